Context: an optimization exercise on an open-source flow, tuned for small area, a short achievable clock period and few clock cycles. The choices shown serve that exercise and are no tape-out recipe. The RTL was checked by simulation tests, not by an equivalence proof against the original design. The runs stand in the order in which they began. Some may have run side by side, so a run need not build on the results above it, and the first need not be the original design. The series may have gaps, and a smaller design here may also do less where the tests do not look. Power is estimated from default activity; no workload was simulated.

[flow/run.sh]
#!/bin/bash
# synth_recipe.tcl (not shown) runs the flow's synth.tcl, then flattens the netlist and writes it again
# the make line also repeats each setting of config.mk as NAME=value (left out here)
make -C /OpenROAD-flow-scripts/flow DESIGN_CONFIG=/design/flow/config.mk WORK_HOME=/design/flow/orfs CLKGATE_MAP_FILE= SYNTH_SCRIPT=/design/flow/synth_recipe.tcl finish
[flow/config.mk]
export PLATFORM = sky130hd
export DESIGN_NAME = pb_mcast_unroller
export DESIGN_NICKNAME = pb_mcast_unroller
export VERILOG_FILES = /design/flow/design.v
export SDC_FILE = /design/flow/constraint.sdc
export NUM_CORES = 4
export LEC_CHECK = 0
export CAP_MARGIN = 20
export CORE_MARGIN = 2
export CORE_UTILIZATION = 40
export SLEW_MARGIN = 20
[flow/constraint.sdc]
create_clock -name core_clock -period 7.0 [get_ports {clk_i}]
set_input_delay 1.4000 -clock core_clock [delete_from_list [all_inputs] [get_ports {clk_i}]]
set_output_delay 1.4000 -clock core_clock [all_outputs]
set_load 0.01 [all_outputs]
[flow/design.v]
`default_nettype none
package pb_mcast_pkg;
  localparam int unsigned ADDR_W  = 48;
  localparam int unsigned USER_W  = 8;
  localparam int unsigned SEL_W   = 6;
  localparam int unsigned COORD_W = 6;
  typedef struct packed {
    logic [SEL_W-1:0] offset;
    logic [SEL_W-1:0] len;
  } mask_sel_t;
  typedef struct packed {
    logic [ADDR_W-1:0] addr;
    mask_sel_t         sel_x;
    mask_sel_t         sel_y;
    logic [USER_W-1:0] user;
  } mcast_req_t;
  typedef struct packed {
    logic [ADDR_W-1:0]  addr;
    logic [COORD_W-1:0] x;
    logic [COORD_W-1:0] y;
  } mcast_beat_t;
  typedef enum logic [1:0] {
    ST_IDLE      = 2'd0,
    ST_SCAN      = 2'd1,
    ST_HOLD_SCAN = 2'd2,
    ST_EMIT      = 2'd3
  } state_e;
  function automatic logic [ADDR_W-1:0] low_ones(input logic [SEL_W-1:0] len);
    logic [ADDR_W-1:0] r;
    if ({26'd0, len} >= ADDR_W) r = '1;
    else                    r = ({{(ADDR_W-1){1'b0}}, 1'b1} << len) - {{(ADDR_W-1){1'b0}}, 1'b1};
    low_ones = r;
  endfunction
  function automatic logic [ADDR_W-1:0] field_mask(input mask_sel_t sel);
    field_mask = low_ones(sel.len) << sel.offset;
  endfunction
  function automatic logic [ADDR_W-1:0] field_extract(input logic [ADDR_W-1:0] addr,
                                                      input mask_sel_t         sel);
    field_extract = (addr >> sel.offset) & low_ones(sel.len);
  endfunction
endpackage
`default_nettype wire
`default_nettype none
module pb_mcast_subset_iter #(
  parameter int unsigned Width = 48
) (
  input  logic             clk_i,
  input  logic             rst_i,
  input  logic             load_i,
  input  logic [Width-1:0] mask_i,
  input  logic             advance_i,
  output logic             act_o,
  output logic [Width-1:0] s_o,
  output logic [Width-1:0] mask_o,
  output logic             last_o
);
  logic             act_q;
  logic [Width-1:0] s_q;
  logic [Width-1:0] m_q;
  logic [Width-1:0] s_next;
  assign s_next = ((s_q | ~m_q) + {{(Width-1){1'b0}}, 1'b1}) & m_q;
  assign last_o = (s_next == '0);
  assign act_o  = act_q;
  assign s_o    = s_q;
  assign mask_o = m_q;
  always_ff @(posedge clk_i) begin
    if (rst_i) begin
      act_q <= 1'b0;
      s_q   <= '0;
      m_q   <= '0;
    end else if (load_i) begin
      act_q <= 1'b1;
      s_q   <= '0;
      m_q   <= mask_i;
    end else if (advance_i && act_q) begin
      if (last_o) act_q <= 1'b0;
      else        s_q   <= s_next;
    end
  end
endmodule
`default_nettype wire
`default_nettype none
module pb_mcast_unroller #(
  parameter int unsigned AddrWidth  = pb_mcast_pkg::ADDR_W,
  parameter int unsigned UserWidth  = pb_mcast_pkg::USER_W,
  parameter int unsigned SelWidth   = pb_mcast_pkg::SEL_W,
  parameter int unsigned MeshDimX   = 4,
  parameter int unsigned MeshDimY   = 4,
  parameter int unsigned CoordWidth = pb_mcast_pkg::COORD_W
) (
  input  logic                  clk_i,
  input  logic                  rst_i,
  input  logic                  in_valid_i,
  output logic                  in_ready_o,
  input  logic [AddrWidth-1:0]  in_addr_i,
  input  logic [AddrWidth-1:0]  in_mask_i,
  input  logic [2*SelWidth-1:0] in_sel_x_i,
  input  logic [2*SelWidth-1:0] in_sel_y_i,
  input  logic [UserWidth-1:0]  in_user_i,
  output logic                  out_valid_o,
  input  logic                  out_ready_i,
  output logic [AddrWidth-1:0]  out_addr_o,
  output logic [CoordWidth-1:0] out_x_o,
  output logic [CoordWidth-1:0] out_y_o,
  output logic [UserWidth-1:0]  out_user_o,
  output logic                  out_last_o,
  output logic                  busy_o,
  output logic                  err_o
);
  localparam logic [AddrWidth-1:0] MESH_X = MeshDimX;
  localparam logic [AddrWidth-1:0] MESH_Y = MeshDimY;
  pb_mcast_pkg::state_e      state_q, state_d;
  pb_mcast_pkg::mcast_req_t  req_q;
  pb_mcast_pkg::mcast_beat_t hold_q;       
  pb_mcast_pkg::mcast_beat_t nxt_q;        
  pb_mcast_pkg::mcast_beat_t cand_beat;
  logic        last_q, last_d;
  logic        err_q, err_d;
  logic                 it_load, it_adv, it_act, it_last;
  logic [AddrWidth-1:0] it_s, it_m;
  logic [AddrWidth-1:0] in_field_m;
  logic [AddrWidth-1:0] cand_addr, cand_x, cand_y;
  logic                 cand_in;
  logic                 out_fire;
  logic                 hold_ld_cand, hold_ld_nxt, nxt_ld, skip;
  assign in_field_m = in_mask_i & (pb_mcast_pkg::field_mask(in_sel_x_i) |
                                   pb_mcast_pkg::field_mask(in_sel_y_i));
  pb_mcast_subset_iter #(
    .Width (AddrWidth)
  ) u_iter (
    .clk_i     (clk_i),
    .rst_i     (rst_i),
    .load_i    (it_load),
    .mask_i    (in_field_m),
    .advance_i (it_adv),
    .act_o     (it_act),
    .s_o       (it_s),
    .mask_o    (it_m),
    .last_o    (it_last)
  );
  always_comb begin
    cand_addr      = (req_q.addr & ~it_m) | it_s;
    cand_x         = pb_mcast_pkg::field_extract(cand_addr, req_q.sel_x);
    cand_y         = pb_mcast_pkg::field_extract(cand_addr, req_q.sel_y);
    cand_in        = it_act && (cand_x < MESH_X) && (cand_y < MESH_Y);
    cand_beat.addr = cand_addr;
    cand_beat.x    = cand_x[CoordWidth-1:0];
    cand_beat.y    = cand_y[CoordWidth-1:0];
  end
  assign out_fire = (state_q == pb_mcast_pkg::ST_EMIT) && out_ready_i;
  always_ff @(posedge clk_i) begin
    if (rst_i) state_q <= pb_mcast_pkg::ST_IDLE;
    else       state_q <= state_d;
  end
  always_comb begin
    state_d      = state_q;
    last_d       = last_q;
    err_d        = 1'b0;
    it_load      = 1'b0;
    it_adv       = 1'b0;
    hold_ld_cand = 1'b0;
    hold_ld_nxt  = 1'b0;
    nxt_ld       = 1'b0;
    skip         = 1'b0;
    case (state_q)
      pb_mcast_pkg::ST_IDLE: begin
        if (in_valid_i) begin
          it_load = 1'b1;
          state_d = pb_mcast_pkg::ST_SCAN;
        end
      end
      pb_mcast_pkg::ST_SCAN: begin
        it_adv = 1'b1;
        if (cand_in) begin
          hold_ld_cand = 1'b1;
          if (it_last) begin
            last_d  = 1'b1;
            state_d = pb_mcast_pkg::ST_EMIT;
          end else begin
            state_d = pb_mcast_pkg::ST_HOLD_SCAN;
          end
        end else begin
          skip = 1'b1;
          if (it_last) begin
            err_d   = 1'b1;
            state_d = pb_mcast_pkg::ST_IDLE;
          end
        end
      end
      pb_mcast_pkg::ST_HOLD_SCAN: begin
        it_adv = 1'b1;
        if (cand_in) begin
          nxt_ld  = 1'b1;
          last_d  = 1'b0;
          state_d = pb_mcast_pkg::ST_EMIT;
        end else begin
          skip = 1'b1;
          if (it_last) begin
            last_d  = 1'b1;
            state_d = pb_mcast_pkg::ST_EMIT;
          end
        end
      end
      pb_mcast_pkg::ST_EMIT: begin
        if (last_q) begin
          if (out_fire) state_d = pb_mcast_pkg::ST_IDLE;
        end else if (out_fire) begin
          hold_ld_nxt = 1'b1;
          if (!it_act) begin
            last_d = 1'b1;
          end else if (cand_in) begin
            nxt_ld = 1'b1;
            it_adv = 1'b1;
          end else begin
            it_adv = 1'b1;
            skip   = 1'b1;
            if (it_last) last_d  = 1'b1;
            else         state_d = pb_mcast_pkg::ST_HOLD_SCAN;
          end
        end else if (it_act && !cand_in) begin
          it_adv = 1'b1;
          skip   = 1'b1;
        end
      end
      default: state_d = pb_mcast_pkg::ST_IDLE;
    endcase
  end
  always_comb begin
    in_ready_o  = (state_q == pb_mcast_pkg::ST_IDLE);
    busy_o      = (state_q != pb_mcast_pkg::ST_IDLE);
    out_valid_o = (state_q == pb_mcast_pkg::ST_EMIT);
    out_last_o  = (state_q == pb_mcast_pkg::ST_EMIT) && last_q;
    out_addr_o  = hold_q.addr;
    out_x_o     = hold_q.x;
    out_y_o     = hold_q.y;
    out_user_o  = req_q.user;
    err_o       = err_q;
  end
  always_ff @(posedge clk_i) begin
    if (rst_i) begin
      req_q  <= '0;
      hold_q <= '0;
      nxt_q  <= '0;
      last_q <= 1'b0;
      err_q  <= 1'b0;
    end else begin
      if (it_load) begin
        req_q.addr  <= in_addr_i;
        req_q.sel_x <= in_sel_x_i;
        req_q.sel_y <= in_sel_y_i;
        req_q.user  <= in_user_i;
      end
      if (hold_ld_cand)     hold_q <= cand_beat;
      else if (hold_ld_nxt) hold_q <= nxt_q;
      if (nxt_ld) nxt_q <= cand_beat;
      last_q <= last_d;
      err_q  <= err_d;
    end
  end
endmodule
`default_nettype wire
==> results.sh, run 1 <==
export IMPL_slowest_stage="or4_1"
export IMPL_fin_total_pwr_uw=8790
export IMPL_ys_warn_count=2
export IMPL_cp_slowest_stage_delay_ns=0.80
export IMPL_drc=0
export IMPL_drive_above_1_share_pct=9.76
export IMPL_syn_area_per_cell_um2=7.15
export IMPL_first_pass_iters=18
export IMPL_synth_edf_count=0
export IMPL_vias=37900
export IMPL_drtIter0Drc=6342
export IMPL_setup_tns_final_ns=0
export IMPL_first_global_vias=34400
export IMPL_core_um2=78900
export IMPL_layout_common_cells="nor2_1, nand2_1, dfxtp_1"
export IMPL_cp_required_ns=7.47
export IMPL_antenna_found_initial=6
export IMPL_start_kind="register"
export IMPL_clk_path_buf_depth=3
export IMPL_cts_tree="built"
export IMPL_p_leak_uw=0.0128
export IMPL_fin_crit_ns=6.49
export IMPL_nets=4518
export IMPL_cp_max_fo=74
export IMPL_period_share_pct=92.7
export IMPL_ir_worst_vdd_v=0.000174
export IMPL_critPathArrivalTime_ns=6.96
export IMPL_maxSlewViolCount=0
export IMPL_max_slew_margin_pct=26.1
export IMPL_grt_pass1_wl_um=235000
export IMPL_hold_ws_ns=0.447
export IMPL_status="finished clean"
export IMPL_post_cts_setup_buffers=0
export IMPL_grt_max_degree=149
export IMPL_cts_sinks=301
export IMPL_die_h_um=286
export IMPL_synth_area_um2=31800
export IMPL_portBuffers=204
export IMPL_ant_nets=0
export IMPL_clockRootBuffer="clkbuf_16"
export IMPL_min_path_type="register to register"
export IMPL_row_count=103
export IMPL_setup_viol=0
export IMPL_async_reset_ff_share_pct=0
export IMPL_fmax_mhz=154
export IMPL_syn_inst=4454
export IMPL_syn_to_final_growth_pct=11.9
export IMPL_cp_top_family="simple AND/OR/NAND/NOR gates"
export IMPL_path_clk_slew_ns=0.06
export IMPL_viasPerCell=6.94
export IMPL_final_area_um2=35600
export IMPL_io_pins=205
export IMPL_ys_flop_type="dfxtp_1"
export IMPL_numCtsBuffers=38
export IMPL_hold_violations=0
export IMPL_drv_cap=0
export IMPL_cp_end_kind="register"
export IMPL_cts_max_level=2
export IMPL_hold_buffers=0
export IMPL_cts_resized=0
export IMPL_wirelength_um=163000
export IMPL_skew_ns=0.0416
export IMPL_pwr_density_cell_nw_per_um2=247
export IMPL_grt_usage_pct=38.0
export IMPL_placed_cell_area_um2=34400
export IMPL_yosysSeqAreaShare_pct=18.9
export IMPL_grt_overflow=0
export IMPL_synth_cell_types=108
export IMPL_dpl_hpwl_um=124000
export IMPL_rsz0062_at_grt="false"
export IMPL_initial_core_util_pct=40.4
export IMPL_worstSkewPairLatency_ns=0.61
export IMPL_dieArea_um2=81800
export IMPL_final_common_cell="nor2_1"
export IMPL_path_class="register to register"
export IMPL_ys_seq_elements=301
export IMPL_die_w_um=286
export IMPL_crit_buf_inv=3
export IMPL_worst_pin_slew_ns=1.10
export IMPL_place_gp_congestion=1.11
export IMPL_crit_path_cell_trace="nor3_1 -> nand2_1 -> ha_1 -> buf_4 -> or4b_2 -> o21ai_0 -> nor2_1 -> a21oi_1 -> a211oi_1 -> o211ai_1 -> a2111oi_0 -> a41oi_1 -> or4_1 -> buf_4 -> o41ai_4 -> buf_12 -> nor2_1 -> a221o_1"
export IMPL_post_drt_wl_per_cell_um=29.8
-- worst paths after layout --
check | startpoint | endpoint | slack [ns] | cells past startpoint
worst max-delay path | req_q[10]$_SDFFE_PP0P_ | u_iter.s_q[14]$_SDFFE_PP0P_ | 0.51 | 18
worst min-delay path | nxt_q[3]$_SDFFE_PP0P_ | hold_q[3]$_SDFFE_PP0P_ | 0.45 | 2
worst max register to register | req_q[10]$_SDFFE_PP0P_ | u_iter.s_q[14]$_SDFFE_PP0P_ | 0.51 | 18
worst min register to register | nxt_q[3]$_SDFFE_PP0P_ | hold_q[3]$_SDFFE_PP0P_ | 0.45 | 2
-- report_power, final --
part | switching (uW) | internal [uW] | total, uW
clock network | 866 | 1120 | 1990
registers | 176 | 1810 | 1980
logic | 3230 | 1590 | 4820
total | 4270 | 4530 | 8790
-- tightest hold or removal path: stages (launching register included) --
cell     delay, ns
dfxtp_1       0.30
nand2_1       0.05
a21oi_1       0.05
-- logic make-up after synthesis --
kind of cell,after synthesis,share of synthesized area [%]
flops,301,18.9
compound gates,1536,34.3
mux,332,13.3
xor+xnor,35,0.963
simple gates,1671,24.7
fa+ha+maj,10,0.385
buf+inv,569,7.40
-- through the flow --
step           setup WS [ns]  util [%]  std cells
2_1_floorplan           1.83         -       4454
3_3_place_gp           0.685      43.6       5387
3_5_place_dp           0.796      43.6       5387
4_1_cts                0.791      45.1       5456
5_1_grt                0.264      45.1       5456
6_report               0.508      45.1       5459
-- cells in the mapped netlist (16+ instances only) --
cell	number	share of area (%)
a211oi_1	119	2.8
a21o_1	47	1.1
a21oi_1	258	4.1
a221oi_1	31	0.85
a22o_1	91	2.5
a22oi_1	31	0.73
a311oi_1	57	1.6
a31oi_1	43	0.85
a32o_1	38	1.2
a32oi_1	51	1.4
and2_1	46	0.90
and3_1	25	0.49
buf_1	57	0.67
buf_2	75	1.2
buf_4	21	0.50
clkbuf_1	283	3.3
dfxtp_1	301	19
inv_1	113	1.3
mux2_2	71	2.5
mux2i_1	195	6.1
mux4_2	65	4.6
nand2_1	485	5.7
nand2b_1	104	2.0
nand3_1	110	1.7
nand4_1	24	0.47
nor2_1	524	6.2
nor2b_1	75	1.5
nor3_1	97	1.5
nor4_1	36	0.71
o2111ai_1	17	0.47
o211ai_1	55	1.3
o21a_1	25	0.59
o21ai_0	248	3.9
o21ai_1	21	0.33
o221ai_1	22	0.61
o22ai_1	103	2.0
o31a_1	16	0.44
o31ai_1	30	0.71
o32ai_1	36	0.99
o41ai_1	16	0.44
or2_2	32	0.63
or3_1	29	0.57
or4_1	21	0.50
xnor2_1	29	0.80
-- sequential cells by signal, summed over array words and instances (netlist names) --
signal,cells
err_q,1
hold_q,60
last_q,1
nxt_q,60
req_q,80
state_q,2
u_iter.act_q,1
u_iter.m_q,48
u_iter.s_q,48
-- routing by layer --
| layer | vias to the layer above | GRT usage, % | wire (um) |
|---|---|---|---|
| met4 | 6 | 23.1 | 12000 |
| li1 | 16700 | - | - |
| met3 | 547 | 8.44 | 17900 |
| met5 | - | 0 | 36 |
| met2 | 2604 | 56.9 | 69200 |
| met1 | 18000 | 49.6 | 63400 |
-- final cells by class --
type / instances / area [um2]
fillers: 8220 / 43300
multi-input cells: 3584 / 23500
diodes: 3 / 7.51
inverters: 125 / 469
repair buffers: 327 / 3030
clock buffers: 50 / 1070
clock inverters: 19 / 164
flip-flops and latches: 301 / 6040
well taps: 1050 / 1310
Testbench counts, summed over its fixed seeds: cycles 33,658.
==> run 2, diff against run 1 <==
==> flow/design.v (replaced) <==
`default_nettype none
package pb_mcast_pkg;
  localparam int unsigned ADDR_W  = 48;
  localparam int unsigned USER_W  = 8;
  localparam int unsigned SEL_W   = 6;
  localparam int unsigned COORD_W = 6;
endpackage
`default_nettype wire
`default_nettype none
module pb_mcast_subset_iter #(
  parameter int unsigned Width = 48
) (
  input  logic [Width-1:0] val_i,
  input  logic [Width-1:0] mask_i,
  input  logic             cin_i,
  output logic [Width-1:0] val_o,
  output logic             all_o
);
  logic [Width:0] c;
  assign c[0] = 1'b1;
  for (genvar i = 0; i < Width; i++) begin : g_c
    assign c[i+1] = c[i] & (val_i[i] | ~mask_i[i]);
    assign val_o[i] = val_i[i] ^ (mask_i[i] & c[i] & cin_i);
  end
  assign all_o = c[Width];
endmodule
`default_nettype wire
`default_nettype none
module pb_mcast_unroller #(
  parameter int unsigned AddrWidth  = pb_mcast_pkg::ADDR_W,
  parameter int unsigned UserWidth  = pb_mcast_pkg::USER_W,
  parameter int unsigned SelWidth   = pb_mcast_pkg::SEL_W,
  parameter int unsigned MeshDimX   = 4,
  parameter int unsigned MeshDimY   = 4,
  parameter int unsigned CoordWidth = pb_mcast_pkg::COORD_W
) (
  input  logic                  clk_i,
  input  logic                  rst_i,
  input  logic                  in_valid_i,
  output logic                  in_ready_o,
  input  logic [AddrWidth-1:0]  in_addr_i,
  input  logic [AddrWidth-1:0]  in_mask_i,
  input  logic [2*SelWidth-1:0] in_sel_x_i,
  input  logic [2*SelWidth-1:0] in_sel_y_i,
  input  logic [UserWidth-1:0]  in_user_i,
  output logic                  out_valid_o,
  input  logic                  out_ready_i,
  output logic [AddrWidth-1:0]  out_addr_o,
  output logic [CoordWidth-1:0] out_x_o,
  output logic [CoordWidth-1:0] out_y_o,
  output logic [UserWidth-1:0]  out_user_o,
  output logic                  out_last_o,
  output logic                  busy_o,
  output logic                  err_o
);
  localparam int unsigned AW = AddrWidth;
  localparam int unsigned SW = SelWidth;
  logic [SW-1:0] offx, lenx, offy, leny;
  assign offx = in_sel_x_i[2*SW-1:SW];
  assign lenx = in_sel_x_i[SW-1:0];
  assign offy = in_sel_y_i[2*SW-1:SW];
  assign leny = in_sel_y_i[SW-1:0];
  logic [SW:0] endx, endy;
  assign endx = {1'b0, offx} + {1'b0, lenx};
  assign endy = {1'b0, offy} + {1'b0, leny};
  logic [AW-1:0] gex, gey, ltx, lty;    
  logic [AW-1:0] fx, fy, hx, hy;        
  for (genvar i = 0; i < AW; i++) begin : g_dec
    assign gex[i] = (offx <= i);
    assign gey[i] = (offy <= i);
    assign ltx[i] = (endx > i);
    assign lty[i] = (endy > i);
    assign fx[i]  = gex[i] & ltx[i];
    assign fy[i]  = gey[i] & lty[i];
    if (i >= 2) begin : g_h
      assign hx[i] = gex[i-2] & ltx[i];
      assign hy[i] = gey[i-2] & lty[i];
    end else begin : g_nh
      assign hx[i] = 1'b0;
      assign hy[i] = 1'b0;
    end
  end
  logic [AW-1:0] m_in, mp_in, base_in, hi;
  logic          err_in;
  assign hi      = hx | hy;
  assign m_in    = in_mask_i & (fx | fy);
  assign mp_in   = m_in & ~hi;
  assign base_in = in_addr_i & ~m_in;
  assign err_in  = |(in_addr_i & ~in_mask_i & hi);
  logic                  busy_q, err_q;
  logic [AW-1:0]         a_q, mp_q;
  logic [SW-1:0]         offx_q, offy_q;
  logic                  x0_q, x1_q, y0_q, y1_q;
  logic [UserWidth-1:0]  user_q;
  logic [AW-1:0] a_inc;
  logic          last;
  pb_mcast_subset_iter #(
    .Width (AW)
  ) u_iter (
    .val_i  (a_q),
    .mask_i (mp_q),
    .cin_i  (out_ready_i),
    .val_o  (a_inc),
    .all_o  (last)
  );
  always_ff @(posedge clk_i) begin
    if (rst_i) begin
      busy_q <= 1'b0;
      err_q  <= 1'b0;
    end else begin
      err_q <= !busy_q && in_valid_i && err_in;
      if (busy_q) busy_q <= !(out_ready_i && last);
      else        busy_q <= in_valid_i && !err_in;
    end
  end
  always_ff @(posedge clk_i) begin
    if (busy_q) begin
      a_q <= a_inc;
    end else begin
      a_q    <= base_in;
      mp_q   <= mp_in;
      offx_q <= offx;
      offy_q <= offy;
      x0_q   <= (lenx != '0);
      x1_q   <= (lenx > 1);
      y0_q   <= (leny != '0);
      y1_q   <= (leny > 1);
      user_q <= in_user_i;
    end
  end
  logic [AW-1:0] dx, dy;
  for (genvar i = 0; i < AW; i++) begin : g_od
    assign dx[i] = (offx_q == i);
    assign dy[i] = (offy_q == i);
  end
  logic [1:0] cx, cy;
  assign cx[0] = x0_q & |(dx & a_q);
  assign cx[1] = x1_q & |(dx[AW-2:0] & a_q[AW-1:1]);
  assign cy[0] = y0_q & |(dy & a_q);
  assign cy[1] = y1_q & |(dy[AW-2:0] & a_q[AW-1:1]);
  assign in_ready_o  = !busy_q;
  assign busy_o      = busy_q;
  assign out_valid_o = busy_q;
  assign out_last_o  = last;
  assign out_addr_o  = a_q;
  assign out_x_o     = {{(CoordWidth-2){1'b0}}, cx};
  assign out_y_o     = {{(CoordWidth-2){1'b0}}, cy};
  assign out_user_o  = user_q;
  assign err_o       = err_q;
endmodule
`default_nettype wire
--- a/flow/config.mk
+++ b/flow/config.mk
@@ -5,6 +5,7 @@
 export SDC_FILE = /design/flow/constraint.sdc
 export NUM_CORES = 4
 export LEC_CHECK = 0
+export ABC_AREA = 1
 export CAP_MARGIN = 20
 export CORE_MARGIN = 2
 export CORE_UTILIZATION = 40
==> results.sh, run 2 <==
export IMPL_status="finished clean"
export IMPL_setup_tns_final_ns=0
export IMPL_place_gp_congestion=1.11
export IMPL_pwr_density_cell_nw_per_um2=210
export IMPL_die_h_um=166
export IMPL_critPathLaunch="a_q[1]$_DFF_P_"
export IMPL_cts_max_level=4
export IMPL_cts_sinks=122
export IMPL_reg_largest_list="a_q x48, mp_q x48, user_q x8"
export IMPL_syn_inst=1583
export IMPL_wl_met3_um=4980
export IMPL_post_cts_setup_buffers=0
export IMPL_start_kind="register"
export IMPL_r2r_setup_slack_ns=2.82
export IMPL_p_leak_uw=0.00553
export IMPL_row_count=59
export IMPL_worst_pin_slew_ns=0.950
export IMPL_ys_seq_elements=122
export IMPL_rsz0062_at_grt="false"
export IMPL_reg2reg_to="a_q[46]$_DFF_P_"
export IMPL_setup_viol=0
export IMPL_grt_overflow=0
export IMPL_portBuffers=196
export IMPL_io_pins=205
export IMPL_path_class="register to output pin"
export IMPL_numCtsBuffers=17
export IMPL_yosysSeqAreaShare_pct=30.3
export IMPL_viasPerCell=6.07
export IMPL_wirelength_um=51300
export IMPL_cp_max_fo=5
export IMPL_syn_area_per_cell_um2=6.60
export IMPL_maxUsedRoutingLayer="met4"
export IMPL_synthTopCellsByArea="edfxtp_1, dfxtp_1, nand3_1"
export IMPL_layout_common_cells="nand2_1, nor2_1, inv_1"
export IMPL_dieArea_um2=27400
export IMPL_r2r_cells=29
export IMPL_placed_cell_area_um2=12700
export IMPL_ys_warn_count=1
export IMPL_first_pass_iters=7
export IMPL_critPathArrivalTime_ns=4.82
export IMPL_wl_met1_um=21200
export IMPL_first_global_vias=11700
export IMPL_clk_path_buf_depth=2
export IMPL_drc=0
export IMPL_seqCellArea_um2=3160
export IMPL_cp_required_ns=5.60
export IMPL_synth_cell_types=51
export IMPL_met2WireLength_um=22600
export IMPL_cp_end_kind="output pin"
export IMPL_period_share_pct=88.9
export IMPL_final_common_cell="nand2_1"
export IMPL_async_reset_ff_share_pct=0
export IMPL_initial_core_util_pct=40.4
export IMPL_antenna_found_initial=0
export IMPL_crit_end="out_last_o"
export IMPL_synth_area_um2=10400
export IMPL_post_drt_wl_per_cell_um=24.2
export IMPL_hold_violations=0
export IMPL_fmax_mhz=161
export IMPL_maxSlewViolCount=0
export IMPL_vias=12900
export IMPL_grt_max_degree=73
export IMPL_synth_top_area_share_pct=20.7
export IMPL_ir_worst_vdd_v=0.000130
export IMPL_max_slew_margin_pct=36.4
export IMPL_n_fill_cell=2691
export IMPL_dpl_hpwl_um=41700
export IMPL_cts_resized=0
export IMPL_synth_common_cells="nand2_1, nor2_1, inv_1"
export IMPL_grt_usage_pct=37.1
export IMPL_die_w_um=166
export IMPL_multi_input_area_um2=6290
export IMPL_drtIter0Drc=1824
export IMPL_path_clk_slew_ns=0.06
export IMPL_worstSkewPairLatency_ns=0.42
export IMPL_min_path_type="register to register"
export IMPL_drive_above_1_share_pct=4.59
export IMPL_hold_buffers=0
export IMPL_grt_pass1_wl_um=73300
export IMPL_num_antenna_cells=0
export IMPL_skew_ns=0.0144
export IMPL_syn_to_final_growth_pct=27.5
export IMPL_final_area_um2=13300
export IMPL_core_um2=25800
export IMPL_drv_cap=0
export IMPL_ys_flop_type="edfxtp_1"
export IMPL_synth_edf_count=72
export IMPL_ant_nets=0
export IMPL_worstReg2RegStart="a_q[1]$_DFF_P_"
export IMPL_cts_tree="built"
export IMPL_yosysMostFrequentCell="nand2_1"
export IMPL_clockRootBuffer="clkbuf_16"
export IMPL_yosysTopAreaCell="edfxtp_1"
export IMPL_fin_crit_ns=6.22
export IMPL_nets=1918
## run 2: changes by cell type in the layout (fill, tap and decap cells not counted), sizes merged, moves of 90 or more
cell    change
inv        +91
mux2i     -195
a22o       -90
buf       -111
nor2      -295
a21oi     -174
a211oi    -120
dfxtp     -251
nand2     -236
o21ai     -157
nand2b    -104
## run 2: final cells by class
class | count | area share (%)
Timing Repair Buffer | 212 | 15.6
Clock buffer | 19 | 3.33
Sequential cell | 122 | 23.8
Inverter | 213 | 6.03
Multi-Input combinational cell | 1206 | 47.2
Clock inverter | 13 | 0.893
Tap cell | 335 | 3.15
## run 2: worst min-delay path by stage
stage / from / to / slack, ns / cells after the start
3_3_place_gp: a_q[13]$_DFF_P_ / a_q[13]$_DFF_P_ / 0.51 / 2
6_report: a_q[13]$_DFF_P_ / a_q[13]$_DFF_P_ / 0.52 / 2
3_5_place_dp: a_q[13]$_DFF_P_ / a_q[13]$_DFF_P_ / 0.52 / 2
5_1_grt: a_q[13]$_DFF_P_ / a_q[13]$_DFF_P_ / 0.55 / 2
2_1_floorplan: a_q[13]$_DFF_P_ / a_q[13]$_DFF_P_ / 0.51 / 2
4_1_cts: a_q[13]$_DFF_P_ / a_q[13]$_DFF_P_ / 0.53 / 2
## run 2: cells by family after synthesis
kind of cell / after synthesis / share of synthesized area, %
fa+ha+maj: 14 / 1.82
flops: 122 / 30.3
simple gates: 778 / 34.1
other cells: 1 / 0.0359
buf+inv: 262 / 9.75
xor+xnor: 43 / 3.61
compound gates: 363 / 20.3
## run 2: metrics by stage
| stage | setup WS (ns) | hold slack, ns | utilization [%] | power [uW] | instances |
|---|---|---|---|---|---|
| global placement | 0.927 | 0.508 | 49.3 | 1900 | 2088 |
| global route | 0.250 | 0.548 | 51.5 | 2910 | 2120 |
| CTS | 0.742 | 0.527 | 51.5 | 2770 | 2120 |
| floorplan | 2.25 | 0.513 | - | 1450 | 1590 |
| detailed placement | 0.686 | 0.518 | 49.3 | 1900 | 2088 |
| finish | 0.778 | 0.524 | 51.5 | 2790 | 2120 |
## run 2: worst max-delay path, cell delays in order (launching register included)
cell and delay (ns):
dfxtp_1 0.41, inv_2 0.08, nand2_2 0.07, nand2_2 0.06, nor2_4 0.11, nand4_2 0.10, nor2_2 0.15, nand4_1 0.12
nor2_2 0.17, nand4_1 0.13, nor2_2 0.15, nand4_1 0.11, nor2_2 0.15, nand4_1 0.11, nor2_2 0.13, nand4_1 0.11
nor2_2 0.14, nand4_1 0.11, nor2_2 0.26, nand4_2 0.16, nor2_4 0.15, nand4_4 0.11, nor2_4 0.13, nand4_4 0.10
nor2_4 0.16, nand4_4 0.14, nor3b_1 0.21, clkdlybuf4s50_1 0.56
## run 2: routing by layer
metal | global-route usage, % | up-vias
li1 | - | 5916
met1 | 50.1 | 6011
met2 | 57.4 | 774
met3 | 7.39 | 157
met4 | 16.3 | 0
met5 | 0 | -
## run 2: power by group
group          switching [uW]  internal (uW)
Combinational             651            342
Clock                     369            501
Sequential               94.0            835
Total                    1110           1680
Testbench counts for the RTL of run 2, summed over its fixed seeds: cycles 13,033.
==> run 3, diff against run 2 <==
==> flow/design.v (replaced) <==
`default_nettype none
package pb_mcast_pkg;
  localparam int unsigned ADDR_W  = 48;
  localparam int unsigned USER_W  = 8;
  localparam int unsigned SEL_W   = 6;
  localparam int unsigned COORD_W = 6;
endpackage
`default_nettype wire
`default_nettype none
module pb_mcast_subset_iter #(
  parameter int unsigned Width = 48
) (
  input  logic [Width-1:0] val_i,
  input  logic [Width-1:0] mask_i,
  input  logic             cin_i,
  output logic [Width-1:0] val_o,
  output logic             all_o
);
  localparam int unsigned G  = 8;
  localparam int unsigned NG = (Width + G - 1) / G;
  logic [NG*G-1:0] p;
  logic [NG*G-1:0] r;         
  logic [NG-1:0]   g;         
  logic [NG:0]     gc;        
  assign p = {{(NG*G-Width){1'b1}}, val_i | ~mask_i};
  for (genvar k = 0; k < NG; k++) begin : g_grp
    assign r[k*G] = 1'b1;
    for (genvar j = 1; j < G; j++) begin : g_r
      assign r[k*G+j] = r[k*G+j-1] & p[k*G+j-1];
    end
    assign g[k] = &p[k*G +: G];
  end
  assign gc[0] = cin_i;
  for (genvar k = 0; k < NG; k++) begin : g_gc
    assign gc[k+1] = &{cin_i, g[k:0]};
  end
  for (genvar i = 0; i < Width; i++) begin : g_bit
    assign val_o[i] = val_i[i] ^ (mask_i[i] & gc[i/G] & r[i]);
  end
  assign all_o = &p;
endmodule
`default_nettype wire
`default_nettype none
module pb_mcast_unroller #(
  parameter int unsigned AddrWidth  = pb_mcast_pkg::ADDR_W,
  parameter int unsigned UserWidth  = pb_mcast_pkg::USER_W,
  parameter int unsigned SelWidth   = pb_mcast_pkg::SEL_W,
  parameter int unsigned MeshDimX   = 4,
  parameter int unsigned MeshDimY   = 4,
  parameter int unsigned CoordWidth = pb_mcast_pkg::COORD_W
) (
  input  logic                  clk_i,
  input  logic                  rst_i,
  input  logic                  in_valid_i,
  output logic                  in_ready_o,
  input  logic [AddrWidth-1:0]  in_addr_i,
  input  logic [AddrWidth-1:0]  in_mask_i,
  input  logic [2*SelWidth-1:0] in_sel_x_i,
  input  logic [2*SelWidth-1:0] in_sel_y_i,
  input  logic [UserWidth-1:0]  in_user_i,
  output logic                  out_valid_o,
  input  logic                  out_ready_i,
  output logic [AddrWidth-1:0]  out_addr_o,
  output logic [CoordWidth-1:0] out_x_o,
  output logic [CoordWidth-1:0] out_y_o,
  output logic [UserWidth-1:0]  out_user_o,
  output logic                  out_last_o,
  output logic                  busy_o,
  output logic                  err_o
);
  localparam int unsigned AW = 48;    
  localparam int unsigned SW = 6;
  localparam int unsigned NE = 6;     
  function automatic logic [AW-1:0] thermo(input logic [5:0] hgt, input logic [5:0] heq,
                                           input logic [7:0] lgt);
    logic [AW-1:0] t;
    for (int i = 0; i < AW; i++) t[i] = hgt[i/8] | (heq[i/8] & lgt[i%8]);
    thermo = t;
  endfunction
  function automatic logic [2*AW-1:0] field_dec(input logic [2*SW-1:0] sel);
    logic [2:0] oh, ol, lh, ll;
    logic [3:0] slo, shi;
    logic [5:0] hgt, heq, hgt0, heq0, ogt, oeq;
    logic [7:0] lgt, olgt;
    logic       c8;
    {oh, ol} = sel[2*SW-1:SW];
    {lh, ll} = sel[SW-1:0];
    slo = {1'b0, ol} + {1'b0, ll};
    shi = {1'b0, oh} + {1'b0, lh};
    c8  = slo[3];
    for (int a = 0; a < 6; a++) begin
      hgt0[a] = (shi > a);
      heq0[a] = (shi == a);
      ogt[a]  = (oh > a);
      oeq[a]  = (oh == a);
    end
    for (int a = 0; a < 6; a++) begin
      hgt[a] = hgt0[a] | (c8 & heq0[a]);
      heq[a] = c8 ? ((a == 0) ? 1'b0 : heq0[(a == 0) ? 0 : a-1]) : heq0[a];
    end
    for (int b = 0; b < 8; b++) begin
      lgt[b]  = (slo[2:0] > b);
      olgt[b] = (ol > b);
    end
    field_dec = {~thermo(ogt, oeq, olgt), thermo(hgt, heq, lgt)};
  endfunction
  logic [AW-1:0] gex, gey, ltx, lty;
  assign {gex, ltx} = field_dec(in_sel_x_i);
  assign {gey, lty} = field_dec(in_sel_y_i);
  logic [AW-1:0] fb, hb;                
  for (genvar i = 0; i < AW; i++) begin : g_dec
    assign fb[i] = (gex[i] & ltx[i]) | (gey[i] & lty[i]);
    if (i >= 2) begin : g_h
      assign hb[i] = (gex[i-2] & ltx[i]) | (gey[i-2] & lty[i]);
    end else begin : g_nh
      assign hb[i] = 1'b0;
    end
  end
  logic [AW-1:0] m_in, mp_in, base_in, eb;
  logic [NE-1:0] ep_in;
  assign m_in    = in_mask_i & fb;
  assign mp_in   = m_in & ~hb;
  assign base_in = in_addr_i & ~m_in;
  assign eb      = in_addr_i & ~in_mask_i & hb;
  for (genvar k = 0; k < NE; k++) begin : g_ep
    assign ep_in[k] = |eb[k*8 +: 8];
  end
  logic                  pend_q;
  logic [NE-1:0]         ep_q;
  logic [AW-1:0]         a_q, mp_q;
  logic [SW-1:0]         offx_q, offy_q;
  logic                  x0_q, x1_q, y0_q, y1_q;
  logic [UserWidth-1:0]  user_q;
  logic                  err_now, busy, accept;
  logic [AW-1:0]         a_inc;
  logic                  last;
  assign err_now = |ep_q;
  assign busy    = pend_q & ~err_now;
  assign accept  = in_valid_i & ~busy;
  pb_mcast_subset_iter #(
    .Width (AW)
  ) u_iter (
    .val_i  (a_q),
    .mask_i (mp_q),
    .cin_i  (out_ready_i),
    .val_o  (a_inc),
    .all_o  (last)
  );
  always_ff @(posedge clk_i) begin
    if (rst_i) begin
      pend_q <= 1'b0;
    end else if (busy) begin
      pend_q <= ~(out_ready_i & last);
    end else begin
      pend_q <= in_valid_i;
    end
  end
  always_ff @(posedge clk_i) begin
    if (busy) begin
      a_q <= a_inc;
    end else begin
      a_q    <= base_in;
      mp_q   <= mp_in;
      ep_q   <= ep_in;
      offx_q <= in_sel_x_i[2*SW-1:SW];
      offy_q <= in_sel_y_i[2*SW-1:SW];
      x0_q   <= |in_sel_x_i[SW-1:0];
      x1_q   <= |in_sel_x_i[SW-1:1];
      y0_q   <= |in_sel_y_i[SW-1:0];
      y1_q   <= |in_sel_y_i[SW-1:1];
      user_q <= in_user_i;
    end
  end
  function automatic logic [AW-1:0] onehot(input logic [SW-1:0] off);
    logic [7:0] h, l;
    logic [AW-1:0] d;
    for (int b = 0; b < 8; b++) begin
      h[b] = (off[5:3] == b);
      l[b] = (off[2:0] == b);
    end
    for (int i = 0; i < AW; i++) d[i] = h[i/8] & l[i%8];
    onehot = d;
  endfunction
  logic [AW-1:0] dx, dy;
  assign dx = onehot(offx_q);
  assign dy = onehot(offy_q);
  logic [1:0] cx, cy;
  assign cx[0] = x0_q & |(dx & a_q);
  assign cx[1] = x1_q & |(dx[AW-2:0] & a_q[AW-1:1]);
  assign cy[0] = y0_q & |(dy & a_q);
  assign cy[1] = y1_q & |(dy[AW-2:0] & a_q[AW-1:1]);
  assign in_ready_o  = ~busy;
  assign busy_o      = busy;
  assign out_valid_o = busy;
  assign err_o       = pend_q & err_now;
  assign out_last_o  = last;
  assign out_addr_o  = a_q;
  assign out_x_o     = {{(CoordWidth-2){1'b0}}, cx};
  assign out_y_o     = {{(CoordWidth-2){1'b0}}, cy};
  assign out_user_o  = user_q;
endmodule
`default_nettype wire
==> results.sh, run 3 <==
export IMPL_ys_seq_elements=127
export IMPL_cp_required_ns=5.60
export IMPL_fmax_mhz=212
export IMPL_layout_common_cells="nand2_1, nand3_1, inv_1"
export IMPL_cts_resized=0
export IMPL_maxSlewViolCount=0
export IMPL_synth_common_cells="nand2_1, nand3_1, inv_1"
export IMPL_synth_top_area_share_pct=22.9
export IMPL_cts_sinks=127
export IMPL_async_reset_ff_share_pct=0
export IMPL_ir_worst_vdd_v=0.000176
export IMPL_first_global_vias=13900
export IMPL_ys_warn_count=1
export IMPL_yosysTopAreaCell="nand2_1"
export IMPL_grt_overflow=0
export IMPL_n_fill_cell=3168
export IMPL_hold_buffers=0
export IMPL_hold_violations=0
export IMPL_ys_flop_type="edfxtp_1"
export IMPL_path_clk_slew_ns=0.07
export IMPL_pwr_share_seq_pct=33.3
export IMPL_grt_max_degree=77
export IMPL_portBuffers=196
export IMPL_clock_power_share_pct=31.3
export IMPL_power_switching_uw=1170
export IMPL_worst_pin_slew_ns=1.17
export IMPL_power_frac_comb_pct=35.4
export IMPL_synth_edf_count=78
export IMPL_grt_busiest_layer="met2"
export IMPL_p_leak_uw=0.00729
export IMPL_cts_max_level=4
export IMPL_hold_ws_ns=0.562
export IMPL_clk_path_buf_depth=2
export IMPL_cts_tree="built"
export IMPL_status="finished clean"
export IMPL_path_class="register to output pin"
export IMPL_die_h_um=176
export IMPL_initial_core_util_pct=40.3
export IMPL_cp_end_kind="output pin"
export IMPL_use_met1_pct=50.2
export IMPL_met2_usage_pct=56.2
export IMPL_post_drt_wl_per_cell_um=21.5
export IMPL_drv_cap=0
export IMPL_wirelength_um=57100
export IMPL_row_count=63
export IMPL_clockRootBuffer="clkbuf_16"
export IMPL_antenna_found_initial=4
export IMPL_syn_to_final_growth_pct=25.1
export IMPL_synth_cell_types=48
export IMPL_rsz0062_at_grt="false"
export IMPL_place_gp_congestion=1.06
export IMPL_first_pass_iters=8
export IMPL_min_path_type="register to register"
export IMPL_period_share_pct=67.4
export IMPL_ant_nets=0
export IMPL_skew_ns=0.0162
export IMPL_critPathArrivalTime_ns=3.32
export IMPL_yosysMostFrequentCell="nand2_1"
export IMPL_synthTopCellsByArea="nand2_1, edfxtp_1, nand3_1"
export IMPL_max_slew_margin_pct=21.3
export IMPL_worstSkewPairLatency_ns=0.43
export IMPL_pwr_density_cell_nw_per_um2=195
export IMPL_p_int_uw=1730
export IMPL_die_w_um=176
export IMPL_dpl_hpwl_um=46500
export IMPL_drive_above_1_share_pct=3.17
export IMPL_dieArea_um2=31100
export IMPL_fin_crit_ns=4.72
export IMPL_drtIter0Drc=2015
export IMPL_grt_usage_pct=36.5
export IMPL_post_cts_setup_buffers=0
export IMPL_setup_viol=0
export IMPL_cp_max_fo=9
export IMPL_yosysSeqAreaShare_pct=27.9
export IMPL_drc=0
export IMPL_syn_inst=2065
export IMPL_io_pins=205
export IMPL_syn_area_per_cell_um2=5.76
export IMPL_grt_pass1_wl_um=84400
export IMPL_nets=2408
export IMPL_final_common_cell="nand2_1"
export IMPL_use_met3_pct=5.00
export IMPL_reg_largest_list="a_q x48, mp_q x48, user_q x8"
export IMPL_numCtsBuffers=17
export IMPL_viasPerCell=5.66
export IMPL_core_um2=29500
export IMPL_vias=15100
export IMPL_sw_frac_of_total_pct=40.4
export IMPL_setup_tns_final_ns=0
export IMPL_synth_area_um2=11900
export IMPL_start_kind="register"
[run 3: worst paths after layout]
| check | from | end | slack (ns) | cells past startpoint |
|---|---|---|---|---|
| setup / recovery | offy_q[0]$_DFFE_PN_ | out_y_o[0] | 2.28 | 12 |
| hold reg to reg | a_q[44]$_DFF_P_ | a_q[44]$_DFF_P_ | 0.56 | 3 |
| setup reg to reg | ep_q[3]$_DFFE_PN_ | a_q[30]$_DFF_P_ | 3.66 | 7 |
| hold / removal | a_q[44]$_DFF_P_ | a_q[44]$_DFF_P_ | 0.56 | 3 |
[run 3: area by class of cell]
cell class | instances | area (um2) | area share, %
sequential | 127 | 3320 | 22.3
inverter | 254 | 953 | 6.41
tap | 390 | 488 | 3.28
timing repair buffer | 210 | 2070 | 13.9
antenna | 1 | 2.50 | 0.0168
clock buffer | 19 | 464 | 3.12
clock inverter | 13 | 124 | 0.833
multi-input combinational | 1650 | 7450 | 50.1
[run 3: per-layer routing]
| metal | part of all wire (%) | up-vias |
|---|---|---|
| met3 | 9.8 | 184 |
| met2 | 43 | 904 |
| met5 | 0.023 | - |
| li1 | - | 7136 |
| met4 | 5.6 | 2 |
| met1 | 42 | 6848 |
[run 3: cells by family (layout without fill, tap and decap cells)]
kind of cell / Yosys count / count (layout) / synth area share [%]
other: 1 / 9 / 0.0315
xor gates and xnor gates: 7 / 7 / 0.516
buffers and inverters: 295 / 496 / 9.72
and+or+nand+nor: 1405 / 1405 / 50.0
adders and majority gates: 16 / 16 / 1.94
DFF: 127 / 127 / 27.9
AOI/OAI and AO/OA: 214 / 214 / 9.88
[run 3: metrics by stage]
step                      cells  area, um2  setup slack (ns)  utilization [%]  power, uW
after detailed placement   2631      14300              2.01             48.4       1970
after global routing       2663      14900              2.09             50.4       3030
after floorplan            2072      11900              2.50                -       1510
final                      2664      14900              2.28             50.4       2900
after CTS                  2663      14900              2.33             50.4       2880
after global placement     2631      14300              1.99             48.4       1970
[run 3: power groups by stage]
stage	Clock, uW	Sequential, uW	Combinational [uW]
after detailed placement	0	976	997
after CTS	915	960	1000
final	907	965	1020
after floorplan	0	941	568
after global placement	0	975	995
after global routing	942	971	1120
[run 3: worst max-delay path, cell delays in order (launching register included)]
cell	delay (ns)
edfxtp_1	0.53
inv_1	0.18
nand3_1	0.31
clkinv_1	0.44
nand3_1	0.20
nand2_1	0.07
nor3_1	0.15
nand3_1	0.13
nor2_1	0.21
nand3_1	0.09
nand2_1	0.07
inv_1	0.04
clkdlybuf4s50_1	0.47
Testbench counts for the RTL of run 3, summed over its fixed seeds: cycles 13,033.
==> run 4, diff against run 3 <==
==> flow/flow/run.sh (new file) <==
#!/bin/bash
# Standard layout, with the port buffers made from the smallest buffer cell
# (the default pick is a larger delay buffer). Everything else is the standard flow's
# standard flow.
set -euo pipefail
export BUFFER_PORTS_ARGS="-buffer_cell sky130_fd_sc_hd__buf_1"
bash standard.sh 2>&1 | tee standard_flow.log
==> flow/standard.sh (new file) <==
#!/bin/bash
# synth_recipe.tcl (not shown) runs the flow's synth.tcl, then flattens the netlist and writes it again
# the make line also repeats each setting of config.mk as NAME=value (left out here)
make -C /OpenROAD-flow-scripts/flow DESIGN_CONFIG=/design/flow/config.mk WORK_HOME=/design/flow/orfs CLKGATE_MAP_FILE= SYNTH_SCRIPT=/design/flow/synth_recipe.tcl "${@:-finish}"
removed: flow/run.sh
==> results.sh, run 4 <==
export IMPL_io_pins=205
export IMPL_drv_cap=0
export IMPL_wl_met3_um=5380
export IMPL_yosysMostFrequentCell="nand2_1"
export IMPL_synth_edf_count=78
export IMPL_fin_crit_ns=4.46
export IMPL_row_count=63
export IMPL_wl_met1_um=24500
export IMPL_die_h_um=176
export IMPL_critPathLaunch="in_sel_y_i[9]"
export IMPL_synthTopCellsByArea="nand2_1, edfxtp_1, nand3_1"
export IMPL_synth_cell_types=48
export IMPL_yosysSeqAreaShare_pct=27.9
export IMPL_core_um2=29500
export IMPL_min_path_type="register to register"
export IMPL_drive_above_1_share_pct=3.17
export IMPL_cp_required_ns=7.18
export IMPL_maxSlewViolCount=0
export IMPL_setup_tns_final_ns=0
export IMPL_viasPerCell=5.66
export IMPL_antenna_found_initial=1
export IMPL_dp_cells=2632
export IMPL_numCtsBuffers=17
export IMPL_r2r_cells=7
export IMPL_num_antenna_cells=0
export IMPL_critPathArrivalTime_ns=4.65
export IMPL_die_w_um=176
export IMPL_cp_max_fo=13
export IMPL_dieArea_um2=31100
export IMPL_status="finished clean"
export IMPL_portBuffers=196
export IMPL_met2WireLength_um=24300
export IMPL_clk_path_buf_depth=2
export IMPL_place_gp_congestion=1.08
export IMPL_start_kind="primary input"
export IMPL_crit_path_cell_trace="buf_1 -> ha_1 -> inv_1 -> fa_1 -> inv_1 -> nor2_1 -> nand3_1 -> nor2_2 -> inv_1 -> nor2_1 -> o21ai_0 -> nand2_1 -> nand2_1 -> nor2_1 -> nand2_1"
export IMPL_cp_slowest_stage_delay_ns=0.66
export IMPL_pwr_density_cell_nw_per_um2=209
export IMPL_post_drt_wl_per_cell_um=21.4
export IMPL_n_fill_cell=3252
export IMPL_cp_end_kind="register"
export IMPL_cts_tree="built"
export IMPL_fmax_mhz=224
export IMPL_dpl_hpwl_um=46200
export IMPL_worstSkewPairLatency_ns=0.44
export IMPL_setup_viol=0
export IMPL_wirelength_um=57100
export IMPL_nets=2409
export IMPL_fin_cells=2664
export IMPL_path_class="primary input to register"
export IMPL_reg_largest_list="a_q x48, mp_q x48, user_q x8"
export IMPL_first_global_vias=13200
export IMPL_period_share_pct=63.8
export IMPL_layout_common_cells="nand2_1, nand3_1, inv_1"
export IMPL_r2r_setup_slack_ns=3.93
export IMPL_maxUsedRoutingLayer="met4"
export IMPL_ys_flop_type="edfxtp_1"
export IMPL_ir_worst_vdd_v=0.000182
export IMPL_first_pass_iters=8
export IMPL_hold_ws_ns=0.590
export IMPL_rsz0062_at_grt="false"
export IMPL_cts_sinks=127
export IMPL_hold_violations=0
export IMPL_grt_pass1_wl_um=82600
export IMPL_post_route_util_pct=46.4
export IMPL_initial_core_util_pct=40.3
export IMPL_drc=0
export IMPL_hold_buffers=0
export IMPL_vias=15100
export IMPL_clockRootBuffer="clkbuf_16"
export IMPL_ant_nets=0
export IMPL_p_leak_uw=0.00677
export IMPL_synth_top_area_share_pct=22.9
export IMPL_syn_area_per_cell_um2=5.76
export IMPL_cts_max_level=4
export IMPL_grt_overflow=0
export IMPL_worst_pin_slew_ns=1.22
export IMPL_slowest_stage="buf_1"
export IMPL_crit_end="ep_q[0]$_DFFE_PN_"
export IMPL_grt_usage_pct=36.0
export IMPL_ys_seq_elements=127
export IMPL_path_clk_slew_ns=0.06
export IMPL_cts_resized=0
export IMPL_grt_max_degree=67
export IMPL_skew_ns=0.0122
export IMPL_final_common_cell="nand2_1"
export IMPL_async_reset_ff_share_pct=0
export IMPL_syn_inst=2065
export IMPL_reg2reg_to="a_q[40]$_DFF_P_"
export IMPL_max_slew_margin_pct=18.2
export IMPL_syn_to_final_growth_pct=15.0
export IMPL_post_cts_setup_buffers=0
export IMPL_synth_common_cells="nand2_1, nand3_1, inv_1"
export IMPL_worstReg2RegStart="ep_q[1]$_DFFE_PN_"
export IMPL_yosysTopAreaCell="nand2_1"
export IMPL_ys_warn_count=1
export IMPL_synth_area_um2=11900
export IMPL_drtIter0Drc=1821
-- run 4: power by group --
group / switching (uW) / total, uW / internal [uW] / leakage [uW]
Combinational: 699 / 945 / 247 / 0.00519
Clock: 379 / 946 / 567 / 0.000293
Sequential: 98.0 / 965 / 867 / 0.00129
Total: 1180 / 2860 / 1680 / 0.00677
-- run 4: how the worst min path moves through the flow --
stage,startpoint,end,slack [ns],cells after the start
detailed placement,mp_q[31]$_DFFE_PN_,a_q[31]$_DFF_P_,0.58,3
global route,mp_q[31]$_DFFE_PN_,a_q[31]$_DFF_P_,0.61,3
floorplan,mp_q[31]$_DFFE_PN_,a_q[31]$_DFF_P_,0.53,3
global placement,mp_q[31]$_DFFE_PN_,a_q[31]$_DFF_P_,0.56,3
CTS,mp_q[31]$_DFFE_PN_,a_q[31]$_DFF_P_,0.59,3
finish,a_q[33]$_DFF_P_,a_q[33]$_DFF_P_,0.59,3
-- run 4: per-stage QoR --
stage	setup WS, ns	total power (uW)	cell area, um2
finish	2.54	2860	13700
global route	2.43	2980	13700
CTS	2.68	2830	13700
detailed placement	2.23	1890	13100
global placement	2.26	1890	13100
floorplan	2.50	1510	11900
-- run 4: logic make-up after synthesis --
kind of cell / count (synthesis) / synth area share [%]
AOI/OAI and AO/OA: 214 / 9.88
xor gates and xnor gates: 7 / 0.516
adders and majority gates: 16 / 1.94
buffers and inverters: 295 / 9.72
DFF: 127 / 27.9
other: 1 / 0.0315
and+or+nand+nor: 1405 / 50.0
-- run 4: worst max-delay path: cells and delay by family --
family | cells | cell delay (ns)
buffers and inverters | 4 | 0.99
and+or+nand+nor | 8 | 1.21
AOI/OAI and AO/OA | 1 | 0.16
adders and majority gates | 2 | 0.88
-- run 4: layout make-up --
| type | count | area [um2] | area share, % |
|---|---|---|---|
| well taps | 390 | 488 | 3.57 |
| flip-flops and latches | 127 | 3320 | 24.3 |
| clock inverters | 14 | 183 | 1.34 |
| multi-input cells | 1650 | 7450 | 54.5 |
| clock buffers | 18 | 429 | 3.14 |
| inverters | 254 | 953 | 6.97 |
| repair buffers | 211 | 848 | 6.20 |
-- run 4: per-layer routing --
| layer | vias up | GRT usage, % |
|---|---|---|
| li1 | 7132 | - |
| met5 | - | 0 |
| met3 | 158 | 5.28 |
| met2 | 904 | 54.4 |
| met4 | 0 | 17.1 |
| met1 | 6891 | 50.5 |
==> run 5, diff against run 4 <==
--- a/flow/config.mk
+++ b/flow/config.mk
@@ -8,5 +8,6 @@
 export ABC_AREA = 1
 export CAP_MARGIN = 20
 export CORE_MARGIN = 2
-export CORE_UTILIZATION = 40
+export CORE_UTILIZATION = 65
+export SETUP_SLACK_MARGIN = 4.0
 export SLEW_MARGIN = 20
==> results.sh, run 5 <==
export IMPL_status="aborted with a tool error"
export IMPL_stop_stage="global routing"
export IMPL_error_line="[ERROR GRT-0116] Global routing finished with congestion. Check the congestion regions in the DRC Viewer."
export IMPL_portBuffers=196
export IMPL_synth_cell_types=48
export IMPL_yosysTopAreaCell="nand2_1"
export IMPL_synth_area_um2=11900
export IMPL_grt_usage_pct=76.5
export IMPL_grt_overflow=52
export IMPL_syn_area_per_cell_um2=5.76
export IMPL_dpl_hpwl_um=38200
export IMPL_ys_warn_count=1
export IMPL_synth_common_cells="nand2_1, nand3_1, inv_1"
export IMPL_cts_max_level=4
export IMPL_synthTopCellsByArea="nand2_1, edfxtp_1, nand3_1"
export IMPL_async_reset_ff_share_pct=0
export IMPL_first_global_vias=20100
export IMPL_synth_top_area_share_pct=22.9
export IMPL_row_count=49
export IMPL_yosysMostFrequentCell="nand2_1"
export IMPL_clk_path_buf_depth=2
export IMPL_die_w_um=139
export IMPL_die_h_um=139
export IMPL_place_ws_ns=2.52
export IMPL_clockRootBuffer="clkbuf_16"
export IMPL_placed_cell_area_um2=13200
export IMPL_cts_sinks=127
export IMPL_io_pins=205
export IMPL_syn_inst=2065
export IMPL_initial_core_util_pct=66.2
export IMPL_grt_max_degree=62
export IMPL_grt_pass1_wl_um=116000
export IMPL_place_gp_congestion=1.24
export IMPL_ys_flop_type="edfxtp_1"
export IMPL_numCtsBuffers=17
export IMPL_synth_edf_count=78
export IMPL_hold_buffers=0
export IMPL_ys_seq_elements=127
export IMPL_yosysSeqAreaShare_pct=27.9
## run 5: timing repair
action | in CTS
hold endpoints to repair | 0
resized for setup | 455
setup buffers | 101
pin swaps | 136
gates cloned | 12
setup endpoints to repair | 111
## run 5: kinds of logic after synthesis
logic type,synth area share (%)
adders and majority gates,1.94
and+or+nand+nor,50.0
AOI/OAI and AO/OA,9.88
buffers and inverters,9.72
DFF,27.9
xor gates and xnor gates,0.516
other,0.0315
## run 5: metal layers
metal,track usage [%],GRT overflow
met3,59.8,1
met2,94.5,30
met5,24.6,0
met1,78.1,1
met4,72.6,20
## run 5: worst max path at each step
stage	to	slack, ns	cells after the start
after floorplan	ep_q[0]$_DFFE_PN_	3.63	14
after global placement	ep_q[3]$_DFFE_PN_	2.61	14
after detailed placement	ep_q[3]$_DFFE_PN_	2.52	14
after CTS	out_y_o[0]	3.33	12
## run 5: through the flow
step | cells | util (%) | total power, uW
after CTS | 2609 | 91.2 | 3010
after detailed placement | 2464 | 73.4 | 1880
after global placement | 2464 | 73.4 | 1860
after floorplan | 2072 | - | 1560
## run 5: power groups by stage
stage	Sequential [uW]	Combinational [uW]	Clock, uW
floorplan	941	617	0
global placement	965	891	0
detailed placement	969	908	0
CTS	953	1220	840
==> run 6, diff against run 5 <==
--- a/flow/design.v
+++ b/flow/design.v
@@ -70,39 +70,49 @@
 );
   localparam int unsigned AW = 48;    
   localparam int unsigned SW = 6;
-  localparam int unsigned NE = 6;     
-  function automatic logic [AW-1:0] thermo(input logic [5:0] hgt, input logic [5:0] heq,
-                                           input logic [7:0] lgt);
-    logic [AW-1:0] t;
-    for (int i = 0; i < AW; i++) t[i] = hgt[i/8] | (heq[i/8] & lgt[i%8]);
-    thermo = t;
-  endfunction
   function automatic logic [2*AW-1:0] field_dec(input logic [2*SW-1:0] sel);
-    logic [2:0] oh, ol, lh, ll;
-    logic [3:0] slo, shi;
-    logic [5:0] hgt, heq, hgt0, heq0, ogt, oeq;
-    logic [7:0] lgt, olgt;
-    logic       c8;
+    logic [2:0]  oh, ol, lh, ll;
+    logic [5:0]  hgt, heq, ogt, oeq;
+    logic [13:0] sgt;
+    logic [7:0]  olgt;
+    logic [AW-1:0] ge, lt;
     {oh, ol} = sel[2*SW-1:SW];
     {lh, ll} = sel[SW-1:0];
-    slo = {1'b0, ol} + {1'b0, ll};
-    shi = {1'b0, oh} + {1'b0, lh};
-    c8  = slo[3];
+    hgt = '0;
+    heq = '0;
+    sgt = '0;
+    for (int j = 0; j < 8; j++) begin
+      for (int a = 0; a < 6; a++) begin
+        if (a - j < 0)       hgt[a] = hgt[a] | (oh == j);
+        else if (a - j < 7)  hgt[a] = hgt[a] | ((oh == j) & (lh > (a - j)));
+        if (a - j >= 0 && a - j < 8) heq[a] = heq[a] | ((oh == j) & (lh == (a - j)));
+      end
+      for (int k = 0; k < 14; k++) begin
+        if (k - j < 0)       sgt[k] = sgt[k] | (ol == j);
+        else if (k - j < 7)  sgt[k] = sgt[k] | ((ol == j) & (ll > (k - j)));
+      end
+    end
     for (int a = 0; a < 6; a++) begin
-      hgt0[a] = (shi > a);
-      heq0[a] = (shi == a);
-      ogt[a]  = (oh > a);
-      oeq[a]  = (oh == a);
-    end
-    for (int a = 0; a < 6; a++) begin
-      hgt[a] = hgt0[a] | (c8 & heq0[a]);
-      heq[a] = c8 ? ((a == 0) ? 1'b0 : heq0[(a == 0) ? 0 : a-1]) : heq0[a];
-    end
-    for (int b = 0; b < 8; b++) begin
-      lgt[b]  = (slo[2:0] > b);
-      olgt[b] = (ol > b);
-    end
-    field_dec = {~thermo(ogt, oeq, olgt), thermo(hgt, heq, lgt)};
+      ogt[a] = (oh > a);
+      oeq[a] = (oh == a);
+    end
+    for (int b = 0; b < 8; b++) olgt[b] = (ol > b);
+    for (int i = 0; i < AW; i++) begin
+      ge[i] = ~(ogt[i/8] | (oeq[i/8] & olgt[i%8]));
+      lt[i] = hgt[i/8] | (heq[i/8] & sgt[i%8]);
+      if (i >= 8 && (i % 8) < 6) lt[i] = lt[i] | (heq[i/8-1] & sgt[i%8+8]);
+    end
+    field_dec = {ge, lt};
+  endfunction
+  function automatic logic [5:0] dec_h(input logic [2*SW-1:0] sel);
+    logic [5:0] h;
+    for (int a = 0; a < 6; a++) h[a] = (sel[2*SW-1:SW+3] == a) && (sel[SW-1:0] != '0);
+    dec_h = h;
+  endfunction
+  function automatic logic [7:0] dec_l(input logic [2*SW-1:0] sel);
+    logic [7:0] l;
+    for (int b = 0; b < 8; b++) l[b] = (sel[SW+2:SW] == b);
+    dec_l = l;
   endfunction
   logic [AW-1:0] gex, gey, ltx, lty;
   assign {gex, ltx} = field_dec(in_sel_x_i);
@@ -116,27 +126,20 @@
       assign hb[i] = 1'b0;
     end
   end
-  logic [AW-1:0] m_in, mp_in, base_in, eb;
-  logic [NE-1:0] ep_in;
-  assign m_in    = in_mask_i & fb;
-  assign mp_in   = m_in & ~hb;
-  assign base_in = in_addr_i & ~m_in;
-  assign eb      = in_addr_i & ~in_mask_i & hb;
-  for (genvar k = 0; k < NE; k++) begin : g_ep
-    assign ep_in[k] = |eb[k*8 +: 8];
-  end
-  logic                  pend_q;
-  logic [NE-1:0]         ep_q;
+  logic [AW-1:0] m_in, mp_in, base_in;
+  logic          err_in;
+  assign m_in    = in_mask_i & fb;             
+  assign mp_in   = m_in & ~hb;                 
+  assign base_in = in_addr_i & ~m_in;          
+  assign err_in  = |(in_addr_i & ~in_mask_i & hb);
+  logic                  busy_q, ld_q, err_q;
   logic [AW-1:0]         a_q, mp_q;
-  logic [SW-1:0]         offx_q, offy_q;
-  logic                  x0_q, x1_q, y0_q, y1_q;
+  logic [5:0]            xh_q, yh_q;
+  logic [7:0]            xl_q, yl_q;
+  logic                  x1_q, y1_q;
   logic [UserWidth-1:0]  user_q;
-  logic                  err_now, busy, accept;
   logic [AW-1:0]         a_inc;
   logic                  last;
-  assign err_now = |ep_q;
-  assign busy    = pend_q & ~err_now;
-  assign accept  = in_valid_i & ~busy;
   pb_mcast_subset_iter #(
     .Width (AW)
   ) u_iter (
@@ -146,53 +149,48 @@
     .val_o  (a_inc),
     .all_o  (last)
   );
+  logic busy_d;
+  assign busy_d = busy_q ? ~(out_ready_i & last) : (in_valid_i & ~err_in);
   always_ff @(posedge clk_i) begin
     if (rst_i) begin
-      pend_q <= 1'b0;
-    end else if (busy) begin
-      pend_q <= ~(out_ready_i & last);
+      busy_q <= 1'b0;
+      ld_q   <= 1'b1;
+      err_q  <= 1'b0;
     end else begin
-      pend_q <= in_valid_i;
+      busy_q <= busy_d;
+      ld_q   <= ~busy_d;
+      err_q  <= ~busy_q & in_valid_i & err_in;
     end
   end
   always_ff @(posedge clk_i) begin
-    if (busy) begin
+    if (!ld_q) begin
       a_q <= a_inc;
     end else begin
       a_q    <= base_in;
       mp_q   <= mp_in;
-      ep_q   <= ep_in;
-      offx_q <= in_sel_x_i[2*SW-1:SW];
-      offy_q <= in_sel_y_i[2*SW-1:SW];
-      x0_q   <= |in_sel_x_i[SW-1:0];
+      xh_q   <= dec_h(in_sel_x_i);
+      yh_q   <= dec_h(in_sel_y_i);
+      xl_q   <= dec_l(in_sel_x_i);
+      yl_q   <= dec_l(in_sel_y_i);
       x1_q   <= |in_sel_x_i[SW-1:1];
-      y0_q   <= |in_sel_y_i[SW-1:0];
       y1_q   <= |in_sel_y_i[SW-1:1];
       user_q <= in_user_i;
     end
   end
-  function automatic logic [AW-1:0] onehot(input logic [SW-1:0] off);
-    logic [7:0] h, l;
-    logic [AW-1:0] d;
-    for (int b = 0; b < 8; b++) begin
-      h[b] = (off[5:3] == b);
-      l[b] = (off[2:0] == b);
-    end
-    for (int i = 0; i < AW; i++) d[i] = h[i/8] & l[i%8];
-    onehot = d;
-  endfunction
   logic [AW-1:0] dx, dy;
-  assign dx = onehot(offx_q);
-  assign dy = onehot(offy_q);
+  for (genvar i = 0; i < AW; i++) begin : g_od
+    assign dx[i] = xh_q[i/8] & xl_q[i%8];
+    assign dy[i] = yh_q[i/8] & yl_q[i%8];
+  end
   logic [1:0] cx, cy;
-  assign cx[0] = x0_q & |(dx & a_q);
+  assign cx[0] = |(dx & a_q);
   assign cx[1] = x1_q & |(dx[AW-2:0] & a_q[AW-1:1]);
-  assign cy[0] = y0_q & |(dy & a_q);
+  assign cy[0] = |(dy & a_q);
   assign cy[1] = y1_q & |(dy[AW-2:0] & a_q[AW-1:1]);
-  assign in_ready_o  = ~busy;
-  assign busy_o      = busy;
-  assign out_valid_o = busy;
-  assign err_o       = pend_q & err_now;
+  assign in_ready_o  = ~busy_q;
+  assign busy_o      = busy_q;
+  assign out_valid_o = busy_q;
+  assign err_o       = err_q;
   assign out_last_o  = last;
   assign out_addr_o  = a_q;
   assign out_x_o     = {{(CoordWidth-2){1'b0}}, cx};
--- a/flow/config.mk
+++ b/flow/config.mk
@@ -8,6 +8,5 @@
 export ABC_AREA = 1
 export CAP_MARGIN = 20
 export CORE_MARGIN = 2
-export CORE_UTILIZATION = 65
-export SETUP_SLACK_MARGIN = 4.0
+export CORE_UTILIZATION = 40
 export SLEW_MARGIN = 20
==> results.sh, run 6 <==
export IMPL_status="finished clean"
export IMPL_wirelength_um=69700
export IMPL_p_leak_uw=0.00662
export IMPL_worstReg2RegStart="a_q[16]$_DFF_P_"
export IMPL_start_kind="primary input"
export IMPL_critPathArrivalTime_ns=5.06
export IMPL_ys_flop_type="edfxtp_1"
export IMPL_rsz0062_at_grt="false"
export IMPL_wl_met3_um=7450
export IMPL_grt_usage_pct=40.0
export IMPL_synth_compound_area_share_pct=15.8
export IMPL_final_area_um2=14700
export IMPL_ys_seq_elements=137
export IMPL_hold_violations=0
export IMPL_path_class="primary input to register"
export IMPL_place_gp_congestion=1.14
export IMPL_row_count=66
export IMPL_max_slew_margin_pct=11.8
export IMPL_grt_max_degree=87
export IMPL_reg_largest_list="a_q x48, mp_q x48"
export IMPL_worstHoldStart="a_q[16]$_DFF_P_"
export IMPL_setup_tns_final_ns=0
export IMPL_worstSkewPairLatency_ns=0.44
export IMPL_cp_slowest_stage_delay_ns=0.52
export IMPL_yosysSeqAreaShare_pct=27.5
export IMPL_viasPerCell=6.03
export IMPL_num_antenna_cells=0
export IMPL_worst_pin_slew_ns=1.31
export IMPL_dieArea_um2=34200
export IMPL_ant_nets=0
export IMPL_fmax_mhz=211
export IMPL_cp_required_ns=7.32
export IMPL_pwr_density_cell_nw_per_um2=184
export IMPL_core_um2=32400
export IMPL_slowest_stage="nand3_1"
export IMPL_cts_resized=0
export IMPL_die_w_um=185
export IMPL_placed_cell_area_um2=14100
export IMPL_yosysMostFrequentCell="nand2_1"
export IMPL_clockRootBuffer="clkbuf_16"
export IMPL_syn_inst=2171
export IMPL_ir_worst_vdd_v=0.000125
export IMPL_skew_ns=0.0208
export IMPL_syn_to_final_growth_pct=12.5
export IMPL_min_path_type="register to register"
export IMPL_synth_common_cells="nand2_1, inv_1, nor2_1"
export IMPL_syn_area_per_cell_um2=6.03
export IMPL_synth_cell_types=53
export IMPL_met2WireLength_um=29600
export IMPL_drive_above_1_share_pct=5.36
export IMPL_clock_power_share_pct=34.3
export IMPL_setup_viol=0
export IMPL_maxUsedRoutingLayer="met4"
export IMPL_period_share_pct=67.6
export IMPL_drv_cap=0
export IMPL_clk_path_buf_depth=2
export IMPL_first_global_vias=14800
export IMPL_cts_max_level=4
export IMPL_synth_comb_area_leader="simple AND/OR/NAND/NOR gates"
export IMPL_critPathLaunch="in_sel_y_i[10]"
export IMPL_synth_xor_area_share_pct=1.07
export IMPL_dp_cells=2759
export IMPL_crit_buf_inv=2
export IMPL_yosysTopAreaCell="edfxtp_1"
export IMPL_dpl_hpwl_um=56700
export IMPL_synth_fa_ha_area_share_pct=0
export IMPL_wl_met1_um=28400
export IMPL_power_switching_uw=1060
export IMPL_grt_overflow=0
export IMPL_async_reset_ff_share_pct=0
export IMPL_antenna_found_initial=2
export IMPL_initial_core_util_pct=40.5
export IMPL_synthTopCellsByArea="edfxtp_1, nand2_1, nand3_1"
export IMPL_nets=2468
export IMPL_cts_sinks=137
export IMPL_fin_crit_ns=4.73
export IMPL_drc=0
export IMPL_die_h_um=185
export IMPL_hold_buffers=0
export IMPL_post_cts_setup_buffers=0
export IMPL_layout_common_cells="nand2_1, inv_1, nor2_1"
export IMPL_power_frac_comb_pct=29.2
export IMPL_drtIter0Drc=2450
export IMPL_crit_top_cell="nand2_1"
export IMPL_vias=16800
export IMPL_final_common_cell="nand2_1"
export IMPL_fin_cells=2791
export IMPL_p_int_uw=1650
export IMPL_sw_frac_of_total_pct=39.1
export IMPL_first_pass_iters=6
export IMPL_cp_end_kind="register"
export IMPL_numCtsBuffers=17
export IMPL_ys_warn_count=1
export IMPL_post_drt_wl_per_cell_um=25.0
export IMPL_cp_max_fo=13
export IMPL_pwr_share_seq_pct=36.4
export IMPL_maxSlewViolCount=0
export IMPL_synth_area_um2=13100
export IMPL_synth_top_area_share_pct=19.7
export IMPL_cts_tree="built"
export IMPL_io_pins=205
export IMPL_path_clk_slew_ns=0.07
export IMPL_synthSimpleGateAreaFrac_pct=44.8
export IMPL_synth_edf_count=86
export IMPL_grt_pass1_wl_um=98900
export IMPL_cp_top_family="simple AND/OR/NAND/NOR gates"
export IMPL_crit_path_cell_trace="buf_1 -> nor2_4 -> nand2_2 -> inv_2 -> nand3_1 -> nand3_1 -> nand2_1 -> nand3_1 -> nand2_1 -> nand2_1 -> nand2_1 -> nand2_1 -> nor2_1 -> nand2_1 -> nor2_1 -> nand3_2 -> nand2_1 -> nand2_1"
export IMPL_synth_area_mux_share_pct=0
export IMPL_portBuffers=196
-- run 6: changes by cell type after synthesis, moves of 15 or more --
| cell | delta |
|---|---|
| a22o_1 | +35 |
| inv_2 | +19 |
| nand2_1 | -79 |
| nand2_2 | +15 |
| nand3_1 | -91 |
| nor3_1 | +28 |
| nor4_1 | +21 |
| o21ai_0 | +21 |
| o21ai_1 | +28 |
-- run 6: through the flow --
step           setup WS, ns  utilization [%]  hold slack [ns]  total power, uW
4_1_cts                2.45             45.5            0.571             2680
3_3_place_gp           1.92             43.7            0.556             1760
5_1_grt                2.21             45.5            0.620             2800
6_report               2.27             45.5            0.578             2710
2_1_floorplan          3.83                -            0.550             1420
3_5_place_dp           2.00             43.7            0.558             1760
-- run 6: cells by family (layout without fill, tap and decap cells) --
| logic type | after synthesis | count (layout) |
|---|---|---|
| other | 1 | 8 |
| AO/OA/AOI/OAI | 340 | 340 |
| XOR/XNOR | 16 | 16 |
| flip-flops | 137 | 137 |
| AND/OR/NAND/NOR | 1326 | 1326 |
| buffers and inverters | 351 | 522 |
-- run 6: layer usage --
layer	global-route usage (%)	vias up
met5	0	-
met4	20.9	0
met3	6.57	244
met2	61.3	1256
met1	54.2	7755
li1	-	7572
-- run 6: layout make-up --
| cell class | count | area (um2) |
|---|---|---|
| clock inverter | 14 | 160 |
| multi-input combinational | 1690 | 8100 |
| clock buffer | 18 | 439 |
| timing repair buffer | 204 | 796 |
| fill | 3577 | 17600 |
| tap | 442 | 553 |
| inverter | 286 | 1070 |
| sequential | 137 | 3610 |
-- run 6: tightest hold or removal path: cells and delay by family, from the launching register on --
family,cells,cell delay [ns]
DFF,1,0.33
AOI/OAI and AO/OA,2,0.19
-- run 6: final timing paths --
kind | slack [ns] | depth (start not counted) | to
setup reg to reg | 4.04 | 14 | a_q[33]$_DFF_P_
setup / recovery | 2.27 | 18 | ld_q$_SDFF_PP1_
hold reg to reg | 0.58 | 2 | a_q[16]$_DFF_P_
hold / removal | 0.58 | 2 | a_q[16]$_DFF_P_
-- run 6: power groups by stage --
stage / clock (uW) / combinational [uW] / sequential [uW]
after global routing: 967 / 838 / 992
after floorplan: 0 / 446 / 978
after CTS: 937 / 761 / 984
final: 932 / 794 / 989
after detailed placement: 0 / 757 / 1000
after global placement: 0 / 762 / 1000
Testbench counts for the RTL of run 6, summed over its fixed seeds: cycles 13,033.
==> run 7, diff against run 6 <==
--- a/flow/design.v
+++ b/flow/design.v
@@ -70,39 +70,38 @@
 );
   localparam int unsigned AW = 48;    
   localparam int unsigned SW = 6;
+  function automatic logic [AW-1:0] thermo(input logic [5:0] hgt, input logic [5:0] heq,
+                                           input logic [7:0] lgt);
+    logic [AW-1:0] t;
+    for (int i = 0; i < AW; i++) t[i] = hgt[i/8] | (heq[i/8] & lgt[i%8]);
+    thermo = t;
+  endfunction
   function automatic logic [2*AW-1:0] field_dec(input logic [2*SW-1:0] sel);
-    logic [2:0]  oh, ol, lh, ll;
-    logic [5:0]  hgt, heq, ogt, oeq;
-    logic [13:0] sgt;
-    logic [7:0]  olgt;
-    logic [AW-1:0] ge, lt;
+    logic [2:0] oh, ol, lh, ll;
+    logic [3:0] slo, shi;
+    logic [5:0] hgt, heq, hgt0, heq0, ogt, oeq;
+    logic [7:0] lgt, olgt;
+    logic       c8;
     {oh, ol} = sel[2*SW-1:SW];
     {lh, ll} = sel[SW-1:0];
-    hgt = '0;
-    heq = '0;
-    sgt = '0;
-    for (int j = 0; j < 8; j++) begin
-      for (int a = 0; a < 6; a++) begin
-        if (a - j < 0)       hgt[a] = hgt[a] | (oh == j);
-        else if (a - j < 7)  hgt[a] = hgt[a] | ((oh == j) & (lh > (a - j)));
-        if (a - j >= 0 && a - j < 8) heq[a] = heq[a] | ((oh == j) & (lh == (a - j)));
-      end
-      for (int k = 0; k < 14; k++) begin
-        if (k - j < 0)       sgt[k] = sgt[k] | (ol == j);
-        else if (k - j < 7)  sgt[k] = sgt[k] | ((ol == j) & (ll > (k - j)));
-      end
+    slo = {1'b0, ol} + {1'b0, ll};
+    shi = {1'b0, oh} + {1'b0, lh};
+    c8  = slo[3];
+    for (int a = 0; a < 6; a++) begin
+      hgt0[a] = (shi > a);
+      heq0[a] = (shi == a);
+      ogt[a]  = (oh > a);
+      oeq[a]  = (oh == a);
     end
     for (int a = 0; a < 6; a++) begin
-      ogt[a] = (oh > a);
-      oeq[a] = (oh == a);
+      hgt[a] = hgt0[a] | (c8 & heq0[a]);
+      heq[a] = c8 ? ((a == 0) ? 1'b0 : heq0[(a == 0) ? 0 : a-1]) : heq0[a];
     end
-    for (int b = 0; b < 8; b++) olgt[b] = (ol > b);
-    for (int i = 0; i < AW; i++) begin
-      ge[i] = ~(ogt[i/8] | (oeq[i/8] & olgt[i%8]));
-      lt[i] = hgt[i/8] | (heq[i/8] & sgt[i%8]);
-      if (i >= 8 && (i % 8) < 6) lt[i] = lt[i] | (heq[i/8-1] & sgt[i%8+8]);
+    for (int b = 0; b < 8; b++) begin
+      lgt[b]  = (slo[2:0] > b);
+      olgt[b] = (ol > b);
     end
-    field_dec = {ge, lt};
+    field_dec = {~thermo(ogt, oeq, olgt), thermo(hgt, heq, lgt)};
   endfunction
   function automatic logic [5:0] dec_h(input logic [2*SW-1:0] sel);
     logic [5:0] h;
==> results.sh, run 7 <==
export IMPL_status="finished clean"
export IMPL_dieArea_um2=31000
export IMPL_slowest_stage="buf_1"
export IMPL_grt_usage_pct=37.3
export IMPL_grt_overflow=0
export IMPL_drive_above_1_share_pct=4.69
export IMPL_cp_required_ns=7.32
export IMPL_critPathArrivalTime_ns=5.04
export IMPL_synth_edf_count=86
export IMPL_path_clk_slew_ns=0.06
export IMPL_clk_path_buf_depth=2
export IMPL_fin_crit_ns=4.71
export IMPL_cts_max_level=4
export IMPL_skew_ns=0.00946
export IMPL_synth_common_cells="nand2_1, inv_1, nand3_1"
export IMPL_p_leak_uw=0.00625
export IMPL_r2r_cells=5
export IMPL_post_drt_wl_per_cell_um=23.9
export IMPL_syn_area_per_cell_um2=6.39
export IMPL_ir_worst_vdd_v=0.000156
export IMPL_path_class="primary input to register"
export IMPL_post_cts_setup_buffers=0
export IMPL_antenna_found_initial=2
export IMPL_cts_tree="built"
export IMPL_drtIter0Drc=1960
export IMPL_min_path_type="register to register"
export IMPL_worst_pin_slew_ns=1.05
export IMPL_synthTopCellsByArea="edfxtp_1, nand2_1, nand3_1"
export IMPL_setup_viol=0
export IMPL_cp_max_fo=11
export IMPL_viasPerCell=5.85
export IMPL_cts_sinks=137
export IMPL_die_w_um=176
export IMPL_syn_to_final_growth_pct=14.1
export IMPL_ys_seq_elements=137
export IMPL_die_h_um=176
export IMPL_place_gp_congestion=1.09
export IMPL_fmax_mhz=212
export IMPL_start_kind="primary input"
export IMPL_cts_resized=0
export IMPL_synth_area_um2=11900
export IMPL_synth_cell_types=54
export IMPL_reg_largest_list="a_q x48, mp_q x48"
export IMPL_synth_top_area_share_pct=21.8
export IMPL_final_common_cell="nand2_1"
export IMPL_numCtsBuffers=17
export IMPL_pwr_density_cell_nw_per_um2=217
export IMPL_post_route_util_pct=46.0
export IMPL_ant_nets=0
export IMPL_portBuffers=196
export IMPL_first_global_vias=13200
export IMPL_initial_core_util_pct=40.3
export IMPL_crit_top_cell="nand2_1"
export IMPL_drv_cap=0
export IMPL_core_um2=29400
export IMPL_ys_warn_count=1
export IMPL_row_count=63
export IMPL_syn_inst=1855
export IMPL_maxSlewViolCount=0
export IMPL_vias=14200
export IMPL_yosysSeqAreaShare_pct=30.4
export IMPL_cp_slowest_stage_delay_ns=0.57
export IMPL_nets=2181
export IMPL_layout_common_cells="nand2_1, inv_1, nand3_1"
export IMPL_first_pass_iters=5
export IMPL_max_slew_margin_pct=29.7
export IMPL_yosysTopAreaCell="edfxtp_1"
export IMPL_period_share_pct=67.3
export IMPL_dpl_hpwl_um=48200
export IMPL_hold_buffers=0
export IMPL_n_fill_cell=3196
export IMPL_rsz0062_at_grt="false"
export IMPL_clockRootBuffer="clkbuf_16"
export IMPL_whs_path_depth=2
export IMPL_setup_tns_final_ns=0
export IMPL_drc=0
export IMPL_wirelength_um=58400
export IMPL_io_pins=205
export IMPL_async_reset_ff_share_pct=0
export IMPL_cp_end_kind="register"
export IMPL_worstSkewPairLatency_ns=0.43
export IMPL_grt_pass1_wl_um=84000
export IMPL_crit_path_cell_trace="buf_1 -> ha_1 -> inv_1 -> fa_1 -> nand2_1 -> nand2_1 -> a21oi_4 -> nand3_1 -> inv_2 -> o21ai_0 -> nand2_1 -> nand2_1 -> nand2_1 -> nand2_1 -> nor2_1 -> nand2_1 -> nor2_1 -> nand4_1 -> nand2_1 -> inv_2"
export IMPL_yosysMostFrequentCell="nand2_1"
export IMPL_ys_flop_type="edfxtp_1"
export IMPL_grt_max_degree=86
export IMPL_hold_violations=0
==> run 7: changes by cell type in the layout (fill, tap and decap cells not counted), sizes merged, moves of 12 or more <==
cell,previous run,this run
a21oi,78,64
nand3,247,230
nor3,78,65
o21ai,149,95
nand2,667,533
inv,287,263
nor2,268,188
o22ai,6,20
xor2,13,30
ha,0,12
==> run 7: path summary, 6_finish.rpt <==
path / slack [ns] / start / to
max reg2reg: 4.47 / ld_q$_SDFF_PP1_ / a_q[0]$_DFF_P_
max: 2.29 / in_sel_y_i[9] / ld_q$_SDFF_PP1_
min reg2reg: 0.61 / a_q[7]$_DFF_P_ / a_q[7]$_DFF_P_
min: 0.61 / a_q[7]$_DFF_P_ / a_q[7]$_DFF_P_
==> run 7: kinds of logic (layout without fill, tap and decap cells) <==
group                      after synthesis  after routing  synth area share, %
xor gates and xnor gates                32             32                 2.36
other                                    1              9               0.0316
and+or+nand+nor                       1073           1073                 39.8
adders and majority gates               16             16                 1.94
DFF                                    137            137                 30.4
buffers and inverters                  319            503                 10.5
AOI/OAI and AO/OA                      277            277                 15.0
==> run 7: final cells by class <==
class / instances / area, um2 / area share [%]
clock inverter: 12 / 149 / 1.10
clock buffer: 20 / 447 / 3.30
inverter: 267 / 1000 / 7.43
antenna: 1 / 2.50 / 0.0185
tap: 390 / 488 / 3.61
timing repair buffer: 204 / 796 / 5.88
sequential: 137 / 3610 / 26.7
multi-input combinational: 1406 / 7030 / 52.0
==> run 7: per-stage QoR <==
step                      instances  hold WS [ns]  power, uW  cell area [um2]  setup slack (ns)
after floorplan                1862         0.549       1600            11900              3.45
after global routing           2436         0.633       3060            13500              2.07
after detailed placement       2404         0.583       2000            12900              1.95
after CTS                      2436         0.601       2910            13500              2.40
final                          2437         0.610       2930            13500              2.29
after global placement         2404         0.571       2000            12900              1.92
==> run 7: metal layers <==
metal	track usage, %	part of all wire (%)
met1	49.4	41
met2	58.6	44
met3	6.29	9.3
met4	19.1	5.8
met5	0	0
==> run 7: worst max-delay path, delay by kind of cell <==
kind	cells	cell delay, ns
AOI/OAI and AO/OA	2	0.51
and+or+nand+nor	12	1.52
adders and majority gates	2	0.71
buffers and inverters	4	0.89
==> run 7: where the power goes <==
| part | switching, uW | internal, uW |
|---|---|---|
| combinational | 723 | 264 |
| clock | 349 | 567 |
| sequential | 98.9 | 932 |
Testbench counts for the RTL of run 7, summed over its fixed seeds: cycles 13,033.
==> run 8, diff against run 7 <==
--- a/flow/config.mk
+++ b/flow/config.mk
@@ -9,4 +9,6 @@
 export CAP_MARGIN = 20
 export CORE_MARGIN = 2
 export CORE_UTILIZATION = 40
+export SETUP_SLACK_MARGIN = 4.0
 export SLEW_MARGIN = 20
+export TNS_END_PERCENT = 0
==> results.sh, run 8 <==
export IMPL_fin_crit_ns=3.76
export IMPL_layout_common_cells="nand2_1, inv_1, nand3_1"
export IMPL_grt_pass1_wl_um=86400
export IMPL_worst_pin_slew_ns=1.01
export IMPL_ant_nets=0
export IMPL_initial_core_util_pct=40.3
export IMPL_cts_sinks=137
export IMPL_max_slew_margin_pct=32.6
export IMPL_fin_total_pwr_uw=3100
export IMPL_power_frac_comb_pct=36.9
export IMPL_die_w_um=176
export IMPL_cts_max_level=4
export IMPL_drv_cap=0
export IMPL_clk_path_buf_depth=2
export IMPL_skew_ns=0.00783
export IMPL_numCtsBuffers=17
export IMPL_synthTopCellsByArea="edfxtp_1, nand2_1, nand3_1"
export IMPL_min_path_type="register to register"
export IMPL_synth_comb_area_leader="simple AND/OR/NAND/NOR gates"
export IMPL_critPathArrivalTime_ns=3.96
export IMPL_pwr_share_seq_pct=33.2
export IMPL_synth_top_area_share_pct=21.8
export IMPL_slowest_stage="fa_2"
export IMPL_power_switching_uw=1250
export IMPL_synth_common_cells="nand2_1, inv_1, nand3_1"
export IMPL_pwr_density_cell_nw_per_um2=212
export IMPL_io_pins=205
export IMPL_ys_seq_elements=137
export IMPL_worstSkewPairLatency_ns=0.43
export IMPL_die_h_um=176
export IMPL_final_common_cell="nand2_1"
export IMPL_sw_frac_of_total_pct=40.5
export IMPL_crit_path_cell_trace="buf_6 -> ha_4 -> inv_2 -> fa_2 -> nand2_2 -> inv_1 -> nand3_1 -> nand2_2 -> nand3_2 -> o21ai_4 -> a22o_1 -> nand2_1 -> nor2_1"
export IMPL_layout_setup_ws_ns=3.24
export IMPL_portBuffers=196
export IMPL_ys_flop_type="edfxtp_1"
export IMPL_first_pass_iters=8
export IMPL_clockRootBuffer="clkbuf_16"
export IMPL_nets=2244
export IMPL_antenna_found_initial=4
export IMPL_setup_tns_final_ns=0
export IMPL_yosysTopAreaCell="edfxtp_1"
export IMPL_post_drt_wl_per_cell_um=23.8
export IMPL_ys_warn_count=1
export IMPL_crit_top_cell="nand2_2"
export IMPL_status="finished clean"
export IMPL_hold_violations=0
export IMPL_drive_above_1_share_pct=13.2
export IMPL_hold_buffers=0
export IMPL_place_gp_congestion=1.09
export IMPL_cp_max_fo=8
export IMPL_path_class="primary input to register"
export IMPL_synth_area_mux_share_pct=0
export IMPL_grt_overflow=0
export IMPL_synth_fa_ha_area_share_pct=1.94
export IMPL_yosysMostFrequentCell="nand2_1"
export IMPL_yosysSeqAreaShare_pct=30.4
export IMPL_drc=0
export IMPL_dieArea_um2=31000
export IMPL_cp_required_ns=7.20
export IMPL_synthSimpleGateAreaFrac_pct=39.8
export IMPL_wirelength_um=59600
export IMPL_first_global_vias=13500
export IMPL_grt_usage_pct=38.0
export IMPL_maxSlewViolCount=0
export IMPL_core_um2=29400
export IMPL_syn_inst=1855
export IMPL_viasPerCell=5.85
export IMPL_reg_largest_list="a_q x48, mp_q x48"
export IMPL_syn_area_per_cell_um2=6.39
export IMPL_cts_tree="built"
export IMPL_drtIter0Drc=2105
export IMPL_vias=14600
export IMPL_row_count=63
export IMPL_rsz0062_at_grt="true"
export IMPL_start_kind="primary input"
export IMPL_synth_edf_count=86
export IMPL_synth_cell_types=54
export IMPL_cp_slowest_stage_delay_ns=0.63
export IMPL_clock_power_share_pct=29.9
export IMPL_cp_end_kind="register"
export IMPL_syn_to_final_growth_pct=23.0
export IMPL_async_reset_ff_share_pct=0
export IMPL_place_ws_ns=1.74
export IMPL_setup_viol=0
export IMPL_p_leak_uw=0.00669
export IMPL_p_int_uw=1840
export IMPL_synth_area_um2=11900
export IMPL_synth_xor_area_share_pct=2.36
export IMPL_path_clk_slew_ns=0.06
export IMPL_hold_ws_ns=0.598
export IMPL_period_share_pct=53.7
export IMPL_ir_worst_vdd_v=0.000177
export IMPL_fmax_mhz=266
export IMPL_grt_max_degree=78
export IMPL_synth_compound_area_share_pct=15.0
export IMPL_dpl_hpwl_um=47800
## run 8: changes by cell type in the layout (fill, tap and decap cells not counted), sizes merged
cell,before,now
clkinv,8,15
inv,263,259
o21ai,95,96
clkbuf,20,18
buf,204,264
clkinvlp,5,6
diode,1,3
## run 8: cells by family (layout without fill, tap and decap cells)
kind of cell / after synthesis / in the layout
flip-flops: 137 / 137
AND/OR/NAND/NOR: 1073 / 1073
other: 1 / 11
XOR/XNOR: 32 / 32
buffers and inverters: 319 / 565
AO/OA/AOI/OAI: 277 / 278
adder cells (fa/ha/maj): 16 / 16
## run 8: worst paths after layout
check	cells after the start	slack, ns	end	start
worst max register to register	4	4.19	a_q[12]$_DFF_P_	ld_q$_SDFF_PP1_
worst min register to register	3	0.60	a_q[15]$_DFF_P_	mp_q[15]$_DFFE_PP_
worst max-delay path	13	3.24	mp_q[37]$_DFFE_PP_	in_sel_x_i[9]
worst min-delay path	3	0.60	a_q[15]$_DFF_P_	mp_q[15]$_DFFE_PP_
## run 8: per-layer routing
metal / share of wire [%] / track usage (%) / wire length, um / vias to the layer above
li1: - / - / - / 6726
met5: 0.013 / 0 / 8 / -
met4: 6.2 / 20.9 / 3720 / 2
met2: 43 / 58.4 / 25900 / 928
met1: 41 / 51.8 / 24600 / 6789
met3: 9.1 / 5.15 / 5390 / 203
## run 8: cell type report
| type | instances | area (um2) |
|---|---|---|
| fill | 3059 | 14800 |
| multi-input combinational | 1407 | 7480 |
| sequential | 137 | 3610 |
| timing repair buffer | 265 | 1350 |
| inverter | 267 | 1030 |
| tap | 390 | 488 |
| clock buffer | 17 | 425 |
| clock inverter | 15 | 174 |
| antenna | 3 | 7.51 |
| timing repair inverter | 1 | 5.00 |
## run 8: worst max-delay path, delay by kind of cell
kind / cells / cell delay [ns]
adders and majority gates: 2 / 0.78
AOI/OAI and AO/OA: 2 / 0.47
buffers and inverters: 3 / 0.28
and+or+nand+nor: 6 / 1.00
## run 8: per-stage QoR
step	utilization [%]	std cells	area (um2)
2_1_floorplan	-	1862	11900
3_3_place_gp	44.1	2403	13000
3_5_place_dp	44.1	2403	13000
4_1_cts	48.0	2473	14100
5_1_grt	49.6	2499	14600
6_report	49.6	2502	14600
## run 8: repair_timing
action / in CTS / in global routing
pin swaps: 11 / 23
hold endpoints to repair: 0 / 0
setup endpoints to repair: 105 / 104
gates resized for setup: 91 / 74
gates cloned: 0 / 2
setup buffers: 38 / 24
## run 8: power by group through the flow
stage / registers, uW / clock network [uW] / logic, uW
floorplan: 1010 / 0 / 597
global placement: 1040 / 0 / 965
detailed placement: 1040 / 0 / 955
CTS: 1020 / 928 / 1040
global route: 1030 / 960 / 1220
finish: 1030 / 926 / 1140
==> run 9, diff against run 8 <==
--- a/flow/design.v
+++ b/flow/design.v
@@ -70,38 +70,39 @@
 );
   localparam int unsigned AW = 48;    
   localparam int unsigned SW = 6;
-  function automatic logic [AW-1:0] thermo(input logic [5:0] hgt, input logic [5:0] heq,
-                                           input logic [7:0] lgt);
-    logic [AW-1:0] t;
-    for (int i = 0; i < AW; i++) t[i] = hgt[i/8] | (heq[i/8] & lgt[i%8]);
-    thermo = t;
-  endfunction
   function automatic logic [2*AW-1:0] field_dec(input logic [2*SW-1:0] sel);
-    logic [2:0] oh, ol, lh, ll;
-    logic [3:0] slo, shi;
-    logic [5:0] hgt, heq, hgt0, heq0, ogt, oeq;
-    logic [7:0] lgt, olgt;
-    logic       c8;
+    logic [2:0]  oh, ol, lh, ll;
+    logic [5:0]  hgt, heq, ogt, oeq;
+    logic [13:0] sgt;
+    logic [7:0]  olgt;
+    logic [AW-1:0] ge, lt;
     {oh, ol} = sel[2*SW-1:SW];
     {lh, ll} = sel[SW-1:0];
-    slo = {1'b0, ol} + {1'b0, ll};
-    shi = {1'b0, oh} + {1'b0, lh};
-    c8  = slo[3];
+    hgt = '0;
+    heq = '0;
+    sgt = '0;
+    for (int j = 0; j < 8; j++) begin
+      for (int a = 0; a < 6; a++) begin
+        if (a - j < 0)       hgt[a] = hgt[a] | (oh == j);
+        else if (a - j < 7)  hgt[a] = hgt[a] | ((oh == j) & (lh > (a - j)));
+        if (a - j >= 0 && a - j < 8) heq[a] = heq[a] | ((oh == j) & (lh == (a - j)));
+      end
+      for (int k = 0; k < 14; k++) begin
+        if (k - j < 0)       sgt[k] = sgt[k] | (ol == j);
+        else if (k - j < 7)  sgt[k] = sgt[k] | ((ol == j) & (ll > (k - j)));
+      end
+    end
     for (int a = 0; a < 6; a++) begin
-      hgt0[a] = (shi > a);
-      heq0[a] = (shi == a);
-      ogt[a]  = (oh > a);
-      oeq[a]  = (oh == a);
-    end
-    for (int a = 0; a < 6; a++) begin
-      hgt[a] = hgt0[a] | (c8 & heq0[a]);
-      heq[a] = c8 ? ((a == 0) ? 1'b0 : heq0[(a == 0) ? 0 : a-1]) : heq0[a];
-    end
-    for (int b = 0; b < 8; b++) begin
-      lgt[b]  = (slo[2:0] > b);
-      olgt[b] = (ol > b);
-    end
-    field_dec = {~thermo(ogt, oeq, olgt), thermo(hgt, heq, lgt)};
+      ogt[a] = (oh > a);
+      oeq[a] = (oh == a);
+    end
+    for (int b = 0; b < 8; b++) olgt[b] = (ol > b);
+    for (int i = 0; i < AW; i++) begin
+      ge[i] = ~(ogt[i/8] | (oeq[i/8] & olgt[i%8]));
+      lt[i] = hgt[i/8] | (heq[i/8] & sgt[i%8]);
+      if (i >= 8 && (i % 8) < 6) lt[i] = lt[i] | (heq[i/8-1] & sgt[i%8+8]);
+    end
+    field_dec = {ge, lt};
   endfunction
   function automatic logic [5:0] dec_h(input logic [2*SW-1:0] sel);
     logic [5:0] h;
==> results.sh, run 9 <==
export IMPL_status="finished clean"
export IMPL_drc=0
export IMPL_fmax_mhz=249
export IMPL_period_share_pct=57.3
export IMPL_ir_worst_vdd_v=0.000107
export IMPL_die_w_um=185
export IMPL_drtIter0Drc=1964
export IMPL_grt_overflow=0
export IMPL_core_um2=32400
export IMPL_grt_max_degree=79
export IMPL_ys_flop_type="edfxtp_1"
export IMPL_wirelength_um=69700
export IMPL_synth_cell_types=53
export IMPL_syn_to_final_growth_pct=14.3
export IMPL_rsz0062_at_grt="true"
export IMPL_yosysSeqAreaShare_pct=27.5
export IMPL_yosysTopAreaCell="edfxtp_1"
export IMPL_cp_required_ns=7.33
export IMPL_cts_sinks=137
export IMPL_slowest_stage="clkdlybuf4s18_2"
export IMPL_drive_above_1_share_pct=7.72
export IMPL_dieArea_um2=34200
export IMPL_hold_violations=0
export IMPL_p_leak_uw=0.00677
export IMPL_worst_pin_slew_ns=1.13
export IMPL_synth_area_um2=13100
export IMPL_final_common_cell="nand2_1"
export IMPL_cts_tree="built"
export IMPL_final_area_um2=15000
export IMPL_place_ws_ns=2.07
export IMPL_synthTopCellsByArea="edfxtp_1, nand2_1, nand3_1"
export IMPL_start_kind="primary input"
export IMPL_die_h_um=185
export IMPL_ys_seq_elements=137
export IMPL_drv_cap=0
export IMPL_pwr_density_cell_nw_per_um2=178
export IMPL_antenna_found_initial=3
export IMPL_synth_common_cells="nand2_1, inv_1, nor2_1"
export IMPL_grt_usage_pct=40.1
export IMPL_setup_tns_final_ns=0
export IMPL_post_drt_wl_per_cell_um=24.8
export IMPL_row_count=66
export IMPL_crit_path_cell_trace="clkdlybuf4s18_2 -> inv_2 -> nand2_2 -> nor2_1 -> nand2_1 -> nand3_2 -> nand2_1 -> nand3_1 -> nand2_1 -> nand2_1 -> nand2_1 -> nand2_1 -> nor2_1 -> nand2_1 -> nor2_2 -> nand3_2 -> nand2_1 -> nand2_1"
export IMPL_first_pass_iters=6
export IMPL_clk_path_buf_depth=2
export IMPL_layout_setup_ws_ns=2.99
export IMPL_async_reset_ff_share_pct=0
export IMPL_skew_ns=0.0173
export IMPL_portBuffers=196
export IMPL_numCtsBuffers=17
export IMPL_maxSlewViolCount=0
export IMPL_ant_nets=0
export IMPL_yosysMostFrequentCell="nand2_1"
export IMPL_fin_total_pwr_uw=2660
export IMPL_layout_common_cells="nand2_1, inv_1, nor2_1"
export IMPL_cp_end_kind="register"
export IMPL_fin_crit_ns=4.01
export IMPL_crit_top_cell="nand2_1"
export IMPL_syn_area_per_cell_um2=6.03
export IMPL_dpl_hpwl_um=56200
export IMPL_vias=16700
export IMPL_viasPerCell=5.94
export IMPL_place_gp_congestion=1.13
export IMPL_setup_viol=0
export IMPL_initial_core_util_pct=40.5
export IMPL_path_class="primary input to register"
export IMPL_crit_buf_inv=2
export IMPL_synth_edf_count=86
export IMPL_synth_top_area_share_pct=19.7
export IMPL_max_slew_margin_pct=24.5
export IMPL_grt_pass1_wl_um=97900
export IMPL_clockRootBuffer="clkbuf_16"
export IMPL_reg_largest_list="a_q x48, mp_q x48"
export IMPL_ys_warn_count=1
export IMPL_cp_max_fo=15
export IMPL_nets=2491
export IMPL_first_global_vias=14600
export IMPL_cp_slowest_stage_delay_ns=0.46
export IMPL_placed_cell_area_um2=14100
export IMPL_path_clk_slew_ns=0.07
export IMPL_io_pins=205
export IMPL_n_fill_cell=3538
export IMPL_cts_max_level=4
export IMPL_min_path_type="register to register"
export IMPL_cp_top_family="simple AND/OR/NAND/NOR gates"
export IMPL_critPathArrivalTime_ns=4.34
export IMPL_syn_inst=2171
export IMPL_worstSkewPairLatency_ns=0.43
==> run 9: changes by cell type after synthesis, sizes merged, moves of 7 or more <==
cell	delta
a21oi	+14
buf	+19
ha	-12
inv	+18
nand2	+134
nand3	+17
nor2	+80
nor3	+13
o211ai	+7
o21ai	+54
o22ai	-14
xor2	-17
==> run 9: timing repair <==
item | 4_1_cts | 5_1_grt
resized for setup | 31 | 12
endpoints found under the setup margin | 104 | 107
hold buffers | 0 | 0
setup buffers | 14 | 8
pin swaps | 4 | 4
==> run 9: path summary, 6_finish.rpt <==
kind,start,end,slack [ns],cells after the start
max reg2reg,a_q[1]$_DFF_P_,a_q[33]$_DFF_P_,4.23,14
max,in_sel_x_i[8],ld_q$_SDFF_PP1_,2.99,18
min reg2reg,a_q[16]$_DFF_P_,a_q[16]$_DFF_P_,0.58,2
min,a_q[16]$_DFF_P_,a_q[16]$_DFF_P_,0.58,2
==> run 9: routing by layer <==
metal	GRT usage, %	vias to the layer above	wire [um]
met1	53.3	7678	28500
met4	24.1	4	4850
met3	7.26	256	6640
li1	-	7622	-
met5	0	-	32
met2	60.5	1162	29700
==> run 9: final cells by class <==
| class | count | area [um2] | share of cell area (%) |
|---|---|---|---|
| timing repair buffer | 227 | 982 | 6.56 |
| antenna | 1 | 2.50 | 0.0167 |
| clock inverter | 14 | 128 | 0.852 |
| clock buffer | 18 | 429 | 2.87 |
| tap | 442 | 553 | 3.69 |
| multi-input combinational | 1690 | 8180 | 54.6 |
| sequential | 137 | 3610 | 24.1 |
| inverter | 286 | 1090 | 7.30 |
==> run 9: cell families after synthesis <==
kind of cell | Yosys count | share of synthesized area (%)
xor gates and xnor gates | 16 | 1.07
other | 1 | 0.0286
AOI/OAI and AO/OA | 340 | 15.8
DFF | 137 | 27.5
and+or+nand+nor | 1326 | 44.8
buffers and inverters | 351 | 10.8
==> run 9: report_power, final <==
| group | internal (uW) | switching (uW) | leakage, uW |
|---|---|---|---|
| clock network | 468 | 407 | 0.000268 |
| logic | 208 | 596 | 0.00506 |
| registers | 913 | 68.9 | 0.00144 |
| total | 1590 | 1070 | 0.00677 |
==> run 9: worst min-delay path: cells and delay by family (launching register included) <==
kind / cells / cell delay (ns)
AOI/OAI and AO/OA: 2 / 0.21
DFF: 1 / 0.33
==> run 9: metrics by stage <==
stage / std cells / utilization (%) / hold WS (ns)
6_report: 2815 / 46.2 / 0.580
5_1_grt: 2814 / 46.2 / 0.603
2_1_floorplan: 2178 / - / 0.550
3_5_place_dp: 2760 / 43.7 / 0.560
4_1_cts: 2806 / 45.9 / 0.577
3_3_place_gp: 2760 / 43.7 / 0.556
Testbench counts for the RTL of run 9, summed over its fixed seeds: cycles 13,033.
==> run 10, diff against run 9 <==
--- a/flow/design.v
+++ b/flow/design.v
@@ -70,39 +70,38 @@
 );
   localparam int unsigned AW = 48;    
   localparam int unsigned SW = 6;
+  function automatic logic [AW-1:0] thermo(input logic [5:0] hgt, input logic [5:0] heq,
+                                           input logic [7:0] lgt);
+    logic [AW-1:0] t;
+    for (int i = 0; i < AW; i++) t[i] = hgt[i/8] | (heq[i/8] & lgt[i%8]);
+    thermo = t;
+  endfunction
   function automatic logic [2*AW-1:0] field_dec(input logic [2*SW-1:0] sel);
-    logic [2:0]  oh, ol, lh, ll;
-    logic [5:0]  hgt, heq, ogt, oeq;
-    logic [13:0] sgt;
-    logic [7:0]  olgt;
-    logic [AW-1:0] ge, lt;
+    logic [2:0] oh, ol, lh, ll;
+    logic [3:0] slo, shi;
+    logic [5:0] hgt, heq, hgt0, heq0, ogt, oeq;
+    logic [7:0] lgt, olgt;
+    logic       c8;
     {oh, ol} = sel[2*SW-1:SW];
     {lh, ll} = sel[SW-1:0];
-    hgt = '0;
-    heq = '0;
-    sgt = '0;
-    for (int j = 0; j < 8; j++) begin
-      for (int a = 0; a < 6; a++) begin
-        if (a - j < 0)       hgt[a] = hgt[a] | (oh == j);
-        else if (a - j < 7)  hgt[a] = hgt[a] | ((oh == j) & (lh > (a - j)));
-        if (a - j >= 0 && a - j < 8) heq[a] = heq[a] | ((oh == j) & (lh == (a - j)));
-      end
-      for (int k = 0; k < 14; k++) begin
-        if (k - j < 0)       sgt[k] = sgt[k] | (ol == j);
-        else if (k - j < 7)  sgt[k] = sgt[k] | ((ol == j) & (ll > (k - j)));
-      end
-    end
+    slo = {1'b0, ol} + {1'b0, ll};
+    shi = {1'b0, oh} + {1'b0, lh};
+    c8  = slo[3];
     for (int a = 0; a < 6; a++) begin
-      ogt[a] = (oh > a);
-      oeq[a] = (oh == a);
-    end
-    for (int b = 0; b < 8; b++) olgt[b] = (ol > b);
-    for (int i = 0; i < AW; i++) begin
-      ge[i] = ~(ogt[i/8] | (oeq[i/8] & olgt[i%8]));
-      lt[i] = hgt[i/8] | (heq[i/8] & sgt[i%8]);
-      if (i >= 8 && (i % 8) < 6) lt[i] = lt[i] | (heq[i/8-1] & sgt[i%8+8]);
-    end
-    field_dec = {ge, lt};
+      hgt0[a] = (shi > a);
+      heq0[a] = (shi == a);
+      ogt[a]  = (oh > a);
+      oeq[a]  = (oh == a);
+    end
+    for (int a = 0; a < 6; a++) begin
+      hgt[a] = hgt0[a] | (c8 & heq0[a]);
+      heq[a] = c8 ? ((a == 0) ? 1'b0 : heq0[(a == 0) ? 0 : a-1]) : heq0[a];
+    end
+    for (int b = 0; b < 8; b++) begin
+      lgt[b]  = (slo[2:0] > b);
+      olgt[b] = (ol > b);
+    end
+    field_dec = {~thermo(ogt, oeq, olgt), thermo(hgt, heq, lgt)};
   endfunction
   function automatic logic [5:0] dec_h(input logic [2*SW-1:0] sel);
     logic [5:0] h;
@@ -132,14 +131,14 @@
   assign mp_in   = m_in & ~hb;                 
   assign base_in = in_addr_i & ~m_in;          
   assign err_in  = |(in_addr_i & ~in_mask_i & hb);
-  logic                  busy_q, ld_q, err_q;
+  logic                  busy_q, ld_q, err_q, last_q;
   logic [AW-1:0]         a_q, mp_q;
   logic [5:0]            xh_q, yh_q;
   logic [7:0]            xl_q, yl_q;
   logic                  x1_q, y1_q;
   logic [UserWidth-1:0]  user_q;
   logic [AW-1:0]         a_inc;
-  logic                  last;
+  logic                  last_inc;
   pb_mcast_subset_iter #(
     .Width (AW)
   ) u_iter (
@@ -147,10 +146,11 @@
     .mask_i (mp_q),
     .cin_i  (out_ready_i),
     .val_o  (a_inc),
-    .all_o  (last)
+    .all_o  ()
   );
   logic busy_d;
-  assign busy_d = busy_q ? ~(out_ready_i & last) : (in_valid_i & ~err_in);
+  assign busy_d = busy_q ? ~(out_ready_i & last_q) : (in_valid_i & ~err_in);
+  assign last_inc = &(a_inc | ~mp_q);
   always_ff @(posedge clk_i) begin
     if (rst_i) begin
       busy_q <= 1'b0;
@@ -164,10 +164,12 @@
   end
   always_ff @(posedge clk_i) begin
     if (!ld_q) begin
-      a_q <= a_inc;
+      a_q    <= a_inc;
+      last_q <= last_inc;
     end else begin
       a_q    <= base_in;
       mp_q   <= mp_in;
+      last_q <= ~|mp_in;
       xh_q   <= dec_h(in_sel_x_i);
       yh_q   <= dec_h(in_sel_y_i);
       xl_q   <= dec_l(in_sel_x_i);
@@ -191,7 +193,7 @@
   assign busy_o      = busy_q;
   assign out_valid_o = busy_q;
   assign err_o       = err_q;
-  assign out_last_o  = last;
+  assign out_last_o  = last_q;
   assign out_addr_o  = a_q;
   assign out_x_o     = {{(CoordWidth-2){1'b0}}, cx};
   assign out_y_o     = {{(CoordWidth-2){1'b0}}, cy};
==> results.sh, run 10 <==
export IMPL_synth_compound_area_share_pct=11.2
export IMPL_clk_path_buf_depth=2
export IMPL_worstSkewPairLatency_ns=0.44
export IMPL_ys_seq_elements=138
export IMPL_pwr_share_seq_pct=34.2
export IMPL_ant_nets=0
export IMPL_reg_largest_list="a_q x48, mp_q x48"
export IMPL_critPathArrivalTime_ns=2.52
export IMPL_power_switching_uw=1330
export IMPL_drive_above_1_share_pct=11.2
export IMPL_yosysTopAreaCell="edfxtp_1"
export IMPL_min_path_type="register to register"
export IMPL_initial_core_util_pct=40.4
export IMPL_io_pins=205
export IMPL_antenna_found_initial=0
export IMPL_p_int_uw=1740
export IMPL_syn_to_final_growth_pct=19.2
export IMPL_numCtsBuffers=17
export IMPL_cts_tree="built"
export IMPL_r2r_setup_slack_ns=3.93
export IMPL_setup_tns_final_ns=0
export IMPL_cp_max_fo=4
export IMPL_path_class="register to output pin"
export IMPL_wirelength_um=63700
export IMPL_synthSimpleGateAreaFrac_pct=47.2
export IMPL_die_w_um=185
export IMPL_synth_fa_ha_area_share_pct=1.76
export IMPL_synth_top_area_share_pct=19.7
export IMPL_power_frac_comb_pct=38.1
export IMPL_dieArea_um2=34200
export IMPL_drv_cap=0
export IMPL_met2WireLength_um=27000
export IMPL_yosysSeqAreaShare_pct=27.7
export IMPL_ys_warn_count=1
export IMPL_path_clk_slew_ns=0.07
export IMPL_synth_comb_area_leader="simple AND/OR/NAND/NOR gates"
export IMPL_synth_area_um2=13100
export IMPL_cp_end_kind="output pin"
export IMPL_hold_violations=0
export IMPL_cts_sinks=138
export IMPL_maxUsedRoutingLayer="met4"
export IMPL_die_h_um=185
export IMPL_setup_viol=0
export IMPL_portBuffers=196
export IMPL_skew_ns=0.0126
export IMPL_first_global_vias=14600
export IMPL_layout_common_cells="nand2_1, inv_1, nand3_1"
export IMPL_fmax_mhz=255
export IMPL_grt_usage_pct=36.8
export IMPL_final_area_um2=15600
export IMPL_post_drt_wl_per_cell_um=22.4
export IMPL_synth_xor_area_share_pct=0.852
export IMPL_p_leak_uw=0.00747
export IMPL_drc=0
export IMPL_crit_path_cell_trace="clkinvlp_4 -> buf_6 -> nor3_1 -> nor4_1 -> o311ai_2 -> nor4_4 -> nand3_1 -> buf_1"
export IMPL_synth_common_cells="nand2_1, inv_1, nand3_1"
export IMPL_cts_max_level=4
export IMPL_ir_worst_vdd_v=0.000169
export IMPL_cp_top_family="simple AND/OR/NAND/NOR gates"
export IMPL_synth_edf_count=86
export IMPL_placed_cell_area_um2=14200
export IMPL_row_count=66
export IMPL_synthTopCellsByArea="edfxtp_1, nand2_1, nand3_1"
export IMPL_crit_buf_inv=3
export IMPL_final_common_cell="nand2_1"
export IMPL_async_reset_ff_share_pct=0
export IMPL_cp_required_ns=5.60
export IMPL_grt_overflow=0
export IMPL_synth_cell_types=51
export IMPL_pwr_density_cell_nw_per_um2=197
export IMPL_wl_met3_um=7130
export IMPL_worst_pin_slew_ns=1.01
export IMPL_dpl_hpwl_um=51300
export IMPL_clockRootBuffer="clkbuf_16"
export IMPL_slowest_stage="edfxtp_1"
export IMPL_clock_power_share_pct=27.7
export IMPL_period_share_pct=56.0
export IMPL_vias=16500
export IMPL_status="finished clean"
export IMPL_grt_pass1_wl_um=92000
export IMPL_hold_ws_ns=0.549
export IMPL_grt_max_degree=70
export IMPL_syn_inst=2167
export IMPL_rsz0062_at_grt="true"
export IMPL_sw_frac_of_total_pct=43.2
export IMPL_maxSlewViolCount=0
export IMPL_syn_area_per_cell_um2=6.03
export IMPL_synth_area_mux_share_pct=0
export IMPL_first_pass_iters=7
export IMPL_core_um2=32400
export IMPL_max_slew_margin_pct=32.3
export IMPL_wl_met1_um=26800
export IMPL_fin_crit_ns=3.92
export IMPL_nets=2536
export IMPL_drtIter0Drc=2519
export IMPL_ys_flop_type="edfxtp_1"
export IMPL_start_kind="register"
export IMPL_yosysMostFrequentCell="nand2_1"
export IMPL_place_gp_congestion=1.09
export IMPL_cp_slowest_stage_delay_ns=0.49
export IMPL_viasPerCell=5.81
run 10: cell types whose count changed in the layout (fill, tap and decap cells not counted), sizes merged, moves of 6 or more:
| cell | change |
|---|---|
| nand4 | +55 |
| nand3 | +26 |
| inv | +23 |
| ha | +12 |
| o21ai | -55 |
| nand2 | +35 |
| a21oi | -6 |
| a22o | -35 |
| a31o | +22 |
| nor2 | -57 |
| buf | +22 |
| a31oi | -12 |
| o211ai | -8 |
| clkinvlp | +8 |
run 10: through the flow:
stage	power, uW	cells	util (%)	worst slack (ns)
finish	3070	2844	48.1	3.08
global route	3210	2843	48.1	3.05
CTS	3000	2822	47.1	3.18
detailed placement	2110	2760	43.9	1.88
global placement	2120	2760	43.9	1.86
floorplan	1700	2174	-	3.50
run 10: routing by layer:
metal | vias to the layer above | global-route usage (%)
met5 | - | 0
li1 | 7617 | -
met1 | 7712 | 51.5
met3 | 161 | 7.92
met4 | 0 | 13.0
met2 | 1029 | 55.8
run 10: logic make-up after synthesis:
kind of cell             after synthesis
AND/OR/NAND/NOR                     1386
buffers and inverters                374
AO/OA/AOI/OAI                        241
flip-flops                           138
adder cells (fa/ha/maj)               16
XOR/XNOR                              11
other                                  1
run 10: path summary, 6_finish.rpt:
check             cells past startpoint                end         startpoint
setup / recovery                      8         out_x_o[0]  xl_q[1]$_DFFE_PP_
hold / removal                        2  busy_q$_SDFF_PP0_  busy_q$_SDFF_PP0_
setup reg to reg                     16     last_q$_DFF_P_    a_q[17]$_DFF_P_
hold reg to reg                       2  busy_q$_SDFF_PP0_  busy_q$_SDFF_PP0_
run 10: repair_timing:
| action | CTS | global route |
|---|---|---|
| endpoints found under the setup margin | 105 | 104 |
| pin swaps | 13 | 18 |
| setup buffers | 29 | 21 |
| cloned | 1 | 0 |
| gates resized for setup | 87 | 46 |
| hold buffers | 0 | 0 |
run 10: final cells by class:
class	count	area, um2
sequential	138	3630
antenna	1	2.50
timing repair buffer	250	1180
inverter	318	1230
clock buffer	19	453
multi-input combinational	1662	8430
tap	442	553
fill	3558	16800
clock inverter	13	92.6
timing repair inverter	1	5.00
run 10: tightest hold or removal path, stage by stage (launching register included):
cell,delay (ns)
dfxtp_1,0.33
nand3_1,0.11
o21ai_1,0.06
run 10: power by group through the flow:
stage / combinational (uW) / clock [uW] / sequential (uW)
after floorplan: 686 / 0 / 1020
final: 1170 / 850 / 1050
after CTS: 1100 / 858 / 1040
after global placement: 1050 / 0 / 1060
after detailed placement: 1050 / 0 / 1060
after global routing: 1270 / 889 / 1050
Testbench counts for the RTL of run 10, summed over its fixed seeds: cycles 13,033.
==> run 11, diff against run 10 <==
--- a/flow/design.v
+++ b/flow/design.v
@@ -131,14 +131,14 @@
   assign mp_in   = m_in & ~hb;                 
   assign base_in = in_addr_i & ~m_in;          
   assign err_in  = |(in_addr_i & ~in_mask_i & hb);
-  logic                  busy_q, ld_q, err_q, last_q;
+  logic                  busy_q, ld_q, err_q;
   logic [AW-1:0]         a_q, mp_q;
   logic [5:0]            xh_q, yh_q;
   logic [7:0]            xl_q, yl_q;
   logic                  x1_q, y1_q;
   logic [UserWidth-1:0]  user_q;
   logic [AW-1:0]         a_inc;
-  logic                  last_inc;
+  logic                  last;
   pb_mcast_subset_iter #(
     .Width (AW)
   ) u_iter (
@@ -146,11 +146,10 @@
     .mask_i (mp_q),
     .cin_i  (out_ready_i),
     .val_o  (a_inc),
-    .all_o  ()
+    .all_o  (last)
   );
   logic busy_d;
-  assign busy_d = busy_q ? ~(out_ready_i & last_q) : (in_valid_i & ~err_in);
-  assign last_inc = &(a_inc | ~mp_q);
+  assign busy_d = busy_q ? ~(out_ready_i & last) : (in_valid_i & ~err_in);
   always_ff @(posedge clk_i) begin
     if (rst_i) begin
       busy_q <= 1'b0;
@@ -164,12 +163,10 @@
   end
   always_ff @(posedge clk_i) begin
     if (!ld_q) begin
-      a_q    <= a_inc;
-      last_q <= last_inc;
+      a_q <= a_inc;
     end else begin
       a_q    <= base_in;
       mp_q   <= mp_in;
-      last_q <= ~|mp_in;
       xh_q   <= dec_h(in_sel_x_i);
       yh_q   <= dec_h(in_sel_y_i);
       xl_q   <= dec_l(in_sel_x_i);
@@ -179,24 +176,37 @@
       user_q <= in_user_i;
     end
   end
-  logic [AW-1:0] dx, dy;
+  logic [AW-1:0] am, cdat, dx, dy;
+  logic [5:0]    sxh, syh;
+  logic [7:0]    sxl, syl;
+  logic          sx1, sy1;
+  assign am   = in_addr_i & ~in_mask_i;
+  assign cdat = ld_q ? am : a_inc;
+  assign sxh  = ld_q ? dec_h(in_sel_x_i) : xh_q;
+  assign syh  = ld_q ? dec_h(in_sel_y_i) : yh_q;
+  assign sxl  = ld_q ? dec_l(in_sel_x_i) : xl_q;
+  assign syl  = ld_q ? dec_l(in_sel_y_i) : yl_q;
+  assign sx1  = ld_q ? |in_sel_x_i[SW-1:1] : x1_q;
+  assign sy1  = ld_q ? |in_sel_y_i[SW-1:1] : y1_q;
   for (genvar i = 0; i < AW; i++) begin : g_od
-    assign dx[i] = xh_q[i/8] & xl_q[i%8];
-    assign dy[i] = yh_q[i/8] & yl_q[i%8];
-  end
-  logic [1:0] cx, cy;
-  assign cx[0] = |(dx & a_q);
-  assign cx[1] = x1_q & |(dx[AW-2:0] & a_q[AW-1:1]);
-  assign cy[0] = |(dy & a_q);
-  assign cy[1] = y1_q & |(dy[AW-2:0] & a_q[AW-1:1]);
+    assign dx[i] = sxh[i/8] & sxl[i%8];
+    assign dy[i] = syh[i/8] & syl[i%8];
+  end
+  logic [1:0] cx_q, cy_q;
+  always_ff @(posedge clk_i) begin
+    cx_q[0] <= |(dx & cdat);
+    cx_q[1] <= sx1 & |(dx[AW-2:0] & cdat[AW-1:1]);
+    cy_q[0] <= |(dy & cdat);
+    cy_q[1] <= sy1 & |(dy[AW-2:0] & cdat[AW-1:1]);
+  end
   assign in_ready_o  = ~busy_q;
   assign busy_o      = busy_q;
   assign out_valid_o = busy_q;
   assign err_o       = err_q;
-  assign out_last_o  = last_q;
+  assign out_last_o  = last;
   assign out_addr_o  = a_q;
-  assign out_x_o     = {{(CoordWidth-2){1'b0}}, cx};
-  assign out_y_o     = {{(CoordWidth-2){1'b0}}, cy};
+  assign out_x_o     = {{(CoordWidth-2){1'b0}}, cx_q};
+  assign out_y_o     = {{(CoordWidth-2){1'b0}}, cy_q};
   assign out_user_o  = user_q;
 endmodule
 `default_nettype wire
==> results.sh, run 11 <==
export IMPL_placed_cell_area_um2=14200
export IMPL_ys_warn_count=1
export IMPL_syn_to_final_growth_pct=21.9
export IMPL_n_fill_cell=3490
export IMPL_crit_path_cell_trace="buf_2 -> nor2_2 -> inv_1 -> nor2_1 -> inv_1 -> o21ai_0 -> nand2_1 -> nand2_1 -> nand2_1 -> nand2_1 -> nor2_1 -> nand3_2 -> nor2_4 -> nand3_1 -> nand2_2"
export IMPL_cts_tree="built"
export IMPL_critPathArrivalTime_ns=4.25
export IMPL_slowest_stage="nor2_1"
export IMPL_first_global_vias=15300
export IMPL_clk_path_buf_depth=2
export IMPL_final_common_cell="nand2_1"
export IMPL_synth_comb_area_leader="simple AND/OR/NAND/NOR gates"
export IMPL_seqCellArea_um2=3390
export IMPL_final_area_um2=15800
export IMPL_die_w_um=184
export IMPL_path_clk_slew_ns=0.06
export IMPL_row_count=65
export IMPL_multi_input_area_um2=8860
export IMPL_cts_max_level=4
export IMPL_initial_core_util_pct=40.9
export IMPL_min_path_type="register to register"
export IMPL_maxSlewViolCount=0
export IMPL_ir_worst_vdd_v=0.000171
export IMPL_clockRootBuffer="clkbuf_16"
export IMPL_drtIter0Drc=1600
export IMPL_num_antenna_cells=0
export IMPL_use_met1_pct=47.8
export IMPL_path_class="primary input to register"
export IMPL_cts_sinks=141
export IMPL_fin_crit_ns=3.91
export IMPL_portBuffers=196
export IMPL_worst_pin_slew_ns=1.27
export IMPL_dpl_hpwl_um=50900
export IMPL_viasPerCell=5.56
export IMPL_crit_top_cell="nand2_1"
export IMPL_vias=16600
export IMPL_setup_tns_final_ns=0
export IMPL_p_leak_uw=0.00819
export IMPL_cp_required_ns=7.34
export IMPL_skew_ns=0.0142
export IMPL_layout_common_cells="nand2_1, nor2_1, inv_1"
export IMPL_syn_inst=2325
export IMPL_drive_above_1_share_pct=10.6
export IMPL_use_met3_pct=8.24
export IMPL_worstSkewPairLatency_ns=0.46
export IMPL_dieArea_um2=33900
export IMPL_synth_area_mux_share_pct=0
export IMPL_place_gp_congestion=1.02
export IMPL_fin_total_pwr_uw=3100
export IMPL_ys_flop_type="dfxtp_1"
export IMPL_first_pass_iters=6
export IMPL_yosysSeqAreaShare_pct=26.1
export IMPL_status="finished clean"
export IMPL_nets=2722
export IMPL_antenna_found_initial=3
export IMPL_setup_viol=0
export IMPL_grt_busiest_layer="met2"
export IMPL_cp_slowest_stage_delay_ns=0.53
export IMPL_synth_top_area_share_pct=27.5
export IMPL_grt_pass1_wl_um=91700
export IMPL_cp_max_fo=8
export IMPL_rsz0062_at_grt="true"
export IMPL_ant_nets=0
export IMPL_syn_area_per_cell_um2=5.58
export IMPL_ys_seq_elements=141
export IMPL_post_drt_wl_per_cell_um=21.5
export IMPL_start_kind="primary input"
export IMPL_synth_edf_count=56
export IMPL_drc=0
export IMPL_grt_overflow=0
export IMPL_synth_common_cells="nand2_1, nor2_1, inv_1"
export IMPL_max_slew_margin_pct=14.4
export IMPL_cp_end_kind="register"
export IMPL_io_pins=205
export IMPL_reg_largest_list="a_q x48, mp_q x48"
export IMPL_die_h_um=184
export IMPL_synth_cell_types=47
export IMPL_fmax_mhz=256
export IMPL_drv_cap=0
export IMPL_grt_usage_pct=37.1
export IMPL_period_share_pct=55.9
export IMPL_core_um2=31700
export IMPL_grt_max_degree=79
export IMPL_synth_fa_ha_area_share_pct=1.78
export IMPL_met2_usage_pct=59.6
export IMPL_pwr_density_cell_nw_per_um2=196
export IMPL_async_reset_ff_share_pct=0
export IMPL_synth_compound_area_share_pct=10.8
export IMPL_synth_area_um2=13000
export IMPL_post_route_util_pct=49.8
export IMPL_hold_violations=0
export IMPL_numCtsBuffers=17
export IMPL_wirelength_um=64300
export IMPL_synthTopCellsByArea="nand2_1, dfxtp_1, edfxtp_1"
export IMPL_synthSimpleGateAreaFrac_pct=50.6
export IMPL_yosysTopAreaCell="nand2_1"
export IMPL_yosysMostFrequentCell="nand2_1"
export IMPL_synth_xor_area_share_pct=0.396
==> run 11: changes by cell type after synthesis, sizes merged, moves of 34 or more <==
cell   previous run  this run
nand3           273       225
a22o              0        34
nor3             81         7
nor2            211       345
nand4            88        41
nand2           702       964
==> run 11: logic make-up (layout without fill, tap and decap cells) <==
group	Yosys count	count (layout)
fa+ha+maj	16	16
flops	141	141
xor+xnor	5	5
buf+inv	335	588
simple gates	1592	1594
compound gates	235	235
other cells	1	8
==> run 11: layer usage <==
metal	wire length, um	part of all wire [%]
met1	26200	41
met5	28	0.044
met2	28800	45
met3	6430	10
met4	2810	4.4
==> run 11: worst paths after layout <==
check | from | end | slack (ns) | cells past startpoint
max reg2reg | a_q[40]$_DFF_P_ | cx_q[1]$_DFF_P_ | 3.33 | 34
max | in_sel_y_i[7] | busy_q$_SDFF_PP0_ | 3.09 | 15
min | y1_q$_DFF_P_ | y1_q$_DFF_P_ | 0.45 | 2
min reg2reg | y1_q$_DFF_P_ | y1_q$_DFF_P_ | 0.45 | 2
==> run 11: through the flow <==
| stage | worst slack [ns] | std cells | hold WS, ns |
|---|---|---|---|
| after detailed placement | 2.03 | 2895 | 0.440 |
| final | 3.09 | 2989 | 0.452 |
| after CTS | 3.13 | 2953 | 0.456 |
| after floorplan | 3.50 | 2332 | 0.422 |
| after global routing | 3.16 | 2989 | 0.486 |
| after global placement | 1.92 | 2895 | 0.434 |
==> run 11: worst max-delay path, delay by kind of cell <==
family	cells	cell delay, ns
compound gates	1	0.41
buf+inv	3	0.73
simple gates	11	1.70
==> run 11: report_power, final <==
group | switching [uW] | leakage [uW] | internal, uW | total [uW]
combinational | 850 | 0.00656 | 405 | 1260
clock | 370 | 0.000260 | 504 | 874
sequential | 45.3 | 0.00137 | 927 | 973
total | 1270 | 0.00819 | 1840 | 3100
==> run 11: layout make-up <==
class,count,share of cell area (%)
Tap cell,402,3.18
Timing Repair Buffer,267,8.89
Multi-Input combinational cell,1858,56.1
Sequential cell,141,21.5
Clock buffer,25,3.01
Inverter,289,6.99
Clock inverter,7,0.404
==> run 11: what timing repair did <==
item | 4_1_cts | 5_1_grt
hold buffers | 0 | 0
pin swaps | 7 | 37
setup buffers | 25 | 35
endpoints found under the setup margin | 109 | 105
gates cloned | 1 | 1
resized for setup | 70 | 130
Testbench counts for the RTL of run 11, summed over its fixed seeds: cycles 13,033.
==> run 12, diff against run 11 <==
--- a/flow/design.v
+++ b/flow/design.v
@@ -176,37 +176,24 @@
       user_q <= in_user_i;
     end
   end
-  logic [AW-1:0] am, cdat, dx, dy;
-  logic [5:0]    sxh, syh;
-  logic [7:0]    sxl, syl;
-  logic          sx1, sy1;
-  assign am   = in_addr_i & ~in_mask_i;
-  assign cdat = ld_q ? am : a_inc;
-  assign sxh  = ld_q ? dec_h(in_sel_x_i) : xh_q;
-  assign syh  = ld_q ? dec_h(in_sel_y_i) : yh_q;
-  assign sxl  = ld_q ? dec_l(in_sel_x_i) : xl_q;
-  assign syl  = ld_q ? dec_l(in_sel_y_i) : yl_q;
-  assign sx1  = ld_q ? |in_sel_x_i[SW-1:1] : x1_q;
-  assign sy1  = ld_q ? |in_sel_y_i[SW-1:1] : y1_q;
+  logic [AW-1:0] dx, dy;
   for (genvar i = 0; i < AW; i++) begin : g_od
-    assign dx[i] = sxh[i/8] & sxl[i%8];
-    assign dy[i] = syh[i/8] & syl[i%8];
+    assign dx[i] = xh_q[i/8] & xl_q[i%8];
+    assign dy[i] = yh_q[i/8] & yl_q[i%8];
   end
-  logic [1:0] cx_q, cy_q;
-  always_ff @(posedge clk_i) begin
-    cx_q[0] <= |(dx & cdat);
-    cx_q[1] <= sx1 & |(dx[AW-2:0] & cdat[AW-1:1]);
-    cy_q[0] <= |(dy & cdat);
-    cy_q[1] <= sy1 & |(dy[AW-2:0] & cdat[AW-1:1]);
-  end
+  logic [1:0] cx, cy;
+  assign cx[0] = |(dx & a_q);
+  assign cx[1] = x1_q & |(dx[AW-2:0] & a_q[AW-1:1]);
+  assign cy[0] = |(dy & a_q);
+  assign cy[1] = y1_q & |(dy[AW-2:0] & a_q[AW-1:1]);
   assign in_ready_o  = ~busy_q;
   assign busy_o      = busy_q;
   assign out_valid_o = busy_q;
   assign err_o       = err_q;
   assign out_last_o  = last;
   assign out_addr_o  = a_q;
-  assign out_x_o     = {{(CoordWidth-2){1'b0}}, cx_q};
-  assign out_y_o     = {{(CoordWidth-2){1'b0}}, cy_q};
+  assign out_x_o     = {{(CoordWidth-2){1'b0}}, cx};
+  assign out_y_o     = {{(CoordWidth-2){1'b0}}, cy};
   assign out_user_o  = user_q;
 endmodule
 `default_nettype wire
--- a/flow/config.mk
+++ b/flow/config.mk
@@ -9,6 +9,8 @@
 export CAP_MARGIN = 20
 export CORE_MARGIN = 2
 export CORE_UTILIZATION = 40
+export CTS_BUF_LIST = sky130_fd_sc_hd__clkbuf_8
+export CTS_CLUSTER_SIZE = 20
 export SETUP_SLACK_MARGIN = 4.0
 export SLEW_MARGIN = 20
 export TNS_END_PERCENT = 0
==> results.sh, run 12 <==
export IMPL_status="finished clean"
export IMPL_r2r_cells=4
export IMPL_drc=0
export IMPL_fin_total_pwr_uw=2800
export IMPL_whs_path_depth=2
export IMPL_cts_sinks=137
export IMPL_drv_cap=0
export IMPL_cts_tree="built"
export IMPL_hold_ws_ns=0.588
export IMPL_synth_common_cells="nand2_1, inv_1, nand3_1"
export IMPL_place_ws_ns=1.74
export IMPL_drive_above_1_share_pct=11.1
export IMPL_wirelength_um=59500
export IMPL_rsz0062_at_grt="true"
export IMPL_hold_path_endpoint="a_q[17]$_DFF_P_"
export IMPL_die_h_um=176
export IMPL_dpl_hpwl_um=47800
export IMPL_ant_nets=0
export IMPL_nets=2226
export IMPL_row_count=63
export IMPL_fin_crit_ns=3.88
export IMPL_final_area_um2=14100
export IMPL_maxSlewViolCount=0
export IMPL_yosysTopAreaCell="edfxtp_1"
export IMPL_worstHoldStart="a_q[17]$_DFF_P_"
export IMPL_slowest_stage="edfxtp_1"
export IMPL_viasPerCell=5.88
export IMPL_yosysMostFrequentCell="nand2_1"
export IMPL_clk_path_buf_depth=2
export IMPL_grt_max_degree=78
export IMPL_worstReg2RegStart="ld_q$_SDFF_PP1_"
export IMPL_syn_inst=1855
export IMPL_period_share_pct=55.4
export IMPL_grt_pass1_wl_um=86100
export IMPL_cp_top_family="simple AND/OR/NAND/NOR gates"
export IMPL_path_class="register to output pin"
export IMPL_layout_setup_ws_ns=3.12
export IMPL_ir_worst_vdd_v=0.000126
export IMPL_cp_end_kind="output pin"
export IMPL_clockRootBuffer="clkbuf_8"
export IMPL_min_path_type="register to register"
export IMPL_syn_area_per_cell_um2=6.39
export IMPL_max_slew_margin_pct=31.4
export IMPL_reg2reg_to="a_q[12]$_DFF_P_"
export IMPL_cp_required_ns=5.60
export IMPL_worst_pin_slew_ns=1.02
export IMPL_ys_warn_count=1
export IMPL_first_pass_iters=6
export IMPL_final_common_cell="nand2_1"
export IMPL_start_kind="register"
export IMPL_dieArea_um2=31000
export IMPL_grt_overflow=0
export IMPL_die_w_um=176
export IMPL_synth_cell_types=54
export IMPL_ys_seq_elements=137
export IMPL_cts_max_level=4
export IMPL_p_leak_uw=0.00647
export IMPL_skew_ns=0.0144
export IMPL_antenna_found_initial=3
export IMPL_synth_area_um2=11900
export IMPL_critPathArrivalTime_ns=2.48
export IMPL_numCtsBuffers=17
export IMPL_vias=14600
export IMPL_portBuffers=196
export IMPL_post_drt_wl_per_cell_um=24.0
export IMPL_yosysSeqAreaShare_pct=30.4
export IMPL_initial_core_util_pct=40.3
export IMPL_placed_cell_area_um2=13000
export IMPL_synthTopCellsByArea="edfxtp_1, nand2_1, nand3_1"
export IMPL_core_um2=29400
export IMPL_ys_flop_type="edfxtp_1"
export IMPL_setup_tns_final_ns=0
export IMPL_r2r_setup_slack_ns=4.16
export IMPL_place_gp_congestion=1.09
export IMPL_setup_viol=0
export IMPL_reg_largest_list="a_q x48, mp_q x48"
export IMPL_drtIter0Drc=2112
export IMPL_path_clk_slew_ns=0.09
export IMPL_synth_edf_count=86
export IMPL_layout_common_cells="nand2_1, inv_1, nand3_1"
export IMPL_hold_violations=0
export IMPL_io_pins=205
export IMPL_grt_usage_pct=37.9
export IMPL_cp_max_fo=5
export IMPL_syn_to_final_growth_pct=18.6
export IMPL_first_global_vias=13400
export IMPL_async_reset_ff_share_pct=0
export IMPL_crit_buf_inv=2
export IMPL_worstSkewPairLatency_ns=0.47
export IMPL_fmax_mhz=258
export IMPL_pwr_density_cell_nw_per_um2=199
export IMPL_synth_top_area_share_pct=21.8
export IMPL_cp_slowest_stage_delay_ns=0.54
export IMPL_crit_path_cell_trace="buf_4 -> a311oi_1 -> o311ai_0 -> nor3_1 -> nand3_1 -> buf_1"
run 12: cell types whose count changed after synthesis, sizes merged, moves of 18 or more:
cell / previous run / this run
nand2: 964 / 533
nor2: 345 / 188
nor3: 7 / 65
dfxtp: 85 / 51
edfxtp: 56 / 86
inv: 289 / 262
xor2: 4 / 30
clkbuf: 12 / 30
run 12: area by class of cell:
cell class	count	area [um2]
clock buffer	17	234
tap	390	488
antenna	2	5.00
timing repair buffer	249	1170
clock inverter	15	174
inverter	267	1030
multi-input combinational	1406	7340
sequential	137	3620
fill	3130	15300
run 12: worst max path at each step:
| stage | to | cells past startpoint | slack, ns | start |
|---|---|---|---|---|
| 2_1_floorplan | ld_q$_SDFF_PP1_ | 20 | 3.50 | in_sel_y_i[3] |
| 3_3_place_gp | mp_q[37]$_DFFE_PP_ | 13 | 1.68 | in_sel_x_i[9] |
| 3_5_place_dp | mp_q[37]$_DFFE_PP_ | 13 | 1.74 | in_sel_x_i[9] |
| 4_1_cts | out_x_o[1] | 9 | 3.25 | xl_q[3]$_DFFE_PP_ |
| 5_1_grt | ld_q$_SDFF_PP1_ | 19 | 3.09 | in_sel_x_i[0] |
| 6_report | out_y_o[0] | 6 | 3.12 | yl_q[3]$_DFFE_PP_ |
run 12: cell families after synthesis:
kind of cell,count (synthesis),synth area share [%]
adder cells (fa/ha/maj),16,1.94
flip-flops,137,30.4
AO/OA/AOI/OAI,277,15.0
XOR/XNOR,32,2.36
buffers and inverters,319,10.5
other,1,0.0316
AND/OR/NAND/NOR,1073,39.8
run 12: layer usage:
| metal | part of all wire (%) | vias up | track usage [%] |
|---|---|---|---|
| li1 | - | 6663 | - |
| met1 | 41 | 6715 | 52.0 |
| met2 | 43 | 999 | 58.7 |
| met3 | 9.7 | 219 | 5.08 |
| met4 | 6.1 | 0 | 19.0 |
| met5 | 0 | - | 0 |
run 12: power by group:
group	leakage, uW	internal, uW	total [uW]	switching (uW)
combinational	0.00482	319	1090	771
clock	0.000208	352	687	335
sequential	0.00144	931	1030	95.4
total	0.00647	1600	2800	1200
run 12: worst register-to-register path, delay by kind of cell (launching register included):
family          cells  cell delay [ns]
flops               1             0.65
buf+inv             2             1.52
compound gates      1             0.18
simple gates        1             0.41
run 12: timing repair:
action                                  in CTS  in global routing
hold buffers                                 0                  0
pin swaps                                   10                  7
endpoints found under the setup margin     105                104
setup buffers                               31                 15
gates resized for setup                     79                 32
run 12: metrics by stage:
step / utilization (%) / std cells
6_report: 47.8 / 2483
5_1_grt: 47.8 / 2481
4_1_cts: 47.0 / 2466
3_5_place_dp: 44.1 / 2403
3_3_place_gp: 44.1 / 2403
2_1_floorplan: - / 1862
Testbench counts for the RTL of run 12, summed over its fixed seeds: cycles 13,033.
==> run 13, diff against run 12 <==
--- a/flow/config.mk
+++ b/flow/config.mk
@@ -8,9 +8,7 @@
 export ABC_AREA = 1
 export CAP_MARGIN = 20
 export CORE_MARGIN = 2
-export CORE_UTILIZATION = 40
-export CTS_BUF_LIST = sky130_fd_sc_hd__clkbuf_8
-export CTS_CLUSTER_SIZE = 20
+export CORE_UTILIZATION = 50
 export SETUP_SLACK_MARGIN = 4.0
 export SLEW_MARGIN = 20
 export TNS_END_PERCENT = 0
==> results.sh, run 13 <==
export IMPL_status="finished clean"
export IMPL_drive_above_1_share_pct=10.1
export IMPL_post_drt_wl_per_cell_um=23.4
export IMPL_cp_top_family="flip-flops"
export IMPL_portBuffers=196
export IMPL_path_clk_slew_ns=0.06
export IMPL_grt_pass1_wl_um=81300
export IMPL_nets=2208
export IMPL_crit_top_cell="inv_1"
export IMPL_reg_largest_list="a_q x48, mp_q x48"
export IMPL_slowest_stage="edfxtp_1"
export IMPL_pwr_density_cell_nw_per_um2=215
export IMPL_maxSlewViolCount=0
export IMPL_p_leak_uw=0.00647
export IMPL_setup_tns_final_ns=0
export IMPL_critPathArrivalTime_ns=2.53
export IMPL_crit_buf_inv=3
export IMPL_crit_path_cell_trace="inv_1 -> o311ai_0 -> nor4_2 -> nand4_1 -> nand2_1 -> inv_1 -> buf_1"
export IMPL_dieArea_um2=25000
export IMPL_yosysTopAreaCell="edfxtp_1"
export IMPL_ys_seq_elements=137
export IMPL_viasPerCell=6.25
export IMPL_clockRootBuffer="clkbuf_16"
export IMPL_place_ws_ns=2.00
export IMPL_synth_cell_types=54
export IMPL_ys_warn_count=1
export IMPL_layout_setup_ws_ns=3.07
export IMPL_async_reset_ff_share_pct=0
export IMPL_rsz0062_at_grt="true"
export IMPL_synth_edf_count=86
export IMPL_min_path_type="register to register"
export IMPL_cp_slowest_stage_delay_ns=0.71
export IMPL_fmax_mhz=255
export IMPL_synth_top_area_share_pct=21.8
export IMPL_hold_buffers=0
export IMPL_cts_sinks=137
export IMPL_grt_usage_pct=44.4
export IMPL_dpl_hpwl_um=44100
export IMPL_die_h_um=158
export IMPL_ir_worst_vdd_v=0.000167
export IMPL_yosysMostFrequentCell="nand2_1"
export IMPL_drtIter0Drc=2401
export IMPL_first_global_vias=13500
export IMPL_n_fill_cell=2284
export IMPL_drv_cap=0
export IMPL_ant_nets=0
export IMPL_io_pins=205
export IMPL_cp_required_ns=5.60
export IMPL_numCtsBuffers=17
export IMPL_row_count=56
export IMPL_initial_core_util_pct=50.7
export IMPL_post_route_util_pct=59.9
export IMPL_ys_flop_type="edfxtp_1"
export IMPL_synth_area_um2=11900
export IMPL_place_gp_congestion=1.12
export IMPL_grt_max_degree=96
export IMPL_setup_viol=0
export IMPL_cts_max_level=4
export IMPL_worstSkewPairLatency_ns=0.42
export IMPL_wirelength_um=56100
export IMPL_first_pass_iters=6
export IMPL_core_um2=23400
export IMPL_fin_total_pwr_uw=3020
export IMPL_cp_max_fo=9
export IMPL_skew_ns=0.0140
export IMPL_syn_area_per_cell_um2=6.39
export IMPL_path_class="register to output pin"
export IMPL_placed_cell_area_um2=12800
export IMPL_hold_violations=0
export IMPL_clk_path_buf_depth=2
export IMPL_start_kind="register"
export IMPL_cts_tree="built"
export IMPL_antenna_found_initial=1
export IMPL_max_slew_margin_pct=27.9
export IMPL_vias=15000
export IMPL_yosysSeqAreaShare_pct=30.4
export IMPL_fin_crit_ns=3.93
export IMPL_period_share_pct=56.1
export IMPL_final_area_um2=14000
export IMPL_synthTopCellsByArea="edfxtp_1, nand2_1, nand3_1"
export IMPL_final_common_cell="nand2_1"
export IMPL_drc=0
export IMPL_cp_end_kind="output pin"
export IMPL_die_w_um=158
export IMPL_syn_to_final_growth_pct=18.2
export IMPL_grt_overflow=0
export IMPL_syn_inst=1855
export IMPL_worst_pin_slew_ns=1.08
export IMPL_layout_common_cells="nand2_1, inv_1, nand3_1"
export IMPL_synth_common_cells="nand2_1, inv_1, nand3_1"
[run 13: changes by cell type in the layout (fill, tap and decap cells not counted), sizes merged]
cell      delta
clkinvlp     -2
clkbuf       +2
inv          +5
clkinv       -5
diode        -1
buf         -17
bufinv       -1
[run 13: through the flow]
step / cells / hold WS (ns)
after floorplan: 1862 / 0.549
after global placement: 2326 / 0.566
after detailed placement: 2326 / 0.579
after CTS: 2385 / 0.585
after global routing: 2392 / 0.644
final: 2393 / 0.589
[run 13: what timing repair did]
action                                 4_1_cts  5_1_grt
pin swaps                                   13        7
resized for setup                           85       23
endpoints found under the hold margin        0        0
setup buffers                               27        7
setup endpoints to repair                  105      104
[run 13: final cells by class]
cell class	instances	area [um2]	share of cell area (%)
Multi-Input combinational cell	1406	7340	52.4
Inverter	267	1020	7.31
Sequential cell	137	3610	25.8
Tap cell	319	399	2.85
Clock inverter	12	138	0.982
Antenna cell	1	2.50	0.0179
Clock buffer	20	458	3.27
Timing Repair Buffer	231	1040	7.42
[run 13: worst min-delay path: cells and delay by family (launching register included)]
family	cells	cell delay [ns]
AND/OR/NAND/NOR	3	0.20
flip-flops	1	0.35
[run 13: path summary, 6_finish.rpt]
check	startpoint	end	slack [ns]	depth (start not counted)
worst min-delay path	mp_q[15]$_DFFE_PP_	a_q[15]$_DFF_P_	0.59	3
worst min register to register	mp_q[15]$_DFFE_PP_	a_q[15]$_DFF_P_	0.59	3
worst max-delay path	yl_q[4]$_DFFE_PP_	out_y_o[1]	3.07	7
worst max register to register	ld_q$_SDFF_PP1_	a_q[9]$_DFF_P_	4.35	3
[run 13: layer usage]
layer  routed length (um)  vias to the layer above  global-route usage [%]
met5                   13                        -                       0
met2                23600                     1251                    67.1
li1                     -                     6624                       -
met3                 7870                      291                    14.0
met4                 4190                        2                    26.0
met1                20400                     6795                    55.8
[run 13: report_power, final]
part	leakage [uW]	internal, uW	switching (uW)	total (uW)
Sequential	0.00144	932	94.5	1030
Clock	0.000287	550	368	918
Combinational	0.00474	311	760	1070
Total	0.00647	1790	1220	3020
[run 13: cells by family (layout without fill, tap and decap cells)]
| family | count (synthesis) | count (layout) | share of synthesized area [%] |
|---|---|---|---|
| compound gates | 277 | 277 | 15.0 |
| xor+xnor | 32 | 32 | 2.36 |
| fa+ha+maj | 16 | 16 | 1.94 |
| buf+inv | 319 | 530 | 10.5 |
| flops | 137 | 137 | 30.4 |
| other cells | 1 | 9 | 0.0316 |
| simple gates | 1073 | 1073 | 39.8 |
==> run 14, diff against run 13 <==
--- a/flow/design.v
+++ b/flow/design.v
@@ -78,18 +78,27 @@
   endfunction
   function automatic logic [2*AW-1:0] field_dec(input logic [2*SW-1:0] sel);
     logic [2:0] oh, ol, lh, ll;
-    logic [3:0] slo, shi;
+    logic [13:0] sgt;
     logic [5:0] hgt, heq, hgt0, heq0, ogt, oeq;
     logic [7:0] lgt, olgt;
     logic       c8;
     {oh, ol} = sel[2*SW-1:SW];
     {lh, ll} = sel[SW-1:0];
-    slo = {1'b0, ol} + {1'b0, ll};
-    shi = {1'b0, oh} + {1'b0, lh};
-    c8  = slo[3];
+    for (int k = 0; k < 14; k++) begin
+      sgt[k] = 1'b0;
+      for (int j = 0; j <= 7; j++)
+        if (k + 1 - j >= 0 && k + 1 - j <= 7)
+          sgt[k] = sgt[k] | ((ol >= j) & (ll >= (k + 1 - j)));
+    end
+    c8 = sgt[7];
     for (int a = 0; a < 6; a++) begin
-      hgt0[a] = (shi > a);
-      heq0[a] = (shi == a);
+      hgt0[a] = 1'b0;
+      for (int j = 0; j <= a + 1; j++)
+        if (j <= 7 && a + 1 - j <= 7)
+          hgt0[a] = hgt0[a] | ((oh >= j) & (lh >= (a + 1 - j)));
+    end
+    for (int a = 0; a < 6; a++) begin
+      heq0[a] = (a == 0) ? ~hgt0[0] : (hgt0[(a == 0) ? 0 : a-1] & ~hgt0[a]);
       ogt[a]  = (oh > a);
       oeq[a]  = (oh == a);
     end
@@ -98,7 +107,7 @@
       heq[a] = c8 ? ((a == 0) ? 1'b0 : heq0[(a == 0) ? 0 : a-1]) : heq0[a];
     end
     for (int b = 0; b < 8; b++) begin
-      lgt[b]  = (slo[2:0] > b);
+      lgt[b]  = (sgt[b] & ~c8) | ((b < 6) ? sgt[(b < 6) ? b + 8 : 0] : 1'b0);
       olgt[b] = (ol > b);
     end
     field_dec = {~thermo(ogt, oeq, olgt), thermo(hgt, heq, lgt)};
--- a/flow/config.mk
+++ b/flow/config.mk
@@ -8,7 +8,9 @@
 export ABC_AREA = 1
 export CAP_MARGIN = 20
 export CORE_MARGIN = 2
-export CORE_UTILIZATION = 50
+export CORE_UTILIZATION = 40
+export CTS_BUF_LIST = sky130_fd_sc_hd__clkbuf_8
+export CTS_CLUSTER_SIZE = 20
 export SETUP_SLACK_MARGIN = 4.0
 export SLEW_MARGIN = 20
 export TNS_END_PERCENT = 0
==> results.sh, run 14 <==
export IMPL_status="finished clean"
export IMPL_place_gp_congestion=1.17
export IMPL_crit_path_cell_trace="inv_1 -> nor3_1 -> nor4_2 -> nor4b_4 -> nand4_1 -> nand2_1 -> inv_1 -> buf_1"
export IMPL_syn_inst=2035
export IMPL_worst_pin_slew_ns=0.980
export IMPL_vias=15800
export IMPL_synth_edf_count=86
export IMPL_cts_sinks=137
export IMPL_synth_cell_types=54
export IMPL_pwr_density_cell_nw_per_um2=161
export IMPL_worst_path_stages=8
export IMPL_fin_crit_ns=3.90
export IMPL_path_class="register to output pin"
export IMPL_fmax_mhz=257
export IMPL_final_common_cell="nand2_1"
export IMPL_crit_buf_inv=3
export IMPL_worstReg2RegStart="a_q[1]$_DFF_P_"
export IMPL_ir_worst_vdd_v=0.000116
export IMPL_hold_buffers=0
export IMPL_row_count=64
export IMPL_reg2reg_to="a_q[42]$_DFF_P_"
export IMPL_cp_required_ns=5.60
export IMPL_hold_ws_ns=0.604
export IMPL_synthTopCellsByArea="edfxtp_1, nand2_1, nand3_1"
export IMPL_period_share_pct=55.7
export IMPL_grt_overflow=0
export IMPL_grt_max_degree=88
export IMPL_ys_flop_type="edfxtp_1"
export IMPL_drtIter0Drc=2360
export IMPL_crit_end="out_y_o[1]"
export IMPL_maxSlewViolCount=0
export IMPL_placed_cell_area_um2=13500
export IMPL_p_leak_uw=0.00667
export IMPL_r2r_cells=13
export IMPL_cp_max_fo=6
export IMPL_post_drt_wl_per_cell_um=25.0
export IMPL_yosysTopAreaCell="edfxtp_1"
export IMPL_clockRootBuffer="clkbuf_8"
export IMPL_ant_nets=0
export IMPL_numCtsBuffers=17
export IMPL_cts_tree="built"
export IMPL_async_reset_ff_share_pct=0
export IMPL_die_h_um=180
export IMPL_ys_warn_count=1
export IMPL_dpl_hpwl_um=53000
export IMPL_r2r_setup_slack_ns=3.60
export IMPL_ys_seq_elements=137
export IMPL_portBuffers=196
export IMPL_worstSkewPairLatency_ns=0.46
export IMPL_drv_cap=0
export IMPL_hold_violations=0
export IMPL_drc=0
export IMPL_critPathArrivalTime_ns=2.50
export IMPL_cp_top_family="simple AND/OR/NAND/NOR gates"
export IMPL_syn_to_final_growth_pct=15.7
export IMPL_setup_viol=0
export IMPL_critPathLaunch="a_q[44]$_DFF_P_"
export IMPL_synth_common_cells="nand2_1, nand3_1, inv_1"
export IMPL_initial_core_util_pct=40.7
export IMPL_layout_common_cells="nand2_1, nand3_1, inv_1"
export IMPL_yosysSeqAreaShare_pct=28.9
export IMPL_antenna_found_initial=2
export IMPL_core_um2=30600
export IMPL_wirelength_um=66300
export IMPL_yosysMostFrequentCell="nand2_1"
export IMPL_path_clk_slew_ns=0.08
export IMPL_die_w_um=180
export IMPL_syn_area_per_cell_um2=6.12
export IMPL_final_area_um2=14400
export IMPL_grt_pass1_wl_um=95800
export IMPL_setup_tns_final_ns=0
export IMPL_cts_max_level=4
export IMPL_dieArea_um2=32600
export IMPL_cp_end_kind="output pin"
export IMPL_crit_top_cell="inv_1"
export IMPL_max_slew_margin_pct=34.7
export IMPL_rsz0062_at_grt="true"
export IMPL_skew_ns=0.0109
export IMPL_reg_largest_list="a_q x48, mp_q x48"
export IMPL_viasPerCell=5.96
export IMPL_synth_area_um2=12500
export IMPL_min_path_type="register to register"
export IMPL_clk_path_buf_depth=2
export IMPL_first_pass_iters=6
export IMPL_drive_above_1_share_pct=8.70
export IMPL_first_global_vias=14500
export IMPL_start_kind="register"
export IMPL_synth_top_area_share_pct=20.7
export IMPL_cp_slowest_stage_delay_ns=0.59
export IMPL_slowest_stage="nor3_1"
export IMPL_nets=2371
export IMPL_io_pins=205
export IMPL_grt_usage_pct=39.8
run 14: routing by layer:
layer	up-vias	part of all wire, %	GRT usage [%]
met3	249	9.8	6.49
met4	0	7.8	24.9
met5	-	0	0
met2	1088	43	61.2
li1	7158	-	-
met1	7291	39	52.0
run 14: timing repair:
action | 4_1_cts | 5_1_grt
endpoints found under the setup margin | 104 | 104
endpoints found under the hold margin | 0 | 0
pin swaps | 5 | 5
resized for setup | 39 | 33
setup buffers | 25 | 20
run 14: worst min-delay path by stage:
stage | startpoint | end | cells past startpoint
2_1_floorplan | busy_q$_SDFF_PP0_ | busy_q$_SDFF_PP0_ | 2
3_3_place_gp | ld_q$_SDFF_PP1_ | xh_q[4]$_DFFE_PP_ | 0
3_5_place_dp | ld_q$_SDFF_PP1_ | mp_q[25]$_DFFE_PP_ | 0
4_1_cts | ld_q$_SDFF_PP1_ | yl_q[0]$_DFFE_PP_ | 0
5_1_grt | ld_q$_SDFF_PP1_ | yl_q[0]$_DFFE_PP_ | 0
6_report | ld_q$_SDFF_PP1_ | yl_q[0]$_DFFE_PP_ | 0
run 14: cell type report:
| type | instances | area, um2 |
|---|---|---|
| antenna | 1 | 2.50 |
| clock buffer | 18 | 248 |
| clock inverter | 14 | 131 |
| fill | 3321 | 16200 |
| inverter | 261 | 985 |
| multi-input combinational | 1574 | 7760 |
| sequential | 137 | 3620 |
| tap | 396 | 495 |
| timing repair buffer | 248 | 1170 |
run 14: kinds of logic (layout without fill, tap and decap cells):
logic type	count (synthesis)	in the layout	synth area share (%)
xor gates and xnor gates	31	31	2.18
buffers and inverters	331	541	10.7
AOI/OAI and AO/OA	282	282	14.3
DFF	137	137	28.9
other	1	9	0.0301
and+or+nand+nor	1253	1253	43.9
run 14: where the power goes:
group	switching [uW]	total, uW	internal, uW
Sequential	81.9	982	900
Clock	312	631	319
Combinational	506	701	196
run 14: through the flow:
stage | utilization (%) | cells | setup slack, ns | power, uW
after floorplan | - | 2042 | 3.64 | 1350
after global placement | 44.0 | 2571 | 1.72 | 1640
after detailed placement | 44.0 | 2571 | 1.87 | 1630
after CTS | 46.2 | 2628 | 3.11 | 2270
after global routing | 47.1 | 2648 | 3.03 | 2400
final | 47.1 | 2649 | 3.10 | 2310
Testbench counts for the RTL of run 14, summed over its fixed seeds: cycles 13,033.
==> run 15, diff against run 14 <==
--- a/flow/config.mk
+++ b/flow/config.mk
@@ -5,7 +5,7 @@
 export SDC_FILE = /design/flow/constraint.sdc
 export NUM_CORES = 4
 export LEC_CHECK = 0
-export ABC_AREA = 1
+export ABC_AREA = 0
 export CAP_MARGIN = 20
 export CORE_MARGIN = 2
 export CORE_UTILIZATION = 40
==> results.sh, run 15 <==
export IMPL_fin_crit_ns=3.92
export IMPL_synth_compound_area_share_pct=33.3
export IMPL_drc=0
export IMPL_grt_max_degree=149
export IMPL_clockRootBuffer="clkbuf_8"
export IMPL_ys_flop_type="edfxtp_1"
export IMPL_met2_usage_pct=67.6
export IMPL_reg2reg_to="a_q[47]$_DFF_P_"
export IMPL_post_route_util_pct=48.6
export IMPL_clk_path_buf_depth=2
export IMPL_nets=1879
export IMPL_async_reset_ff_share_pct=0
export IMPL_synth_xor_area_share_pct=4.37
export IMPL_pwr_density_cell_nw_per_um2=174
export IMPL_dpl_hpwl_um=53900
export IMPL_p_leak_uw=0.00528
export IMPL_die_h_um=178
export IMPL_crit_top_cell="buf_4"
export IMPL_synth_edf_count=86
export IMPL_ys_warn_count=1
export IMPL_start_kind="primary input"
export IMPL_vias=14900
export IMPL_hold_violations=0
export IMPL_worst_pin_slew_ns=0.825
export IMPL_rsz0062_at_grt="true"
export IMPL_worstSkewPairLatency_ns=0.45
export IMPL_grt_overflow=0
export IMPL_crit_end="busy_q$_SDFF_PP0_"
export IMPL_syn_inst=1576
export IMPL_cts_tree="built"
export IMPL_setup_tns_final_ns=0
export IMPL_crit_path_cell_trace="buf_1 -> buf_4 -> nand2_1 -> a31oi_4 -> buf_4 -> nor2_1 -> maj3_1 -> o22ai_1 -> nand3b_1 -> o2111a_1 -> nand4_1 -> nor2_4 -> a32o_1"
export IMPL_synth_common_cells="nand2_1, o21ai_0, nor2_1"
export IMPL_hold_buffers=0
export IMPL_cts_sinks=137
export IMPL_ant_nets=0
export IMPL_synthTopCellsByArea="edfxtp_1, dfxtp_1, o21ai_0"
export IMPL_ir_worst_vdd_v=0.000102
export IMPL_drv_cap=0
export IMPL_skew_ns=0.0144
export IMPL_wirelength_um=69700
export IMPL_grt_pass1_wl_um=97100
export IMPL_ys_seq_elements=137
export IMPL_syn_to_final_growth_pct=19.0
export IMPL_layout_common_cells="buf_1, nand2_1, o21ai_0"
export IMPL_synth_comb_area_leader="compound AO/OA/AOI/OAI gates"
export IMPL_initial_core_util_pct=40.8
export IMPL_yosysMostFrequentCell="nand2_1"
export IMPL_critPathLaunch="in_sel_x_i[7]"
export IMPL_synthSimpleGateAreaFrac_pct=25.9
export IMPL_r2r_setup_slack_ns=3.91
export IMPL_use_met3_pct=7.89
export IMPL_place_ws_ns=1.65
export IMPL_cp_end_kind="register"
export IMPL_maxSlewViolCount=0
export IMPL_grt_busiest_layer="met2"
export IMPL_viasPerCell=6.92
export IMPL_slowest_stage="maj3_1"
export IMPL_status="finished clean"
export IMPL_cts_max_level=4
export IMPL_place_gp_congestion=1.19
export IMPL_yosysSeqAreaShare_pct=29.6
export IMPL_grt_usage_pct=43.2
export IMPL_max_slew_margin_pct=44.4
export IMPL_row_count=63
export IMPL_drive_above_1_share_pct=15.6
export IMPL_setup_viol=0
export IMPL_fin_total_pwr_uw=2520
export IMPL_worstReg2RegStart="a_q[4]$_DFF_P_"
export IMPL_core_um2=29800
export IMPL_period_share_pct=56.0
export IMPL_synth_cell_types=104
export IMPL_yosysTopAreaCell="edfxtp_1"
export IMPL_path_class="primary input to register"
export IMPL_io_pins=205
export IMPL_portBuffers=196
export IMPL_numCtsBuffers=17
export IMPL_post_drt_wl_per_cell_um=32.4
export IMPL_drtIter0Drc=2400
export IMPL_dieArea_um2=31800
export IMPL_cp_required_ns=7.34
export IMPL_min_path_type="register to register"
export IMPL_use_met1_pct=55.1
export IMPL_n_fill_cell=2978
export IMPL_cp_max_fo=22
export IMPL_cp_slowest_stage_delay_ns=0.38
export IMPL_synth_area_mux_share_pct=0.247
export IMPL_first_global_vias=13700
export IMPL_syn_area_per_cell_um2=7.72
export IMPL_fmax_mhz=255
export IMPL_antenna_found_initial=7
export IMPL_synth_area_um2=12200
export IMPL_critPathArrivalTime_ns=4.26
export IMPL_first_pass_iters=9
export IMPL_layout_setup_ws_ns=3.08
export IMPL_die_w_um=178
export IMPL_path_clk_slew_ns=0.08
export IMPL_reg_largest_list="a_q x48, mp_q x48"
export IMPL_final_common_cell="buf_1"
export IMPL_synth_fa_ha_area_share_pct=0.411
export IMPL_synth_top_area_share_pct=21.2
export IMPL_r2r_cells=10
## run 15: cell types whose count changed after synthesis, sizes merged, moves of 22 or more
| cell | change |
|---|---|
| a211oi | +26 |
| a22oi | +55 |
| buf | +22 |
| inv | -202 |
| nand2 | -484 |
| nand2b | +52 |
| nand3 | -169 |
| nand4 | -33 |
| nor2 | -97 |
| o21a | +22 |
| o21ai | +52 |
## run 15: final cells by class
class | instances | area [um2] | area share [%]
clock buffers | 17 | 234 | 1.62
inverters | 56 | 214 | 1.48
multi-input cells | 1279 | 8420 | 58.2
clock inverters | 15 | 191 | 1.32
repair buffers | 256 | 1290 | 8.90
flip-flops and latches | 137 | 3630 | 25.1
diodes | 2 | 5.00 | 0.0346
well taps | 390 | 488 | 3.37
## run 15: how the worst min path moves through the flow
stage / slack [ns] / endpoint / cells after the start / startpoint
floorplan: 0.55 / ld_q$_SDFF_PP1_ / 1 / busy_q$_SDFF_PP0_
global placement: 0.55 / ld_q$_SDFF_PP1_ / 1 / busy_q$_SDFF_PP0_
detailed placement: 0.56 / ld_q$_SDFF_PP1_ / 1 / busy_q$_SDFF_PP0_
CTS: 0.58 / ld_q$_SDFF_PP1_ / 1 / busy_q$_SDFF_PP0_
global route: 0.63 / ld_q$_SDFF_PP1_ / 1 / busy_q$_SDFF_PP0_
finish: 0.57 / ld_q$_SDFF_PP1_ / 1 / busy_q$_SDFF_PP0_
## run 15: where the power goes
| part | leakage (uW) | switching, uW | internal, uW | total [uW] |
|---|---|---|---|---|
| logic | 0.00363 | 571 | 268 | 838 |
| clock network | 0.000204 | 332 | 360 | 691 |
| registers | 0.00145 | 85.5 | 905 | 990 |
| total | 0.00528 | 988 | 1530 | 2520 |
## run 15: through the flow
step                      area [um2]  cells  hold slack, ns
after global placement         13100   2079           0.554
after floorplan                12200   1583           0.550
after detailed placement       13100   2079           0.559
after global routing           14500   2150           0.632
final                          14500   2152           0.572
after CTS                      14400   2145           0.582
## run 15: cell families (layout without fill, tap and decap cells)
family / after synthesis / in the layout
multiplexers: 3 / 3
other: 1 / 10
flip-flops: 137 / 137
buffers and inverters: 168 / 344
AO/OA/AOI/OAI: 585 / 586
XOR/XNOR: 56 / 56
AND/OR/NAND/NOR: 621 / 621
adder cells (fa/ha/maj): 5 / 5
## run 15: repair_timing
| action | 4_1_cts | 5_1_grt |
|---|---|---|
| pin swaps | 23 | 6 |
| resized for setup | 169 | 13 |
| cloned | 1 | 0 |
| endpoints found under the hold margin | 0 | 0 |
| setup buffers | 33 | 5 |
| setup endpoints to repair | 104 | 107 |
## run 15: per-layer routing
metal	vias up	share of wire [%]
li1	6285	-
met1	7015	38
met2	1298	43
met3	288	11
met4	4	8.0
met5	-	0.033
## run 15: worst max-delay path: cells and delay by family
kind / cells / cell delay (ns)
simple gates: 5 / 0.77
fa+ha+maj: 1 / 0.38
compound gates: 4 / 1.08
buf+inv: 3 / 0.61
==> run 16, diff against run 15 <==
--- a/flow/design.v
+++ b/flow/design.v
@@ -78,27 +78,18 @@
   endfunction
   function automatic logic [2*AW-1:0] field_dec(input logic [2*SW-1:0] sel);
     logic [2:0] oh, ol, lh, ll;
-    logic [13:0] sgt;
+    logic [3:0] slo, shi;
     logic [5:0] hgt, heq, hgt0, heq0, ogt, oeq;
     logic [7:0] lgt, olgt;
     logic       c8;
     {oh, ol} = sel[2*SW-1:SW];
     {lh, ll} = sel[SW-1:0];
-    for (int k = 0; k < 14; k++) begin
-      sgt[k] = 1'b0;
-      for (int j = 0; j <= 7; j++)
-        if (k + 1 - j >= 0 && k + 1 - j <= 7)
-          sgt[k] = sgt[k] | ((ol >= j) & (ll >= (k + 1 - j)));
-    end
-    c8 = sgt[7];
+    slo = {1'b0, ol} + {1'b0, ll};
+    shi = {1'b0, oh} + {1'b0, lh};
+    c8  = slo[3];
     for (int a = 0; a < 6; a++) begin
-      hgt0[a] = 1'b0;
-      for (int j = 0; j <= a + 1; j++)
-        if (j <= 7 && a + 1 - j <= 7)
-          hgt0[a] = hgt0[a] | ((oh >= j) & (lh >= (a + 1 - j)));
-    end
-    for (int a = 0; a < 6; a++) begin
-      heq0[a] = (a == 0) ? ~hgt0[0] : (hgt0[(a == 0) ? 0 : a-1] & ~hgt0[a]);
+      hgt0[a] = (shi > a);
+      heq0[a] = (shi == a);
       ogt[a]  = (oh > a);
       oeq[a]  = (oh == a);
     end
@@ -107,7 +98,7 @@
       heq[a] = c8 ? ((a == 0) ? 1'b0 : heq0[(a == 0) ? 0 : a-1]) : heq0[a];
     end
     for (int b = 0; b < 8; b++) begin
-      lgt[b]  = (sgt[b] & ~c8) | ((b < 6) ? sgt[(b < 6) ? b + 8 : 0] : 1'b0);
+      lgt[b]  = (slo[2:0] > b);
       olgt[b] = (ol > b);
     end
     field_dec = {~thermo(ogt, oeq, olgt), thermo(hgt, heq, lgt)};
--- a/flow/config.mk
+++ b/flow/config.mk
@@ -5,12 +5,13 @@
 export SDC_FILE = /design/flow/constraint.sdc
 export NUM_CORES = 4
 export LEC_CHECK = 0
-export ABC_AREA = 0
+export ABC_AREA = 1
 export CAP_MARGIN = 20
 export CORE_MARGIN = 2
 export CORE_UTILIZATION = 40
 export CTS_BUF_LIST = sky130_fd_sc_hd__clkbuf_8
 export CTS_CLUSTER_SIZE = 20
+export PLACE_DENSITY = 0.8
 export SETUP_SLACK_MARGIN = 4.0
 export SLEW_MARGIN = 20
 export TNS_END_PERCENT = 0
==> results.sh, run 16 <==
export IMPL_nets=2241
export IMPL_ys_seq_elements=137
export IMPL_setup_tns_final_ns=0
export IMPL_synth_top_area_share_pct=21.8
export IMPL_pwr_density_cell_nw_per_um2=194
export IMPL_worstReg2RegStart="a_q[1]$_DFF_P_"
export IMPL_ys_flop_type="edfxtp_1"
export IMPL_vias=14900
export IMPL_fmax_mhz=261
export IMPL_worstSkewPairLatency_ns=0.45
export IMPL_reg_largest_list="a_q x48, mp_q x48"
export IMPL_final_common_cell="nand2_1"
export IMPL_die_h_um=176
export IMPL_first_global_vias=13700
export IMPL_synth_area_um2=11900
export IMPL_worst_pin_slew_ns=0.987
export IMPL_grt_overflow=0
export IMPL_wirelength_um=59900
export IMPL_synth_edf_count=86
export IMPL_syn_to_final_growth_pct=20.0
export IMPL_reg2reg_to="a_q[30]$_DFF_P_"
export IMPL_die_w_um=176
export IMPL_place_ws_ns=1.67
export IMPL_worstHoldStart="mp_q[15]$_DFFE_PP_"
export IMPL_async_reset_ff_share_pct=0
export IMPL_final_area_um2=14200
export IMPL_dieArea_um2=31000
export IMPL_cp_max_fo=18
export IMPL_drtIter0Drc=2248
export IMPL_cts_tree="built"
export IMPL_yosysTopAreaCell="edfxtp_1"
export IMPL_drive_above_1_share_pct=11.8
export IMPL_start_kind="primary input"
export IMPL_critPathArrivalTime_ns=4.17
export IMPL_place_gp_congestion=1.05
export IMPL_dpl_hpwl_um=47900
export IMPL_path_clk_slew_ns=0.07
export IMPL_rsz0062_at_grt="true"
export IMPL_r2r_cells=15
export IMPL_grt_max_degree=77
export IMPL_r2r_setup_slack_ns=4.45
export IMPL_grt_pass1_wl_um=86800
export IMPL_status="finished clean"
export IMPL_ys_warn_count=1
export IMPL_min_path_type="register to register"
export IMPL_cp_required_ns=7.34
export IMPL_viasPerCell=5.95
export IMPL_whs_path_depth=3
export IMPL_synth_common_cells="nand2_1, inv_1, nand3_1"
export IMPL_synthTopCellsByArea="edfxtp_1, nand2_1, nand3_1"
export IMPL_syn_inst=1855
export IMPL_drv_cap=0
export IMPL_hold_path_endpoint="a_q[15]$_DFF_P_"
export IMPL_layout_setup_ws_ns=3.17
export IMPL_hold_violations=0
export IMPL_layout_common_cells="nand2_1, inv_1, nand3_1"
export IMPL_post_drt_wl_per_cell_um=24.0
export IMPL_cts_sinks=137
export IMPL_grt_usage_pct=38.1
export IMPL_setup_viol=0
export IMPL_skew_ns=0.0197
export IMPL_portBuffers=196
export IMPL_fin_crit_ns=3.83
export IMPL_drc=0
export IMPL_fin_total_pwr_uw=2760
export IMPL_num_antenna_cells=0
export IMPL_clockRootBuffer="clkbuf_8"
export IMPL_core_um2=29400
export IMPL_synth_cell_types=54
export IMPL_io_pins=205
export IMPL_ir_worst_vdd_v=0.000120
export IMPL_max_slew_margin_pct=33.7
export IMPL_cts_max_level=4
export IMPL_hold_buffers=0
export IMPL_numCtsBuffers=17
export IMPL_placed_cell_area_um2=13000
export IMPL_row_count=63
export IMPL_antenna_found_initial=4
export IMPL_clk_path_buf_depth=2
export IMPL_maxSlewViolCount=0
export IMPL_yosysSeqAreaShare_pct=30.4
export IMPL_period_share_pct=54.8
export IMPL_syn_area_per_cell_um2=6.39
export IMPL_initial_core_util_pct=40.3
export IMPL_critPathLaunch="in_sel_x_i[11]"
export IMPL_yosysMostFrequentCell="nand2_1"
export IMPL_p_leak_uw=0.00658
export IMPL_cp_end_kind="register"
export IMPL_ant_nets=0
export IMPL_path_class="primary input to register"
export IMPL_first_pass_iters=8
## run 16: cell count changes after synthesis, moves of 27 or more
cell	change
nand2_1	+347
inv_1	+194
nand3_1	+128
o21ai_0	-81
nor2_1	+66
a22oi_1	-54
nand2b_1	-52
clkbuf_1	-31
buf_2	-27
nor3_1	+27
## run 16: cell families (layout without fill, tap and decap cells)
logic type      Yosys count  after routing  share of synthesized area (%)
compound gates          277            277                           15.0
xor+xnor                 32             32                           2.36
buf+inv                 319            563                           10.5
other cells               1              8                         0.0316
simple gates           1073           1073                           39.8
flops                   137            137                           30.4
fa+ha+maj                16             16                           1.94
## run 16: final cells by class
cell class,count,area [um2]
Clock buffer,19,262
Clock inverter,13,116
Fill cell,3090,15200
Inverter,267,1030
Multi-Input combinational cell,1406,7400
Sequential cell,137,3620
Tap cell,390,488
Timing Repair Buffer,264,1320
## run 16: timing repair
item                                    in CTS  in global routing
setup buffers                               53                  8
endpoints found under the setup margin     104                104
gates resized for setup                    112                 14
pin swaps                                   18                  9
## run 16: power breakdown
| part | switching, uW | internal [uW] | leakage, uW | total [uW] |
|---|---|---|---|---|
| logic | 783 | 331 | 0.00492 | 1110 |
| clock network | 300 | 327 | 0.000215 | 627 |
| registers | 91.7 | 931 | 0.00144 | 1020 |
## run 16: layer usage
layer | GRT usage [%] | vias up | share of wire [%]
met1 | 50.1 | 6927 | 39
li1 | - | 6696 | -
met3 | 6.09 | 187 | 10
met2 | 61.5 | 1050 | 45
met4 | 17.7 | 2 | 5.6
met5 | 0 | - | 0.027
## run 16: how the worst max path moves through the flow
stage	end	slack [ns]
floorplan	ld_q$_SDFF_PP1_	3.50
global placement	busy_q$_SDFF_PP0_	1.55
detailed placement	busy_q$_SDFF_PP0_	1.67
CTS	out_x_o[1]	3.33
global route	ld_q$_SDFF_PP1_	3.13
finish	busy_q$_SDFF_PP0_	3.17
## run 16: critical path: stages
cell,delay (ns)
buf_1,0.08
buf_6,0.18
nor2_1,0.70
inv_1,0.37
nand2_1,0.25
o21ai_0,0.14
o22ai_1,0.33
nand2_1,0.11
nand2_1,0.09
nor2_1,0.04
nand2_1,0.18
nor2_1,0.10
nand4_1,0.10
nand2_1,0.08
## run 16: metrics by stage
step | hold WS [ns] | std cells | util (%)
final | 0.589 | 2496 | 48.4
after global routing | 0.641 | 2496 | 48.4
after CTS | 0.595 | 2488 | 48.1
after detailed placement | 0.585 | 2403 | 44.1
after global placement | 0.582 | 2403 | 44.1
after floorplan | 0.549 | 1862 | -
Testbench counts for the RTL of run 16, summed over its fixed seeds: cycles 13,033.

what the ideal ports hide:
Ports are ideal in the flow. The routed layouts listed here were re-timed in OpenROAD.
Step 1 (the two cells are an assumption about what drives the block):
set clk [get_ports {clk_i}]
set_driving_cell -lib_cell sky130_fd_sc_hd__clkbuf_16 $clk
set_driving_cell -lib_cell sky130_fd_sc_hd__buf_2 [delete_from_list [all_inputs] $clk]
Step 2 times the ports against the registers' clock, not the clock port: input delays grow and output delays shrink by t, the midpoint of the rising clock arrivals with the driver on.
Slacks: ideal ports / drivers / drivers and shift; pairs: ideal ports / drivers.
| run | t, ns | setup slack, ns | hold slack, ns | worst register clock-pin slew, ns |
|---|---|---|---|---|
| run 1 | 0.657 | 0.508 / 0.508 / 0.508 | 0.447 / 0.447 / 0.447 | 0.08 / 0.08 |
| run 2 | 0.468 | 0.778 / 0.727 / 0.582 | 0.524 / 0.524 / 0.524 | 0.07 / 0.07 |
| run 3 | 0.475 | 2.283 / 2.233 / 1.898 | 0.562 / 0.562 / 0.562 | 0.07 / 0.07 |
| run 4 | 0.479 | 2.535 / 2.549 / 2.070 | 0.590 / 0.590 / 0.590 | 0.07 / 0.07 |
| run 6 | 0.469 | 2.265 / 2.280 / 1.812 | 0.578 / 0.578 / 0.578 | 0.08 / 0.08 |
| run 7 | 0.468 | 2.286 / 2.306 / 1.838 | 0.610 / 0.610 / 0.610 | 0.06 / 0.06 |
| run 8 | 0.467 | 3.243 / 3.200 / 2.784 | 0.598 / 0.598 / 0.598 | 0.06 / 0.06 |
| run 9 | 0.474 | 2.989 / 2.958 / 2.539 | 0.580 / 0.580 / 0.580 | 0.08 / 0.08 |
| run 10 | 0.482 | 3.083 / 3.030 / 2.693 | 0.549 / 0.549 / 0.549 | 0.07 / 0.07 |
| run 11 | 0.504 | 3.090 / 3.089 / 2.585 | 0.452 / 0.452 / 0.452 | 0.07 / 0.07 |
| run 12 | 0.501 | 3.119 / 3.079 / 2.743 | 0.588 / 0.588 / 0.588 | 0.09 / 0.09 |
| run 13 | 0.473 | 3.073 / 3.018 / 2.689 | 0.589 / 0.589 / 0.589 | 0.07 / 0.07 |
| run 14 | 0.494 | 3.102 / 3.065 / 2.686 | 0.604 / 0.604 / 0.604 | 0.08 / 0.08 |
| run 15 | 0.483 | 3.078 / 3.098 / 2.615 | 0.572 / 0.572 / 0.572 | 0.09 / 0.09 |
| run 16 | 0.476 | 3.166 / 3.175 / 2.699 | 0.589 / 0.589 / 0.589 | 0.08 / 0.08 |
After both steps every run listed still meets setup and hold. For run 11, which loses most, drivers alone change the setup slack by -0.001 ns; drivers and shift together by -0.505 ns.
